Background: an optimization exercise with open tools, aiming at small area, a short achievable clock period and few clock cycles. Do not read the settings as production practice. At most, simulation tests tie the RTL to the original design; equivalence was not proved. Order is by start time. A run may have started before the one above it ended, and the first run may already hold edits. Not every run is shown, and edits may drop behaviour that the tests do not exercise. Function not checked in runs 1, 5 to 7, 16 to 21, 23, 24, 27, 28, 31 and 33: the RTL went through the layout flow alone. Power is estimated from default activity; no workload was simulated.

## flow/design.v

```verilog
package sad_pkg;
  localparam int PixelWidth = 8;
  localparam int SadWidth   = 17;   
  localparam int SumWidth   = 12;   
  localparam int SAddrWidth = 10;   
  localparam int RAddrWidth = 8;
  typedef logic [PixelWidth-1:0] pixel_t;
  typedef logic [SadWidth-1:0] sad_t;
  typedef logic [SumWidth-1:0] sum_t;
  typedef logic [SAddrWidth-1:0] saddr_t;
  typedef logic [RAddrWidth-1:0] raddr_t;
endpackage
`timescale 1ns/1ns
module sad_scan_decode #(
  parameter int SImgSize = 19,
  parameter int RImgSize = 4
) (
  input  logic   clk_i,
  input  logic   rst_ni,
  input  logic   start_i,
  input  logic   finish_i,
  output logic   busy_o,
  output sad_pkg::saddr_t smem_raddr_o,
  output sad_pkg::raddr_t ref_raddr_o,
  output logic   ref_load_o,    
  output logic   accept_o,      
  output logic   cand_vld_o,    
  output logic   cand_last_o    
);
  localparam int PixNum = SImgSize * SImgSize;
  localparam int RefNum = RImgSize * RImgSize;
  localparam int AddrW  = $clog2(PixNum);
  localparam int RefW   = $clog2(RefNum);
  localparam int PosW   = $clog2(SImgSize);
  logic             active;   
  logic [AddrW-1:0] addr;
  logic [RefW-1:0]  raddr;
  logic [PosW-1:0]  col;      
  logic [PosW-1:0]  row;
  logic             col_ge;   
  logic             row_ge;   
  logic             col_last;
  logic             row_last;
  logic             accept;
  logic             issue;    
  assign accept   = start_i && !busy_o;
  assign issue    = accept || active;
  assign col_last = col == PosW'(SImgSize - 1);
  assign row_last = row == PosW'(SImgSize - 1);
  assign accept_o = accept && rst_ni;
  assign smem_raddr_o = sad_pkg::SAddrWidth'(addr);
  assign ref_raddr_o  = sad_pkg::RAddrWidth'(raddr);
  always_ff @(posedge clk_i) begin
    if (!rst_ni) begin
      busy_o      <= 1'b0;
      active      <= 1'b0;
      addr        <= '0;
      raddr       <= '0;
      col         <= '0;
      row         <= '0;
      col_ge      <= 1'b0;
      row_ge      <= 1'b0;
      ref_load_o  <= 1'b0;
      cand_vld_o  <= 1'b0;
      cand_last_o <= 1'b0;
    end else begin
      if (accept) begin
        busy_o <= 1'b1;
      end else if (finish_i) begin
        busy_o <= 1'b0;
      end
      ref_load_o  <= accept || (raddr != '0);
      cand_vld_o  <= issue && col_ge && row_ge;
      cand_last_o <= issue && col_last && row_last;
      if (accept || (raddr != '0)) begin
        raddr <= raddr + 1'b1;
      end
      if (issue) begin
        if (col_last && row_last) begin
          active <= 1'b0;
          addr   <= '0;
          col    <= '0;
          row    <= '0;
          col_ge <= 1'b0;
          row_ge <= 1'b0;
        end else begin
          active <= 1'b1;
          addr   <= addr + 1'b1;
          if (col_last) begin
            col    <= '0;
            col_ge <= 1'b0;
            row    <= row + 1'b1;
            if (row == PosW'(RImgSize - 2)) row_ge <= 1'b1;
          end else begin
            col <= col + 1'b1;
            if (col == PosW'(RImgSize - 2)) col_ge <= 1'b1;
          end
        end
      end
    end
  end
endmodule
`timescale 1ns/1ns
module sad_pe_array #(
  parameter int SImgSize = 19,
  parameter int RImgSize = 4
) (
  input  logic   clk_i,
  input  logic   ref_load_i,
  input  sad_pkg::pixel_t search_pix_i,
  input  sad_pkg::pixel_t ref_pix_i,
  output sad_pkg::sum_t   sum_o
);
  localparam int RefNum = RImgSize * RImgSize;
  localparam int LineLen = (RImgSize - 1) * SImgSize;
  sad_pkg::pixel_t ref_q  [RefNum];       
  sad_pkg::pixel_t pix_q;                 
  sad_pkg::pixel_t line_q [LineLen];      
  sad_pkg::pixel_t col_pix [RImgSize];    
  logic [8:0]      pair_q [RImgSize][2];  
  logic [9:0]      h0_q;
  logic [10:0]     h1_q;
  logic [11:0]     h2_q;
  function automatic logic [7:0] abs_diff(
    input logic [7:0] a,
    input logic [7:0] b
  );
    abs_diff = (a > b) ? a - b : b - a;
  endfunction
  always_ff @(posedge clk_i) begin
    if (ref_load_i) begin
      ref_q[0] <= ref_pix_i;
      for (int k = 1; k < RefNum; k++) ref_q[k] <= ref_q[k-1];
    end
  end
  always_ff @(posedge clk_i) begin
    pix_q     <= search_pix_i;
    line_q[0] <= pix_q;
    for (int k = 1; k < LineLen; k++) line_q[k] <= line_q[k-1];
  end
  always_comb begin
    for (int y = 0; y < RImgSize; y++) begin
      if (y == RImgSize - 1) col_pix[y] = pix_q;
      else col_pix[y] = line_q[(RImgSize - 1 - y) * SImgSize - 1];
    end
  end
  always_ff @(posedge clk_i) begin
    for (int x = 0; x < RImgSize; x++) begin
      for (int p = 0; p < 2; p++) begin
        pair_q[x][p] <=
          9'(abs_diff(col_pix[2*p],   ref_q[RefNum-1 - (4*(2*p)   + x)])) +
          9'(abs_diff(col_pix[2*p+1], ref_q[RefNum-1 - (4*(2*p+1) + x)]));
      end
    end
  end
  always_ff @(posedge clk_i) begin
    h0_q  <= 10'(pair_q[0][0]) + 10'(pair_q[0][1]);
    h1_q  <= 11'(h0_q) + 11'(pair_q[1][0]) + 11'(pair_q[1][1]);
    h2_q  <= 12'(h1_q) + 12'(pair_q[2][0]) + 12'(pair_q[2][1]);
    sum_o <= h2_q + 12'(pair_q[3][0]) + 12'(pair_q[3][1]);
  end
endmodule
`timescale 1ns/1ns
module sad_min_select #(
  parameter int SImgSize = 19,
  parameter int RImgSize = 4,
  parameter int Latency  = 4    
) (
  input  logic   clk_i,
  input  logic   rst_ni,
  input  logic   accept_i,
  input  logic   cand_vld_i,    
  input  logic   cand_last_i,
  input  sad_pkg::sum_t   sum_i,  
  output logic   finish_o,
  output sad_pkg::sad_t   min_sad_o,
  output sad_pkg::saddr_t min_addr_o
);
  localparam int Offset = (RImgSize - 1) * (SImgSize + 1);   
  localparam int CandW  = 9;
  logic [Latency-2:0] vld_q;
  logic [Latency-2:0] last_q;
  sad_pkg::sum_t      best_sad;
  logic [CandW-1:0]   best_addr;
  logic [CandW-1:0]   cand_addr;   
  assign min_sad_o  = sad_pkg::SadWidth'(best_sad);
  assign min_addr_o = sad_pkg::SAddrWidth'(best_addr);
  always_ff @(posedge clk_i) begin
    if (!rst_ni) begin
      vld_q    <= '0;
      last_q   <= '0;
      finish_o <= 1'b0;
    end else begin
      vld_q    <= {vld_q[Latency-3:0], cand_vld_i};
      last_q   <= {last_q[Latency-3:0], cand_last_i};
      finish_o <= last_q[Latency-2];
    end
  end
  always_ff @(posedge clk_i) begin
    if (accept_i) begin
      best_sad  <= '1;   
      cand_addr <= CandW'(1 - Latency - Offset);
    end else begin
      cand_addr <= cand_addr + 1'b1;
      if (vld_q[Latency-2] && (sum_i < best_sad)) begin
        best_sad  <= sum_i;
        best_addr <= cand_addr;
      end
    end
  end
endmodule
`timescale 1ns/1ns
module motion_search_top #(
  parameter int SImgSize = 19,
  parameter int RImgSize = 4,
  parameter int PeNum    = 16
) (
  input  logic   clk_i,
  input  logic   rst_ni,
  input  logic   start_i,
  input  sad_pkg::pixel_t smem_rdata_i,
  input  sad_pkg::pixel_t ref_rdata_i,
  output sad_pkg::saddr_t smem_raddr_o,
  output sad_pkg::raddr_t ref_raddr_o,
  output logic   busy_o,
  output logic   finish_o,
  output sad_pkg::sad_t   min_sad_o,
  output sad_pkg::saddr_t min_addr_o
);
  logic          ref_load;
  logic          accept;
  logic          cand_vld;
  logic          cand_last;
  sad_pkg::sum_t sum;
  sad_scan_decode #(
    .SImgSize(SImgSize),
    .RImgSize(RImgSize)
  ) i_decode (
    .clk_i       (clk_i),
    .rst_ni      (rst_ni),
    .start_i     (start_i),
    .finish_i    (finish_o),
    .busy_o      (busy_o),
    .smem_raddr_o(smem_raddr_o),
    .ref_raddr_o (ref_raddr_o),
    .ref_load_o  (ref_load),
    .accept_o    (accept),
    .cand_vld_o  (cand_vld),
    .cand_last_o (cand_last)
  );
  sad_pe_array #(
    .SImgSize(SImgSize),
    .RImgSize(RImgSize)
  ) i_execute (
    .clk_i       (clk_i),
    .ref_load_i  (ref_load),
    .search_pix_i(smem_rdata_i),
    .ref_pix_i   (ref_rdata_i),
    .sum_o       (sum)
  );
  sad_min_select #(
    .SImgSize(SImgSize),
    .RImgSize(RImgSize),
    .Latency (4)
  ) i_result (
    .clk_i      (clk_i),
    .rst_ni     (rst_ni),
    .accept_i   (accept),
    .cand_vld_i (cand_vld),
    .cand_last_i(cand_last),
    .sum_i      (sum),
    .finish_o   (finish_o),
    .min_sad_o  (min_sad_o),
    .min_addr_o (min_addr_o)
  );
endmodule
```

## flow/run.sh

```bash
#!/bin/bash
# synth_recipe.tcl (not shown) runs the flow's synth.tcl, then flattens the netlist and writes it again
# the make line also repeats each setting of config.mk as NAME=value (left out here)
make -C /OpenROAD-flow-scripts/flow DESIGN_CONFIG=/design/flow/config.mk WORK_HOME=/design/flow/orfs CLKGATE_MAP_FILE= SYNTH_SCRIPT=/design/flow/synth_recipe.tcl finish
```

## flow/config.mk

```make
export PLATFORM = sky130hd
export DESIGN_NAME = motion_search_top
export DESIGN_NICKNAME = motion_search_top
export VERILOG_FILES = /design/flow/design.v
export SDC_FILE = /design/flow/constraint.sdc
export NUM_CORES = 4
export LEC_CHECK = 0
export CAP_MARGIN = 20
export CORE_MARGIN = 2
export CORE_UTILIZATION = 40
export SLEW_MARGIN = 20
```

## flow/constraint.sdc

```tcl
create_clock -name core_clock -period 10.0 [get_ports {clk_i}]
set_input_delay 2.0000 -clock core_clock [delete_from_list [all_inputs] [get_ports {clk_i}]]
set_output_delay 2.0000 -clock core_clock [all_outputs]
set_load 0.01 [all_outputs]
```

==> results of run 1 <==
-- worst max-delay path, delay by kind of cell (launching register included) --
| family | cells | cell delay [ps] |
|---|---|---|
| multiplexers | 1 | 440 |
| adder cells (fa/ha/maj) | 2 | 710 |
| AND/OR/NAND/NOR | 2 | 200 |
| XOR/XNOR | 1 | 180 |
| buffers and inverters | 1 | 380 |
| AO/OA/AOI/OAI | 5 | 1590 |
| flip-flops | 1 | 680 |
-- metal layers --
| metal | routed length, um | share of wire, % | GRT usage, % | vias up |
|---|---|---|---|---|
| li1 | - | - | - | 9708 |
| met1 | 31300 | 45 | 21.7 | 9431 |
| met2 | 34100 | 49 | 29.3 | 335 |
| met3 | 2310 | 3.3 | 2.60 | 119 |
| met4 | 2350 | 3.4 | 6.26 | 0 |
| met5 | 0 | 0 | 0 | - |
-- cell families (layout without fill, tap and decap cells) --
group	after synthesis	in the layout	synth area share, %
XOR/XNOR	192	192	5.20
adder cells (fa/ha/maj)	430	430	18.3
AND/OR/NAND/NOR	413	413	6.04
flip-flops	776	776	52.2
AO/OA/AOI/OAI	542	542	10.5
buffers and inverters	365	525	4.55
other	1	11	0.0116
multiplexers	101	101	3.21
-- power by group --
group,switching [W],internal [W]
clock,0.00125,0.00181
sequential,0.000344,0.00383
combinational,0.00289,0.00221
-- metrics by stage --
stage	hold WS, ps	setup WS [ps]	util (%)
final	315	5730	45.8
after global routing	322	5350	45.8
after CTS	312	5700	45.8
after detailed placement	312	5730	42.4
after global placement	310	5780	42.4
after floorplan	310	6220	-
-- registers in the layout (all words and copies together) (netlist names), 10 cells and up --
name               count
i_execute.h0_q        10
i_execute.line_q     456
i_execute.h2_q        12
i_execute.ref_q      128
i_result.best_sad     12
i_execute.h1_q        11
i_execute.sum_o       12
i_execute.pair_q      72
-- path summary, 6_finish.rpt --
| kind | end | cells past startpoint |
|---|---|---|
| worst max register to register | i_execute.pair_q[1][7] | 12 |
| worst max-delay path | i_execute.pair_q[1][7] | 12 |
| worst min register to register | i_execute.line_q[45][2] | 0 |
| worst min-delay path | i_execute.line_q[45][2] | 0 |
-- synth_stat cells, drive strengths merged (4+ instances only) --
| cell type | number | area, sq um |
|---|---|---|
| o21bai | 38 | 285 |
| a21oi | 224 | 1140 |
| clkbuf | 10 | 37.5 |
| nor2 | 103 | 387 |
| nand2 | 131 | 492 |
| nand3 | 21 | 105 |
| a21o | 77 | 581 |
| buf | 35 | 234 |
| fa | 71 | 1420 |
| o21ai | 88 | 440 |
| mux2 | 16 | 188 |
| o211ai | 17 | 143 |
| nand4 | 23 | 144 |
| xor2 | 90 | 788 |
| nor2b | 36 | 225 |
| or2 | 4 | 25.0 |
| a31oi | 19 | 119 |
| a21boi | 23 | 184 |
| and3 | 11 | 68.8 |
| o31ai | 5 | 42.5 |
| edfxtp | 137 | 4110 |
| nor3 | 34 | 175 |
| a221oi | 9 | 97.6 |
| o41ai | 8 | 70.1 |
| ha | 359 | 4490 |
| mux2i | 85 | 851 |
| nand2b | 13 | 81.3 |
| inv | 320 | 1200 |
| dfxtp | 639 | 12800 |
| xnor2 | 102 | 893 |
| and2 | 25 | 156 |
| a211oi | 10 | 75.1 |
| o21a | 4 | 30.0 |
-- cell type report --
class / instances / area [sq um]
fill: 7302 / 43500
sequential: 776 / 16900
multi-input combinational: 1689 / 14000
clock buffer: 108 / 2360
tap: 1060 / 1330
inverter: 320 / 1200
timing repair buffer: 57 / 563
clock inverter: 40 / 414
==> flow_summary.toml, run 1 <==
[grt]
grt_max_degree = 65
grt_remaining_overflow = 0
grt_pass1_wl_um = 111000
grt_antenna_before_repair = 0
track_usage_pct = 17.1
first_global_vias = 20200

[final_layout]
nNetsFinal = 3373
antenna_cells = 0
mostFrequentLayoutCells = "dfxtp_1, ha_1, inv_1"
final_common_cell = "dfxtp_1"
drive_above_1_share_pct = 6.09
area_delta_synth_final_pct = 13.7
fin_cells = 4050
final_cell_area_sq_mm = 0.0368

[worst_setup_path]
critical_path_class = "flip-flop to flip-flop"
critPathMostFrequentCell = "ha_1"
worstSetupEndpointType = "flip-flop"
worstPathMaxFanout = 10
cp_cell_sequence = "inv_1, ha_1, nand4_1, nor2_1, o31ai_2, mux2_2, ha_1, a21o_1, a21oi_1, o21ai_0, o41ai_1, xnor2_1"
critPathMaxStageDelay_ps = 700
worst_ep_required_time_ps = 10530
arrival_ps = 4810
r2r_setup_slack_ps = 5730
worstSetupStartpointType = "flip-flop"
cp_slowest_cell = "o31ai_2"
r2r-start = "i_execute.line_q[18][1]"
cp-startpoint = "i_execute.line_q[18][1]"

[sta]
fin_crit_ps = 4270
setup_tns_ps = 0
period_share_pct = 42.7
max_freq_mhz = 234
rsz0062_at_grt = "false"
clock_skew_ps = 20.1
final_hold_viol_count = 0
tightest_slew_ps = 1000
slew_viol_final = 0
relSlewSlack_pct = 33.2
setup_violations = 0

[cts]
htreeDepth = 3
cts_tree = "done"
clock_latency_ps = 620
postCtsHoldBufs = 0
postCtsResizedCells = 0
post_cts_buffers = 0
root_buffer = "clkbuf_16"
numCtsBuffers = 80
cts.sinks = 776
clockBufferDepth = 3
cts.clk_slew.worst_paths_ps = 60

[power]
leakagePower_nw = 16.5
power_w = 0.0123
power_density_mw_per_mm2 = 335
ir_worst_vdd_mv = 0.160

[synthesis]
syn_avg_cell_area_sq_um = 11.5
ys.flop_type = "dfxtp_1"
ys_types = 67
yosysSeqAreaShare_pct = 52.2
yosys_warnings = 7
ys_ff_latch = 776
synth_edf_count = 137
synth_area_sq_mm = 0.0324
synth_cells = 2820
async_reset_ff_share_pct = 0

[floorplanning]
row_count = 104
die_y_um = 288
coreArea_sq_mm = 0.0803
die_area_sq_mm = 0.0832
io_pins = 66
start_util_pct = 40.3
die_w_um = 288

[hold_path]
hold_path_class = "flip-flop to flip-flop"
min_from = "i_execute.line_q[44][2]"

[place]
io_buffer_count = 54
place_congestion = 0.916
dp_hpwl_um = 54400
place_area_sq_mm = 0.0340
dp.cells = 3902

[outcome]
outcome = "finished clean"

[routing]
initialDrtViolationCount = 894
wire_per_inst_um = 17.3
first_pass_iters = 6
drt_wl_total_um = 70000
vias = 19600
drc = 0
ant_nets = 0
vias_per_cell = 4.84

[run]
maxCapViolCount = 0
==> run 2: changes to the inputs <==
--- a/flow/design.v
+++ b/flow/design.v
@@ -123,7 +123,17 @@
   logic [11:0]     h2_q;
-  function automatic logic [7:0] abs_diff(
-    input logic [7:0] a,
-    input logic [7:0] b
-  );
-    abs_diff = (a > b) ? a - b : b - a;
+  function automatic logic [8:0] abs_diff_sum(
+    input logic [7:0] a0,
+    input logic [7:0] b0,
+    input logic [7:0] a1,
+    input logic [7:0] b1
+  );
+    logic [8:0] x0;
+    logic [8:0] x1;
+    logic [7:0] y0;
+    logic [7:0] y1;
+    x0 = {1'b0, a0} + {1'b0, ~b0};
+    x1 = {1'b0, a1} + {1'b0, ~b1};
+    y0 = x0[7:0] ^ {8{~x0[8]}};
+    y1 = x1[7:0] ^ {8{~x1[8]}};
+    abs_diff_sum = {1'b0, y0} + {1'b0, y1} + {8'b0, x0[8]} + {8'b0, x1[8]};
   endfunction
@@ -149,5 +159,5 @@
       for (int p = 0; p < 2; p++) begin
-        pair_q[x][p] <=
-          9'(abs_diff(col_pix[2*p],   ref_q[RefNum-1 - (4*(2*p)   + x)])) +
-          9'(abs_diff(col_pix[2*p+1], ref_q[RefNum-1 - (4*(2*p+1) + x)]));
+        pair_q[x][p] <= abs_diff_sum(
+          col_pix[2*p],   ref_q[RefNum-1 - (4*(2*p)   + x)],
+          col_pix[2*p+1], ref_q[RefNum-1 - (4*(2*p+1) + x)]);
       end
--- a/flow/config.mk
+++ b/flow/config.mk
@@ -9,3 +9,3 @@
 export CORE_MARGIN = 2
-export CORE_UTILIZATION = 40
+export CORE_UTILIZATION = 70
 export SLEW_MARGIN = 20
==> run 2 against run 1 <==
Net effect:
- still clean on timing, DRC and antenna
- die area fell by 45%
- worst hold slack got worse by 5.9 ps
- first-iteration DRC count rose by 49%
==> flow_summary.toml, run 2 <==
[synthesis]
synth_edf_count = 137
synth_area_sq_mm = 0.0311
yosysSeqAreaShare_pct = 54.3
netlist.area_leader.share_pct = 41.1
yosys.area.top_type = "dfxtp_1"
ys.flop_type = "dfxtp_1"
synth_most_common_cell = "dfxtp_1"
synth.top_cells.by_count = "dfxtp_1, ha_1, inv_1"
synth_cells = 2686
syn_avg_cell_area_sq_um = 11.6
async_reset_ff_share_pct = 0
synth_area_leaders = "dfxtp_1, edfxtp_1, ha_1"
yosys_warnings = 7
ys_ff_latch = 776
ys_types = 76

[worst_setup_path]
worst_ep_required_time_ps = 10510
critPathMaxStageDelay_ps = 470
worstSetupEndpointType = "flip-flop"
cp_slowest_cell = "fa_1"
r2r-end = "i_execute.pair_q[1][8]"
r2r-start = "i_execute.ref_q[7][0]"
critPathMostFrequentCell = "a21o_1"
worstPathMaxFanout = 5
r2r_setup_slack_ps = 5520
cp_cell_sequence = "inv_1, ha_1, fa_1, a211oi_1, o21bai_1, a21o_1, a21o_1, a21oi_2, xor2_1, ha_1, fa_1, a21o_1, a21oi_1, o21ai_0, o41ai_1, xnor2_1"
worstSetupStartpointType = "flip-flop"
critical_path_class = "flip-flop to flip-flop"
arrival_ps = 5000
reg2regPathDepth = 16

[grt]
grt_antenna_before_repair = 0
track_usage_pct = 27.7
grt_remaining_overflow = 0
grt_pass1_wl_um = 101000
first_global_vias = 19600
grt_max_degree = 71

[routing]
drt_wl_total_um = 62800
ant_nets = 0
drc = 0
wire_per_inst_um = 18.3
first_pass_iters = 6
vias_per_cell = 5.63
vias = 19300
initialDrtViolationCount = 1331

[floorplanning]
die_w_um = 215
io_pins = 66
start_util_pct = 70.7
coreArea_sq_mm = 0.0440
die_area_sq_mm = 0.0462
die_y_um = 215
row_count = 77

[final_layout]
largestRegisters = "i_execute.line_q: 456 flops, i_execute.ref_q: 128 flops, i_execute.pair_q: 72 flops"
antenna_cells = 0
largest_reg_flops = 456
mostFrequentLayoutCells = "dfxtp_1, ha_1, inv_1"
regMostFlops = "i_execute.line_q"
area_delta_synth_final_pct = 11.7
final_common_cell = "dfxtp_1"
nNetsFinal = 3154
drive_above_1_share_pct = 5.79

[run]
maxCapViolCount = 0

[cts]
clock_latency_ps = 620
cts_tree = "done"
numCtsBuffers = 73
postCtsResizedCells = 0
cts.clk_slew.worst_paths_ps = 60
cts.sinks = 776
post_cts_buffers = 0
clockBufferDepth = 3
root_buffer = "clkbuf_16"
htreeDepth = 3
postCtsHoldBufs = 0

[sta]
setup_tns_ps = 0
tightest_slew_ps = 880
clock_skew_ps = 25.4
period_share_pct = 44.8
setup_violations = 0
rsz0062_at_grt = "false"
fin_crit_ps = 4480
final_hold_viol_count = 0
slew_viol_final = 0
relSlewSlack_pct = 41.3
max_freq_mhz = 223

[place]
place_congestion = 0.901
io_buffer_count = 54
dp_hpwl_um = 44000

[outcome]
outcome = "finished clean"

[hold_path]
min_delay_worst_endpoint = "i_execute.line_q[35][4]"
min_from = "i_execute.line_q[34][4]"
hold_path_class = "flip-flop to flip-flop"
hold_depth = 0
## run 2: changes by cell type after synthesis, moves of 56 or more
cell	change
ha_1	-56
a21oi_1	-105
mux2i_1	-66
inv_1	-92
nor2_1	+93
xnor2_1	+91
## run 2: routing by layer
layer | track usage (%) | share of wire, % | vias up
li1 | - | - | 9399
met1 | 33.8 | 41 | 9180
met2 | 48.6 | 50 | 531
met3 | 4.36 | 4.1 | 188
met4 | 12.3 | 4.4 | 0
met5 | 0 | 0 | -
## run 2: cells by family (layout without fill, tap and decap cells)
| family | Yosys count | after routing | share of synthesized area [%] |
|---|---|---|---|
| flops | 776 | 776 | 54.3 |
| simple gates | 532 | 532 | 8.09 |
| compound gates | 446 | 446 | 9.76 |
| fa+ha+maj | 358 | 358 | 15.7 |
| buf+inv | 275 | 413 | 3.50 |
| xor+xnor | 269 | 269 | 7.64 |
| mux | 29 | 29 | 0.973 |
| other cells | 1 | 11 | 0.0120 |
## run 2: worst max-delay path, delay by kind of cell (launching register included)
kind                     cells  cell delay [ps]
AO/OA/AOI/OAI                9             2140
adder cells (fa/ha/maj)      4             1450
flip-flops                   1              370
XOR/XNOR                     2              370
buffers and inverters        1               60
## run 2: area by class of cell
type	instances	area, sq um
flip-flops and latches	776	16900
multi-input cells	1645	13200
fillers	2612	9260
clock buffers	99	2180
inverters	225	845
well taps	592	741
repair buffers	56	556
clock inverters	33	364
## run 2: per-stage QoR
step                util (%)  area, sq um  hold WS (ps)  worst slack (ps)  instances
floorplan                  -        31200           310              6110       2696
global placement        73.2        32200           309              5850       3294
detailed placement      73.2        32200           312              5620       3294
CTS                     79.0        34800           310              5500       3426
global route            79.0        34800           316              5270       3426
finish                  79.0        34800           309              5520       3426
## run 2: how the worst max path moves through the flow
stage	depth (start not counted)	end	from	slack (ps)
after CTS	16	i_execute.pair_q[1][8]	i_execute.ref_q[7][0]	5500
after detailed placement	16	i_execute.pair_q[1][8]	i_execute.ref_q[7][0]	5620
after global routing	16	i_execute.pair_q[1][8]	i_execute.ref_q[7][0]	5270
after floorplan	15	i_execute.pair_q[1][8]	i_execute.line_q[18][0]	6110
after global placement	3	i_result.best_addr[0]	rst_ni	5850
final	16	i_execute.pair_q[1][8]	i_execute.ref_q[7][0]	5520
Testbench counts for the RTL of run 2, summed over its fixed seeds: cycles 23,416.
Power of run 2 is not shown: the default activity estimate is doubtful for this run.
==> run 3: changes to the inputs <==
==> flow/flow/run.sh (new file) <==
#!/bin/bash
set -euo pipefail
MARGIN=$(cat flow/margin.txt)
echo "export SETUP_SLACK_MARGIN = $MARGIN" >> config.mk
bash standard.sh > standard.log 2>&1
==> flow/flow/margin.txt (new file) <==
6.5
==> flow/standard.sh (new file) <==
#!/bin/bash
# synth_recipe.tcl (not shown) runs the flow's synth.tcl, then flattens the netlist and writes it again
# the make line also repeats each setting of config.mk as NAME=value (left out here)
make -C /OpenROAD-flow-scripts/flow DESIGN_CONFIG=/design/flow/config.mk WORK_HOME=/design/flow/orfs CLKGATE_MAP_FILE= SYNTH_SCRIPT=/design/flow/synth_recipe.tcl "${@:-finish}"
--- a/flow/config.mk
+++ b/flow/config.mk
@@ -7,2 +7,3 @@
 export LEC_CHECK = 0
+export ABC_AREA = 1
 export CAP_MARGIN = 20
@@ -11 +12,2 @@
 export SLEW_MARGIN = 20
+export SETUP_SLACK_MARGIN = 6.5
removed: flow/run.sh
==> run 3 against run 2 <==
Net effect:
- still clean on timing, DRC and antenna
- final area rose by 3.5%
- non-clock buffer count is 5 higher
- cell count is 17% higher
- critical path type unchanged
==> flow_summary.toml, run 3 <==
[grt]
grt_antenna_before_repair = 3
top_usage_layer = "met2"
grt_pass1_wl_um = 106000
grt_remaining_overflow = 0
use_met1_pct = 34.0
first_global_vias = 21600
use_met2_pct = 49.8
grt_max_degree = 78
met3_usage_pct = 5.03
track_usage_pct = 28.2

[worst_setup_path]
worst_ep_required_time_ps = 10500
worstSetupEndpointType = "flip-flop"
reg2regPathDepth = 16
critPathMostFrequentCell = "nand2_1"
cp_num_buf_inv = 3
worstSetupStartpointType = "flip-flop"
cp_cell_sequence = "ha_1, nand2_1, inv_1, a21oi_2, nand2_4, nand2_1, nand3_1, nand2_1, inv_1, ha_1, ha_1, nand2_1, inv_1, nor3_1, nand2_1, xor2_2"
cp_slowest_cell = "dfxtp_1"
worstPathMaxFanout = 8
critical_path_class = "flip-flop to flip-flop"
arrival_ps = 4000
r2r_setup_slack_ps = 6500
cp.depth = 16
cp_top_family = "simple AND/OR/NAND/NOR gates"
critPathMaxStageDelay_ps = 490

[floorplanning]
die_y_um = 218
die_area_sq_mm = 0.0475
io_pins = 66
die_w_um = 218
start_util_pct = 70.8
coreArea_sq_mm = 0.0453
row_count = 78

[place]
place_congestion = 0.883
dp.cells = 3874
dp_slack_ps = 5760
dp_hpwl_um = 45900
io_buffer_count = 54

[sta]
tightest_slew_ps = 1020
fin_crit_ps = 3500
timing.final.ws_setup_ps = 6500
relSlewSlack_pct = 32.2
setup_tns_ps = 0
rsz0062_at_grt = "true"
setup_violations = 0
slew_viol_final = 0
clock_skew_ps = 25.0
max_freq_mhz = 286
period_share_pct = 35.0
final_hold_viol_count = 0

[final_layout]
largest_reg_flops = 456
largestRegisters = "i_execute.line_q: 456 flops, i_execute.ref_q: 128 flops, i_execute.pair_q: 72 flops"
mostFrequentLayoutCells = "nand2_1, dfxtp_1, inv_1"
fin_cells = 4018
area_delta_synth_final_pct = 12.2
postLayoutCoreUtil_pct = 79.5
regMostFlops = "i_execute.line_q"
nNetsFinal = 3734
drive_above_1_share_pct = 7.37
final_common_cell = "nand2_1"

[synthesis]
synth_area_sq_mm = 0.0321
synth_edf_count = 137
ys.flop_type = "dfxtp_1"
syn_avg_cell_area_sq_um = 9.94
ys_ff_latch = 776
synth_cells = 3227
async_reset_ff_share_pct = 0
yosysSeqAreaShare_pct = 52.7
ys_types = 49
synth_area_leaders = "dfxtp_1, edfxtp_1, ha_1"
yosys_warnings = 7
yosys.area.top_type = "dfxtp_1"
synth_most_common_cell = "nand2_1"
netlist.area_leader.share_pct = 39.9
synth.top_cells.by_count = "nand2_1, dfxtp_1, inv_1"

[cts]
postCtsHoldBufs = 0
htreeDepth = 3
root_buffer = "clkbuf_16"
numCtsBuffers = 74
cts_tree = "done"
cts.sinks = 776
clockBufferDepth = 3
clock_latency_ps = 610
cts.clk_slew.worst_paths_ps = 70

[routing]
vias_per_cell = 5.29
wire_per_inst_um = 16.3
drt_wl_total_um = 65400
vias = 21300
first_pass_iters = 6
ant_nets = 0
initialDrtViolationCount = 1440
drc = 0

[outcome]
outcome = "finished clean"

[hold_path]
hold_path_class = "flip-flop to flip-flop"
hold_depth = 0

[run]
maxCapViolCount = 0
## run 3: per-stage QoR
stage / hold slack (ps) / cell area (sq um)
floorplan: 310 / 32100
global placement: 309 / 33300
detailed placement: 312 / 33300
CTS: 312 / 35700
global route: 325 / 36000
finish: 312 / 36000
## run 3: repair_timing
| action | CTS | global route |
|---|---|---|
| endpoints found under the setup margin | 43 | 32 |
| cloned | 0 | 2 |
| gates resized for setup | 37 | 49 |
| setup buffers | 0 | 5 |
| pin swaps | 0 | 4 |
## run 3: layer usage
layer / part of all wire (%) / wire, um
met1: 41 / 27000
met3: 4.7 / 3050
met2: 50 / 32600
met5: 0.041 / 27
met4: 4.2 / 2750
## run 3: logic make-up after synthesis
kind of cell | share of synthesized area [%]
xor+xnor | 5.99
flops | 52.7
buf+inv | 6.39
compound gates | 3.90
fa+ha+maj | 15.3
simple gates | 15.7
other cells | 0.0117
## run 3: area by class of cell
type	instances	area, sq um
Sequential cell	776	16900
Multi-Input combinational cell	1938	13400
Fill cell	2843	9290
Clock buffer	107	2200
Inverter	506	1910
Tap cell	600	751
Timing Repair Buffer	61	556
Clock inverter	29	283
Antenna cell	1	2.50
## run 3: worst paths after layout
check | start | to
worst max-delay path | i_execute.line_q[56][7] | i_execute.pair_q[0][8]
worst min-delay path | i_execute.line_q[46][1] | i_execute.line_q[47][1]
worst max register to register | i_execute.line_q[56][7] | i_execute.pair_q[0][8]
worst min register to register | i_execute.line_q[46][1] | i_execute.line_q[47][1]
## run 3: worst reg2reg max path, delay by kind of cell (launching register included)
kind | cells | cell delay (ps)
compound gates | 1 | 280
buf+inv | 3 | 240
fa+ha+maj | 3 | 990
simple gates | 8 | 1130
flops | 1 | 490
xor+xnor | 1 | 250
Power of run 3 is not shown: the default activity estimate is doubtful for this run.
==> run 4: changes to the inputs <==
==> flow/run.sh (new file) <==
#!/bin/bash
# synth_recipe.tcl (not shown) runs the flow's synth.tcl, then flattens the netlist and writes it again
# the make line also repeats each setting of config.mk as NAME=value (left out here)
make -C /OpenROAD-flow-scripts/flow DESIGN_CONFIG=/design/flow/config.mk WORK_HOME=/design/flow/orfs CLKGATE_MAP_FILE= SYNTH_SCRIPT=/design/flow/synth_recipe.tcl finish
--- a/flow/config.mk
+++ b/flow/config.mk
@@ -11,3 +11,3 @@
 export CORE_UTILIZATION = 70
+export CTS_BUF_LIST = sky130_fd_sc_hd__clkbuf_8
 export SLEW_MARGIN = 20
-export SETUP_SLACK_MARGIN = 6.5
removed: flow/flow/run.sh
removed: flow/flow/margin.txt
removed: flow/standard.sh
==> run 4 against run 3 <==
Net effect:
- global-route usage down 0.69 points
- die area unchanged
- sequential share of layout area up 0.45 points
- worst hold slack worse by 4.3 ps
- wire length down 3.1%
- critical endpoint is now i_execute.pair_q[3][8]
- clock-buffer cell count up 30
- via count up 0.18%
- fmax down 6.2%
- utilization down 0.85 points
- worst setup slack worse by 230 ps
==> flow_summary.toml, run 4 <==
[routing]
first_pass_iters = 6
initialDrtViolationCount = 1441
drc = 0
wire_per_inst_um = 15.6
ant_nets = 0
vias = 21300
drt_wl_total_um = 63400
vias_per_cell = 5.23

[place]
io_buffer_count = 54
place_area_sq_mm = 0.0333
dp_slack_ps = 5730
dp_hpwl_um = 45600
place_congestion = 0.886

[worst_setup_path]
r2r-start = "i_execute.pix_q[0]"
arrival_ps = 4310
critPathMaxStageDelay_ps = 510
cp_top_family = "adder cells"
worstSetupEndpointType = "flip-flop"
r2r-end = "i_execute.pair_q[3][8]"
critPathMostFrequentCell = "nand2_1"
cp_cell_sequence = "ha_1, inv_1, fa_1, nand3b_1, nand2_1, nand2_1, nand2_4, xor2_1, ha_1, inv_1, fa_1, o21ai_0, nand4_1, nand3_1, nand2_1"
r2r_setup_slack_ps = 6270
worstPathMaxFanout = 9
worst_ep_required_time_ps = 10580
critical_path_class = "flip-flop to flip-flop"
cp.depth = 15
reg2regPathDepth = 15
cp_num_buf_inv = 2
worstSetupEndpoint = "i_execute.pair_q[3][8]"
worstSetupStartpointType = "flip-flop"
cp_slowest_cell = "dfxtp_1"
cp-startpoint = "i_execute.pix_q[0]"

[grt]
grt_max_degree = 79
track_usage_pct = 27.5
first_global_vias = 21800
grt_remaining_overflow = 0
grt_pass1_wl_um = 104000
grt_antenna_before_repair = 1

[sta]
relSlewSlack_pct = 29.6
setup_violations = 0
setup_tns_ps = 0
clock_skew_ps = 31.3
fin_crit_ps = 3730
tightest_slew_ps = 1060
whs_ps = 307
period_share_pct = 37.3
timing.final.ws_setup_ps = 6270
slew_viol_final = 0
final_hold_viol_count = 0
max_freq_mhz = 268
rsz0062_at_grt = "false"

[cts]
post_cts_buffers = 0
numCtsBuffers = 110
postCtsHoldBufs = 0
cts.sinks = 776
cts.clk_slew.worst_paths_ps = 80
clockBufferDepth = 3
root_buffer = "clkbuf_8"
htreeDepth = 3
clock_latency_ps = 700
cts_tree = "done"
postCtsResizedCells = 0

[floorplanning]
die_area_sq_mm = 0.0475
start_util_pct = 70.8
row_count = 78
die_y_um = 218
die_w_um = 218
io_pins = 66
coreArea_sq_mm = 0.0453

[outcome]
outcome = "finished clean"

[synthesis]
synth_cells = 3227
ys_ff_latch = 776
ys_types = 49
synth_most_common_cell = "nand2_1"
async_reset_ff_share_pct = 0
synth.top_cells.by_count = "nand2_1, dfxtp_1, inv_1"
synth_area_leaders = "dfxtp_1, edfxtp_1, ha_1"
synth_area_sq_mm = 0.0321
yosys.area.top_type = "dfxtp_1"
netlist.area_leader.share_pct = 39.9
yosysSeqAreaShare_pct = 52.7
ys.flop_type = "dfxtp_1"
yosys_warnings = 7
synth_edf_count = 137
syn_avg_cell_area_sq_um = 9.94

[final_layout]
final_cell_area_sq_mm = 0.0356
largestRegisters = "i_execute.line_q: 456 flops, i_execute.ref_q: 128 flops, i_execute.pair_q: 72 flops"
area_delta_synth_final_pct = 11.0
nNetsFinal = 3763
largest_reg_flops = 456
mostFrequentLayoutCells = "nand2_1, dfxtp_1, inv_1"
regMostFlops = "i_execute.line_q"
drive_above_1_share_pct = 7.09
antenna_cells = 0
final_common_cell = "nand2_1"
n_fill_cell = 2947

[hold_path]
hold_path_class = "flip-flop to flip-flop"

[run]
maxCapViolCount = 0
## run 4: changes by cell type in the layout (fill, tap and decap cells not counted), moves of 11 or more
| cell | delta |
|---|---|
| clkbuf_8 | +117 |
| clkbuf_16 | -75 |
| inv_1 | +31 |
| clkdlybuf4s50_1 | +30 |
| dlygate4sd2_1 | -30 |
| dfxtp_1 | +12 |
| clkbuf_1 | -11 |
## run 4: layout make-up
cell class              instances  area (sq um)  share of cell area (%)
well taps                     600           751                    2.11
clock inverters                61           452                    1.27
multi-input cells            1936         13200                    36.9
repair buffers                 56           556                    1.56
clock buffers                 137          1890                    5.29
flip-flops and latches        776         16900                    47.5
inverters                     506          1900                    5.34
## run 4: metrics by stage
stage	cells	util, %
detailed placement	3874	73.5
finish	4072	78.6
floorplan	3237	-
global route	4072	78.6
CTS	4072	78.6
global placement	3874	73.5
## run 4: cells by family (layout without fill, tap and decap cells)
kind of cell | count (synthesis) | in the layout | synth area share [%]
XOR/XNOR | 215 | 215 | 5.99
AO/OA/AOI/OAI | 214 | 214 | 3.90
other | 1 | 11 | 0.0117
adder cells (fa/ha/maj) | 358 | 358 | 15.3
flip-flops | 776 | 776 | 52.7
AND/OR/NAND/NOR | 1138 | 1138 | 15.7
buffers and inverters | 525 | 760 | 6.39
## run 4: worst min path at each step
stage	from	to	cells after the start
finish	i_execute.line_q[47][4]	i_execute.line_q[48][4]	0
global route	i_execute.line_q[4][1]	i_execute.line_q[5][1]	0
CTS	i_execute.line_q[5][5]	i_execute.line_q[6][5]	0
detailed placement	i_execute.line_q[17][6]	i_execute.line_q[18][6]	0
global placement	i_execute.line_q[22][4]	i_execute.line_q[23][4]	0
floorplan	i_execute.line_q[9][0]	i_execute.line_q[10][0]	0
## run 4: worst reg2reg max path, stage by stage (launching register included)
cell and delay, ps:
dfxtp_1 510, ha_1 230, inv_1 60, fa_1 460
nand3b_1 180, nand2_1 130, nand2_1 120, nand2_4 170
xor2_1 100, ha_1 320, inv_1 70, fa_1 450
o21ai_0 440, nand4_1 210, nand3_1 150, nand2_1 60
## run 4: layer usage
layer | global-route usage, % | vias up | routed length (um)
li1 | - | 10600 | -
met1 | 33.0 | 9873 | 26500
met2 | 47.9 | 620 | 30900
met3 | 4.74 | 193 | 2980
met4 | 13.6 | 0 | 2970
met5 | 0 | - | 0
Power of run 4 is not shown: the default activity estimate is doubtful for this run.
==> run 5: changes to the inputs <==
--- a/flow/design.v
+++ b/flow/design.v
@@ -113,27 +113,29 @@
 );
-  localparam int RefNum = RImgSize * RImgSize;
+  localparam int RefNum  = RImgSize * RImgSize;
   localparam int LineLen = (RImgSize - 1) * SImgSize;
-  sad_pkg::pixel_t ref_q  [RefNum];       
+  localparam int SumW    = sad_pkg::SumWidth;
+  localparam sad_pkg::sum_t Offset = SumW'(-RefNum * 255);
+  typedef logic [SumW-1:0] vec_t;
+  sad_pkg::pixel_t ref_q   [RefNum];      
   sad_pkg::pixel_t pix_q;                 
-  sad_pkg::pixel_t line_q [LineLen];      
+  sad_pkg::pixel_t line_q  [LineLen];     
   sad_pkg::pixel_t col_pix [RImgSize];    
-  logic [8:0]      pair_q [RImgSize][2];  
-  logic [9:0]      h0_q;
-  logic [10:0]     h1_q;
-  logic [11:0]     h2_q;
-  function automatic logic [8:0] abs_diff_sum(
-    input logic [7:0] a0,
-    input logic [7:0] b0,
-    input logic [7:0] a1,
-    input logic [7:0] b1
-  );
-    logic [8:0] x0;
-    logic [8:0] x1;
-    logic [7:0] y0;
-    logic [7:0] y1;
-    x0 = {1'b0, a0} + {1'b0, ~b0};
-    x1 = {1'b0, a1} + {1'b0, ~b1};
-    y0 = x0[7:0] ^ {8{~x0[8]}};
-    y1 = x1[7:0] ^ {8{~x1[8]}};
-    abs_diff_sum = {1'b0, y0} + {1'b0, y1} + {8'b0, x0[8]} + {8'b0, x1[8]};
+  sad_pkg::pixel_t pre_pix [RImgSize];    
+  logic            gt_q    [RImgSize][RImgSize];   
+  vec_t            col_s   [RImgSize];
+  vec_t            col_c   [RImgSize];
+  vec_t            col_s_q [RImgSize];
+  vec_t            col_c_q [RImgSize];
+  vec_t            h_q     [RImgSize-1];
+  function automatic sad_pkg::pixel_t ref_px(input int x, input int y);
+    ref_px = ref_q[RefNum-1 - (RImgSize*y + x)];
+  endfunction
+  function automatic logic greater(input sad_pkg::pixel_t a, input sad_pkg::pixel_t b);
+    logic c;
+    c = 1'b0;
+    for (int i = 0; i < sad_pkg::PixelWidth; i++) c = (a[i] & ~b[i]) | ((a[i] | ~b[i]) & c);
+    greater = c;
+  endfunction
+  function automatic logic [2*SumW-1:0] csa(input vec_t a, input vec_t b, input vec_t c);
+    csa = {((a & b) | (a & c) | (b & c)) << 1, a ^ b ^ c};
   endfunction
@@ -152,4 +154,9 @@
     for (int y = 0; y < RImgSize; y++) begin
-      if (y == RImgSize - 1) col_pix[y] = pix_q;
-      else col_pix[y] = line_q[(RImgSize - 1 - y) * SImgSize - 1];
+      if (y == RImgSize - 1) begin
+        col_pix[y] = pix_q;
+        pre_pix[y] = search_pix_i;
+      end else begin
+        col_pix[y] = line_q[(RImgSize - 1 - y) * SImgSize - 1];
+        pre_pix[y] = line_q[(RImgSize - 1 - y) * SImgSize - 2];
+      end
     end
@@ -157,8 +164,28 @@
   always_ff @(posedge clk_i) begin
+    for (int y = 0; y < RImgSize; y++) begin
+      for (int x = 0; x < RImgSize; x++) begin
+        gt_q[y][x] <= greater(pre_pix[y], ref_px(x, y));
+      end
+    end
+  end
+  always_comb begin
+    vec_t op [2*RImgSize];
+    vec_t s1, c1, s2, c2, s3, c3, s4, c4, s5, c5;
     for (int x = 0; x < RImgSize; x++) begin
-      for (int p = 0; p < 2; p++) begin
-        pair_q[x][p] <= abs_diff_sum(
-          col_pix[2*p],   ref_q[RefNum-1 - (4*(2*p)   + x)],
-          col_pix[2*p+1], ref_q[RefNum-1 - (4*(2*p+1) + x)]);
+      for (int y = 0; y < RImgSize; y++) begin
+        op[2*y]   = SumW'(col_pix[y] ^ {8{~gt_q[y][x]}});
+        op[2*y+1] = SumW'(ref_px(x, y) ^ {8{gt_q[y][x]}});
       end
+      {c1, s1} = csa(op[0], op[1], op[2]);
+      {c2, s2} = csa(op[3], op[4], op[5]);
+      {c3, s3} = csa(s1, c1, s2);
+      {c4, s4} = csa(c2, op[6], op[7]);
+      {c5, s5} = csa(s3, c3, s4);
+      {col_c[x], col_s[x]} = csa(s5, c5, c4);
+    end
+  end
+  always_ff @(posedge clk_i) begin
+    for (int x = 0; x < RImgSize; x++) begin
+      col_s_q[x] <= col_s[x];
+      col_c_q[x] <= col_c[x];
     end
@@ -166,6 +193,7 @@
   always_ff @(posedge clk_i) begin
-    h0_q  <= 10'(pair_q[0][0]) + 10'(pair_q[0][1]);
-    h1_q  <= 11'(h0_q) + 11'(pair_q[1][0]) + 11'(pair_q[1][1]);
-    h2_q  <= 12'(h1_q) + 12'(pair_q[2][0]) + 12'(pair_q[2][1]);
-    sum_o <= h2_q + 12'(pair_q[3][0]) + 12'(pair_q[3][1]);
+    h_q[0] <= col_s_q[0] + col_c_q[0] + Offset;
+    for (int x = 1; x < RImgSize - 1; x++) begin
+      h_q[x] <= h_q[x-1] + col_s_q[x] + col_c_q[x];
+    end
+    sum_o <= h_q[RImgSize-2] + col_s_q[RImgSize-1] + col_c_q[RImgSize-1];
   end
==> flow/flow/run.sh (new file) <==
#!/bin/bash
set -euo pipefail
MARGIN=$(cat flow/margin.txt)
echo "export SETUP_SLACK_MARGIN = $MARGIN" >> config.mk
bash standard.sh > standard.log 2>&1
==> flow/flow/margin.txt (new file) <==
6.5
==> flow/standard.sh (new file) <==
#!/bin/bash
# synth_recipe.tcl (not shown) runs the flow's synth.tcl, then flattens the netlist and writes it again
# the make line also repeats each setting of config.mk as NAME=value (left out here)
make -C /OpenROAD-flow-scripts/flow DESIGN_CONFIG=/design/flow/config.mk WORK_HOME=/design/flow/orfs CLKGATE_MAP_FILE= SYNTH_SCRIPT=/design/flow/synth_recipe.tcl "${@:-finish}"
--- a/flow/config.mk
+++ b/flow/config.mk
@@ -11,3 +11,3 @@
 export CORE_UTILIZATION = 70
-export CTS_BUF_LIST = sky130_fd_sc_hd__clkbuf_8
 export SLEW_MARGIN = 20
+export SETUP_SLACK_MARGIN = 6.5
removed: flow/run.sh
==> run 5 against run 4 <==
Net effect:
- still clean
- sequential share of layout area grew 4.3 points
- critical path depth shrank 14
- register-to-register slack gained 440 ps
- final area shrank 6.2%
- clock skew shrank 4.0 ps
- clock-buffer cell count shrank 33
- via count shrank 21%
- cell count shrank 22%
- largest cell class unchanged
==> flow_summary.toml, run 5 <==
[worst_setup_path]
arrival_ps = 1310
r2r-start = "i_execute.gt_q[8]"
cp-startpoint = "i_decode.raddr[2]"
worstPathMaxFanout = 4
worstSetupEndpointType = "primary output"
reg2regPathDepth = 8
critical_path_class = "flip-flop to primary output"
cp_slowest_cell = "dfxtp_1"
worst_ep_required_time_ps = 8000
worstSetupStartpointType = "flip-flop"
cp_cell_sequence = "dlygate4sd2_1"
cp_num_buf_inv = 1
critPathMaxStageDelay_ps = 390
cp.depth = 1
cp_top_family = "flip-flops"

[cts]
clockBufferDepth = 3
numCtsBuffers = 75
cts_tree = "done"
cts.sinks = 795
clock_latency_ps = 630
htreeDepth = 3
root_buffer = "clkbuf_16"
postCtsHoldBufs = 0
cts.clk_slew.worst_paths_ps = 70

[place]
dp_hpwl_um = 42000
io_buffer_count = 54
place_congestion = 0.910

[floorplanning]
start_util_pct = 71.2
coreArea_sq_mm = 0.0420
row_count = 75
io_pins = 66
die_w_um = 211
die_y_um = 211
die_area_sq_mm = 0.0444

[grt]
grt_max_degree = 66
grt_antenna_before_repair = 0
grt_remaining_overflow = 0
track_usage_pct = 28.8
grt_pass1_wl_um = 96100
first_global_vias = 17900

[final_layout]
antenna_cells = 0
nNetsFinal = 2867
area_delta_synth_final_pct = 11.6
drive_above_1_share_pct = 6.72
mostFrequentLayoutCells = "dfxtp_1, inv_1, nand2_1"
largestRegisters = "i_execute.line_q: 456 flops, i_execute.ref_q: 128 flops, i_execute.col_s_q: 40 flops"
largest_reg_flops = 456
regMostFlops = "i_execute.line_q"
final_common_cell = "dfxtp_1"

[synthesis]
syn_avg_cell_area_sq_um = 12.1
yosysSeqAreaShare_pct = 57.7
async_reset_ff_share_pct = 0
netlist.area_leader.share_pct = 44.0
ys_types = 44
ys.flop_type = "dfxtp_1"
synth_area_sq_mm = 0.0299
yosys.area.top_type = "dfxtp_1"
synth_edf_count = 137
ys_ff_latch = 795
synth_most_common_cell = "dfxtp_1"
yosys_warnings = 14
synth_cells = 2482
synth_area_leaders = "dfxtp_1, fa_1, edfxtp_1"
synth.top_cells.by_count = "dfxtp_1, inv_1, nand2_1"

[routing]
vias_per_cell = 5.32
drt_wl_total_um = 60900
vias = 16800
first_pass_iters = 5
drc = 0
ant_nets = 0
wire_per_inst_um = 19.3
initialDrtViolationCount = 1275

[sta]
whs_ps = 311
max_freq_mhz = 302
tightest_slew_ps = 1170
fin_crit_ps = 3310
setup_violations = 0
slew_viol_final = 0
rsz0062_at_grt = "false"
clock_skew_ps = 27.3
final_hold_viol_count = 0
period_share_pct = 33.1
relSlewSlack_pct = 22.1
setup_tns_ps = 0

[hold_path]
hold_depth = 0
hold_path_class = "flip-flop to flip-flop"
min_from = "i_execute.line_q[13][6]"

[run]
maxCapViolCount = 0

[outcome]
outcome = "finished clean"
[run 5: cell count changes in the layout (fill, tap and decap cells not counted), sizes merged, moves of 86 or more]
| cell | delta |
|---|---|
| nand3 | -124 |
| a21oi | -86 |
| ha | -221 |
| fa | +153 |
| nand2 | -404 |
| xnor2 | +115 |
| inv | -159 |
[run 5: routing by layer]
layer  share of wire, %  track usage, %
met4                2.6            9.30
met2                 50            49.3
met1                 41            37.4
met5                  0               0
met3                6.1            5.49
[run 5: cell type report]
class	count	area, sq um
sequential	795	17300
multi-input combinational	1257	10900
timing repair buffer	58	547
tap	539	674
clock inverter	34	387
inverter	371	1390
fill	2481	8630
clock buffer	104	2170
[run 5: kinds of logic after synthesis]
family / synth area share, %
AO/OA/AOI/OAI: 3.10
other: 0.0125
adder cells (fa/ha/maj): 17.3
AND/OR/NAND/NOR: 7.33
buffers and inverters: 5.87
XOR/XNOR: 8.60
flip-flops: 57.7
[run 5: per-stage QoR]
step | area (sq um) | utilization [%] | std cells | worst slack (ps)
3_3_place_gp | 30900 | 73.4 | 3020 | 5800
3_5_place_dp | 30900 | 73.4 | 3020 | 5730
5_1_grt | 33400 | 79.5 | 3158 | 6620
6_report | 33400 | 79.5 | 3158 | 6690
2_1_floorplan | 30000 | - | 2492 | 6890
4_1_cts | 33400 | 79.4 | 3158 | 6500
[run 5: final timing paths]
check	endpoint	slack (ps)
setup reg to reg	i_execute.col_s_q[0][1]	6710
setup / recovery	ref_raddr_o[2]	6690
hold / removal	i_execute.line_q[14][6]	310
hold reg to reg	i_execute.line_q[14][6]	310
[run 5: what timing repair did]
action	CTS	global route
setup buffers	0	0
endpoints found under the setup margin	89	30
resized for setup	44	6
Power of run 5 is not shown: the default activity estimate is doubtful for this run.
==> run 6: changes to the inputs <==
==> flow/run.sh (new file) <==
#!/bin/bash
# synth_recipe.tcl (not shown) runs the flow's synth.tcl, then flattens the netlist and writes it again
# the make line also repeats each setting of config.mk as NAME=value (left out here)
make -C /OpenROAD-flow-scripts/flow DESIGN_CONFIG=/design/flow/config.mk WORK_HOME=/design/flow/orfs CLKGATE_MAP_FILE= SYNTH_SCRIPT=/design/flow/synth_recipe.tcl finish
--- a/flow/config.mk
+++ b/flow/config.mk
@@ -12,2 +12 @@
 export SLEW_MARGIN = 20
-export SETUP_SLACK_MARGIN = 6.5
removed: flow/flow/run.sh
removed: flow/flow/margin.txt
removed: flow/standard.sh
==> run 6 against run 5 <==
Net effect:
- sequential share of layout area is essentially flat
- wire length shrank 1.4%
- utilization shrank 0.057 points
- clock skew shrank 9.2 ps
- critical path type is now input pin to flip-flop
==> flow_summary.toml, run 6 <==
[outcome]
outcome = "finished clean"

[worst_setup_path]
r2r-end = "i_execute.col_s_q[0][1]"
r2r_setup_slack_ps = 6300
r2r-start = "i_execute.gt_q[8]"
cp_slowest_cell = "clkdlybuf4s50_1"
arrival_ps = 3930
reg2regPathDepth = 8
critPathMaxStageDelay_ps = 680
worstPathMaxFanout = 17
critical_path_class = "input pin to flip-flop"
worstSetupEndpointType = "flip-flop"
cp_cell_sequence = "clkdlybuf4s50_1, inv_1, nor2_2, nor2_1"
worstSetupStartpointType = "input pin"
worst_ep_required_time_ps = 10220

[final_layout]
area_delta_synth_final_pct = 11.5
final_common_cell = "dfxtp_1"
drive_above_1_share_pct = 6.18
mostFrequentLayoutCells = "dfxtp_1, inv_1, nand2_1"
antenna_cells = 0
n_fill_cell = 2520
largest_reg_flops = 456
regMostFlops = "i_execute.line_q"
largestRegisters = "i_execute.line_q: 456 flops, i_execute.ref_q: 128 flops, i_execute.col_s_q: 40 flops"
multi_input_area_sq_mm = 0.0109
nNetsFinal = 2869
seq_area_sq_mm = 0.0173

[hold_path]
min_delay_worst_endpoint = "i_execute.line_q[44][2]"
hold_path_class = "flip-flop to flip-flop"
min_from = "i_execute.line_q[43][2]"
hold_depth = 0

[routing]
initialDrtViolationCount = 1278
drt_wl_total_um = 60000
vias = 16800
ant_nets = 0
wire_per_inst_um = 19.0
first_pass_iters = 5
drc = 0
vias_per_cell = 5.32

[grt]
grt_pass1_wl_um = 94700
met3_usage_pct = 4.45
use_met1_pct = 37.4
grt_antenna_before_repair = 0
use_met2_pct = 48.2
grt_max_degree = 66
track_usage_pct = 28.2
grt_remaining_overflow = 0
top_usage_layer = "met2"
first_global_vias = 17800

[synthesis]
synth_most_common_cell = "dfxtp_1"
yosysSeqAreaShare_pct = 57.7
netlist.area_leader.share_pct = 44.0
ys_ff_latch = 795
async_reset_ff_share_pct = 0
ys.flop_type = "dfxtp_1"
synth_area_leaders = "dfxtp_1, fa_1, edfxtp_1"
ys_types = 44
synth_cells = 2482
yosys_warnings = 14
synth.top_cells.by_count = "dfxtp_1, inv_1, nand2_1"
synth_area_sq_mm = 0.0299
synth_edf_count = 137
syn_avg_cell_area_sq_um = 12.1
yosys.area.top_type = "dfxtp_1"

[sta]
fin_crit_ps = 3710
tightest_slew_ps = 1200
clock_skew_ps = 18.1
setup_violations = 0
rsz0062_at_grt = "false"
relSlewSlack_pct = 19.7
setup_tns_ps = 0
slew_viol_final = 0
max_freq_mhz = 269
final_hold_viol_count = 0
period_share_pct = 37.1

[floorplanning]
die_area_sq_mm = 0.0444
row_count = 75
coreArea_sq_mm = 0.0420
die_w_um = 211
die_y_um = 211
start_util_pct = 71.2
io_pins = 66

[cts]
clockBufferDepth = 3
clock_latency_ps = 600
numCtsBuffers = 75
post_cts_buffers = 0
postCtsResizedCells = 0
postCtsHoldBufs = 0
cts_tree = "done"
cts.sinks = 795
htreeDepth = 3
root_buffer = "clkbuf_16"
cts.clk_slew.worst_paths_ps = 60

[place]
dp_hpwl_um = 42600
place_congestion = 0.920
io_buffer_count = 54

[run]
maxCapViolCount = 0
==> run 6: layout make-up <==
type                       count  share of cell area, %
clock buffer                 110                   6.72
clock inverter                27                  0.813
inverter                     371                   4.17
multi-input combinational   1257                   32.7
sequential                   795                   51.8
tap                          539                   2.02
timing repair buffer          60                   1.75
==> run 6: worst max-delay path by stage <==
| stage | startpoint | to | slack, ps | depth (start not counted) |
|---|---|---|---|---|
| 6_report | rst_ni | i_result.best_addr[1] | 6290 | 4 |
| 5_1_grt | rst_ni | i_result.best_addr[1] | 6150 | 4 |
| 4_1_cts | rst_ni | i_result.best_addr[1] | 6320 | 4 |
| 3_5_place_dp | rst_ni | i_result.best_addr[6] | 5700 | 4 |
| 3_3_place_gp | rst_ni | i_result.best_addr[6] | 5790 | 4 |
| 2_1_floorplan | i_decode.ref_load_o | i_execute.ref_q[0][0] | 6430 | 0 |
==> run 6: metrics by stage <==
step	worst slack (ps)	hold slack, ps	instance area (sq um)	cells	utilization [%]
final	6290	317	33400	3159	79.4
after CTS	6320	317	33400	3159	79.4
after global routing	6150	323	33400	3159	79.4
after global placement	5790	310	30900	3022	73.4
after detailed placement	5700	312	30900	3022	73.4
after floorplan	6430	310	30000	2492	-
==> run 6: cells by family (layout without fill, tap and decap cells) <==
family,after synthesis,count (layout),synth area share [%]
simple gates,508,508,7.33
compound gates,154,154,3.10
buf+inv,440,568,5.87
xor+xnor,294,294,8.60
fa+ha+maj,290,290,17.3
other cells,1,11,0.0125
flops,795,795,57.7
==> run 6: layer usage <==
metal  part of all wire (%)  vias to the layer above
met5                      0                        -
met4                    2.6                        0
met3                    6.2                      118
met2                     50                      568
met1                     42                     8302
li1                       -                     7822
==> run 6: worst max-delay path, delay by kind of cell <==
kind	cells	cell delay (ps)
buf+inv	2	1150
simple gates	2	770
Power of run 6 is not shown: the default activity estimate is doubtful for this run.
==> run 7: changes to the inputs <==
==> flow/flow/run.sh (new file) <==
#!/bin/bash
set -euo pipefail
MARGIN=$(cat flow/margin.txt)
echo "export SETUP_SLACK_MARGIN = $MARGIN" >> config.mk
bash standard.sh > standard.log 2>&1
==> flow/flow/margin.txt (new file) <==
6.5
==> flow/standard.sh (new file) <==
#!/bin/bash
# synth_recipe.tcl (not shown) runs the flow's synth.tcl, then flattens the netlist and writes it again
# the make line also repeats each setting of config.mk as NAME=value (left out here)
make -C /OpenROAD-flow-scripts/flow DESIGN_CONFIG=/design/flow/config.mk WORK_HOME=/design/flow/orfs CLKGATE_MAP_FILE= SYNTH_SCRIPT=/design/flow/synth_recipe.tcl "${@:-finish}"
--- a/flow/config.mk
+++ b/flow/config.mk
@@ -10,3 +10,4 @@
 export CORE_MARGIN = 2
-export CORE_UTILIZATION = 70
+export CORE_UTILIZATION = 85
 export SLEW_MARGIN = 20
+export SETUP_SLACK_MARGIN = 6.5
removed: flow/run.sh
==> run 7 against run 6 <==
Net effect:
- the run now fails in 5_1_grt
- synthesized area unchanged
- synthesized cell count unchanged
==> flow_summary.toml, run 7 <==
[outcome]
outcome = "did not finish"
failed_stage = "5_1_grt"
toolErrorMsg = "[ERROR GRT-0232] Routing congestion too high. Check the congestion heatmap in the GUI."

[cts]
cts.sinks = 795
postCtsHoldBufs = 0
root_buffer = "clkbuf_16"
post_cts_buffers = 0
clockBufferDepth = 3
numCtsBuffers = 72
htreeDepth = 3

[floorplanning]
io_pins = 66
start_util_pct = 86.5
die_y_um = 192
die_w_um = 192
row_count = 68

[synthesis]
synth_area_leaders = "dfxtp_1, fa_1, edfxtp_1"
synth.top_cells.by_count = "dfxtp_1, inv_1, nand2_1"
synth_cells = 2482
yosys.area.top_type = "dfxtp_1"
syn_avg_cell_area_sq_um = 12.1
synth_area_sq_mm = 0.0299
ys.flop_type = "dfxtp_1"
async_reset_ff_share_pct = 0
synth_edf_count = 137
synth_most_common_cell = "dfxtp_1"
ys_types = 44
yosysSeqAreaShare_pct = 57.7
yosys_warnings = 14
ys_ff_latch = 795
netlist.area_leader.share_pct = 44.0

[place]
dp_hpwl_um = 49700
io_buffer_count = 54
dp_slack_ps = 5620
place_congestion = 0.960

[grt]
grt_remaining_overflow = 113
track_usage_pct = 73.2
grt_max_degree = 69

[sta]
worstEpCategory = "sequential cell input"
worst_endpoint = "i_execute.col_s_q[2][6]$_DFF_P_/D"
==> run 7: cell counts after synthesis <==
No cell type changed its count.
==> run 7: worst min path at each step <==
stage / from / endpoint / slack [ps]
after global placement: i_execute.line_q[27][7] / i_execute.line_q[28][7] / 310
after CTS: i_execute.line_q[40][0] / i_execute.line_q[41][0] / 320
after floorplan: i_execute.col_s_q[0][0] / i_execute.h_q[0][0] / 310
after detailed placement: i_execute.line_q[6][5] / i_execute.line_q[7][5] / 310
==> run 7: per-stage QoR <==
step                      utilization, %  instance area [sq um]  cells
after floorplan                        -                  30000   2492
after global placement              88.8                  30800   2936
after detailed placement            88.8                  30800   2936
after CTS                           95.7                  33100   3065
==> run 7: routing by layer <==
layer,GRT usage (%),GRT overflow
met4,75.7,57
met5,15.1,1
met3,56.4,2
met2,91.0,53
met1,73.0,0
==> run 7: timing repair <==
item / in CTS
pin swaps: 0
gates cloned: 0
endpoints found under the hold margin: 0
gates resized for setup: 48
endpoints found under the setup margin: 117
==> run 7: kinds of logic after synthesis <==
group                      count (synthesis)  share of synthesized area (%)
DFF                                      795                           57.7
and+or+nand+nor                          508                           7.33
buffers and inverters                    440                           5.87
xor gates and xnor gates                 294                           8.60
adders and majority gates                290                           17.3
AOI/OAI and AO/OA                        154                           3.10
other                                      1                         0.0125
==> run 8: changes to the inputs <==
--- a/flow/design.v
+++ b/flow/design.v
@@ -108,2 +108,3 @@
   input  logic   clk_i,
+  input  logic   accept_i,
   input  logic   ref_load_i,
@@ -116,25 +117,29 @@
   localparam int SumW    = sad_pkg::SumWidth;
-  localparam sad_pkg::sum_t Offset = SumW'(-RefNum * 255);
-  typedef logic [SumW-1:0] vec_t;
-  sad_pkg::pixel_t ref_q   [RefNum];      
-  sad_pkg::pixel_t pix_q;                 
-  sad_pkg::pixel_t line_q  [LineLen];     
-  sad_pkg::pixel_t col_pix [RImgSize];    
-  sad_pkg::pixel_t pre_pix [RImgSize];    
+  localparam int ColW    = 10;   
+  localparam sad_pkg::sum_t Offset = SumW'(-RefNum * 510);
+  typedef logic [ColW-1:0] col_t;
+  sad_pkg::pixel_t nref_q  [RefNum];      
+  sad_pkg::sum_t   ref_sum_q;             
+  sad_pkg::pixel_t npix_q;                
+  sad_pkg::pixel_t nline_q [LineLen];     
+  sad_pkg::pixel_t ncol    [RImgSize];    
+  sad_pkg::pixel_t npre    [RImgSize];    
   logic            gt_q    [RImgSize][RImgSize];   
-  vec_t            col_s   [RImgSize];
-  vec_t            col_c   [RImgSize];
-  vec_t            col_s_q [RImgSize];
-  vec_t            col_c_q [RImgSize];
-  vec_t            h_q     [RImgSize-1];
-  function automatic sad_pkg::pixel_t ref_px(input int x, input int y);
-    ref_px = ref_q[RefNum-1 - (RImgSize*y + x)];
+  col_t            min_s   [RImgSize];
+  col_t            min_c   [RImgSize];
+  col_t            min_s_q [RImgSize];
+  col_t            min_c_q [RImgSize];
+  col_t            pix_sum;
+  col_t            pix_sum_q;
+  sad_pkg::sum_t   h_q     [RImgSize-1];
+  function automatic sad_pkg::pixel_t nref_px(input int x, input int y);
+    nref_px = nref_q[RefNum-1 - (RImgSize*y + x)];
   endfunction
-  function automatic logic greater(input sad_pkg::pixel_t a, input sad_pkg::pixel_t b);
+  function automatic logic greater(input sad_pkg::pixel_t a, input sad_pkg::pixel_t nb);
     logic c;
     c = 1'b0;
-    for (int i = 0; i < sad_pkg::PixelWidth; i++) c = (a[i] & ~b[i]) | ((a[i] | ~b[i]) & c);
+    for (int i = 0; i < sad_pkg::PixelWidth; i++) c = (a[i] & nb[i]) | ((a[i] | nb[i]) & c);
     greater = c;
   endfunction
-  function automatic logic [2*SumW-1:0] csa(input vec_t a, input vec_t b, input vec_t c);
+  function automatic logic [2*ColW-1:0] csa(input col_t a, input col_t b, input col_t c);
     csa = {((a & b) | (a & c) | (b & c)) << 1, a ^ b ^ c};
@@ -143,4 +148,4 @@
     if (ref_load_i) begin
-      ref_q[0] <= ref_pix_i;
-      for (int k = 1; k < RefNum; k++) ref_q[k] <= ref_q[k-1];
+      nref_q[0] <= ~ref_pix_i;
+      for (int k = 1; k < RefNum; k++) nref_q[k] <= nref_q[k-1];
     end
@@ -148,5 +153,12 @@
   always_ff @(posedge clk_i) begin
-    pix_q     <= search_pix_i;
-    line_q[0] <= pix_q;
-    for (int k = 1; k < LineLen; k++) line_q[k] <= line_q[k-1];
+    if (accept_i) begin
+      ref_sum_q <= Offset;
+    end else if (ref_load_i) begin
+      ref_sum_q <= ref_sum_q + SumW'(ref_pix_i);
+    end
+  end
+  always_ff @(posedge clk_i) begin
+    npix_q     <= ~search_pix_i;
+    nline_q[0] <= npix_q;
+    for (int k = 1; k < LineLen; k++) nline_q[k] <= nline_q[k-1];
   end
@@ -155,7 +167,7 @@
       if (y == RImgSize - 1) begin
-        col_pix[y] = pix_q;
-        pre_pix[y] = search_pix_i;
+        ncol[y] = npix_q;
+        npre[y] = ~search_pix_i;
       end else begin
-        col_pix[y] = line_q[(RImgSize - 1 - y) * SImgSize - 1];
-        pre_pix[y] = line_q[(RImgSize - 1 - y) * SImgSize - 2];
+        ncol[y] = nline_q[(RImgSize - 1 - y) * SImgSize - 1];
+        npre[y] = nline_q[(RImgSize - 1 - y) * SImgSize - 2];
       end
@@ -166,3 +178,3 @@
       for (int x = 0; x < RImgSize; x++) begin
-        gt_q[y][x] <= greater(pre_pix[y], ref_px(x, y));
+        gt_q[y][x] <= greater(~npre[y], nref_px(x, y));
       end
@@ -171,29 +183,30 @@
   always_comb begin
-    vec_t op [2*RImgSize];
-    vec_t s1, c1, s2, c2, s3, c3, s4, c4, s5, c5;
+    col_t m [RImgSize];
+    col_t s1, c1;
     for (int x = 0; x < RImgSize; x++) begin
       for (int y = 0; y < RImgSize; y++) begin
-        op[2*y]   = SumW'(col_pix[y] ^ {8{~gt_q[y][x]}});
-        op[2*y+1] = SumW'(ref_px(x, y) ^ {8{gt_q[y][x]}});
+        m[y] = ColW'(gt_q[y][x] ? nref_px(x, y) : ncol[y]);
       end
-      {c1, s1} = csa(op[0], op[1], op[2]);
-      {c2, s2} = csa(op[3], op[4], op[5]);
-      {c3, s3} = csa(s1, c1, s2);
-      {c4, s4} = csa(c2, op[6], op[7]);
-      {c5, s5} = csa(s3, c3, s4);
-      {col_c[x], col_s[x]} = csa(s5, c5, c4);
+      {c1, s1} = csa(m[0], m[1], m[2]);
+      {min_c[x], min_s[x]} = csa(s1, c1, m[3]);
     end
   end
+  always_comb begin
+    pix_sum = '0;
+    for (int y = 0; y < RImgSize; y++) pix_sum = pix_sum + ColW'(~ncol[y]);
+  end
   always_ff @(posedge clk_i) begin
     for (int x = 0; x < RImgSize; x++) begin
-      col_s_q[x] <= col_s[x];
-      col_c_q[x] <= col_c[x];
+      min_s_q[x] <= min_s[x];
+      min_c_q[x] <= min_c[x];
     end
+    pix_sum_q <= pix_sum;
   end
   always_ff @(posedge clk_i) begin
-    h_q[0] <= col_s_q[0] + col_c_q[0] + Offset;
+    h_q[0] <= ref_sum_q + SumW'(pix_sum_q) + {min_s_q[0], 1'b0} + {min_c_q[0], 1'b0};
     for (int x = 1; x < RImgSize - 1; x++) begin
-      h_q[x] <= h_q[x-1] + col_s_q[x] + col_c_q[x];
+      h_q[x] <= h_q[x-1] + SumW'(pix_sum_q) + {min_s_q[x], 1'b0} + {min_c_q[x], 1'b0};
     end
-    sum_o <= h_q[RImgSize-2] + col_s_q[RImgSize-1] + col_c_q[RImgSize-1];
+    sum_o <= h_q[RImgSize-2] + SumW'(pix_sum_q) +
+             {min_s_q[RImgSize-1], 1'b0} + {min_c_q[RImgSize-1], 1'b0};
   end
@@ -293,2 +306,3 @@
     .clk_i       (clk_i),
+    .accept_i    (accept),
     .ref_load_i  (ref_load),
--- a/flow/config.mk
+++ b/flow/config.mk
@@ -10,3 +10,3 @@
 export CORE_MARGIN = 2
-export CORE_UTILIZATION = 85
+export CORE_UTILIZATION = 70
 export SLEW_MARGIN = 20
==> run 8 against run 7 <==
Net effect:
- the run now finishes clean
- synthesized cell count rose by 4.0%
- synthesized area fell by 4.1%
==> flow_summary.toml, run 8 <==
[routing]
vias = 17600
drc = 0
ant_nets = 0
vias_per_cell = 5.37
drt_wl_total_um = 62900
first_pass_iters = 5
wire_per_inst_um = 19.2
initialDrtViolationCount = 1835

[floorplanning]
row_count = 74
start_util_pct = 70.7
die_area_sq_mm = 0.0427
io_pins = 66
coreArea_sq_mm = 0.0406
die_y_um = 207
die_w_um = 207

[synthesis]
yosys_warnings = 14
synth.top_cells.by_count = "dfxtp_1, inv_1, nand2_1"
ys_types = 51
async_reset_ff_share_pct = 0
ys.flop_type = "dfxtp_1"
syn_avg_cell_area_sq_um = 11.1
yosysSeqAreaShare_pct = 61.4
synth_most_common_cell = "dfxtp_1"
synth_area_sq_mm = 0.0287
synth_edf_count = 137
synth_cells = 2582
netlist.area_leader.share_pct = 47.1
ys_ff_latch = 813
synth_area_leaders = "dfxtp_1, edfxtp_1, fa_1"
yosys.area.top_type = "dfxtp_1"

[cts]
postCtsHoldBufs = 0
numCtsBuffers = 75
clock_latency_ps = 610
cts_tree = "done"
clockBufferDepth = 3
cts.sinks = 813
cts.clk_slew.worst_paths_ps = 60
htreeDepth = 3
root_buffer = "clkbuf_16"

[sta]
setup_violations = 0
final_hold_viol_count = 0
relSlewSlack_pct = 26.1
fin_crit_ps = 3450
clock_skew_ps = 22.6
timing.final.ws_setup_ps = 6550
setup_tns_ps = 0
period_share_pct = 34.5
rsz0062_at_grt = "false"
tightest_slew_ps = 1110
whs_ps = 307
max_freq_mhz = 290
slew_viol_final = 0

[final_layout]
mostFrequentLayoutCells = "dfxtp_1, inv_1, nand2_1"
multi_input_area_sq_mm = 0.00911
largest_reg_flops = 456
regMostFlops = "i_execute.nline_q"
fin_cells = 3273
largestRegisters = "i_execute.nline_q: 456 flops, i_execute.nref_q: 128 flops"
seq_area_sq_mm = 0.0177
nNetsFinal = 2937
final_common_cell = "dfxtp_1"
drive_above_1_share_pct = 5.80
n_fill_cell = 2403
antenna_cells = 0
area_delta_synth_final_pct = 12.1

[place]
dp_hpwl_um = 44200
dp.cells = 3136
dp_slack_ps = 5670
io_buffer_count = 54
place_congestion = 0.941

[worst_setup_path]
cp_cell_sequence = "clkdlybuf4s50_1"
worstPathMaxFanout = 1
cp_slowest_cell = "clkdlybuf4s50_1"
r2r-start = "i_execute.nline_q[18][1]"
cp_top_family = "buffers and inverters"
cp-startpoint = "i_result.best_addr[1]"
worst_ep_required_time_ps = 8000
worstSetupEndpointType = "primary output"
critPathMaxStageDelay_ps = 530
critical_path_class = "flip-flop to primary output"
cp_num_buf_inv = 1
worstSetupStartpointType = "flip-flop"
arrival_ps = 1450

[outcome]
outcome = "finished clean"

[hold_path]
hold_path_class = "flip-flop to flip-flop"
min_from = "i_execute.nline_q[43][1]"

[grt]
grt_remaining_overflow = 0
grt_pass1_wl_um = 96400
grt_antenna_before_repair = 0
first_global_vias = 17500
track_usage_pct = 30.4
grt_max_degree = 79

[run]
maxCapViolCount = 0
[run 8: changes by cell type after synthesis, moves of 18 or more]
cell,change
xnor2_1,-154
buf_2,-30
nand2_1,+76
xor2_1,-85
a21oi_1,+44
dfxtp_1,+18
o21ai_0,+132
inv_1,+104
nor2_1,+25
fa_1,-59
[run 8: path summary, 6_finish.rpt]
check | cells past startpoint | slack, ps | to
worst max register to register | 14 | 6600 | i_execute.pix_sum_q[7]
worst min register to register | 0 | 310 | i_execute.nline_q[44][1]
worst min-delay path | 0 | 310 | i_execute.nline_q[44][1]
worst max-delay path | 1 | 6550 | min_addr_o[1]
[run 8: cell families after synthesis]
group | share of synthesized area, %
AO/OA/AOI/OAI | 6.46
other | 0.0131
buffers and inverters | 7.00
flip-flops | 61.4
adder cells (fa/ha/maj) | 14.2
XOR/XNOR | 1.68
AND/OR/NAND/NOR | 9.19
[run 8: cell type report]
| cell class | count | share of cell area [%] |
|---|---|---|
| Inverter | 475 | 5.55 |
| Multi-Input combinational cell | 1261 | 28.3 |
| Clock inverter | 30 | 0.863 |
| Sequential cell | 813 | 54.8 |
| Tap cell | 532 | 2.07 |
| Clock buffer | 107 | 6.81 |
| Timing Repair Buffer | 55 | 1.62 |
[run 8: timing repair]
action                     in CTS  in global routing
setup endpoints to repair      56                 30
resized for setup              34                  6
setup buffers                   0                  0
gates cloned                    0                  0
[run 8: routing by layer]
metal / GRT usage, % / routed length, um / vias up / share of wire [%]
met1: 41.2 / 26000 / 8427 / 41
li1: - / - / 8313 / -
met2: 50.5 / 30300 / 719 / 48
met3: 5.43 / 4810 / 122 / 7.6
met5: 0 / 0 / - / 0
met4: 9.08 / 1790 / 0 / 2.8
[run 8: through the flow]
stage	cell area, sq um	utilization [%]
after CTS	32200	79.2
after global routing	32200	79.2
after floorplan	28800	-
after global placement	29700	73.2
final	32200	79.2
after detailed placement	29700	73.2
Testbench counts for the RTL of run 8, summed over its fixed seeds: cycles 23,416.
Power of run 8 is not shown: the default activity estimate is doubtful for this run.
==> run 9: changes to the inputs <==
--- a/flow/design.v
+++ b/flow/design.v
@@ -131,3 +131,3 @@
   col_t            min_c_q [RImgSize];
-  col_t            pix_sum;
+  logic [8:0]      pix_pair_q [2];        
   col_t            pix_sum_q;
@@ -193,5 +193,5 @@
   end
-  always_comb begin
-    pix_sum = '0;
-    for (int y = 0; y < RImgSize; y++) pix_sum = pix_sum + ColW'(~ncol[y]);
+  always_ff @(posedge clk_i) begin
+    pix_pair_q[0] <= 9'(~npre[0]) + 9'(~npre[1]);
+    pix_pair_q[1] <= 9'(~npre[2]) + 9'(~npre[3]);
   end
@@ -202,3 +202,3 @@
     end
-    pix_sum_q <= pix_sum;
+    pix_sum_q <= ColW'(pix_pair_q[0]) + ColW'(pix_pair_q[1]);
   end
==> run 9 against run 8 <==
Net effect:
- still clean on timing, DRC and antenna
- synthesized area increased by 3.0%
- clock skew increased by 7.2 ps
- clock-buffer cell count increased by 10
- synthesized cell count increased by 5.4%
- final area increased by 3.8%
- critical path depth unchanged
- fmax decreased by 0.70%
- sequential share of layout area decreased by 0.92 points
- highest routed layer unchanged
==> flow_summary.toml, run 9 <==
[outcome]
outcome = "finished clean"

[cts]
htreeDepth = 3
cts_tree = "done"
cts.clk_slew.worst_paths_ps = 60
clock_latency_ps = 630
numCtsBuffers = 78
root_buffer = "clkbuf_16"
cts.sinks = 831
clockBufferDepth = 3
post_cts_buffers = 0
postCtsHoldBufs = 0

[synthesis]
synth_most_common_cell = "dfxtp_1"
yosys.area.top_type = "dfxtp_1"
synth_edf_count = 137
synth_area_leaders = "dfxtp_1, edfxtp_1, fa_1"
synth_area_sq_mm = 0.0296
yosys_warnings = 15
synth_mux_area_share_pct = 0.681
synth_xor_area_share_pct = 1.87
synth_fa_ha_area_share_pct = 13.6
synth_compound_area_share_pct = 6.05
async_reset_ff_share_pct = 0
ys_types = 46
synth_cells = 2722
synth-simple-area-share_pct = 9.76
synth_comb_area_leader = "adder cells"
ys.flop_type = "dfxtp_1"
yosysSeqAreaShare_pct = 60.9
syn_avg_cell_area_sq_um = 10.9
ys_ff_latch = 831
netlist.area_leader.share_pct = 47.0
synth.top_cells.by_count = "dfxtp_1, inv_1, nand2_1"

[run]
maxCapViolCount = 0

[grt]
grt_max_degree = 72
grt_remaining_overflow = 0
first_global_vias = 19000
grt_pass1_wl_um = 104000
track_usage_pct = 31.7
grt_antenna_before_repair = 0

[floorplanning]
die_area_sq_mm = 0.0439
die_w_um = 210
row_count = 75
start_util_pct = 70.7
coreArea_sq_mm = 0.0419
io_pins = 66
die_y_um = 210

[hold_path]
min_delay_worst_endpoint = "i_execute.nline_q[42][3]"
hold_depth = 0
hold_path_class = "flip-flop to flip-flop"
min_from = "i_execute.nline_q[41][3]"

[worst_setup_path]
worst_ep_required_time_ps = 8000
r2r-end = "i_execute.h_q[0][8]"
cp_slowest_cell = "clkdlybuf4s50_1"
worstSetupEndpointType = "primary output"
cp-startpoint = "i_result.best_addr[4]"
critical_path_class = "flip-flop to primary output"
cp_num_buf_inv = 1
r2r_setup_slack_ps = 6870
reg2regPathDepth = 11
cp_cell_sequence = "clkdlybuf4s50_1"
critPathMaxStageDelay_ps = 530
arrival_ps = 1470
cp_top_family = "buffers and inverters"
r2r-start = "i_execute.pix_sum_q[1]"
worstSetupStartpointType = "flip-flop"
worstPathMaxFanout = 1

[routing]
vias = 18900
first_pass_iters = 6
ant_nets = 0
drc = 0
initialDrtViolationCount = 1796
wire_per_inst_um = 19.8
drt_wl_total_um = 67900
vias_per_cell = 5.50

[place]
place_congestion = 0.956
dp_hpwl_um = 46800
io_buffer_count = 54

[final_layout]
antenna_cells = 0
largest_reg_flops = 456
regMostFlops = "i_execute.nline_q"
area_delta_synth_final_pct = 13.0
n_fill_cell = 2441
drive_above_1_share_pct = 5.81
largestRegisters = "i_execute.nline_q: 456 flops, i_execute.nref_q: 128 flops"
mostFrequentLayoutCells = "dfxtp_1, inv_1, nand2_1"
final_common_cell = "dfxtp_1"
nNetsFinal = 3086

[sta]
period_share_pct = 34.7
relSlewSlack_pct = 31.0
tightest_slew_ps = 1040
setup_tns_ps = 0
rsz0062_at_grt = "false"
slew_viol_final = 0
max_freq_mhz = 288
final_hold_viol_count = 0
setup_violations = 0
fin_crit_ps = 3470
clock_skew_ps = 29.8
run 9: changes by cell type after synthesis, moves of 6 or more:
cell	delta
mux2i_1	+19
clkbuf_1	-6
a21oi_1	-11
o21ai_0	+10
nand2_1	+79
inv_1	+21
ha_1	+16
fa_1	-13
xnor2_1	+10
nand3_1	+9
nor2_1	-12
clkinv_1	+6
dfxtp_1	+18
run 9: layer usage:
layer  global-route usage (%)  routed length (um)  vias to the layer above
li1                         -                   -                     8745
met3                     6.96                5790                      208
met5                        0                   0                        -
met1                     41.0               26500                     9002
met4                     13.9                3210                        0
met2                     52.0               32300                      923
run 9: cells by family (layout without fill, tap and decap cells):
kind of cell | Yosys count | after routing
flops | 831 | 831
simple gates | 692 | 692
buf+inv | 544 | 705
compound gates | 331 | 331
fa+ha+maj | 240 | 240
xor+xnor | 63 | 63
mux | 20 | 20
other cells | 1 | 11
run 9: cell type report:
class / instances / area [sq um] / area share (%)
clock buffers: 117 / 2410 / 7.21
clock inverters: 29 / 410 / 1.23
inverters: 503 / 1890 / 5.66
multi-input cells: 1357 / 9500 / 28.4
flip-flops and latches: 831 / 18000 / 53.9
well taps: 539 / 674 / 2.02
repair buffers: 56 / 519 / 1.55
run 9: stage by stage:
| stage | worst slack, ps | std cells | utilization [%] | hold WS (ps) | area [sq um] |
|---|---|---|---|---|---|
| 6_report | 6530 | 3432 | 79.9 | 313 | 33400 |
| 5_1_grt | 6500 | 3432 | 79.9 | 322 | 33400 |
| 4_1_cts | 6510 | 3432 | 79.8 | 316 | 33400 |
| 3_5_place_dp | 5730 | 3286 | 73.2 | 312 | 30600 |
| 3_3_place_gp | 5840 | 3286 | 73.2 | 310 | 30600 |
| 2_1_floorplan | 6730 | 2732 | - | 310 | 29600 |
run 9: how the worst max path moves through the flow:
stage                              endpoint  depth (start not counted)
global placement     i_execute.ref_sum_q[7]                          7
CTS                           min_addr_o[6]                          1
detailed placement    i_result.best_addr[1]                          4
global route                  min_addr_o[2]                          1
floorplan           i_execute.ref_sum_q[10]                         10
finish                        min_addr_o[4]                          1
run 9: what timing repair did:
action / 4_1_cts / 5_1_grt
pin swaps: 0 / 1
setup endpoints to repair: 46 / 8
resized for setup: 37 / 8
cloned: 0 / 0
Testbench counts for the RTL of run 9, summed over its fixed seeds: cycles 23,416.
Power of run 9 is not shown: the default activity estimate is doubtful for this run.
==> run 10: changes to the inputs <==
==> flow/flow/margin.txt (replaced) <==
7.5
--- a/flow/config.mk
+++ b/flow/config.mk
@@ -12,2 +12,2 @@
 export SLEW_MARGIN = 20
-export SETUP_SLACK_MARGIN = 6.5
+export SETUP_SLACK_MARGIN = 7.5
==> run 10 against run 9 <==
Net effect:
- still clean
- worst hold slack better by 4.5 ps
- clock skew is 6.2 ps lower
- sequential cell count unchanged
- critical path type unchanged
- largest cell class unchanged
==> flow_summary.toml, run 10 <==
[floorplanning]
row_count = 75
die_w_um = 210
die_y_um = 210
die_area_sq_mm = 0.0439
io_pins = 66
start_util_pct = 70.7
coreArea_sq_mm = 0.0419

[sta]
whs_ps = 318
period_share_pct = 32.0
setup_violations = 0
tightest_slew_ps = 997
setup_tns_ps = 0
final_hold_viol_count = 0
relSlewSlack_pct = 32.8
clock_skew_ps = 23.6
max_freq_mhz = 312
rsz0062_at_grt = "true"
slew_viol_final = 0
fin_crit_ps = 3200
timing.final.ws_setup_ps = 6800

[cts]
cts_tree = "done"
numCtsBuffers = 77
clockBufferDepth = 3
root_buffer = "clkbuf_16"
clock_latency_ps = 630
postCtsHoldBufs = 0
cts.clk_slew.worst_paths_ps = 80
htreeDepth = 3
cts.sinks = 831

[synthesis]
synth_area_leaders = "dfxtp_1, edfxtp_1, fa_1"
netlist.area_leader.share_pct = 47.0
async_reset_ff_share_pct = 0
synth.top_cells.by_count = "dfxtp_1, inv_1, nand2_1"
yosys_warnings = 15
synth_most_common_cell = "dfxtp_1"
synth_area_sq_mm = 0.0296
ys_ff_latch = 831
ys_types = 46
yosys.area.top_type = "dfxtp_1"
synth_edf_count = 137
yosysSeqAreaShare_pct = 60.9
syn_avg_cell_area_sq_um = 10.9
synth_cells = 2722
ys.flop_type = "dfxtp_1"

[routing]
drc = 0
vias_per_cell = 5.80
top_layer = "met5"
first_pass_iters = 8
route.met2.wl_um = 40000
wire_per_inst_um = 23.4
drt_wl_total_um = 82300
vias = 20400
wl_met3_um = 7310
ant_nets = 0
initialDrtViolationCount = 2140
wl_met1_um = 28800

[final_layout]
nNetsFinal = 3174
antenna_cells = 0
mostFrequentLayoutCells = "dfxtp_1, inv_1, nand2_1"
n_fill_cell = 1962
largest_reg_flops = 456
regMostFlops = "i_execute.nline_q"
drive_above_1_share_pct = 19.0
final_common_cell = "dfxtp_1"
largestRegisters = "i_execute.nline_q: 456 flops, i_execute.nref_q: 128 flops"
area_delta_synth_final_pct = 19.9

[place]
place_congestion = 0.967
dp_slack_ps = 5600
io_buffer_count = 54
dp_hpwl_um = 48900

[worst_setup_path]
reg2regPathDepth = 11
worstSetupStartpointType = "flip-flop"
worst_ep_required_time_ps = 8000
arrival_ps = 1200
cp_top_family = "flip-flops"
r2r-start = "i_execute.min_s_q[1][2]"
cp_num_buf_inv = 1
r2r-end = "i_execute.h_q[1][8]"
cp_slowest_cell = "edfxtp_1"
cp_cell_sequence = "buf_2"
worstSetupEndpointType = "primary output"
r2r_setup_slack_ps = 7200
worstPathMaxFanout = 1
critPathMaxStageDelay_ps = 420
critical_path_class = "flip-flop to primary output"

[hold_path]
min_delay_worst_endpoint = "i_execute.nline_q[16][7]"
min_from = "i_execute.nline_q[15][7]"
hold_depth = 0
hold_path_class = "flip-flop to flip-flop"

[grt]
grt_max_degree = 72
grt_pass1_wl_um = 115000
first_global_vias = 20500
grt_antenna_before_repair = 1
grt_remaining_overflow = 0
track_usage_pct = 35.4

[outcome]
outcome = "finished clean"

[run]
maxCapViolCount = 0
==> run 10: worst max path at each step <==
stage,from,cells after the start,endpoint
2_1_floorplan,ref_rdata_i[0],10,i_execute.ref_sum_q[10]
3_3_place_gp,rst_ni,6,i_execute.ref_sum_q[5]
3_5_place_dp,rst_ni,6,i_execute.ref_sum_q[5]
4_1_cts,i_result.best_addr[1],1,min_addr_o[1]
5_1_grt,i_result.best_addr[3],1,min_addr_o[3]
6_report,i_result.best_addr[3],1,min_addr_o[3]
==> run 10: logic make-up after synthesis <==
family          synth area share, %
flops                          60.9
simple gates                   9.76
buf+inv                        7.16
compound gates                 6.05
fa+ha+maj                      13.6
xor+xnor                       1.87
mux                           0.681
other cells                  0.0127
==> run 10: metal layers <==
layer	vias to the layer above	track usage, %
li1	8913	-
met1	9862	41.6
met2	1191	60.8
met3	453	7.48
met4	2	20.2
met5	-	0
==> run 10: final cells by class <==
type                            instances  area, sq um  share of cell area, %
Sequential cell                       831        18100                   51.0
Multi-Input combinational cell       1357        10700                   30.2
Clock buffer                          110         2310                   6.51
Inverter                              503         1930                   5.45
Timing Repair Buffer                  144         1290                   3.63
Tap cell                              539          674                   1.90
Clock inverter                         33          462                   1.30
Timing Repair inverter                  1         6.26                 0.0176
==> run 10: repair_timing <==
| action | in CTS | in global routing |
|---|---|---|
| pin swaps | 68 | 94 |
| hold endpoints to repair | 0 | 0 |
| resized for setup | 402 | 154 |
| gates cloned | 1 | 1 |
| setup endpoints to repair | 143 | 104 |
| setup buffers | 58 | 29 |
==> run 10: per-stage QoR <==
step	utilization, %	area, sq um	instances
4_1_cts	82.8	34600	3488
3_5_place_dp	74.0	31000	3286
6_report	84.8	35500	3518
3_3_place_gp	74.0	31000	3286
5_1_grt	84.8	35500	3518
2_1_floorplan	-	30000	2732
Power of run 10 is not shown: the default activity estimate is doubtful for this run.
==> run 11: changes to the inputs <==
--- a/flow/design.v
+++ b/flow/design.v
@@ -131,3 +131,3 @@
   col_t            min_c_q [RImgSize];
-  logic [8:0]      pix_pair_q [2];        
+  col_t            pix_sum;
   col_t            pix_sum_q;
@@ -193,5 +193,5 @@
   end
-  always_ff @(posedge clk_i) begin
-    pix_pair_q[0] <= 9'(~npre[0]) + 9'(~npre[1]);
-    pix_pair_q[1] <= 9'(~npre[2]) + 9'(~npre[3]);
+  always_comb begin
+    pix_sum = '0;
+    for (int y = 0; y < RImgSize; y++) pix_sum = pix_sum + ColW'(~ncol[y]);
   end
@@ -202,3 +202,3 @@
     end
-    pix_sum_q <= ColW'(pix_pair_q[0]) + ColW'(pix_pair_q[1]);
+    pix_sum_q <= pix_sum;
   end
==> flow/flow/margin.txt (replaced) <==
7.0
--- a/flow/config.mk
+++ b/flow/config.mk
@@ -12,2 +12,2 @@
 export SLEW_MARGIN = 20
-export SETUP_SLACK_MARGIN = 7.5
+export SETUP_SLACK_MARGIN = 7.0
==> run 11 against run 10 <==
Net effect:
- worst setup slack gained 80 ps
- global-route usage shrank 4.4 points
- cell count shrank 5.7%
- first-iteration DRC count shrank 12%
- non-clock buffer count shrank 47
- synthesized area shrank 2.9%
- sequential share of layout area grew 2.9 points
- register-to-register slack lost 110 ps
==> flow_summary.toml, run 11 <==
[sta]
period_share_pct = 31.2
relSlewSlack_pct = 22.8
setup_violations = 0
tightest_slew_ps = 1160
final_hold_viol_count = 0
fin_crit_ps = 3120
clock_skew_ps = 22.6
slew_viol_final = 0
setup_tns_ps = 0
max_freq_mhz = 320
rsz0062_at_grt = "true"

[worst_setup_path]
critPathMaxStageDelay_ps = 350
r2r-end = "i_execute.pix_sum_q[7]"
cp_slowest_cell = "edfxtp_1"
worst_ep_required_time_ps = 8000
r2r-start = "i_execute.nline_q[18][4]"
r2r_setup_slack_ps = 7090
cp_top_family = "flip-flops"
cp_cell_sequence = "buf_2"
cp_num_buf_inv = 1
arrival_ps = 1120
worstSetupEndpointType = "primary output"
worstPathMaxFanout = 1
critical_path_class = "flip-flop to primary output"
reg2regPathDepth = 10
worstSetupStartpointType = "flip-flop"

[final_layout]
n_fill_cell = 2361
nNetsFinal = 2981
final_cell_area_sq_mm = 0.0329
area_delta_synth_final_pct = 14.4
regMostFlops = "i_execute.nline_q"
largestRegisters = "i_execute.nline_q: 456 flops, i_execute.nref_q: 128 flops"
final_common_cell = "dfxtp_1"
mostFrequentLayoutCells = "dfxtp_1, inv_1, nand2_1"
drive_above_1_share_pct = 10.7
largest_reg_flops = 456
antenna_cells = 0

[synthesis]
ys_ff_latch = 813
ys_types = 51
synth_area_leaders = "dfxtp_1, edfxtp_1, fa_1"
ys.flop_type = "dfxtp_1"
yosys_warnings = 14
synth_area_sq_mm = 0.0287
syn_avg_cell_area_sq_um = 11.1
netlist.area_leader.share_pct = 47.1
async_reset_ff_share_pct = 0
synth.top_cells.by_count = "dfxtp_1, inv_1, nand2_1"
synth_cells = 2582
yosysSeqAreaShare_pct = 61.4
yosys.area.top_type = "dfxtp_1"
synth_most_common_cell = "dfxtp_1"
synth_edf_count = 137

[routing]
wire_per_inst_um = 19.7
drc = 0
vias = 18100
initialDrtViolationCount = 1881
ant_nets = 0
first_pass_iters = 7
vias_per_cell = 5.46
drt_wl_total_um = 65400

[cts]
cts_tree = "done"
clock_latency_ps = 640
cts.sinks = 813
numCtsBuffers = 77
htreeDepth = 3
postCtsHoldBufs = 0
clockBufferDepth = 3
cts.clk_slew.worst_paths_ps = 60
root_buffer = "clkbuf_16"

[hold_path]
hold_path_class = "flip-flop to flip-flop"
min_delay_worst_endpoint = "i_execute.nline_q[45][3]"
hold_depth = 0
min_from = "i_execute.nline_q[44][3]"

[floorplanning]
io_pins = 66
die_area_sq_mm = 0.0427
die_w_um = 207
coreArea_sq_mm = 0.0406
row_count = 74
die_y_um = 207
start_util_pct = 70.7

[grt]
grt_remaining_overflow = 0
track_usage_pct = 31.1
grt_pass1_wl_um = 98700
first_global_vias = 18200
grt_antenna_before_repair = 0
grt_max_degree = 81

[place]
place_area_sq_mm = 0.0298
io_buffer_count = 54
dp_hpwl_um = 43400
place_congestion = 0.981

[outcome]
outcome = "finished clean"

[run]
maxCapViolCount = 0
==> run 11: cell count changes in the layout (fill, tap and decap cells not counted), moves of 24 or more <==
cell	delta
nand2_1	-41
buf_4	-36
a21oi_1	+35
nand3_2	-31
ha_4	-29
nand2_2	-28
nand3_1	+25
nor2_1	+24
==> run 11: layout make-up <==
| type | instances | area [sq um] | area share [%] |
|---|---|---|---|
| Clock inverter | 26 | 256 | 0.780 |
| Sequential cell | 813 | 17700 | 53.9 |
| Clock buffer | 112 | 2290 | 6.96 |
| Timing Repair Buffer | 97 | 866 | 2.63 |
| Multi-Input combinational cell | 1261 | 9290 | 28.3 |
| Tap cell | 532 | 666 | 2.03 |
| Inverter | 475 | 1790 | 5.44 |
==> run 11: cell families (layout without fill, tap and decap cells) <==
family,after synthesis,in the layout,synth area share (%)
flip-flops,813,813,61.4
adder cells (fa/ha/maj),237,237,14.2
AO/OA/AOI/OAI,337,337,6.46
AND/OR/NAND/NOR,621,621,9.19
XOR/XNOR,55,55,1.68
other,1,11,0.0131
buffers and inverters,518,710,7.00
==> run 11: per-layer routing <==
layer / global-route usage [%] / share of wire, %
met5: 0 / 0
met4: 12.3 / 4.1
met3: 6.20 / 7.6
met2: 51.6 / 48
met1: 40.4 / 40
==> run 11: what timing repair did <==
action	CTS	global route
endpoints found under the setup margin	86	69
pin swaps	5	13
setup buffers	29	13
resized for setup	221	35
==> run 11: worst max-delay path by stage <==
stage               depth (start not counted)                       to             startpoint  slack (ps)
floorplan                                   9  i_execute.ref_sum_q[10]         ref_rdata_i[0]        6850
global route                                1            min_addr_o[1]  i_result.best_addr[1]        6820
CTS                                         1            min_addr_o[7]  i_result.best_addr[7]        6840
finish                                      1            min_addr_o[7]  i_result.best_addr[7]        6880
global placement                            7   i_execute.ref_sum_q[6]                 rst_ni        5710
detailed placement                          7   i_execute.ref_sum_q[6]                 rst_ni        5600
==> run 11: through the flow <==
stage | hold WS [ps] | cells | setup slack (ps) | utilization [%]
3_5_place_dp | 312 | 3136 | 5600 | 73.4
3_3_place_gp | 309 | 3136 | 5710 | 73.4
2_1_floorplan | 310 | 2592 | 6850 | -
4_1_cts | 310 | 3303 | 6840 | 80.4
5_1_grt | 314 | 3316 | 6820 | 80.9
6_report | 312 | 3316 | 6880 | 80.9
Testbench counts for the RTL of run 11, summed over its fixed seeds: cycles 23,416.
Power of run 11 is not shown: the default activity estimate is doubtful for this run.
==> run 12: changes to the inputs <==
--- a/flow/design.v
+++ b/flow/design.v
@@ -131,3 +131,3 @@
   col_t            min_c_q [RImgSize];
-  col_t            pix_sum;
+  logic [8:0]      pix_pair_q [2];        
   col_t            pix_sum_q;
@@ -193,5 +193,5 @@
   end
-  always_comb begin
-    pix_sum = '0;
-    for (int y = 0; y < RImgSize; y++) pix_sum = pix_sum + ColW'(~ncol[y]);
+  always_ff @(posedge clk_i) begin
+    pix_pair_q[0] <= 9'(~npre[0]) + 9'(~npre[1]);
+    pix_pair_q[1] <= 9'(~npre[2]) + 9'(~npre[3]);
   end
@@ -202,3 +202,3 @@
     end
-    pix_sum_q <= pix_sum;
+    pix_sum_q <= ColW'(pix_pair_q[0]) + ColW'(pix_pair_q[1]);
   end
==> run 12 against run 11 <==
Net effect:
- global-route usage is 0.30 points higher
- critical endpoint is now min_addr_o[0]
- critical path type unchanged
- critical path depth unchanged
- via count is 4.3% higher
- clock-buffer cell count shrank 1
- wire length increased by 4.3%
- final area rose by 2.7%
==> flow_summary.toml, run 12 <==
[routing]
drt_wl_total_um = 68200
ant_nets = 0
wire_per_inst_um = 19.7
initialDrtViolationCount = 1813
first_pass_iters = 6
drc = 0
vias = 18900
vias_per_cell = 5.46

[cts]
clock_latency_ps = 620
htreeDepth = 3
cts_tree = "done"
clockBufferDepth = 3
cts.sinks = 831
cts.clk_slew.worst_paths_ps = 70
numCtsBuffers = 78
root_buffer = "clkbuf_16"

[grt]
first_global_vias = 19000
grt_pass1_wl_um = 103000
grt_max_degree = 75
track_usage_pct = 31.4
grt_antenna_before_repair = 0
grt_remaining_overflow = 0

[place]
dp_slack_ps = 5720
io_buffer_count = 54
dp_hpwl_um = 47100
place_congestion = 0.955

[worst_setup_path]
cp_num_buf_inv = 1
critical_path_class = "flip-flop to primary output"
cp_top_family = "flip-flops"
arrival_ps = 1130
cp_cell_sequence = "buf_2"
critPathMaxStageDelay_ps = 370
worst_ep_required_time_ps = 8000
worstSetupEndpointType = "primary output"
worstSetupStartpointType = "flip-flop"
worstPathMaxFanout = 1
cp_slowest_cell = "edfxtp_1"

[synthesis]
yosysSeqAreaShare_pct = 60.9
synth_area_sq_mm = 0.0296
ys_types = 46
synth_cells = 2722
ys.flop_type = "dfxtp_1"
syn_avg_cell_area_sq_um = 10.9
netlist.area_leader.share_pct = 47.0
synth_edf_count = 137
async_reset_ff_share_pct = 0
synth.top_cells.by_count = "dfxtp_1, inv_1, nand2_1"
ys_ff_latch = 831
yosys_warnings = 15
synth_most_common_cell = "dfxtp_1"
yosys.area.top_type = "dfxtp_1"
synth_area_leaders = "dfxtp_1, edfxtp_1, fa_1"

[outcome]
outcome = "finished clean"

[floorplanning]
io_pins = 66
coreArea_sq_mm = 0.0419
die_y_um = 210
start_util_pct = 70.7
die_w_um = 210
die_area_sq_mm = 0.0439
row_count = 75

[sta]
setup_tns_ps = 0
final_hold_viol_count = 0
max_freq_mhz = 319
timing.final.ws_setup_ps = 6870
relSlewSlack_pct = 30.5
tightest_slew_ps = 1040
slew_viol_final = 0
rsz0062_at_grt = "true"
fin_crit_ps = 3130
period_share_pct = 31.3
setup_violations = 0
clock_skew_ps = 20.2

[final_layout]
final_common_cell = "dfxtp_1"
largest_reg_flops = 456
antenna_cells = 0
regMostFlops = "i_execute.nline_q"
mostFrequentLayoutCells = "dfxtp_1, inv_1, nand2_1"
n_fill_cell = 2418
multi_input_area_sq_mm = 0.00969
nNetsFinal = 3122
largestRegisters = "i_execute.nline_q: 456 flops, i_execute.nref_q: 128 flops"
drive_above_1_share_pct = 10.0
seq_area_sq_mm = 0.0181
area_delta_synth_final_pct = 14.1
postLayoutCoreUtil_pct = 80.6

[hold_path]
hold_path_class = "flip-flop to flip-flop"

[run]
maxCapViolCount = 0
run 12: cell count changes after synthesis, sizes merged, moves of 16 or more:
cell / delta
nand2: +77
inv: +22
mux2i: +19
dfxtp: +18
ha: +16
run 12: through the flow:
step | hold slack [ps] | cell area [sq um] | std cells
2_1_floorplan | 310 | 29700 | 2732
3_3_place_gp | 310 | 30700 | 3285
3_5_place_dp | 312 | 30700 | 3285
4_1_cts | 316 | 33600 | 3455
5_1_grt | 316 | 33700 | 3464
6_report | 322 | 33700 | 3464
run 12: final timing paths:
kind,cells after the start,endpoint,from,slack [ps]
worst min register to register,0,i_execute.nline_q[39][4],i_execute.nline_q[38][4],320
worst max-delay path,1,min_addr_o[0],i_result.best_addr[0],6870
worst min-delay path,0,i_execute.nline_q[39][4],i_execute.nline_q[38][4],320
worst max register to register,11,i_execute.h_q[0][8],i_execute.pix_sum_q[2],7110
run 12: area by class of cell:
class	instances	area share (%)
Tap cell	539	2.00
Multi-Input combinational cell	1357	28.7
Clock buffer	111	6.97
Inverter	503	5.62
Timing Repair Buffer	92	2.42
Clock inverter	31	0.767
Sequential cell	831	53.5
run 12: routing by layer:
metal	track usage, %	vias to the layer above	routed length [um]
met5	0	-	0
met4	11.2	0	2400
met3	6.48	167	5340
met2	53.1	928	33200
met1	40.4	9005	27200
li1	-	8808	-
run 12: logic make-up (layout without fill, tap and decap cells):
kind of cell / after synthesis / in the layout / synth area share (%)
simple gates: 692 / 692 / 9.76
mux: 20 / 20 / 0.681
compound gates: 331 / 331 / 6.05
flops: 831 / 831 / 60.9
other cells: 1 / 11 / 0.0127
buf+inv: 544 / 737 / 7.16
xor+xnor: 63 / 63 / 1.87
fa+ha+maj: 240 / 240 / 13.6
run 12: what timing repair did:
item	4_1_cts	5_1_grt
gates resized for setup	225	24
pin swaps	5	9
endpoints found under the setup margin	96	76
setup buffers	28	9
hold buffers	0	0
Testbench counts for the RTL of run 12, summed over its fixed seeds: cycles 23,416.
Power of run 12 is not shown: the default activity estimate is doubtful for this run.
==> run 13: changes to the inputs <==
--- a/flow/design.v
+++ b/flow/design.v
@@ -131,3 +131,3 @@
   col_t            min_c_q [RImgSize];
-  logic [8:0]      pix_pair_q [2];        
+  col_t            pix_sum;
   col_t            pix_sum_q;
@@ -193,5 +193,5 @@
   end
-  always_ff @(posedge clk_i) begin
-    pix_pair_q[0] <= 9'(~npre[0]) + 9'(~npre[1]);
-    pix_pair_q[1] <= 9'(~npre[2]) + 9'(~npre[3]);
+  always_comb begin
+    pix_sum = '0;
+    for (int y = 0; y < RImgSize; y++) pix_sum = pix_sum + ColW'(~ncol[y]);
   end
@@ -202,3 +202,3 @@
     end
-    pix_sum_q <= ColW'(pix_pair_q[0]) + ColW'(pix_pair_q[1]);
+    pix_sum_q <= pix_sum;
   end
--- a/flow/config.mk
+++ b/flow/config.mk
@@ -7,3 +7,2 @@
 export LEC_CHECK = 0
-export ABC_AREA = 1
 export CAP_MARGIN = 20
==> run 13 against run 12 <==
Net effect:
- global-route usage rose by 2.4 points
- largest cell class unchanged
- fmax shrank 1.9%
- synthesized cell count fell by 20%
- critical path type is now input pin to flip-flop
- sequential share of layout area increased by 0.43 points
- cell count decreased by 16%
- wire length up 4.4%
==> flow_summary.toml, run 13 <==
[synthesis]
synth_most_common_cell = "dfxtp_1"
synth_cells = 2174
synth_area_sq_mm = 0.0282
yosys_warnings = 14
synth_edf_count = 137
syn_avg_cell_area_sq_um = 13.0
async_reset_ff_share_pct = 0
ys.flop_type = "dfxtp_1"
yosys.area.top_type = "dfxtp_1"
ys_ff_latch = 813
synth.top_cells.by_count = "dfxtp_1, inv_1, fa_1"
yosysSeqAreaShare_pct = 62.5
netlist.area_leader.share_pct = 48.0
ys_types = 57
synth_area_leaders = "dfxtp_1, edfxtp_1, fa_1"

[sta]
clock_skew_ps = 30.3
setup_tns_ps = 0
fin_crit_ps = 3190
slew_viol_final = 0
relSlewSlack_pct = 28.7
tightest_slew_ps = 1070
period_share_pct = 31.9
rsz0062_at_grt = "true"
final_hold_viol_count = 0
setup_violations = 0
max_freq_mhz = 313

[floorplanning]
die_area_sq_mm = 0.0419
die_w_um = 205
die_y_um = 205
io_pins = 66
row_count = 73
coreArea_sq_mm = 0.0397
start_util_pct = 71.0

[worst_setup_path]
critPathMostFrequentCell = "o21ai_2"
worstPathMaxFanout = 2
critPathMaxStageDelay_ps = 470
cp_cell_sequence = "buf_8, ha_4, inv_2, fa_2, nor2b_2, o21ai_2, a21boi_2, o21ai_2, a21oi_2, buf_4, or4b_4, nand3_2"
critical_path_class = "input pin to flip-flop"
arrival_ps = 3750
worstSetupEndpointType = "flip-flop"
cp_top_family = "simple AND/OR/NAND/NOR gates"
cp_slowest_cell = "or4b_4"
worstSetupStartpointType = "input pin"
cp_num_buf_inv = 3
worst_ep_required_time_ps = 10550

[final_layout]
nNetsFinal = 2593
area_delta_synth_final_pct = 16.5
largestRegisters = "i_execute.nline_q: 456 flops, i_execute.nref_q: 128 flops"
antenna_cells = 0
regMostFlops = "i_execute.nline_q"
largest_reg_flops = 456
mostFrequentLayoutCells = "dfxtp_1, inv_1, fa_1"
n_fill_cell = 1960
final_common_cell = "dfxtp_1"
drive_above_1_share_pct = 16.7

[place]
dp_hpwl_um = 43700
io_buffer_count = 54
place_congestion = 0.953

[grt]
grt_antenna_before_repair = 4
track_usage_pct = 33.7
use_met2_pct = 57.9
top_usage_layer = "met2"
met3_usage_pct = 6.79
grt_remaining_overflow = 0
grt_max_degree = 77
first_global_vias = 17500
grt_pass1_wl_um = 103000
use_met1_pct = 42.0

[cts]
cts.sinks = 813
root_buffer = "clkbuf_16"
clock_latency_ps = 630
htreeDepth = 3
postCtsHoldBufs = 0
cts.clk_slew.worst_paths_ps = 60
cts_tree = "done"
clockBufferDepth = 3
numCtsBuffers = 76

[routing]
first_pass_iters = 6
vias_per_cell = 5.76
vias = 16900
initialDrtViolationCount = 1806
drt_wl_total_um = 71200
wire_per_inst_um = 24.3
drc = 0
ant_nets = 0

[run]
maxCapViolCount = 0

[hold_path]
hold_path_class = "flip-flop to flip-flop"

[outcome]
outcome = "finished clean"
[run 13: path summary, 6_finish.rpt]
| kind | start | end | depth (start not counted) | slack [ps] |
|---|---|---|---|---|
| worst max-delay path | ref_rdata_i[0] | i_execute.ref_sum_q[10] | 12 | 6810 |
| worst min-delay path | i_execute.nline_q[40][6] | i_execute.nline_q[41][6] | 0 | 310 |
| worst max register to register | i_execute.pix_sum_q[7] | i_execute.h_q[0][11] | 10 | 6890 |
| worst min register to register | i_execute.nline_q[40][6] | i_execute.nline_q[41][6] | 0 | 310 |
[run 13: routing by layer]
| metal | up-vias | share of wire, % |
|---|---|---|
| li1 | 7392 | - |
| met1 | 8329 | 38 |
| met2 | 884 | 50 |
| met3 | 243 | 7.6 |
| met4 | 6 | 4.9 |
| met5 | - | 0.065 |
[run 13: cell families after synthesis]
kind of cell	count (synthesis)	synth area share, %
flip-flops	813	62.5
buffers and inverters	385	5.27
adder cells (fa/ha/maj)	286	16.2
AND/OR/NAND/NOR	284	4.84
AO/OA/AOI/OAI	234	5.17
multiplexers	106	3.90
XOR/XNOR	65	2.02
other	1	0.0133
[run 13: timing repair]
item / 4_1_cts / 5_1_grt
setup endpoints to repair: 107 / 86
setup buffers: 39 / 26
gates resized for setup: 294 / 79
pin swaps: 30 / 56
[run 13: stage by stage]
step	setup slack, ps	util [%]	cell area [sq um]	hold slack (ps)	instances
after detailed placement	5550	73.8	29300	312	2719
after floorplan	6380	-	28300	310	2184
after global routing	6760	82.7	32900	328	2924
final	6810	82.7	32900	314	2924
after CTS	6820	81.5	32400	323	2898
after global placement	5610	73.8	29300	310	2719
[run 13: cell type report]
| cell class | count | area (sq um) | area share [%] |
|---|---|---|---|
| sequential | 813 | 17700 | 54.0 |
| multi-input combinational | 986 | 9600 | 29.2 |
| clock buffer | 110 | 2190 | 6.68 |
| inverter | 339 | 1280 | 3.89 |
| timing repair buffer | 121 | 1060 | 3.23 |
| tap | 525 | 657 | 2.00 |
| clock inverter | 30 | 342 | 1.04 |
Testbench counts for the RTL of run 13, summed over its fixed seeds: cycles 23,416.
Power of run 13 is not shown: the default activity estimate is doubtful for this run.
==> run 14: changes to the inputs <==
--- a/flow/config.mk
+++ b/flow/config.mk
@@ -7,2 +7,3 @@
 export LEC_CHECK = 0
+export ABC_AREA = 1
 export CAP_MARGIN = 20
@@ -10,2 +11,4 @@
 export CORE_UTILIZATION = 70
+export CTS_CLUSTER_DIAMETER = 60
+export CTS_CLUSTER_SIZE = 30
 export SLEW_MARGIN = 20
==> run 14 against run 13 <==
Net effect:
- still clean on timing, DRC and antenna
- worst hold slack improved by 13 ps
- fmax rose by 2.5%
- global-route usage fell by 5.1 points
- clock skew fell by 7.2 ps
- worst setup slack improved by 78 ps
- utilization fell by 4.7 points
- via count rose by 3.5%
- first-iteration DRC count rose by 2.5%
- non-clock buffer count fell by 27
- sequential cell count did not move
- critical path type is now flip-flop to primary output
- critical endpoint is now min_addr_o[7]
- highest routed layer unchanged
==> flow_summary.toml, run 14 <==
[worst_setup_path]
critical_path_class = "flip-flop to primary output"
worst_ep_required_time_ps = 8000
worstSetupEndpointType = "primary output"
critPathMaxStageDelay_ps = 370
cp_slowest_cell = "edfxtp_1"
reg2regPathDepth = 14
r2r-end = "i_execute.pix_sum_q[7]"
cp_top_family = "flip-flops"
worstSetupStartpointType = "flip-flop"
cp_num_buf_inv = 1
r2r_setup_slack_ps = 7070
worstPathMaxFanout = 1
cp_cell_sequence = "buf_2"
r2r-start = "i_execute.nline_q[18][1]"
arrival_ps = 1120

[routing]
drc = 0
initialDrtViolationCount = 1852
route.met2.wl_um = 28300
wire_per_inst_um = 18.5
top_layer = "met5"
wl_met3_um = 4460
first_pass_iters = 6
wl_met1_um = 25100
vias_per_cell = 5.37
ant_nets = 0
drt_wl_total_um = 60000
vias = 17400

[cts]
postCtsHoldBufs = 0
numCtsBuffers = 42
cts.sinks = 813
cts.clk_slew.worst_paths_ps = 100
clockBufferDepth = 3
clock_latency_ps = 610
htreeDepth = 2
root_buffer = "clkbuf_16"
cts_tree = "done"

[final_layout]
antenna_cells = 0
largestRegisters = "i_execute.nline_q: 456 flops, i_execute.nref_q: 128 flops"
final_cell_area_sq_mm = 0.0317
nNetsFinal = 2943
area_delta_synth_final_pct = 10.5
mostFrequentLayoutCells = "dfxtp_1, inv_1, nand2_1"
drive_above_1_share_pct = 8.73
final_common_cell = "dfxtp_1"
largest_reg_flops = 456
regMostFlops = "i_execute.nline_q"

[floorplanning]
io_pins = 66
die_y_um = 207
row_count = 74
die_area_sq_mm = 0.0427
coreArea_sq_mm = 0.0406
die_w_um = 207
start_util_pct = 70.7

[hold_path]
hold_depth = 0
min_delay_worst_endpoint = "i_execute.nline_q[39][1]"
min_from = "i_execute.nline_q[38][1]"
hold_path_class = "flip-flop to flip-flop"

[synthesis]
synth_mux_area_share_pct = 0
yosys_warnings = 14
synth_most_common_cell = "dfxtp_1"
ys_types = 51
netlist.area_leader.share_pct = 47.1
synth_cells = 2582
synth_compound_area_share_pct = 6.46
synth_fa_ha_area_share_pct = 14.2
synth_area_sq_mm = 0.0287
ys_ff_latch = 813
synth.top_cells.by_count = "dfxtp_1, inv_1, nand2_1"
synth_comb_area_leader = "adder cells"
ys.flop_type = "dfxtp_1"
yosys.area.top_type = "dfxtp_1"
synth-simple-area-share_pct = 9.19
synth_xor_area_share_pct = 1.68
syn_avg_cell_area_sq_um = 11.1
yosysSeqAreaShare_pct = 61.4
async_reset_ff_share_pct = 0
synth_edf_count = 137
synth_area_leaders = "dfxtp_1, edfxtp_1, fa_1"

[run]
maxCapViolCount = 0

[place]
io_buffer_count = 54
place_congestion = 0.981
place_area_sq_mm = 0.0298
dp_hpwl_um = 43400

[grt]
grt_remaining_overflow = 0
track_usage_pct = 28.7
grt_max_degree = 81
first_global_vias = 17100
grt_antenna_before_repair = 1
grt_pass1_wl_um = 91600

[sta]
fin_crit_ps = 3120
setup_tns_ps = 0
slew_viol_final = 0
tightest_slew_ps = 1160
max_freq_mhz = 321
period_share_pct = 31.2
final_hold_viol_count = 0
whs_ps = 327
rsz0062_at_grt = "true"
relSlewSlack_pct = 22.4
setup_violations = 0
clock_skew_ps = 23.1

[outcome]
outcome = "finished clean"
==> run 14: cell types whose count changed in the layout (fill, tap and decap cells not counted), sizes merged, moves of 30 or more <==
| cell | change |
|---|---|
| nand3 | +61 |
| inv | +147 |
| buf | -30 |
| maj3 | -49 |
| mux2i | -74 |
| o21ai | +107 |
| mux2 | -32 |
| clkbuf | -59 |
| nand2 | +320 |
==> run 14: routing by layer <==
metal | up-vias | global-route usage [%]
li1 | 8279 | -
met1 | 8348 | 39.8
met2 | 673 | 46.1
met3 | 139 | 4.63
met4 | 2 | 10.4
met5 | - | 0
==> run 14: kinds of logic after synthesis <==
group | count (synthesis)
compound gates | 337
xor+xnor | 55
fa+ha+maj | 237
buf+inv | 518
flops | 813
other cells | 1
simple gates | 621
==> run 14: cell type report <==
type / count / area [sq um]
fillers: 2565 / 8920
clock buffers: 51 / 1110
inverters: 475 / 1790
clock inverters: 22 / 353
well taps: 532 / 666
flip-flops and latches: 813 / 17700
multi-input cells: 1261 / 9270
repair buffers: 94 / 830
==> run 14: through the flow <==
step	instances	util [%]	setup WS [ps]
floorplan	2592	-	6850
global placement	3136	73.4	5710
detailed placement	3136	73.4	5600
CTS	3238	77.7	6860
global route	3248	78.1	6840
finish	3248	78.1	6880
==> run 14: worst max path at each step <==
stage                              endpoint                   from  cells after the start  slack, ps
finish                        min_addr_o[7]  i_result.best_addr[7]                      1       6880
global route                  min_addr_o[1]  i_result.best_addr[1]                      1       6840
CTS                           min_addr_o[7]  i_result.best_addr[7]                      1       6860
detailed placement   i_execute.ref_sum_q[6]                 rst_ni                      7       5600
global placement     i_execute.ref_sum_q[6]                 rst_ni                      7       5710
floorplan           i_execute.ref_sum_q[10]         ref_rdata_i[0]                      9       6850
==> run 14: what timing repair did <==
action	in CTS	in global routing
hold endpoints to repair	0	0
pin swaps	5	8
endpoints found under the setup margin	87	67
gates resized for setup	227	25
cloned	0	0
setup buffers	29	10
Power of run 14 is not shown: the default activity estimate is doubtful for this run.
==> run 15: changes to the inputs <==
--- a/flow/config.mk
+++ b/flow/config.mk
@@ -11,4 +11,4 @@
 export CORE_UTILIZATION = 70
-export CTS_CLUSTER_DIAMETER = 60
-export CTS_CLUSTER_SIZE = 30
+export CTS_CLUSTER_DIAMETER = 50
+export CTS_CLUSTER_SIZE = 36
 export SLEW_MARGIN = 20
==> run 15 against run 14 <==
Net effect:
- cell count up 0.74%
- via count up 0.80%
- register-to-register slack worse by 20 ps
- die area unchanged
- sequential share of layout area shrank 0.86 points
- fmax fell by 0.47%
==> flow_summary.toml, run 15 <==
[final_layout]
n_fill_cell = 2494
largest_reg_flops = 456
regMostFlops = "i_execute.nline_q"
antenna_cells = 0
largestRegisters = "i_execute.nline_q: 456 flops, i_execute.nref_q: 128 flops"
seq_area_sq_mm = 0.0177
fin_cells = 3272
nNetsFinal = 2955
area_delta_synth_final_pct = 12.2
drive_above_1_share_pct = 10.1
multi_input_area_sq_mm = 0.00930
final_common_cell = "dfxtp_1"
postLayoutCoreUtil_pct = 79.3
mostFrequentLayoutCells = "dfxtp_1, inv_1, nand2_1"

[grt]
grt_remaining_overflow = 0
first_global_vias = 17300
grt_max_degree = 81
grt_antenna_before_repair = 2
grt_pass1_wl_um = 92900
track_usage_pct = 29.1

[sta]
fin_crit_ps = 3130
setup_tns_ps = 0
relSlewSlack_pct = 45.0
slew_viol_final = 0
clock_skew_ps = 37.1
setup_violations = 0
tightest_slew_ps = 816
period_share_pct = 31.3
final_hold_viol_count = 0
rsz0062_at_grt = "true"
max_freq_mhz = 319

[worst_setup_path]
cp_top_family = "flip-flops"
cp_num_buf_inv = 1
reg2regPathDepth = 14
r2r_setup_slack_ps = 7050
worstSetupEndpointType = "primary output"
cp_slowest_cell = "edfxtp_1"
critPathMaxStageDelay_ps = 370
arrival_ps = 1130
cp_cell_sequence = "buf_2"
worstSetupStartpointType = "flip-flop"
worstPathMaxFanout = 1
worst_ep_required_time_ps = 8000
critical_path_class = "flip-flop to primary output"
r2r-end = "i_execute.pix_sum_q[7]"
r2r-start = "i_execute.nline_q[37][1]"

[cts]
postCtsHoldBufs = 0
numCtsBuffers = 50
clock_latency_ps = 630
cts.clk_slew.worst_paths_ps = 90
cts.sinks = 813
root_buffer = "clkbuf_16"
cts_tree = "done"
htreeDepth = 2
clockBufferDepth = 3

[floorplanning]
die_area_sq_mm = 0.0427
coreArea_sq_mm = 0.0406
io_pins = 66
die_y_um = 207
start_util_pct = 70.7
die_w_um = 207
row_count = 74

[synthesis]
synth.top_cells.by_count = "dfxtp_1, inv_1, nand2_1"
ys.flop_type = "dfxtp_1"
yosys_warnings = 14
synth_area_sq_mm = 0.0287
synth_area_leaders = "dfxtp_1, edfxtp_1, fa_1"
syn_avg_cell_area_sq_um = 11.1
yosysSeqAreaShare_pct = 61.4
netlist.area_leader.share_pct = 47.1
synth_most_common_cell = "dfxtp_1"
async_reset_ff_share_pct = 0
synth_cells = 2582
yosys.area.top_type = "dfxtp_1"
ys_types = 51
ys_ff_latch = 813
synth_edf_count = 137

[routing]
initialDrtViolationCount = 1827
first_pass_iters = 6
ant_nets = 0
drt_wl_total_um = 60800
vias = 17600
wire_per_inst_um = 18.6
vias_per_cell = 5.37
drc = 0

[place]
dp_hpwl_um = 43400
place_congestion = 0.981
io_buffer_count = 54
dp.cells = 3136

[hold_path]
hold_depth = 0
min_from = "i_execute.nline_q[41][1]"
min_delay_worst_endpoint = "i_execute.nline_q[42][1]"
hold_path_class = "flip-flop to flip-flop"

[outcome]
outcome = "finished clean"

[run]
maxCapViolCount = 0
==> run 15: worst max path at each step <==
| stage | startpoint | end | slack (ps) | depth (start not counted) |
|---|---|---|---|---|
| 2_1_floorplan | ref_rdata_i[0] | i_execute.ref_sum_q[10] | 6850 | 9 |
| 3_3_place_gp | rst_ni | i_execute.ref_sum_q[6] | 5710 | 7 |
| 3_5_place_dp | rst_ni | i_execute.ref_sum_q[6] | 5600 | 7 |
| 4_1_cts | i_result.best_addr[7] | min_addr_o[7] | 6840 | 1 |
| 5_1_grt | i_result.best_addr[7] | min_addr_o[7] | 6820 | 1 |
| 6_report | i_result.best_addr[7] | min_addr_o[7] | 6870 | 1 |
==> run 15: metrics by stage <==
stage	setup WS [ps]	cell area, sq um	hold slack, ps
finish	6870	32200	312
CTS	6840	32000	305
floorplan	6850	28900	310
detailed placement	5600	29800	312
global placement	5710	29800	309
global route	6820	32200	321
==> run 15: logic make-up after synthesis <==
group,count (synthesis),share of synthesized area [%]
DFF,813,61.4
and+or+nand+nor,621,9.19
adders and majority gates,237,14.2
buffers and inverters,518,7.00
xor gates and xnor gates,55,1.68
other,1,0.0131
AOI/OAI and AO/OA,337,6.46
==> run 15: cell type report <==
type,count,area share (%)
well taps,532,2.07
multi-input cells,1261,28.9
clock buffers,55,4.21
repair buffers,98,2.73
flip-flops and latches,813,55.0
inverters,475,5.55
clock inverters,38,1.62
==> run 15: per-layer routing <==
layer | global-route usage (%) | part of all wire [%]
met5 | 0 | 0.013
met3 | 5.13 | 7.5
met2 | 47.0 | 47
met1 | 40.0 | 42
met4 | 10.3 | 3.6
==> run 15: timing repair <==
action / 4_1_cts / 5_1_grt
setup buffers: 30 / 12
gates resized for setup: 224 / 37
pin swaps: 5 / 17
setup endpoints to repair: 88 / 68
Power of run 15 is not shown: the default activity estimate is doubtful for this run.
==> run 16: changes to the inputs <==
--- a/flow/design.v
+++ b/flow/design.v
@@ -15,3 +15,4 @@
   parameter int SImgSize = 19,
-  parameter int RImgSize = 4
+  parameter int RImgSize = 4,
+  parameter int Tail     = 4
 ) (
@@ -35,2 +36,3 @@
   logic             active;   
+  logic             past;     
   logic [AddrW-1:0] addr;
@@ -45,2 +47,3 @@
   logic             issue;    
+  logic             addr_end;
   assign accept   = start_i && !busy_o;
@@ -49,2 +52,3 @@
   assign row_last = row == PosW'(SImgSize - 1);
+  assign addr_end = addr == AddrW'(PixNum - 1 + Tail);
   assign accept_o = accept && rst_ni;
@@ -56,2 +60,3 @@
       active      <= 1'b0;
+      past        <= 1'b0;
       addr        <= '0;
@@ -72,3 +77,3 @@
       ref_load_o  <= accept || (raddr != '0);
-      cand_vld_o  <= issue && col_ge && row_ge;
+      cand_vld_o  <= issue && col_ge && row_ge && !past;
       cand_last_o <= issue && col_last && row_last;
@@ -78,4 +83,5 @@
       if (issue) begin
-        if (col_last && row_last) begin
+        if (addr_end) begin
           active <= 1'b0;
+          past   <= 1'b0;
           addr   <= '0;
@@ -88,2 +94,3 @@
           addr   <= addr + 1'b1;
+          if (col_last && row_last) past <= 1'b1;
           if (col_last) begin
@@ -225,2 +232,3 @@
   input  sad_pkg::sum_t   sum_i,  
+  input  sad_pkg::saddr_t raddr_i,  
   output logic   finish_o,
@@ -235,3 +243,2 @@
   logic [CandW-1:0]   best_addr;
-  logic [CandW-1:0]   cand_addr;   
   assign min_sad_o  = sad_pkg::SadWidth'(best_sad);
@@ -252,9 +259,5 @@
       best_sad  <= '1;   
-      cand_addr <= CandW'(1 - Latency - Offset);
-    end else begin
-      cand_addr <= cand_addr + 1'b1;
-      if (vld_q[Latency-2] && (sum_i < best_sad)) begin
-        best_sad  <= sum_i;
-        best_addr <= cand_addr;
-      end
+    end else if (vld_q[Latency-2] && (sum_i < best_sad)) begin
+      best_sad  <= sum_i;
+      best_addr <= CandW'(raddr_i - sad_pkg::SAddrWidth'(Latency + Offset));
     end
@@ -287,3 +290,4 @@
     .SImgSize(SImgSize),
-    .RImgSize(RImgSize)
+    .RImgSize(RImgSize),
+    .Tail    (4)
   ) i_decode (
@@ -323,2 +327,3 @@
     .sum_i      (sum),
+    .raddr_i    (smem_raddr_o),
     .finish_o   (finish_o),
--- a/flow/config.mk
+++ b/flow/config.mk
@@ -11,4 +11,4 @@
 export CORE_UTILIZATION = 70
-export CTS_CLUSTER_DIAMETER = 50
-export CTS_CLUSTER_SIZE = 36
+export CTS_CLUSTER_DIAMETER = 60
+export CTS_CLUSTER_SIZE = 30
 export SLEW_MARGIN = 20
==> run 16 against run 15 <==
Net effect:
- via count decreased by 0.26%
- utilization shrank 0.42 points
- worst setup slack lost 12 ps
- worst hold slack improved by 15 ps
- non-clock buffer count up 1
- sequential share of layout area rose by 0.67 points
- synthesized area shrank 0.71%
- die area is 0.70% lower
- sequential cell count shrank 8
- first-iteration DRC count down 0.38%
- clock skew fell by 11 ps
==> flow_summary.toml, run 16 <==
[synthesis]
async_reset_ff_share_pct = 0
synth_most_common_cell = "dfxtp_1"
netlist.area_leader.share_pct = 46.9
syn_avg_cell_area_sq_um = 11.0
synth_edf_count = 137
yosys.area.top_type = "dfxtp_1"
synth_area_leaders = "dfxtp_1, edfxtp_1, fa_1"
synth.top_cells.by_count = "dfxtp_1, inv_1, nand2_1"
ys_types = 37
synth_cells = 2595
ys.flop_type = "dfxtp_1"
yosys_warnings = 14
ys_ff_latch = 805
synth_area_sq_mm = 0.0285
yosysSeqAreaShare_pct = 61.3

[cts]
cts.clk_slew.worst_paths_ps = 110
numCtsBuffers = 41
cts.sinks = 805
htreeDepth = 2
root_buffer = "clkbuf_16"
clockBufferDepth = 3
cts_tree = "done"
clock_latency_ps = 610

[final_layout]
largest_reg_flops = 456
drive_above_1_share_pct = 8.34
regMostFlops = "i_execute.nline_q"
n_fill_cell = 2433
seq_area_sq_mm = 0.0176
final_common_cell = "dfxtp_1"
mostFrequentLayoutCells = "dfxtp_1, inv_1, nand2_1"
multi_input_area_sq_mm = 0.00920
area_delta_synth_final_pct = 10.6
postLayoutCoreUtil_pct = 78.9
nNetsFinal = 2965
largestRegisters = "i_execute.nline_q: 456 flops, i_execute.nref_q: 128 flops"
antenna_cells = 0

[grt]
met3_usage_pct = 4.43
grt_antenna_before_repair = 0
first_global_vias = 17100
grt_remaining_overflow = 0
use_met1_pct = 40.7
grt_pass1_wl_um = 93400
use_met2_pct = 49.5
grt_max_degree = 79
top_usage_layer = "met2"
track_usage_pct = 29.6

[worst_setup_path]
critical_path_class = "flip-flop to primary output"
cp_num_buf_inv = 1
critPathMaxStageDelay_ps = 400
worst_ep_required_time_ps = 8000
cp_top_family = "flip-flops"
arrival_ps = 1140
cp_cell_sequence = "buf_2"
cp_slowest_cell = "edfxtp_1"
worstSetupEndpointType = "primary output"
worstSetupStartpointType = "flip-flop"
worstPathMaxFanout = 1

[routing]
vias_per_cell = 5.38
drt_wl_total_um = 61000
ant_nets = 0
drc = 0
initialDrtViolationCount = 1820
vias = 17500
wire_per_inst_um = 18.7
first_pass_iters = 5

[sta]
rsz0062_at_grt = "true"
relSlewSlack_pct = 25.4
final_hold_viol_count = 0
fin_crit_ps = 3140
max_freq_mhz = 318
tightest_slew_ps = 1120
setup_violations = 0
slew_viol_final = 0
clock_skew_ps = 25.7
period_share_pct = 31.4
setup_tns_ps = 0

[floorplanning]
die_area_sq_mm = 0.0424
io_pins = 66
coreArea_sq_mm = 0.0400
row_count = 73
start_util_pct = 71.3
die_y_um = 206
die_w_um = 206

[place]
place_congestion = 0.996
dp_hpwl_um = 44700
io_buffer_count = 54

[outcome]
outcome = "finished clean"

[run]
maxCapViolCount = 0

[hold_path]
hold_path_class = "flip-flop to flip-flop"
==> run 16: changes by cell type in the layout (fill, tap and decap cells not counted), moves of 6 or more <==
cell | previous run | this run
nand4_1 | 17 | 26
inv_1 | 464 | 481
nand2_1 | 389 | 400
nor3_1 | 13 | 5
clkbuf_16 | 54 | 42
o21ai_0 | 158 | 175
nor2_1 | 86 | 99
dfxtp_1 | 640 | 634
o21bai_1 | 9 | 15
o211ai_1 | 10 | 4
nand3_1 | 78 | 66
==> run 16: path summary, 6_finish.rpt <==
path,startpoint,end,slack [ps],depth (start not counted)
max,i_result.best_addr[4],min_addr_o[4],6860,1
min,i_execute.nline_q[28][7],i_execute.nline_q[29][7],330,0
max reg2reg,i_execute.h_q[1][2],i_execute.h_q[2][8],7130,11
min reg2reg,i_execute.nline_q[28][7],i_execute.nline_q[29][7],330,0
==> run 16: kinds of logic after synthesis <==
group	share of synthesized area [%]
simple gates	8.89
compound gates	6.49
xor+xnor	1.66
flops	61.3
other cells	0.0132
fa+ha+maj	14.5
buf+inv	7.17
==> run 16: stage by stage <==
stage / area, sq um / hold WS [ps] / std cells / setup slack [ps]
after detailed placement: 29600 / 312 / 3144 / 5340
final: 31500 / 327 / 3259 / 6860
after CTS: 31400 / 329 / 3246 / 6840
after global placement: 29600 / 310 / 3144 / 5470
after floorplan: 28600 / 310 / 2605 / 6850
after global routing: 31500 / 331 / 3259 / 6800
==> run 16: final cells by class <==
cell class,count,area share [%]
Sequential cell,805,55.6
Multi-Input combinational cell,1268,29.2
Inverter,490,5.88
Clock buffer,48,3.40
Timing Repair Buffer,99,2.78
Tap cell,525,2.08
Clock inverter,23,1.02
Timing Repair inverter,1,0.0238
==> run 16: metal layers <==
layer	share of wire [%]	up-vias
met5	0	-
met4	2.6	0
met3	7.4	98
met2	48	711
met1	42	8414
li1	-	8313
==> run 16: repair_timing <==
action,4_1_cts,5_1_grt
setup buffers,30,13
pin swaps,8,6
hold buffers,0,0
endpoints found under the setup margin,96,74
gates cloned,1,0
resized for setup,235,25
==> run 16: worst reg2reg max path, delay by kind of cell (launching register included) <==
| kind | cells | cell delay, ps |
|---|---|---|
| AOI/OAI and AO/OA | 3 | 470 |
| adders and majority gates | 4 | 1620 |
| xor gates and xnor gates | 1 | 190 |
| buffers and inverters | 3 | 190 |
| DFF | 1 | 320 |
Power of run 16 is not shown: the default activity estimate is doubtful for this run.
==> run 17: changes to the inputs <==
--- a/flow/config.mk
+++ b/flow/config.mk
@@ -10,3 +10,3 @@
 export CORE_MARGIN = 2
-export CORE_UTILIZATION = 70
+export CORE_UTILIZATION = 76
 export CTS_CLUSTER_DIAMETER = 60
==> run 17 against run 16 <==
Net effect:
- clock-buffer cell count up 4
- sequential share of layout area down 0.27 points
- still clean
- worst hold slack worse by 14 ps
- critical path depth unchanged
==> flow_summary.toml, run 17 <==
[worst_setup_path]
cp_cell_sequence = "buf_2"
critPathMaxStageDelay_ps = 410
arrival_ps = 1180
cp_top_family = "flip-flops"
worstSetupStartpointType = "flip-flop"
cp_slowest_cell = "edfxtp_1"
worstPathMaxFanout = 1
cp_num_buf_inv = 1
worst_ep_required_time_ps = 8000
critical_path_class = "flip-flop to primary output"
worstSetupEndpointType = "primary output"

[synthesis]
synth.top_cells.by_count = "dfxtp_1, inv_1, nand2_1"
async_reset_ff_share_pct = 0
ys_types = 37
synth_cells = 2595
yosysSeqAreaShare_pct = 61.3
synth_edf_count = 137
netlist.area_leader.share_pct = 46.9
synth_area_sq_mm = 0.0285
synth_area_leaders = "dfxtp_1, edfxtp_1, fa_1"
synth_most_common_cell = "dfxtp_1"
syn_avg_cell_area_sq_um = 11.0
ys.flop_type = "dfxtp_1"
yosys_warnings = 14
yosys.area.top_type = "dfxtp_1"
ys_ff_latch = 805

[final_layout]
n_fill_cell = 1599
area_delta_synth_final_pct = 11.2
largestRegisters = "i_execute.nline_q: 456 flops, i_execute.nref_q: 128 flops"
seq_area_sq_mm = 0.0176
largest_reg_flops = 456
drive_above_1_share_pct = 9.12
final_cell_area_sq_mm = 0.0317
nNetsFinal = 2981
mostFrequentLayoutCells = "dfxtp_1, inv_1, nand2_1"
regMostFlops = "i_execute.nline_q"
multi_input_area_sq_mm = 0.00921
final_common_cell = "dfxtp_1"

[floorplanning]
coreArea_sq_mm = 0.0368
die_y_um = 198
row_count = 70
die_area_sq_mm = 0.0391
io_pins = 66
die_w_um = 198
start_util_pct = 77.5

[sta]
max_freq_mhz = 314
final_hold_viol_count = 0
tightest_slew_ps = 1000
fin_crit_ps = 3180
setup_violations = 0
clock_skew_ps = 36.2
setup_tns_ps = 0
period_share_pct = 31.8
relSlewSlack_pct = 32.4
slew_viol_final = 0
rsz0062_at_grt = "true"

[routing]
drt_wl_total_um = 77100
top_layer = "met5"
first_pass_iters = 7
drc = 0
wl_met1_um = 26800
vias = 19600
ant_nets = 0
wire_per_inst_um = 23.9
initialDrtViolationCount = 2682
route.met2.wl_um = 36500
vias_per_cell = 6.07
wl_met3_um = 8150

[cts]
root_buffer = "clkbuf_16"
clockBufferDepth = 3
cts_tree = "done"
cts.sinks = 805
postCtsHoldBufs = 0
numCtsBuffers = 42
cts.clk_slew.worst_paths_ps = 110
htreeDepth = 2
clock_latency_ps = 620

[place]
place_area_sq_mm = 0.0296
place_congestion = 0.989
io_buffer_count = 54
dp_hpwl_um = 47500

[grt]
grt_max_degree = 75
grt_antenna_before_repair = 3
track_usage_pct = 38.9
grt_remaining_overflow = 0
first_global_vias = 19400
grt_pass1_wl_um = 111000

[outcome]
outcome = "finished clean"

[hold_path]
hold_path_class = "flip-flop to flip-flop"

[run]
maxCapViolCount = 0
## run 17: cell counts after synthesis
Identical to the previous run, type by type.
## run 17: cell type report
cell class	instances	share of cell area [%]
Sequential cell	805	55.4
Multi-Input combinational cell	1268	29.0
Inverter	490	5.87
Clock buffer	52	3.53
Timing Repair Buffer	114	3.06
Tap cell	468	1.85
Clock inverter	22	1.22
Timing Repair inverter	1	0.0237
Antenna cell	3	0.0237
## run 17: path summary, 6_finish.rpt
path                                                from                  endpoint  slack (ps)  cells after the start
worst max-delay path               i_result.best_addr[2]             min_addr_o[2]        6820                      1
worst min-delay path            i_execute.nline_q[42][0]  i_execute.nline_q[43][0]         310                      0
worst max register to register    i_execute.pix_sum_q[1]       i_execute.sum_o[10]        6930                      9
worst min register to register  i_execute.nline_q[42][0]  i_execute.nline_q[43][0]         310                      0
## run 17: logic make-up after synthesis
family	share of synthesized area [%]
flops	61.3
simple gates	8.89
buf+inv	7.17
compound gates	6.49
fa+ha+maj	14.5
xor+xnor	1.66
other cells	0.0132
## run 17: routing by layer
layer	up-vias	global-route usage, %
li1	8345	-
met1	9231	48.0
met2	1534	63.4
met3	455	8.48
met4	2	23.3
met5	-	0
## run 17: worst reg2reg max path: cells and delay by family, from the launching register on
| family | cells | cell delay (ps) |
|---|---|---|
| simple gates | 1 | 120 |
| fa+ha+maj | 4 | 1790 |
| xor+xnor | 1 | 210 |
| buf+inv | 1 | 120 |
| compound gates | 2 | 340 |
| flops | 1 | 400 |
## run 17: through the flow
| step | utilization, % | hold slack (ps) | instances | setup WS, ps |
|---|---|---|---|---|
| after floorplan | - | 310 | 2605 | 6850 |
| after global placement | 80.4 | 310 | 3087 | 5500 |
| after detailed placement | 80.4 | 312 | 3087 | 5350 |
| after CTS | 85.5 | 310 | 3198 | 6840 |
| after global routing | 86.2 | 319 | 3220 | 6810 |
| final | 86.2 | 313 | 3223 | 6820 |
## run 17: repair_timing
action,CTS,global route
setup buffers,36,22
pin swaps,4,10
gates resized for setup,240,32
cloned,1,0
setup endpoints to repair,97,90
Power of run 17 is not shown: the default activity estimate is doubtful for this run.
==> run 18: changes to the inputs <==
==> flow/flow/margin.txt (replaced) <==
7.2
--- a/flow/config.mk
+++ b/flow/config.mk
@@ -10,3 +10,3 @@
 export CORE_MARGIN = 2
-export CORE_UTILIZATION = 76
+export CORE_UTILIZATION = 70
 export CTS_CLUSTER_DIAMETER = 60
@@ -14,2 +14,2 @@
 export SLEW_MARGIN = 20
-export SETUP_SLACK_MARGIN = 7.0
+export SETUP_SLACK_MARGIN = 7.2
==> run 18 against run 17 <==
Net effect:
- still clean
- clock skew fell by 8.7 ps
- sequential cell count did not move
- first-iteration DRC count fell by 42%
- die area rose by 8.4%
- register-to-register slack improved by 280 ps
- worst setup slack improved by 53 ps
- non-clock buffer count fell by 5
- critical path type unchanged
- highest routed layer is now met4
==> flow_summary.toml, run 18 <==
[final_layout]
drive_above_1_share_pct = 10.4
n_fill_cell = 2448
largest_reg_flops = 456
nNetsFinal = 2976
largestRegisters = "i_execute.nline_q: 456 flops, i_execute.nref_q: 128 flops"
area_delta_synth_final_pct = 11.8
antenna_cells = 0
regMostFlops = "i_execute.nline_q"
mostFrequentLayoutCells = "dfxtp_1, inv_1, nand2_1"
fin_cells = 3273
final_common_cell = "dfxtp_1"

[grt]
grt_remaining_overflow = 0
track_usage_pct = 30.1
grt_pass1_wl_um = 95200
grt_max_degree = 77
first_global_vias = 17800
grt_antenna_before_repair = 0

[synthesis]
synth_most_common_cell = "dfxtp_1"
synth_area_leaders = "dfxtp_1, edfxtp_1, fa_1"
yosysSeqAreaShare_pct = 61.3
ys.flop_type = "dfxtp_1"
synth_edf_count = 137
ys_ff_latch = 805
yosys.area.top_type = "dfxtp_1"
syn_avg_cell_area_sq_um = 11.0
async_reset_ff_share_pct = 0
netlist.area_leader.share_pct = 46.9
synth_area_sq_mm = 0.0285
synth_cells = 2595
ys_types = 37
synth.top_cells.by_count = "dfxtp_1, inv_1, nand2_1"
yosys_warnings = 14

[run]
maxCapViolCount = 0

[place]
place_congestion = 0.981
dp_hpwl_um = 45300
dp.cells = 3143
dp_slack_ps = 5450
io_buffer_count = 54

[routing]
vias = 17900
ant_nets = 0
first_pass_iters = 6
vias_per_cell = 5.46
initialDrtViolationCount = 1565
drt_wl_total_um = 62900
wire_per_inst_um = 19.2
drc = 0

[floorplanning]
row_count = 73
coreArea_sq_mm = 0.0400
die_w_um = 206
io_pins = 66
die_y_um = 206
die_area_sq_mm = 0.0424
start_util_pct = 71.3

[hold_path]
min_from = "i_execute.nline_q[13][0]"
hold_path_class = "flip-flop to flip-flop"
hold_depth = 0
min_delay_worst_endpoint = "i_execute.nline_q[14][0]"

[sta]
rsz0062_at_grt = "true"
timing.final.ws_setup_ps = 6870
final_hold_viol_count = 0
tightest_slew_ps = 1080
period_share_pct = 31.3
fin_crit_ps = 3130
clock_skew_ps = 27.5
setup_tns_ps = 0
slew_viol_final = 0
setup_violations = 0
max_freq_mhz = 320
relSlewSlack_pct = 28.1

[worst_setup_path]
worstPathMaxFanout = 1
critPathMaxStageDelay_ps = 380
worst_ep_required_time_ps = 8000
cp_slowest_cell = "edfxtp_1"
critical_path_class = "flip-flop to primary output"
worstSetupStartpointType = "flip-flop"
cp_cell_sequence = "buf_2"
r2r-start = "i_execute.nline_q[37][1]"
worstSetupEndpointType = "primary output"
r2r_setup_slack_ps = 7210
arrival_ps = 1130
cp_num_buf_inv = 1
cp_top_family = "flip-flops"
r2r-end = "i_execute.pix_sum_q[7]"
reg2regPathDepth = 10

[cts]
cts_tree = "done"
cts.clk_slew.worst_paths_ps = 100
clockBufferDepth = 3
clock_latency_ps = 610
postCtsHoldBufs = 0
cts.sinks = 805
root_buffer = "clkbuf_16"
htreeDepth = 2
numCtsBuffers = 42

[outcome]
outcome = "finished clean"
run 18: cell types whose count changed in the layout (fill, tap and decap cells not counted), sizes merged, moves of 2 or more:
cell           previous run  this run
dlygate4sd2               8         4
diode                     3         0
clkbuf                   52        57
buf                      97        93
clkdlybuf4s50             6         3
clkinv                   10        12
run 18: cell type report:
cell class / instances / area [sq um] / area share (%)
flip-flops and latches: 805 / 17600 / 55.1
well taps: 525 / 657 / 2.06
repair inverters: 1 / 7.51 / 0.0235
inverters: 490 / 1860 / 5.84
clock buffers: 52 / 1130 / 3.55
multi-input cells: 1268 / 9360 / 29.4
clock inverters: 23 / 360 / 1.13
repair buffers: 109 / 930 / 2.92
run 18: metal layers:
metal	global-route usage [%]	up-vias	routed length (um)
li1	-	8332	-
met1	38.5	8617	24300
met2	50.1	769	30500
met3	6.16	156	5240
met4	13.0	0	2750
met5	0	-	0
run 18: cell families (layout without fill, tap and decap cells):
| logic type | after synthesis | in the layout | share of synthesized area, % |
|---|---|---|---|
| fa+ha+maj | 240 | 240 | 14.5 |
| compound gates | 345 | 345 | 6.49 |
| flops | 805 | 805 | 61.3 |
| xor+xnor | 54 | 54 | 1.66 |
| buf+inv | 532 | 675 | 7.17 |
| simple gates | 618 | 618 | 8.89 |
| other cells | 1 | 11 | 0.0132 |
run 18: worst max-delay path by stage:
stage / from / endpoint / slack, ps / cells after the start
floorplan: ref_rdata_i[0] / i_execute.ref_sum_q[10] / 6850 / 10
CTS: i_result.best_addr[6] / min_addr_o[6] / 6840 / 1
detailed placement: rst_ni / i_execute.ref_sum_q[5] / 5450 / 6
global route: i_result.best_addr[6] / min_addr_o[6] / 6830 / 1
global placement: rst_ni / i_execute.ref_sum_q[5] / 5510 / 6
finish: i_result.best_addr[1] / min_addr_o[1] / 6870 / 1
run 18: repair_timing:
item,CTS,global route
pin swaps,14,37
setup endpoints to repair,107,85
setup buffers,31,23
cloned,1,0
resized for setup,275,60
run 18: metrics by stage:
| step | hold WS (ps) | utilization (%) | instance area [sq um] |
|---|---|---|---|
| 2_1_floorplan | 310 | - | 28700 |
| 4_1_cts | 317 | 78.9 | 31600 |
| 3_5_place_dp | 312 | 74.2 | 29700 |
| 3_3_place_gp | 309 | 74.2 | 29700 |
| 6_report | 327 | 79.7 | 31900 |
| 5_1_grt | 317 | 79.7 | 31900 |
Power of run 18 is not shown: the default activity estimate is doubtful for this run.
==> run 19: changes to the inputs <==
==> flow/flow/margin.txt (replaced) <==
6.8
--- a/flow/config.mk
+++ b/flow/config.mk
@@ -14,2 +14,2 @@
 export SLEW_MARGIN = 20
-export SETUP_SLACK_MARGIN = 7.2
+export SETUP_SLACK_MARGIN = 6.8
==> run 19 against run 18 <==
Net effect:
- critical path depth did not move
- cell count fell by 1.2%
- first-iteration DRC count rose by 10%
- worst hold slack got worse by 25 ps
- register-to-register slack got worse by 260 ps
- highest routed layer unchanged
- non-clock buffer count fell by 34
==> flow_summary.toml, run 19 <==
[grt]
first_global_vias = 17500
track_usage_pct = 30.0
grt_remaining_overflow = 0
grt_max_degree = 78
grt_antenna_before_repair = 0
grt_pass1_wl_um = 94500

[place]
io_buffer_count = 54
place_congestion = 0.979
dp_hpwl_um = 45100

[synthesis]
synth_most_common_cell = "dfxtp_1"
synth.top_cells.by_count = "dfxtp_1, inv_1, nand2_1"
yosys.area.top_type = "dfxtp_1"
synth_area_leaders = "dfxtp_1, edfxtp_1, fa_1"
yosysSeqAreaShare_pct = 61.3
netlist.area_leader.share_pct = 46.9
yosys_warnings = 14
synth_edf_count = 137
ys.flop_type = "dfxtp_1"
async_reset_ff_share_pct = 0
synth_area_sq_mm = 0.0285
ys_types = 37
synth_cells = 2595
ys_ff_latch = 805
syn_avg_cell_area_sq_um = 11.0

[cts]
clockBufferDepth = 3
numCtsBuffers = 41
cts.sinks = 805
htreeDepth = 2
postCtsHoldBufs = 0
cts.clk_slew.worst_paths_ps = 110
root_buffer = "clkbuf_16"
cts_tree = "done"
clock_latency_ps = 610

[floorplanning]
die_area_sq_mm = 0.0424
row_count = 73
start_util_pct = 71.3
die_y_um = 206
coreArea_sq_mm = 0.0400
die_w_um = 206
io_pins = 66

[sta]
tightest_slew_ps = 1100
slew_viol_final = 0
setup_violations = 0
max_freq_mhz = 313
fin_crit_ps = 3200
period_share_pct = 32.0
setup_tns_ps = 0
clock_skew_ps = 34.6
relSlewSlack_pct = 26.9
final_hold_viol_count = 0
rsz0062_at_grt = "true"

[worst_setup_path]
critPathMaxStageDelay_ps = 440
cp_slowest_cell = "edfxtp_1"
worstSetupEndpointType = "primary output"
cp_num_buf_inv = 1
cp-startpoint = "i_result.best_addr[8]"
arrival_ps = 1200
cp_top_family = "flip-flops"
worst_ep_required_time_ps = 8000
critical_path_class = "flip-flop to primary output"
worstPathMaxFanout = 1
worstSetupStartpointType = "flip-flop"
r2r-start = "i_execute.pix_sum_q[2]"
cp_cell_sequence = "buf_6"

[hold_path]
hold_path_class = "flip-flop to flip-flop"
min_from = "i_execute.nline_q[26][0]"

[final_layout]
area_delta_synth_final_pct = 9.38
antenna_cells = 0
largestRegisters = "i_execute.nline_q: 456 flops, i_execute.nref_q: 128 flops"
largest_reg_flops = 456
drive_above_1_share_pct = 6.42
final_common_cell = "dfxtp_1"
regMostFlops = "i_execute.nline_q"
mostFrequentLayoutCells = "dfxtp_1, inv_1, nand2_1"
nNetsFinal = 2940
n_fill_cell = 2507

[outcome]
outcome = "finished clean"

[routing]
first_pass_iters = 6
ant_nets = 0
wire_per_inst_um = 19.0
vias = 17500
drt_wl_total_um = 61600
drc = 0
initialDrtViolationCount = 1721
vias_per_cell = 5.41

[run]
maxCapViolCount = 0
[run 19: cell counts after synthesis]
No cell type changed its count.
[run 19: final timing paths]
path         depth (start not counted)  slack (ps)                        to
max reg2reg                         11        6950       i_execute.h_q[0][8]
min reg2reg                          0         300  i_execute.nline_q[27][0]
min                                  0         300  i_execute.nline_q[27][0]
max                                  1        6800             min_addr_o[8]
[run 19: cell type report]
type | instances | area (sq um) | share of cell area [%]
multi-input combinational | 1268 | 9080 | 29.1
inverter | 490 | 1850 | 5.92
timing repair buffer | 75 | 677 | 2.17
clock inverter | 21 | 304 | 0.975
sequential | 805 | 17500 | 56.2
clock buffer | 51 | 1080 | 3.47
tap | 525 | 657 | 2.11
[run 19: per-stage QoR]
step	util (%)	worst slack [ps]	cells	hold WS (ps)	area, sq um
final	78.0	6800	3235	302	31200
after global routing	78.0	6770	3235	316	31200
after global placement	73.9	5710	3144	310	29600
after floorplan	-	6800	2605	310	28600
after detailed placement	73.9	5680	3144	312	29600
after CTS	77.9	6780	3231	309	31100
[run 19: metal layers]
layer  track usage (%)  share of wire, %  vias to the layer above
met4              9.95               3.5                        0
li1                  -                 -                     8252
met2              52.2                50                      696
met3              4.51               7.7                      111
met1              38.7                39                     8440
met5                 0                 0                        -
[run 19: what timing repair did]
action,CTS,global route
cloned,0,0
pin swaps,4,3
endpoints found under the setup margin,73,23
gates resized for setup,151,23
setup buffers,15,4
[run 19: cell families (layout without fill, tap and decap cells)]
| group | Yosys count | after routing | synth area share (%) |
|---|---|---|---|
| AO/OA/AOI/OAI | 345 | 345 | 6.49 |
| XOR/XNOR | 54 | 54 | 1.66 |
| adder cells (fa/ha/maj) | 240 | 240 | 14.5 |
| buffers and inverters | 532 | 637 | 7.17 |
| flip-flops | 805 | 805 | 61.3 |
| other | 1 | 11 | 0.0132 |
| AND/OR/NAND/NOR | 618 | 618 | 8.89 |
Power of run 19 is not shown: the default activity estimate is doubtful for this run.
==> run 20: changes to the inputs <==
--- a/flow/design.v
+++ b/flow/design.v
@@ -129,2 +129,3 @@
   sad_pkg::sum_t   ref_sum_q;             
+  logic            ref_add_q;             
   sad_pkg::pixel_t npix_q;                
@@ -134,6 +135,4 @@
   logic            gt_q    [RImgSize][RImgSize];   
-  col_t            min_s   [RImgSize];
-  col_t            min_c   [RImgSize];
-  col_t            min_s_q [RImgSize];
-  col_t            min_c_q [RImgSize];
+  col_t            min_sum   [RImgSize];
+  col_t            min_sum_q [RImgSize];
   col_t            pix_sum;
@@ -160,6 +159,7 @@
   always_ff @(posedge clk_i) begin
+    ref_add_q <= ref_load_i;
     if (accept_i) begin
       ref_sum_q <= Offset;
-    end else if (ref_load_i) begin
-      ref_sum_q <= ref_sum_q + SumW'(ref_pix_i);
+    end else if (ref_add_q) begin
+      ref_sum_q <= ref_sum_q + SumW'(~nref_q[0]);
     end
@@ -191,3 +191,3 @@
     col_t m [RImgSize];
-    col_t s1, c1;
+    col_t s1, c1, s2, c2;
     for (int x = 0; x < RImgSize; x++) begin
@@ -197,3 +197,4 @@
       {c1, s1} = csa(m[0], m[1], m[2]);
-      {min_c[x], min_s[x]} = csa(s1, c1, m[3]);
+      {c2, s2} = csa(s1, c1, m[3]);
+      min_sum[x] = s2 + c2;
     end
@@ -206,4 +207,3 @@
     for (int x = 0; x < RImgSize; x++) begin
-      min_s_q[x] <= min_s[x];
-      min_c_q[x] <= min_c[x];
+      min_sum_q[x] <= min_sum[x];
     end
@@ -212,8 +212,7 @@
   always_ff @(posedge clk_i) begin
-    h_q[0] <= ref_sum_q + SumW'(pix_sum_q) + {min_s_q[0], 1'b0} + {min_c_q[0], 1'b0};
+    h_q[0] <= ref_sum_q + SumW'(pix_sum_q) + {min_sum_q[0], 1'b0};
     for (int x = 1; x < RImgSize - 1; x++) begin
-      h_q[x] <= h_q[x-1] + SumW'(pix_sum_q) + {min_s_q[x], 1'b0} + {min_c_q[x], 1'b0};
+      h_q[x] <= h_q[x-1] + SumW'(pix_sum_q) + {min_sum_q[x], 1'b0};
     end
-    sum_o <= h_q[RImgSize-2] + SumW'(pix_sum_q) +
-             {min_s_q[RImgSize-1], 1'b0} + {min_c_q[RImgSize-1], 1'b0};
+    sum_o <= h_q[RImgSize-2] + SumW'(pix_sum_q) + {min_sum_q[RImgSize-1], 1'b0};
   end
==> flow/flow/margin.txt (replaced) <==
7.0
--- a/flow/config.mk
+++ b/flow/config.mk
@@ -14,2 +14,2 @@
 export SLEW_MARGIN = 20
-export SETUP_SLACK_MARGIN = 6.8
+export SETUP_SLACK_MARGIN = 7.0
==> run 20 against run 19 <==
Net effect:
- still clean on timing, DRC and antenna
- die area shrank 0.97%
- global-route usage is 1.1 points higher
- wire length up 6.7%
- synthesized area shrank 0.99%
- critical endpoint is now min_addr_o[1]
- clock skew rose by 0.61 ps
- cell count grew 2.3%
- highest routed layer unchanged
- synthesized cell count is 0.23% higher
- non-clock buffer count is 69 higher
- register-to-register slack lost 40 ps
==> flow_summary.toml, run 20 <==
[outcome]
outcome = "finished clean"

[worst_setup_path]
cp_num_buf_inv = 1
worstSetupEndpointType = "primary output"
worstSetupStartpointType = "flip-flop"
arrival_ps = 1140
cp_top_family = "flip-flops"
cp.depth = 1
cp_cell_sequence = "buf_2"
cp_slowest_cell = "edfxtp_1"
reg2regPathDepth = 12
critPathMaxStageDelay_ps = 410
critical_path_class = "flip-flop to primary output"
worst_ep_required_time_ps = 8000
worstPathMaxFanout = 1

[final_layout]
antenna_cells = 0
mostFrequentLayoutCells = "dfxtp_1, nand2_1, inv_1"
regMostFlops = "i_execute.nline_q"
nNetsFinal = 3020
area_delta_synth_final_pct = 13.8
seq_area_sq_mm = 0.0171
largest_reg_flops = 456
final_common_cell = "dfxtp_1"
multi_input_area_sq_mm = 0.0103
n_fill_cell = 2230
largestRegisters = "i_execute.nline_q: 456 flops, i_execute.nref_q: 128 flops, i_execute.min_sum_q: 40 flops"
drive_above_1_share_pct = 13.0

[floorplanning]
start_util_pct = 71.1
die_w_um = 205
io_pins = 66
row_count = 73
die_area_sq_mm = 0.0420
die_y_um = 205
coreArea_sq_mm = 0.0397

[synthesis]
synth_area_leaders = "dfxtp_1, edfxtp_1, fa_1"
synth_most_common_cell = "dfxtp_1"
yosysSeqAreaShare_pct = 60.0
synth_area_sq_mm = 0.0282
netlist.area_leader.share_pct = 45.5
yosys_warnings = 12
synth.top_cells.by_count = "dfxtp_1, nand2_1, inv_1"
synth_cells = 2601
ys_ff_latch = 778
synth_xor_area_share_pct = 2.57
synth_comb_area_leader = "adder cells"
syn_avg_cell_area_sq_um = 10.9
synth_fa_ha_area_share_pct = 14.0
synth_edf_count = 137
ys.flop_type = "dfxtp_1"
ys_types = 37
synth_compound_area_share_pct = 6.50
async_reset_ff_share_pct = 0
yosys.area.top_type = "dfxtp_1"
synth-simple-area-share_pct = 10.6
synth_mux_area_share_pct = 0.603

[sta]
rsz0062_at_grt = "true"
slew_viol_final = 0
setup_tns_ps = 0
period_share_pct = 31.4
final_hold_viol_count = 0
max_freq_mhz = 318
clock_skew_ps = 35.3
relSlewSlack_pct = 34.1
fin_crit_ps = 3140
tightest_slew_ps = 988
setup_violations = 0

[cts]
clockBufferDepth = 3
root_buffer = "clkbuf_16"
cts.clk_slew.worst_paths_ps = 110
cts_tree = "done"
htreeDepth = 2
numCtsBuffers = 40
clock_latency_ps = 610
cts.sinks = 778
postCtsHoldBufs = 0

[routing]
vias_per_cell = 5.63
initialDrtViolationCount = 1689
vias = 18600
drc = 0
drt_wl_total_um = 65700
ant_nets = 0
first_pass_iters = 5
wire_per_inst_um = 19.9

[place]
io_buffer_count = 54
dp_hpwl_um = 44500
place_congestion = 0.995

[grt]
grt_pass1_wl_um = 98400
first_global_vias = 18300
track_usage_pct = 31.1
grt_remaining_overflow = 0
grt_max_degree = 71
grt_antenna_before_repair = 0

[hold_path]
hold_path_class = "flip-flop to flip-flop"
hold_depth = 0

[run]
maxCapViolCount = 0
==> run 20: cells by family (layout without fill, tap and decap cells) <==
group                      Yosys count  after routing
AOI/OAI and AO/OA                  342            342
xor gates and xnor gates            83             83
adders and majority gates          244            244
buffers and inverters              412            587
DFF                                778            778
muxes                               17             17
other                                1             11
and+or+nand+nor                    724            724
==> run 20: routing by layer <==
| layer | up-vias | GRT usage, % | wire length [um] |
|---|---|---|---|
| li1 | 8629 | - | - |
| met1 | 8884 | 39.8 | 25400 |
| met2 | 950 | 53.1 | 32600 |
| met3 | 165 | 5.11 | 5250 |
| met4 | 0 | 11.9 | 2420 |
| met5 | - | 0 | 0 |
==> run 20: what timing repair did <==
item | 4_1_cts | 5_1_grt
resized for setup | 315 | 119
gates cloned | 1 | 0
pin swaps | 9 | 54
endpoints found under the setup margin | 124 | 98
endpoints found under the hold margin | 0 | 0
setup buffers | 51 | 38
==> run 20: worst paths after layout <==
check             slack (ps)                startpoint                   endpoint
setup reg to reg        6910         i_execute.gt_q[0]  i_execute.min_sum_q[0][6]
hold / removal           320  i_execute.nline_q[27][1]   i_execute.nline_q[28][1]
hold reg to reg          320  i_execute.nline_q[27][1]   i_execute.nline_q[28][1]
setup / recovery        6860     i_result.best_addr[1]              min_addr_o[1]
==> run 20: layout make-up <==
class / instances / area share (%)
repair buffers: 144 / 3.91
clock buffers: 49 / 3.38
well taps: 525 / 2.04
repair inverters: 1 / 0.0234
flip-flops and latches: 778 / 53.2
multi-input cells: 1421 / 32.0
inverters: 371 / 4.39
clock inverters: 22 / 1.12
==> run 20: per-stage QoR <==
| stage | hold WS (ps) | instance area (sq um) | instances | setup slack (ps) | util (%) |
|---|---|---|---|---|---|
| 2_1_floorplan | 310 | 28300 | 2611 | 6980 | - |
| 3_3_place_gp | 310 | 29300 | 3150 | 5130 | 73.7 |
| 3_5_place_dp | 312 | 29300 | 3150 | 5040 | 73.7 |
| 4_1_cts | 307 | 31400 | 3273 | 6830 | 79.0 |
| 5_1_grt | 326 | 32100 | 3311 | 6750 | 80.9 |
| 6_report | 315 | 32100 | 3311 | 6860 | 80.9 |
Power of run 20 is not shown: the default activity estimate is doubtful for this run.
==> run 21: changes to the inputs <==
--- a/flow/design.v
+++ b/flow/design.v
@@ -135,4 +135,6 @@
   logic            gt_q    [RImgSize][RImgSize];   
-  col_t            min_sum   [RImgSize];
-  col_t            min_sum_q [RImgSize];
+  col_t            min_s   [RImgSize];
+  col_t            min_c   [RImgSize];
+  col_t            min_s_q [RImgSize];
+  col_t            min_c_q [RImgSize];
   col_t            pix_sum;
@@ -191,3 +193,3 @@
     col_t m [RImgSize];
-    col_t s1, c1, s2, c2;
+    col_t s1, c1;
     for (int x = 0; x < RImgSize; x++) begin
@@ -197,4 +199,3 @@
       {c1, s1} = csa(m[0], m[1], m[2]);
-      {c2, s2} = csa(s1, c1, m[3]);
-      min_sum[x] = s2 + c2;
+      {min_c[x], min_s[x]} = csa(s1, c1, m[3]);
     end
@@ -207,3 +208,4 @@
     for (int x = 0; x < RImgSize; x++) begin
-      min_sum_q[x] <= min_sum[x];
+      min_s_q[x] <= min_s[x];
+      min_c_q[x] <= min_c[x];
     end
@@ -212,8 +214,9 @@
   always_ff @(posedge clk_i) begin
-    h_q[0] <= ref_sum_q + SumW'(pix_sum_q) + {min_sum_q[0], 1'b0};
+    h_q[0] <= ref_sum_q + SumW'(pix_sum_q) + {min_s_q[0], 1'b0} + {min_c_q[0], 1'b0};
     for (int x = 1; x < RImgSize - 1; x++) begin
-      h_q[x] <= h_q[x-1] + SumW'(pix_sum_q) + {min_sum_q[x], 1'b0};
+      h_q[x] <= h_q[x-1] + SumW'(pix_sum_q) + {min_s_q[x], 1'b0} + {min_c_q[x], 1'b0};
     end
-    sum_o <= h_q[RImgSize-2] + SumW'(pix_sum_q) + {min_sum_q[RImgSize-1], 1'b0};
   end
+  assign sum_o = h_q[RImgSize-2] + SumW'(pix_sum_q) +
+                 {min_s_q[RImgSize-1], 1'b0} + {min_c_q[RImgSize-1], 1'b0};
 endmodule
@@ -290,3 +293,3 @@
     .RImgSize(RImgSize),
-    .Tail    (4)
+    .Tail    (3)
   ) i_decode (
@@ -318,3 +321,3 @@
     .RImgSize(RImgSize),
-    .Latency (4)
+    .Latency (3)
   ) i_result (
==> run 21 against run 20 <==
Net effect:
- critical path type is now flip-flop to flip-flop
- wire length rose by 0.72%
- critical path depth rose by 18
- first-iteration DRC count rose by 8.3%
- synthesized area fell by 1.1%
- synthesized cell count fell by 5.5%
- register-to-register slack got worse by 630 ps
- worst setup slack got worse by 570 ps
- global-route usage rose by 0.65 points
- utilization fell by 1.2 points
- cell count fell by 5.1%
- non-clock buffer count fell by 36
- final area fell by 2.0%
==> flow_summary.toml, run 21 <==
[outcome]
outcome = "finished clean"

[sta]
relSlewSlack_pct = 35.8
slew_viol_final = 0
fin_crit_ps = 3720
max_freq_mhz = 269
tightest_slew_ps = 962
final_hold_viol_count = 0
setup_tns_ps = 0
clock_skew_ps = 33.4
period_share_pct = 37.2
rsz0062_at_grt = "true"
setup_violations = 0

[hold_path]
hold_path_class = "flip-flop to flip-flop"
min_from = "i_execute.nline_q[29][0]"
hold_depth = 0
min_delay_worst_endpoint = "i_execute.nline_q[30][0]"

[worst_setup_path]
worstSetupEndpointType = "flip-flop"
critical_path_class = "flip-flop to flip-flop"
worstPathMaxFanout = 9
r2r_setup_slack_ps = 6280
worst_ep_required_time_ps = 10320
r2r-end = "i_result.best_addr[3]"
worstSetupStartpointType = "flip-flop"
r2r-start = "i_execute.h_q[2][8]"
reg2regPathDepth = 19
arrival_ps = 4030

[place]
dp_hpwl_um = 46900
io_buffer_count = 54
place_area_sq_mm = 0.0291
place_congestion = 1.00

[grt]
grt_pass1_wl_um = 98200
grt_remaining_overflow = 0
grt_max_degree = 69
grt_antenna_before_repair = 3
first_global_vias = 17300
track_usage_pct = 31.7

[synthesis]
syn_avg_cell_area_sq_um = 11.4
netlist.area_leader.share_pct = 47.0
synth_area_sq_mm = 0.0279
ys_types = 49
synth_edf_count = 137
synth_most_common_cell = "dfxtp_1"
synth_cells = 2457
ys.flop_type = "dfxtp_1"
ys_ff_latch = 792
yosys_warnings = 14
async_reset_ff_share_pct = 0
synth_area_leaders = "dfxtp_1, edfxtp_1, fa_1"
synth.top_cells.by_count = "dfxtp_1, nand2_1, inv_1"
yosys.area.top_type = "dfxtp_1"
yosysSeqAreaShare_pct = 61.7

[routing]
vias_per_cell = 5.62
drc = 0
vias = 17700
first_pass_iters = 8
drt_wl_total_um = 66200
initialDrtViolationCount = 1829
wire_per_inst_um = 21.1
ant_nets = 0

[cts]
root_buffer = "clkbuf_16"
postCtsHoldBufs = 0
clock_latency_ps = 620
htreeDepth = 2
cts.sinks = 792
cts.clk_slew.worst_paths_ps = 100
cts_tree = "done"
clockBufferDepth = 3
numCtsBuffers = 43

[run]
maxCapViolCount = 0

[final_layout]
postLayoutCoreUtil_pct = 79.6
antenna_cells = 0
largestRegisters = "i_execute.nline_q: 456 flops, i_execute.nref_q: 128 flops"
largest_reg_flops = 456
regMostFlops = "i_execute.nline_q"
area_delta_synth_final_pct = 12.8
final_common_cell = "dfxtp_1"
final_cell_area_sq_mm = 0.0315
drive_above_1_share_pct = 11.2
mostFrequentLayoutCells = "dfxtp_1, nand2_1, inv_1"
n_fill_cell = 2244
nNetsFinal = 2840

[floorplanning]
io_pins = 66
die_y_um = 204
die_w_um = 204
coreArea_sq_mm = 0.0395
start_util_pct = 70.6
row_count = 73
die_area_sq_mm = 0.0415
==> run 21: changes by cell type in the layout (fill, tap and decap cells not counted), moves of 23 or more <==
cell | previous run | this run
a21oi_1 | 104 | 73
buf_4 | 83 | 51
dfxtp_1 | 587 | 621
fa_1 | 112 | 143
ha_1 | 107 | 71
nand2_1 | 461 | 413
nand3_1 | 91 | 67
nor2_1 | 87 | 60
o21ai_0 | 110 | 155
o21ai_1 | 31 | 8
xor2_1 | 66 | 42
==> run 21: worst max-delay path by stage <==
stage                             start               endpoint  slack, ps  cells past startpoint
global placement                start_i        i_decode.col[1]       5980                      9
detailed placement  i_execute.h_q[2][8]  i_result.best_addr[8]       5870                     18
finish              i_execute.h_q[2][8]  i_result.best_addr[3]       6280                     19
global route        i_execute.h_q[2][8]  i_result.best_addr[3]       6150                     19
floorplan           i_execute.h_q[2][2]  i_result.best_addr[0]       6320                     16
CTS                 i_execute.h_q[2][2]  i_result.best_addr[2]       6260                     16
==> run 21: kinds of logic after synthesis <==
kind of cell | after synthesis | share of synthesized area (%)
AO/OA/AOI/OAI | 324 | 6.43
XOR/XNOR | 54 | 1.69
adder cells (fa/ha/maj) | 236 | 14.6
buffers and inverters | 417 | 5.83
flip-flops | 792 | 61.7
multiplexers | 18 | 0.645
other | 1 | 0.0134
AND/OR/NAND/NOR | 615 | 9.12
==> run 21: per-layer routing <==
layer | GRT usage (%) | up-vias | routed length (um)
met1 | 42.9 | 8588 | 26700
met3 | 6.30 | 183 | 5430
li1 | - | 8040 | -
met2 | 52.0 | 849 | 31700
met4 | 10.2 | 0 | 2360
met5 | 0 | - | 0
==> run 21: repair_timing <==
item / CTS / global route
hold endpoints to repair: 0 / 0
pin swaps: 3 / 11
setup buffers: 32 / 21
gates cloned: 0 / 1
gates resized for setup: 224 / 66
endpoints found under the setup margin: 96 / 89
==> run 21: layout make-up <==
cell class,instances,area (sq um),area share [%]
clock buffer,53,1160,3.70
clock inverter,24,420,1.34
inverter,381,1450,4.60
multi-input combinational,1258,9550,30.3
sequential,792,17300,54.9
tap,525,657,2.09
timing repair buffer,108,955,3.03
timing repair inverter,1,6.26,0.0199
==> run 21: stage by stage <==
step | hold slack [ps] | std cells | setup WS (ps)
2_1_floorplan | 310 | 2467 | 6320
3_3_place_gp | 309 | 3011 | 5980
3_5_place_dp | 312 | 3011 | 5870
4_1_cts | 315 | 3120 | 6260
5_1_grt | 322 | 3142 | 6150
6_report | 322 | 3142 | 6280
==> run 21: worst max-delay path, cell delays in order, from the launching register on <==
cell     delay (ps)
dfxtp_2         330
inv_1            50
fa_1            500
fa_1            510
inv_2            50
ha_4            280
nand2_1          70
nor2_2          150
nand3_2         120
nand3_2          90
nand2_1          60
nand2_2          80
inv_4            50
ha_4            230
a21oi_4         170
o21ai_4          80
a21oi_4         150
nand3_4         160
nor2_4          160
buf_12          140
Power of run 21 is left out: the tool's default activity adds up to more than one toggle a clock period on the data nets, which glitch-free logic cannot reach.
==> run 22: changes to the inputs <==
--- a/flow/design.v
+++ b/flow/design.v
@@ -218,5 +218,5 @@
     end
+    sum_o <= h_q[RImgSize-2] + SumW'(pix_sum_q) +
+             {min_s_q[RImgSize-1], 1'b0} + {min_c_q[RImgSize-1], 1'b0};
   end
-  assign sum_o = h_q[RImgSize-2] + SumW'(pix_sum_q) +
-                 {min_s_q[RImgSize-1], 1'b0} + {min_c_q[RImgSize-1], 1'b0};
 endmodule
@@ -293,3 +293,3 @@
     .RImgSize(RImgSize),
-    .Tail    (3)
+    .Tail    (4)
   ) i_decode (
@@ -321,3 +321,3 @@
     .RImgSize(RImgSize),
-    .Latency (3)
+    .Latency (4)
   ) i_result (
==> run 22 against run 21 <==
Net effect:
- still clean
- utilization shrank 0.52 points
- synthesized cell count is 5.0% higher
- die area grew 2.0%
- global-route usage fell by 1.9 points
- sequential share of layout area up 0.73 points
- fmax rose by 19%
- final area rose by 0.27%
- wire length down 7.2%
- clock skew is 8.7 ps lower
- first-iteration DRC count fell by 19%
- critical path type is now flip-flop to primary output
- critical endpoint is now min_addr_o[4]
==> flow_summary.toml, run 22 <==
[sta]
relSlewSlack_pct = 35.2
fin_crit_ps = 3130
max_freq_mhz = 319
period_share_pct = 31.3
setup_tns_ps = 0
final_hold_viol_count = 0
rsz0062_at_grt = "true"
slew_viol_final = 0
clock_skew_ps = 24.6
tightest_slew_ps = 972
setup_violations = 0

[cts]
cts.clk_slew.worst_paths_ps = 110
cts.sinks = 806
cts_tree = "done"
clockBufferDepth = 3
root_buffer = "clkbuf_16"
clock_latency_ps = 610
numCtsBuffers = 43
htreeDepth = 2

[synthesis]
synth.top_cells.by_count = "dfxtp_1, inv_1, nand2_1"
netlist.area_leader.share_pct = 47.0
yosys.area.top_type = "dfxtp_1"
synth_area_sq_mm = 0.0285
synth_most_common_cell = "dfxtp_1"
yosysSeqAreaShare_pct = 61.5
synth_area_leaders = "dfxtp_1, edfxtp_1, fa_1"
syn_avg_cell_area_sq_um = 11.0
ys_types = 39
ys_ff_latch = 806
yosys_warnings = 14
ys.flop_type = "dfxtp_1"
async_reset_ff_share_pct = 0
synth_cells = 2580
synth_edf_count = 137

[routing]
drc = 0
vias_per_cell = 5.35
drt_wl_total_um = 61500
vias = 17400
initialDrtViolationCount = 1490
ant_nets = 0
first_pass_iters = 5
wire_per_inst_um = 18.9

[worst_setup_path]
arrival_ps = 1130
worstSetupStartpointType = "flip-flop"
worst_ep_required_time_ps = 8000
cp_top_family = "flip-flops"
r2r-start = "i_execute.nline_q[18][3]"
cp_cell_sequence = "buf_6"
r2r-end = "i_execute.pix_sum_q[6]"
r2r_setup_slack_ps = 7160
critPathMaxStageDelay_ps = 400
worstSetupEndpointType = "primary output"
reg2regPathDepth = 11
critical_path_class = "flip-flop to primary output"
worstPathMaxFanout = 1
cp_slowest_cell = "edfxtp_1"
cp_num_buf_inv = 1

[final_layout]
area_delta_synth_final_pct = 10.8
largestRegisters = "i_execute.nline_q: 456 flops, i_execute.nref_q: 128 flops"
n_fill_cell = 2411
regMostFlops = "i_execute.nline_q"
seq_area_sq_mm = 0.0176
drive_above_1_share_pct = 7.98
nNetsFinal = 2957
largest_reg_flops = 456
multi_input_area_sq_mm = 0.00902
mostFrequentLayoutCells = "dfxtp_1, inv_1, nand2_1"
final_common_cell = "dfxtp_1"

[run]
maxCapViolCount = 0

[grt]
grt_max_degree = 71
grt_remaining_overflow = 0
grt_antenna_before_repair = 0
first_global_vias = 17400
track_usage_pct = 29.8
use_met1_pct = 41.2
met3_usage_pct = 4.88
use_met2_pct = 49.0
grt_pass1_wl_um = 94200
top_usage_layer = "met2"

[place]
dp_hpwl_um = 44600
place_congestion = 0.956
io_buffer_count = 54

[outcome]
outcome = "finished clean"

[floorplanning]
die_w_um = 206
row_count = 73
start_util_pct = 71.4
die_area_sq_mm = 0.0423
coreArea_sq_mm = 0.0399
io_pins = 66
die_y_um = 206

[hold_path]
min_delay_worst_endpoint = "i_execute.nline_q[14][2]"
hold_depth = 0
hold_path_class = "flip-flop to flip-flop"
min_from = "i_execute.nline_q[13][2]"
==> run 22: cell count changes in the layout (fill, tap and decap cells not counted), moves of 7 or more <==
cell / delta
inv_1: +123
nor2_1: +30
a21oi_1: +25
ha_1: +18
mux2i_1: -18
nand2_1: -18
dfxtp_1: +16
nand2_2: -15
ha_4: -12
inv_2: -7
==> run 22: per-stage QoR <==
| step | area [sq um] | setup WS [ps] | std cells | util (%) | hold WS (ps) |
|---|---|---|---|---|---|
| final | 31600 | 6870 | 3258 | 79.1 | 310 |
| after global routing | 31600 | 6820 | 3257 | 79.1 | 322 |
| after CTS | 31400 | 6850 | 3246 | 78.7 | 315 |
| after detailed placement | 29500 | 5240 | 3130 | 74.0 | 312 |
| after global placement | 29500 | 5350 | 3130 | 74.0 | 310 |
| after floorplan | 28500 | 7000 | 2590 | - | 310 |
==> run 22: repair_timing <==
item,CTS,global route
setup endpoints to repair,82,70
gates cloned,1,0
gates resized for setup,222,27
pin swaps,2,8
setup buffers,36,11
hold buffers,0,0
==> run 22: layout make-up <==
cell class / count / share of cell area, %
diodes: 1 / 0.00793
clock buffers: 56 / 3.73
clock inverters: 23 / 1.09
inverters: 496 / 5.94
multi-input cells: 1247 / 28.6
flip-flops and latches: 806 / 55.6
well taps: 525 / 2.08
repair buffers: 103 / 2.92
repair inverters: 1 / 0.0238
==> run 22: cell families after synthesis <==
family | after synthesis | synth area share [%]
other | 1 | 0.0132
AND/OR/NAND/NOR | 603 | 8.67
flip-flops | 806 | 61.5
XOR/XNOR | 54 | 1.66
AO/OA/AOI/OAI | 339 | 6.47
adder cells (fa/ha/maj) | 240 | 14.5
buffers and inverters | 537 | 7.26
==> run 22: worst max path at each step <==
| stage | start | endpoint | depth (start not counted) |
|---|---|---|---|
| 2_1_floorplan | start_i | i_decode.addr[7] | 10 |
| 6_report | i_result.best_addr[4] | min_addr_o[4] | 1 |
| 5_1_grt | i_result.best_addr[4] | min_addr_o[4] | 1 |
| 3_5_place_dp | rst_ni | i_execute.ref_sum_q[4] | 7 |
| 4_1_cts | i_result.best_addr[4] | min_addr_o[4] | 1 |
| 3_3_place_gp | rst_ni | i_execute.ref_sum_q[4] | 7 |
==> run 22: layer usage <==
metal | part of all wire (%) | routed length (um)
met1 | 43 | 26200
met2 | 47 | 29200
met3 | 7.1 | 4390
met4 | 2.8 | 1720
met5 | 0 | 0
Testbench counts for the RTL of run 22, summed over its fixed seeds: cycles 23,416.
Power of run 22 is not shown: the default activity estimate is doubtful for this run.
==> run 23: changes to the inputs <==
--- a/flow/design.v
+++ b/flow/design.v
@@ -208,4 +208,4 @@
     for (int x = 0; x < RImgSize; x++) begin
-      min_s_q[x] <= min_s[x];
-      min_c_q[x] <= min_c[x];
+      min_s_q[x] <= ~min_s[x];   
+      min_c_q[x] <= ~min_c[x];
     end
@@ -214,8 +214,8 @@
   always_ff @(posedge clk_i) begin
-    h_q[0] <= ref_sum_q + SumW'(pix_sum_q) + {min_s_q[0], 1'b0} + {min_c_q[0], 1'b0};
+    h_q[0] <= ref_sum_q + SumW'(pix_sum_q) + {~min_s_q[0], 1'b0} + {~min_c_q[0], 1'b0};
     for (int x = 1; x < RImgSize - 1; x++) begin
-      h_q[x] <= h_q[x-1] + SumW'(pix_sum_q) + {min_s_q[x], 1'b0} + {min_c_q[x], 1'b0};
+      h_q[x] <= h_q[x-1] + SumW'(pix_sum_q) + {~min_s_q[x], 1'b0} + {~min_c_q[x], 1'b0};
     end
     sum_o <= h_q[RImgSize-2] + SumW'(pix_sum_q) +
-             {min_s_q[RImgSize-1], 1'b0} + {min_c_q[RImgSize-1], 1'b0};
+             {~min_s_q[RImgSize-1], 1'b0} + {~min_c_q[RImgSize-1], 1'b0};
   end
==> run 23 against run 22 <==
Net effect:
- register-to-register slack worse by 80 ps
- fmax up 0.58%
- sequential cell count unchanged
- first-iteration DRC count up 27%
- final area down 0.96%
- sequential share of layout area up 0.54 points
- highest routed layer unchanged
==> flow_summary.toml, run 23 <==
[sta]
rsz0062_at_grt = "true"
relSlewSlack_pct = 37.4
tightest_slew_ps = 939
fin_crit_ps = 3110
period_share_pct = 31.1
setup_tns_ps = 0
slew_viol_final = 0
clock_skew_ps = 47.0
setup_violations = 0
max_freq_mhz = 321
final_hold_viol_count = 0

[cts]
cts.clk_slew.worst_paths_ps = 100
cts.sinks = 806
root_buffer = "clkbuf_16"
clock_latency_ps = 620
clockBufferDepth = 3
postCtsHoldBufs = 0
cts_tree = "done"
htreeDepth = 2
numCtsBuffers = 43

[synthesis]
syn_avg_cell_area_sq_um = 11.3
synth_mux_area_share_pct = 0.0353
ys.flop_type = "dfxtp_1"
synth_area_leaders = "dfxtp_1, edfxtp_1, fa_1"
netlist.area_leader.share_pct = 47.2
synth.top_cells.by_count = "dfxtp_1, nand2_1, inv_1"
synth-simple-area-share_pct = 9.31
ys_types = 54
synth_area_sq_mm = 0.0284
synth_cells = 2502
yosysSeqAreaShare_pct = 61.7
synth_edf_count = 137
async_reset_ff_share_pct = 0
synth_comb_area_leader = "adder cells"
synth_compound_area_share_pct = 6.53
synth_most_common_cell = "dfxtp_1"
ys_ff_latch = 806
yosys_warnings = 14
synth_fa_ha_area_share_pct = 14.5
yosys.area.top_type = "dfxtp_1"
synth_xor_area_share_pct = 1.64

[routing]
ant_nets = 0
wire_per_inst_um = 20.4
vias_per_cell = 5.53
vias = 17500
drt_wl_total_um = 64600
first_pass_iters = 9
initialDrtViolationCount = 1888
drc = 0

[worst_setup_path]
critical_path_class = "flip-flop to primary output"
r2r-start = "i_execute.nline_q[56][1]"
worstSetupEndpointType = "primary output"
cp.depth = 1
worstPathMaxFanout = 1
worstSetupStartpointType = "flip-flop"
critPathMaxStageDelay_ps = 380
cp_cell_sequence = "buf_2"
cp_slowest_cell = "edfxtp_1"
arrival_ps = 1110
cp_num_buf_inv = 1
cp-startpoint = "i_result.best_addr[0]"
reg2regPathDepth = 11
worst_ep_required_time_ps = 8000
r2r-end = "i_execute.pix_sum_q[7]"
cp_top_family = "flip-flops"
r2r_setup_slack_ps = 7080

[place]
place_congestion = 1.01
place_area_sq_mm = 0.0294
dp_hpwl_um = 46200
io_buffer_count = 54
dp.cells = 3056

[grt]
use_met1_pct = 42.3
use_met2_pct = 51.2
grt_pass1_wl_um = 98100
grt_remaining_overflow = 0
met3_usage_pct = 6.03
grt_max_degree = 65
top_usage_layer = "met2"
first_global_vias = 17400
track_usage_pct = 31.2
grt_antenna_before_repair = 1

[floorplanning]
io_pins = 66
row_count = 73
die_y_um = 205
die_w_um = 205
die_area_sq_mm = 0.0422
start_util_pct = 71.1
coreArea_sq_mm = 0.0399

[final_layout]
drive_above_1_share_pct = 8.96
seq_area_sq_mm = 0.0176
area_delta_synth_final_pct = 10.2
final_common_cell = "dfxtp_1"
largestRegisters = "i_execute.nline_q: 456 flops, i_execute.nref_q: 128 flops"
regMostFlops = "i_execute.nline_q"
fin_cells = 3171
largest_reg_flops = 456
final_cell_area_sq_mm = 0.0313
n_fill_cell = 2347
nNetsFinal = 2876
mostFrequentLayoutCells = "dfxtp_1, nand2_1, inv_1"
antenna_cells = 0
multi_input_area_sq_mm = 0.00917

[run]
maxCapViolCount = 0

[hold_path]
hold_depth = 0
min_delay_worst_endpoint = "i_execute.nline_q[54][1]"
min_from = "i_execute.nline_q[53][1]"
hold_path_class = "flip-flop to flip-flop"

[outcome]
outcome = "finished clean"
[run 23: cell types whose count changed after synthesis, sizes merged, moves of 6 or more]
cell,delta
inv,-83
a21oi,-18
nand2,+17
a22o,+11
o21ai,-9
nand3,-8
clkbuf,-6
[run 23: worst max path at each step]
stage	to	slack (ps)
6_report	min_addr_o[0]	6890
5_1_grt	min_addr_o[0]	6860
3_5_place_dp	i_execute.ref_sum_q[5]	5580
3_3_place_gp	i_execute.ref_sum_q[6]	5670
2_1_floorplan	i_execute.ref_sum_q[5]	7060
4_1_cts	min_addr_o[0]	6860
[run 23: what timing repair did]
item	CTS	global route
gates cloned	1	0
setup endpoints to repair	74	82
setup buffers	33	7
resized for setup	216	24
pin swaps	2	4
[run 23: per-layer routing]
metal  share of wire [%]  wire, um
met5                   0         0
met4                 3.1      1970
met3                 8.1      5260
met2                  47     30700
met1                  41     26700
[run 23: through the flow]
stage | util (%) | hold WS (ps) | setup slack (ps)
6_report | 78.3 | 307 | 6890
5_1_grt | 78.3 | 310 | 6860
4_1_cts | 78.1 | 309 | 6860
3_5_place_dp | 73.7 | 312 | 5580
3_3_place_gp | 73.7 | 310 | 5670
2_1_floorplan | - | 310 | 7060
[run 23: area by class of cell]
type                    instances  area share, %
clock buffers                  52           3.58
clock inverters                22          0.980
inverters                     417           5.03
multi-input cells            1252           29.3
flip-flops and latches        806           56.2
well taps                     525           2.10
repair buffers                 96           2.76
repair inverters                1         0.0240
[run 23: logic make-up after synthesis]
group                    count (synthesis)
AO/OA/AOI/OAI                          328
XOR/XNOR                                53
adder cells (fa/ha/maj)                240
buffers and inverters                  454
flip-flops                             806
multiplexers                             1
other                                    1
AND/OR/NAND/NOR                        619
Power of run 23 is not shown: the default activity estimate is doubtful for this run.
==> run 24: changes to the inputs <==
--- a/flow/design.v
+++ b/flow/design.v
@@ -143,3 +143,3 @@
   function automatic sad_pkg::pixel_t nref_px(input int x, input int y);
-    nref_px = nref_q[RefNum-1 - (RImgSize*y + x)];
+    nref_px = ~nref_q[RefNum-1 - (RImgSize*y + x)];
   endfunction
@@ -156,3 +156,3 @@
     if (ref_load_i) begin
-      nref_q[0] <= ~ref_pix_i;
+      nref_q[0] <= ref_pix_i;   
       for (int k = 1; k < RefNum; k++) nref_q[k] <= nref_q[k-1];
@@ -165,3 +165,3 @@
     end else if (ref_add_q) begin
-      ref_sum_q <= ref_sum_q + SumW'(~nref_q[0]);
+      ref_sum_q <= ref_sum_q + SumW'(nref_q[0]);
     end
==> run 24 against run 23 <==
Net effect:
- still clean
- clock-buffer cell count down 2
- die area down 0.75%
- sequential cell count unchanged
- final area down 0.63%
- critical path type unchanged
==> flow_summary.toml, run 24 <==
[final_layout]
drive_above_1_share_pct = 9.58
largest_reg_flops = 456
regMostFlops = "i_execute.nline_q"
largestRegisters = "i_execute.nline_q: 456 flops, i_execute.nref_q: 128 flops"
final_common_cell = "dfxtp_1"
nNetsFinal = 2809
mostFrequentLayoutCells = "dfxtp_1, nand2_1, inv_1"
area_delta_synth_final_pct = 10.4

[worst_setup_path]
worstPathMaxFanout = 1
cp_top_family = "flip-flops"
critPathMaxStageDelay_ps = 410
arrival_ps = 1140
r2r-end = "i_execute.pix_sum_q[7]"
cp_cell_sequence = "buf_2"
cp-startpoint = "i_result.best_addr[3]"
worstSetupStartpointType = "flip-flop"
cp_num_buf_inv = 1
reg2regPathDepth = 13
worst_ep_required_time_ps = 8000
cp_slowest_cell = "edfxtp_1"
worstSetupEndpointType = "primary output"
r2r-start = "i_execute.nline_q[18][1]"
r2r_setup_slack_ps = 7000
critical_path_class = "flip-flop to primary output"

[place]
place_congestion = 0.941
dp_hpwl_um = 44400
io_buffer_count = 54

[grt]
grt_max_degree = 75
first_global_vias = 17100
grt_antenna_before_repair = 1
grt_remaining_overflow = 0
track_usage_pct = 30.7
grt_pass1_wl_um = 95500

[sta]
rsz0062_at_grt = "true"
slew_viol_final = 0
fin_crit_ps = 3140
setup_tns_ps = 0
setup_violations = 0
max_freq_mhz = 319
tightest_slew_ps = 1140
period_share_pct = 31.4
final_hold_viol_count = 0
relSlewSlack_pct = 24.3
clock_skew_ps = 48.0

[synthesis]
synth_most_common_cell = "dfxtp_1"
ys_types = 56
yosys.area.top_type = "dfxtp_1"
yosysSeqAreaShare_pct = 62.2
synth_cells = 2446
async_reset_ff_share_pct = 0
ys.flop_type = "dfxtp_1"
syn_avg_cell_area_sq_um = 11.5
netlist.area_leader.share_pct = 47.6
synth_area_sq_mm = 0.0282
synth_edf_count = 137
synth_area_leaders = "dfxtp_1, edfxtp_1, fa_1"
ys_ff_latch = 806
synth.top_cells.by_count = "dfxtp_1, nand2_1, inv_1"
yosys_warnings = 14

[floorplanning]
die_area_sq_mm = 0.0418
coreArea_sq_mm = 0.0397
row_count = 73
start_util_pct = 70.9
die_y_um = 205
io_pins = 66
die_w_um = 205

[cts]
postCtsHoldBufs = 0
root_buffer = "clkbuf_16"
numCtsBuffers = 42
cts.clk_slew.worst_paths_ps = 110
clockBufferDepth = 3
cts_tree = "done"
clock_latency_ps = 610
cts.sinks = 806
htreeDepth = 2

[hold_path]
min_from = "i_execute.nline_q[9][5]"
hold_path_class = "flip-flop to flip-flop"
hold_depth = 0
min_delay_worst_endpoint = "i_execute.nline_q[10][5]"

[routing]
ant_nets = 0
drt_wl_total_um = 62900
vias_per_cell = 5.53
vias = 17200
initialDrtViolationCount = 1712
first_pass_iters = 6
wire_per_inst_um = 20.3
drc = 0

[outcome]
outcome = "finished clean"

[run]
maxCapViolCount = 0
[run 24: routing by layer]
metal | wire [um] | vias to the layer above | GRT usage (%)
met5 | 0 | - | 0
met4 | 1990 | 0 | 10.4
met3 | 5320 | 131 | 5.60
met2 | 30900 | 787 | 52.0
met1 | 24700 | 8262 | 40.0
li1 | - | 7981 | -
[run 24: how the worst max path moves through the flow]
stage	to	slack, ps	depth (start not counted)
floorplan	i_result.best_addr[0]	7080	4
global placement	i_execute.ref_sum_q[4]	5430	7
detailed placement	i_execute.ref_sum_q[6]	5400	7
CTS	min_addr_o[6]	6840	1
global route	min_addr_o[8]	6820	1
finish	min_addr_o[3]	6860	1
[run 24: area by class of cell]
cell class / count / area [sq um]
fillers: 2410 / 8660
repair inverters: 1 / 7.51
inverters: 329 / 1250
repair buffers: 98 / 895
flip-flops and latches: 806 / 17600
well taps: 525 / 657
diodes: 1 / 2.50
multi-input cells: 1272 / 9260
clock buffers: 50 / 1090
clock inverters: 22 / 335
[run 24: metrics by stage]
stage	cell area (sq um)	setup slack (ps)	instances	hold WS [ps]	util, %
after floorplan	28200	7080	2456	310	-
after global placement	29100	5430	2987	310	73.4
after detailed placement	29100	5400	2987	312	73.4
after CTS	30900	6840	3092	327	77.7
after global routing	31100	6820	3103	328	78.2
final	31100	6860	3104	325	78.2
[run 24: kinds of logic (layout without fill, tap and decap cells)]
family	after synthesis	in the layout	share of synthesized area, %
AO/OA/AOI/OAI	310	310	6.11
XOR/XNOR	55	55	1.71
adder cells (fa/ha/maj)	240	240	14.6
buffers and inverters	378	500	5.34
flip-flops	806	806	62.2
other	1	12	0.0133
AND/OR/NAND/NOR	656	656	10.0
[run 24: what timing repair did]
item / in CTS / in global routing
cloned: 1 / 0
setup endpoints to repair: 85 / 64
gates resized for setup: 219 / 32
pin swaps: 2 / 6
setup buffers: 32 / 11
Power of run 24 is not shown: the default activity estimate is doubtful for this run.
==> run 25: changes to the inputs <==
--- a/flow/design.v
+++ b/flow/design.v
@@ -143,3 +143,3 @@
   function automatic sad_pkg::pixel_t nref_px(input int x, input int y);
-    nref_px = ~nref_q[RefNum-1 - (RImgSize*y + x)];
+    nref_px = nref_q[RefNum-1 - (RImgSize*y + x)];
   endfunction
@@ -156,3 +156,3 @@
     if (ref_load_i) begin
-      nref_q[0] <= ref_pix_i;   
+      nref_q[0] <= ~ref_pix_i;
       for (int k = 1; k < RefNum; k++) nref_q[k] <= nref_q[k-1];
@@ -165,3 +165,3 @@
     end else if (ref_add_q) begin
-      ref_sum_q <= ref_sum_q + SumW'(nref_q[0]);
+      ref_sum_q <= ref_sum_q + SumW'(~nref_q[0]);
     end
@@ -271,3 +271,3 @@
   parameter int RImgSize = 4,
-  parameter int PeNum    = 16
+  parameter int PeNum    = 8    
 ) (
==> run 25 against run 24 <==
Net effect:
- still clean on timing, DRC and antenna
- via count up 2.2%
- final area increased by 0.63%
- clock-buffer cell count increased by 2
- first-iteration DRC count up 10%
- fmax up 0.79%
- worst setup slack gained 24 ps
- clock skew fell by 1.0 ps
- synthesized cell count is 2.3% higher
- global-route usage grew 0.50 points
- non-clock buffer count decreased by 2
- sequential share of layout area shrank 0.37 points
- worst hold slack worse by 18 ps
- critical path type unchanged
==> flow_summary.toml, run 25 <==
[outcome]
outcome = "finished clean"

[place]
dp_hpwl_um = 46200
io_buffer_count = 54
place_congestion = 1.01

[routing]
wire_per_inst_um = 20.4
first_pass_iters = 9
vias = 17500
drc = 0
vias_per_cell = 5.53
ant_nets = 0
initialDrtViolationCount = 1888
drt_wl_total_um = 64600

[grt]
met3_usage_pct = 6.03
grt_remaining_overflow = 0
grt_antenna_before_repair = 1
top_usage_layer = "met2"
track_usage_pct = 31.2
grt_max_degree = 65
grt_pass1_wl_um = 98100
first_global_vias = 17400
use_met1_pct = 42.3
use_met2_pct = 51.2

[synthesis]
yosysSeqAreaShare_pct = 61.7
synth.top_cells.by_count = "dfxtp_1, nand2_1, inv_1"
syn_avg_cell_area_sq_um = 11.3
synth_area_leaders = "dfxtp_1, edfxtp_1, fa_1"
ys_types = 54
async_reset_ff_share_pct = 0
yosys_warnings = 14
synth_cells = 2502
synth_edf_count = 137
ys.flop_type = "dfxtp_1"
synth_area_sq_mm = 0.0284
ys_ff_latch = 806
netlist.area_leader.share_pct = 47.2
synth_most_common_cell = "dfxtp_1"
yosys.area.top_type = "dfxtp_1"

[final_layout]
largest_reg_flops = 456
mostFrequentLayoutCells = "dfxtp_1, nand2_1, inv_1"
final_common_cell = "dfxtp_1"
area_delta_synth_final_pct = 10.2
antenna_cells = 0
n_fill_cell = 2347
nNetsFinal = 2876
regMostFlops = "i_execute.nline_q"
drive_above_1_share_pct = 8.96
largestRegisters = "i_execute.nline_q: 456 flops, i_execute.nref_q: 128 flops"

[cts]
clockBufferDepth = 3
numCtsBuffers = 43
postCtsHoldBufs = 0
root_buffer = "clkbuf_16"
htreeDepth = 2
cts.clk_slew.worst_paths_ps = 100
cts_tree = "done"
cts.sinks = 806
clock_latency_ps = 620

[sta]
setup_tns_ps = 0
fin_crit_ps = 3110
tightest_slew_ps = 939
final_hold_viol_count = 0
slew_viol_final = 0
relSlewSlack_pct = 37.4
setup_violations = 0
max_freq_mhz = 321
clock_skew_ps = 47.0
period_share_pct = 31.1
rsz0062_at_grt = "true"

[floorplanning]
row_count = 73
die_area_sq_mm = 0.0422
io_pins = 66
coreArea_sq_mm = 0.0399
start_util_pct = 71.1
die_w_um = 205
die_y_um = 205

[worst_setup_path]
arrival_ps = 1110
cp_slowest_cell = "edfxtp_1"
cp_num_buf_inv = 1
worst_ep_required_time_ps = 8000
cp_top_family = "flip-flops"
critical_path_class = "flip-flop to primary output"
worstSetupStartpointType = "flip-flop"
reg2regPathDepth = 11
worstSetupEndpointType = "primary output"
critPathMaxStageDelay_ps = 380
cp_cell_sequence = "buf_2"
worstPathMaxFanout = 1
cp.depth = 1

[hold_path]
hold_depth = 0
hold_path_class = "flip-flop to flip-flop"

[run]
maxCapViolCount = 0
## run 25: changes by cell type in the layout (fill, tap and decap cells not counted), moves of 5 or more
cell	change
inv_1	+85
nand3_1	-17
or2_2	-14
o22ai_1	+13
nor2_1	-12
o22a_1	-10
o21bai_1	+7
inv_2	+6
a22oi_1	+5
nand2_1	+5
## run 25: stage by stage
stage	hold slack (ps)	area, sq um	util (%)	setup WS [ps]	cells
CTS	309	31200	78.1	6860	3164
global placement	310	29400	73.7	5670	3056
floorplan	310	28400	-	7060	2512
finish	307	31300	78.3	6890	3171
global route	310	31300	78.3	6860	3171
detailed placement	312	29400	73.7	5580	3056
## run 25: cells by family after synthesis
| kind of cell | synth area share, % |
|---|---|
| other | 0.0132 |
| xor gates and xnor gates | 1.64 |
| muxes | 0.0353 |
| DFF | 61.7 |
| adders and majority gates | 14.5 |
| and+or+nand+nor | 9.31 |
| AOI/OAI and AO/OA | 6.53 |
| buffers and inverters | 6.26 |
## run 25: layout make-up
| type | instances | area (sq um) | share of cell area (%) |
|---|---|---|---|
| tap | 525 | 657 | 2.10 |
| inverter | 417 | 1570 | 5.03 |
| clock inverter | 22 | 307 | 0.980 |
| timing repair buffer | 96 | 865 | 2.76 |
| sequential | 806 | 17600 | 56.2 |
| timing repair inverter | 1 | 7.51 | 0.0240 |
| clock buffer | 52 | 1120 | 3.58 |
| multi-input combinational | 1252 | 9170 | 29.3 |
## run 25: worst paths after layout
kind                       startpoint  slack (ps)                  endpoint
min          i_execute.nline_q[53][1]         310  i_execute.nline_q[54][1]
min reg2reg  i_execute.nline_q[53][1]         310  i_execute.nline_q[54][1]
max reg2reg  i_execute.nline_q[56][1]        7080    i_execute.pix_sum_q[7]
max             i_result.best_addr[0]        6890             min_addr_o[0]
## run 25: layer usage
layer / vias to the layer above / routed length (um)
li1: 8114 / -
met1: 8466 / 26700
met2: 816 / 30700
met3: 146 / 5260
met4: 0 / 1970
met5: - / 0
## run 25: what timing repair did
item / CTS / global route
gates resized for setup: 216 / 24
setup buffers: 33 / 7
gates cloned: 1 / 0
setup endpoints to repair: 74 / 82
pin swaps: 2 / 4
Testbench counts for the RTL of run 25, summed over its fixed seeds: cycles 23,416.
Power of run 25 is not shown: the default activity estimate is doubtful for this run.
==> run 26: changes to the inputs <==
--- a/flow/config.mk
+++ b/flow/config.mk
@@ -13,2 +13,3 @@
 export CTS_CLUSTER_SIZE = 30
+export GPL_TIMING_DRIVEN = 0
 export SLEW_MARGIN = 20
==> run 26 against run 25 <==
Net effect:
- clock-buffer cell count grew 1
- register-to-register slack improved by 50 ps
- sequential share of layout area is 0.58 points lower
- via count is 0.25% higher
- wire length shrank 1.0%
- fmax decreased by 1.6%
- die area stayed put
- worst hold slack got worse by 4.2 ps
- clock skew down 20 ps
- critical path type unchanged
- highest routed layer unchanged
==> flow_summary.toml, run 26 <==
[sta]
setup_violations = 0
period_share_pct = 31.6
max_freq_mhz = 316
rsz0062_at_grt = "true"
final_hold_viol_count = 0
setup_tns_ps = 0
clock_skew_ps = 27.0
slew_viol_final = 0
tightest_slew_ps = 911
fin_crit_ps = 3160
relSlewSlack_pct = 38.6

[cts]
clock_latency_ps = 620
cts.sinks = 806
htreeDepth = 2
numCtsBuffers = 43
root_buffer = "clkbuf_16"
postCtsHoldBufs = 0
cts_tree = "done"
clockBufferDepth = 3
cts.clk_slew.worst_paths_ps = 110

[worst_setup_path]
critPathMaxStageDelay_ps = 400
cp_slowest_cell = "edfxtp_1"
cp_cell_sequence = "buf_2"
critical_path_class = "flip-flop to primary output"
r2r_setup_slack_ps = 7130
worstSetupStartpointType = "flip-flop"
arrival_ps = 1160
cp_top_family = "flip-flops"
worst_ep_required_time_ps = 8000
cp-startpoint = "i_result.best_addr[0]"
cp_num_buf_inv = 1
r2r-start = "i_execute.h_q[0][2]"
worstPathMaxFanout = 1
worstSetupEndpointType = "primary output"

[grt]
grt_antenna_before_repair = 0
first_global_vias = 17200
grt_max_degree = 56
grt_pass1_wl_um = 95500
track_usage_pct = 30.7
grt_remaining_overflow = 0

[routing]
ant_nets = 0
initialDrtViolationCount = 1930
drt_wl_total_um = 63900
wl_met1_um = 25900
top_layer = "met4"
wl_met3_um = 5400
drc = 0
first_pass_iters = 6
vias_per_cell = 5.48
wire_per_inst_um = 19.9
vias = 17600
route.met2.wl_um = 30700

[final_layout]
final_common_cell = "dfxtp_1"
postLayoutCoreUtil_pct = 79.2
nNetsFinal = 2914
n_fill_cell = 2306
drive_above_1_share_pct = 9.42
mostFrequentLayoutCells = "dfxtp_1, nand2_1, inv_1"
regMostFlops = "i_execute.nline_q"
antenna_cells = 0
area_delta_synth_final_pct = 11.3
largestRegisters = "i_execute.nline_q: 456 flops, i_execute.nref_q: 128 flops"
largest_reg_flops = 456

[hold_path]
hold_path_class = "flip-flop to flip-flop"
min_from = "i_execute.nline_q[12][1]"

[synthesis]
synth_area_sq_mm = 0.0284
async_reset_ff_share_pct = 0
yosysSeqAreaShare_pct = 61.7
synth.top_cells.by_count = "dfxtp_1, nand2_1, inv_1"
synth_area_leaders = "dfxtp_1, edfxtp_1, fa_1"
synth_edf_count = 137
synth_most_common_cell = "dfxtp_1"
syn_avg_cell_area_sq_um = 11.3
ys_ff_latch = 806
ys_types = 54
synth_cells = 2502
yosys.area.top_type = "dfxtp_1"
netlist.area_leader.share_pct = 47.2
ys.flop_type = "dfxtp_1"
yosys_warnings = 14

[run]
maxCapViolCount = 0

[floorplanning]
coreArea_sq_mm = 0.0399
die_w_um = 205
row_count = 73
start_util_pct = 71.1
io_pins = 66
die_area_sq_mm = 0.0422
die_y_um = 205

[place]
place_congestion = 1.03
dp_hpwl_um = 46400
io_buffer_count = 53

[outcome]
outcome = "finished clean"
run 26: final timing paths:
kind | end | cells past startpoint
worst min-delay path | i_execute.nline_q[13][1] | 0
worst max-delay path | min_addr_o[0] | 1
worst max register to register | i_execute.h_q[1][8] | 11
worst min register to register | i_execute.nline_q[13][1] | 0
run 26: layout make-up:
| class | count | area (sq um) | share of cell area [%] |
|---|---|---|---|
| buffer | 37 | 210 | 0.665 |
| clock buffer | 53 | 1140 | 3.62 |
| clock inverter | 24 | 357 | 1.13 |
| inverter | 417 | 1570 | 4.97 |
| multi-input combinational | 1252 | 9170 | 29.0 |
| sequential | 806 | 17600 | 55.6 |
| tap | 525 | 657 | 2.08 |
| timing repair buffer | 98 | 915 | 2.90 |
run 26: cell families after synthesis:
group	Yosys count	share of synthesized area, %
DFF	806	61.7
and+or+nand+nor	619	9.31
buffers and inverters	454	6.26
AOI/OAI and AO/OA	328	6.53
adders and majority gates	240	14.5
muxes	1	0.0353
xor gates and xnor gates	53	1.64
other	1	0.0132
run 26: timing repair:
action	CTS	global route
setup buffers	26	16
pin swaps	2	7
endpoints found under the setup margin	59	50
cloned	0	1
resized for setup	209	18
run 26: layer usage:
metal,vias up,track usage (%)
met3,144,6.18
met5,-,0
li1,8207,-
met2,772,51.0
met1,8463,41.1
met4,0,9.61
run 26: per-stage QoR:
| stage | worst slack (ps) | hold WS [ps] | area, sq um | cells |
|---|---|---|---|---|
| after floorplan | 7060 | 310 | 28400 | 2512 |
| after global routing | 6830 | 311 | 31600 | 3212 |
| after detailed placement | 6270 | 312 | 29700 | 3092 |
| after global placement | 6310 | 310 | 29600 | 3090 |
| after CTS | 6830 | 303 | 31400 | 3195 |
| final | 6840 | 302 | 31600 | 3212 |
Power of run 26 is not shown: the default activity estimate is doubtful for this run.
==> run 27: changes to the inputs <==
--- a/flow/design.v
+++ b/flow/design.v
@@ -40,3 +40,2 @@
   logic [PosW-1:0]  col;      
-  logic [PosW-1:0]  row;
   logic             col_ge;   
@@ -44,3 +43,3 @@
   logic             col_last;
-  logic             row_last;
+  logic             pix_last;   
   logic             accept;
@@ -51,3 +50,3 @@
   assign col_last = col == PosW'(SImgSize - 1);
-  assign row_last = row == PosW'(SImgSize - 1);
+  assign pix_last = addr == AddrW'(PixNum - 1);
   assign addr_end = addr == AddrW'(PixNum - 1 + Tail);
@@ -64,3 +63,2 @@
       col         <= '0;
-      row         <= '0;
       col_ge      <= 1'b0;
@@ -78,3 +76,3 @@
       cand_vld_o  <= issue && col_ge && row_ge && !past;
-      cand_last_o <= issue && col_last && row_last;
+      cand_last_o <= issue && pix_last;
       if (accept || (raddr != '0)) begin
@@ -88,3 +86,2 @@
           col    <= '0;
-          row    <= '0;
           col_ge <= 1'b0;
@@ -94,3 +91,4 @@
           addr   <= addr + 1'b1;
-          if (col_last && row_last) past <= 1'b1;
+          if (pix_last) past <= 1'b1;
+          if (addr == AddrW'((RImgSize - 1) * SImgSize - 1)) row_ge <= 1'b1;
           if (col_last) begin
@@ -98,4 +96,2 @@
             col_ge <= 1'b0;
-            row    <= row + 1'b1;
-            if (row == PosW'(RImgSize - 2)) row_ge <= 1'b1;
           end else begin
--- a/flow/config.mk
+++ b/flow/config.mk
@@ -13,3 +13,2 @@
 export CTS_CLUSTER_SIZE = 30
-export GPL_TIMING_DRIVEN = 0
 export SLEW_MARGIN = 20
==> run 27 against run 26 <==
Net effect:
- via count shrank 1.8%
- die area fell by 0.88%
- wire length is 0.97% lower
- cell count fell by 2.4%
- sequential share of layout area is 0.69 points higher
==> flow_summary.toml, run 27 <==
[worst_setup_path]
cp_slowest_cell = "edfxtp_1"
critPathMaxStageDelay_ps = 390
critical_path_class = "flip-flop to primary output"
cp_top_family = "flip-flops"
cp_num_buf_inv = 1
cp_cell_sequence = "buf_2"
worstSetupEndpointType = "primary output"
arrival_ps = 1170
cp.depth = 1
reg2regPathDepth = 11
worstSetupStartpointType = "flip-flop"
worst_ep_required_time_ps = 8000
worstPathMaxFanout = 1

[cts]
clockBufferDepth = 3
numCtsBuffers = 42
cts.sinks = 801
cts_tree = "done"
root_buffer = "clkbuf_16"
cts.clk_slew.worst_paths_ps = 100
clock_latency_ps = 630
htreeDepth = 2

[final_layout]
antenna_cells = 0
area_delta_synth_final_pct = 10.4
regMostFlops = "i_execute.nline_q"
nNetsFinal = 2838
largestRegisters = "i_execute.nline_q: 456 flops, i_execute.nref_q: 128 flops"
largest_reg_flops = 456
mostFrequentLayoutCells = "dfxtp_1, nand2_1, inv_1"
n_fill_cell = 2331
final_common_cell = "dfxtp_1"
drive_above_1_share_pct = 8.92
seq_area_sq_mm = 0.0175
multi_input_area_sq_mm = 0.00910
fin_cells = 3136

[sta]
setup_tns_ps = 0
slew_viol_final = 0
clock_skew_ps = 34.8
relSlewSlack_pct = 35.8
fin_crit_ps = 3170
setup_violations = 0
tightest_slew_ps = 953
period_share_pct = 31.7
max_freq_mhz = 315
final_hold_viol_count = 0
rsz0062_at_grt = "true"

[hold_path]
hold_path_class = "flip-flop to flip-flop"
hold_depth = 0

[synthesis]
yosys.area.top_type = "dfxtp_1"
synth_most_common_cell = "dfxtp_1"
ys_types = 49
synth_edf_count = 137
syn_avg_cell_area_sq_um = 11.4
synth_area_sq_mm = 0.0281
yosys_warnings = 14
synth.top_cells.by_count = "dfxtp_1, nand2_1, inv_1"
ys_ff_latch = 801
yosysSeqAreaShare_pct = 61.9
ys.flop_type = "dfxtp_1"
async_reset_ff_share_pct = 0
netlist.area_leader.share_pct = 47.3
synth_area_leaders = "dfxtp_1, edfxtp_1, fa_1"
synth_cells = 2474

[grt]
grt_max_degree = 68
grt_antenna_before_repair = 0
first_global_vias = 17300
grt_remaining_overflow = 0
grt_pass1_wl_um = 95500
track_usage_pct = 30.8

[floorplanning]
coreArea_sq_mm = 0.0397
die_area_sq_mm = 0.0418
io_pins = 66
start_util_pct = 70.8
die_y_um = 204
die_w_um = 204
row_count = 73

[routing]
drc = 0
first_pass_iters = 6
drt_wl_total_um = 63300
initialDrtViolationCount = 1607
vias_per_cell = 5.51
wire_per_inst_um = 20.2
vias = 17300
ant_nets = 0

[run]
maxCapViolCount = 0

[place]
dp_hpwl_um = 45000
dp.cells = 3028
place_congestion = 0.956
io_buffer_count = 54

[outcome]
outcome = "finished clean"
==> run 27: cell types whose count changed in the layout (fill, tap and decap cells not counted), sizes merged, moves of 5 or more <==
cell and change:
dfxtp -5, inv -18, clkinv +6, buf -28, o211ai +5, nand2 -7, a22o -5, nand3 +5
clkbuf -23
==> run 27: final timing paths <==
path	start	end	slack, ps
setup / recovery	i_result.best_addr[8]	min_addr_o[8]	6830
hold / removal	i_execute.nline_q[1][4]	i_execute.nline_q[2][4]	320
setup reg to reg	i_execute.pix_sum_q[2]	i_execute.h_q[0][8]	7140
hold reg to reg	i_execute.nline_q[1][4]	i_execute.nline_q[2][4]	320
==> run 27: what timing repair did <==
| item | 4_1_cts | 5_1_grt |
|---|---|---|
| pin swaps | 0 | 3 |
| hold endpoints to repair | 0 | 0 |
| resized for setup | 212 | 19 |
| hold buffers | 0 | 0 |
| endpoints found under the setup margin | 71 | 56 |
| setup buffers | 26 | 7 |
==> run 27: cells by family (layout without fill, tap and decap cells) <==
logic type                 Yosys count  after routing  synth area share [%]
AOI/OAI and AO/OA                  321            321                  6.58
DFF                                801            801                  61.9
buffers and inverters              438            565                  6.09
adders and majority gates          239            239                  14.6
other                                1             11                0.0133
and+or+nand+nor                    623            623                  9.21
xor gates and xnor gates            51             51                  1.59
==> run 27: cell type report <==
cell class,instances,area share (%)
sequential,801,56.3
tap,525,2.12
clock buffer,50,3.55
clock inverter,25,1.34
multi-input combinational,1245,29.3
timing repair buffer,88,2.53
inverter,402,4.87
==> run 27: metal layers <==
layer	track usage, %	wire (um)	vias to the layer above
met1	39.8	24500	8282
li1	-	-	8012
met3	6.07	5170	173
met4	11.1	2430	0
met5	0	0	-
met2	52.0	31300	797
==> run 27: per-stage QoR <==
stage	instance area (sq um)	hold slack [ps]	utilization (%)	worst slack, ps
6_report	31000	318	78.1	6830
5_1_grt	31000	329	78.1	6790
4_1_cts	30900	322	77.8	6810
3_5_place_dp	29200	312	73.4	5860
3_3_place_gp	29200	310	73.4	5940
2_1_floorplan	28200	310	-	7020
Power of run 27 is not shown: the default activity estimate is doubtful for this run.
==> run 28: changes to the inputs <==
--- a/flow/design.v
+++ b/flow/design.v
@@ -28,3 +28,3 @@
   output logic   cand_vld_o,    
-  output logic   cand_last_o    
+  output logic   scan_end_o     
 );
@@ -53,2 +53,3 @@
   assign accept_o = accept && rst_ni;
+  assign scan_end_o = active && addr_end;
   assign smem_raddr_o = sad_pkg::SAddrWidth'(addr);
@@ -67,3 +68,2 @@
       cand_vld_o  <= 1'b0;
-      cand_last_o <= 1'b0;
     end else begin
@@ -76,3 +76,2 @@
       cand_vld_o  <= issue && col_ge && row_ge && !past;
-      cand_last_o <= issue && pix_last;
       if (accept || (raddr != '0)) begin
@@ -228,3 +227,3 @@
   input  logic   cand_vld_i,    
-  input  logic   cand_last_i,
+  input  logic   scan_end_i,    
   input  sad_pkg::sum_t   sum_i,  
@@ -238,3 +237,2 @@
   logic [Latency-2:0] vld_q;
-  logic [Latency-2:0] last_q;
   sad_pkg::sum_t      best_sad;
@@ -246,3 +244,2 @@
       vld_q    <= '0;
-      last_q   <= '0;
       finish_o <= 1'b0;
@@ -250,4 +247,3 @@
       vld_q    <= {vld_q[Latency-3:0], cand_vld_i};
-      last_q   <= {last_q[Latency-3:0], cand_last_i};
-      finish_o <= last_q[Latency-2];
+      finish_o <= scan_end_i;
     end
@@ -284,3 +280,3 @@
   logic          cand_vld;
-  logic          cand_last;
+  logic          scan_end;
   sad_pkg::sum_t sum;
@@ -301,3 +297,3 @@
     .cand_vld_o  (cand_vld),
-    .cand_last_o (cand_last)
+    .scan_end_o  (scan_end)
   );
@@ -323,3 +319,3 @@
     .cand_vld_i (cand_vld),
-    .cand_last_i(cand_last),
+    .scan_end_i (scan_end),
     .sum_i      (sum),
==> run 28 against run 27 <==
Net effect:
- first-iteration DRC count increased by 3.9%
- sequential share of layout area about the same
- synthesized area decreased by 0.68%
- via count decreased by 1.2%
- fmax increased by 0.92%
- die area decreased by 0.66%
- clock skew increased by 0.52 ps
- cell count decreased by 0.61%
- critical path depth unchanged
- worst setup slack improved by 29 ps
- sequential cell count decreased by 4
- wire length decreased by 0.94%
- critical endpoint is now min_addr_o[7]
==> flow_summary.toml, run 28 <==
[worst_setup_path]
cp-startpoint = "i_result.best_addr[7]"
r2r-start = "i_execute.nline_q[18][1]"
worstSetupEndpointType = "primary output"
cp_cell_sequence = "buf_2"
worst_ep_required_time_ps = 8000
reg2regPathDepth = 12
worstSetupStartpointType = "flip-flop"
critical_path_class = "flip-flop to primary output"
cp_slowest_cell = "edfxtp_1"
cp_top_family = "flip-flops"
worstPathMaxFanout = 1
arrival_ps = 1140
r2r_setup_slack_ps = 7070
critPathMaxStageDelay_ps = 390
r2r-end = "i_execute.pix_sum_q[7]"
cp_num_buf_inv = 1

[final_layout]
final_cell_area_sq_mm = 0.0309
final_common_cell = "dfxtp_1"
antenna_cells = 0
mostFrequentLayoutCells = "dfxtp_1, nand2_1, inv_1"
area_delta_synth_final_pct = 10.5
regMostFlops = "i_execute.nline_q"
nNetsFinal = 2820
drive_above_1_share_pct = 8.56
largest_reg_flops = 456
largestRegisters = "i_execute.nline_q: 456 flops, i_execute.nref_q: 128 flops"

[cts]
clock_latency_ps = 610
numCtsBuffers = 43
cts.sinks = 797
clockBufferDepth = 3
root_buffer = "clkbuf_16"
cts_tree = "done"
postCtsHoldBufs = 0
htreeDepth = 2
cts.clk_slew.worst_paths_ps = 100

[synthesis]
netlist.area_leader.share_pct = 47.3
synth_area_sq_mm = 0.0279
ys_ff_latch = 797
ys.flop_type = "dfxtp_1"
syn_avg_cell_area_sq_um = 11.4
ys_types = 48
yosys_warnings = 14
yosys.area.top_type = "dfxtp_1"
synth_area_leaders = "dfxtp_1, edfxtp_1, fa_1"
synth_cells = 2449
async_reset_ff_share_pct = 0
synth_edf_count = 137
synth_most_common_cell = "dfxtp_1"
yosysSeqAreaShare_pct = 62.0
synth.top_cells.by_count = "dfxtp_1, nand2_1, inv_1"

[hold_path]
hold_path_class = "flip-flop to flip-flop"
min_delay_worst_endpoint = "i_execute.nline_q[39][0]"
min_from = "i_execute.nline_q[38][0]"
hold_depth = 0

[grt]
grt_pass1_wl_um = 96000
grt_remaining_overflow = 0
grt_antenna_before_repair = 0
track_usage_pct = 31.1
grt_max_degree = 82
first_global_vias = 17200

[sta]
clock_skew_ps = 35.3
setup_tns_ps = 0
period_share_pct = 31.4
final_hold_viol_count = 0
slew_viol_final = 0
relSlewSlack_pct = 25.3
setup_violations = 0
fin_crit_ps = 3140
max_freq_mhz = 318
rsz0062_at_grt = "true"
tightest_slew_ps = 1120

[floorplanning]
row_count = 73
die_w_um = 204
coreArea_sq_mm = 0.0395
io_pins = 66
die_y_um = 204
die_area_sq_mm = 0.0415
start_util_pct = 70.6

[place]
io_buffer_count = 54
dp_hpwl_um = 45000
place_congestion = 0.985
place_area_sq_mm = 0.0290

[routing]
drc = 0
vias_per_cell = 5.47
wire_per_inst_um = 20.1
vias = 17100
first_pass_iters = 6
ant_nets = 0
drt_wl_total_um = 62700
initialDrtViolationCount = 1669

[outcome]
outcome = "finished clean"

[run]
maxCapViolCount = 0
-- run 28: changes by cell type after synthesis, moves of 5 or more --
cell     before  now
a21oi_1      77   86
a22o_1        6   13
inv_2        13    1
nor2_1       93   88
-- run 28: timing repair --
item	CTS	global route
cloned	1	0
endpoints found under the setup margin	74	51
pin swaps	1	5
setup buffers	26	14
resized for setup	213	20
-- run 28: how the worst max path moves through the flow --
stage,end,cells past startpoint,slack [ps]
after floorplan,i_result.best_addr[0],3,7160
after global placement,i_execute.ref_sum_q[4],7,5950
after detailed placement,i_execute.ref_sum_q[4],7,5890
after CTS,min_addr_o[7],1,6820
after global routing,min_addr_o[7],1,6820
final,min_addr_o[7],1,6860
-- run 28: logic make-up after synthesis --
| kind of cell | count (synthesis) | synth area share [%] |
|---|---|---|
| fa+ha+maj | 239 | 14.7 |
| mux | 1 | 0.0358 |
| other cells | 1 | 0.0134 |
| compound gates | 321 | 6.57 |
| xor+xnor | 51 | 1.60 |
| flops | 797 | 62.0 |
| buf+inv | 431 | 6.02 |
| simple gates | 608 | 9.01 |
-- run 28: per-stage QoR --
step / utilization (%) / cells / setup WS (ps) / hold WS (ps)
final: 78.0 / 3117 / 6860 / 320
after CTS: 77.6 / 3103 / 6820 / 314
after floorplan: - / 2459 / 7160 / 310
after global routing: 78.0 / 3117 / 6820 / 316
after global placement: 73.3 / 3001 / 5950 / 310
after detailed placement: 73.3 / 3001 / 5890 / 312
-- run 28: final cells by class --
type,instances,area (sq um)
Sequential cell,797,17400
Multi-Input combinational cell,1231,9010
Fill cell,2389,8690
Inverter,393,1480
Clock buffer,50,1110
Timing Repair Buffer,95,851
Tap cell,525,657
Clock inverter,25,362
Timing Repair inverter,1,7.51
-- run 28: metal layers --
metal,global-route usage (%),vias to the layer above,wire [um],part of all wire (%)
met3,6.33,149,4440,7.1
li1,-,7973,-,-
met4,12.7,0,2610,4.2
met1,40.1,8242,25200,40
met2,51.6,694,30400,49
met5,0,-,0,0
Power of run 28 is not shown: the default activity estimate is doubtful for this run.
==> run 29: changes to the inputs <==
--- a/flow/design.v
+++ b/flow/design.v
@@ -26,3 +26,3 @@
   output logic   ref_load_o,    
-  output logic   accept_o,      
+  output logic   accepted_o,    
   output logic   cand_vld_o,    
@@ -52,3 +52,2 @@
   assign addr_end = addr == AddrW'(PixNum - 1 + Tail);
-  assign accept_o = accept && rst_ni;
   assign scan_end_o = active && addr_end;
@@ -67,2 +66,3 @@
       ref_load_o  <= 1'b0;
+      accepted_o  <= 1'b0;
       cand_vld_o  <= 1'b0;
@@ -75,2 +75,3 @@
       ref_load_o  <= accept || (raddr != '0);
+      accepted_o  <= accept;
       cand_vld_o  <= issue && col_ge && row_ge && !past;
@@ -110,3 +111,3 @@
   input  logic   clk_i,
-  input  logic   accept_i,
+  input  logic   accept_i,      
   input  logic   ref_load_i,
@@ -225,3 +226,3 @@
   input  logic   rst_ni,
-  input  logic   accept_i,
+  input  logic   accept_i,      
   input  logic   cand_vld_i,    
@@ -252,5 +253,9 @@
     if (accept_i) begin
-      best_sad  <= '1;   
+      best_sad <= '1;   
     end else if (vld_q[Latency-2] && (sum_i < best_sad)) begin
-      best_sad  <= sum_i;
+      best_sad <= sum_i;
+    end
+  end
+  always_ff @(posedge clk_i) begin
+    if (vld_q[Latency-2] && (sum_i < best_sad)) begin
       best_addr <= CandW'(raddr_i - sad_pkg::SAddrWidth'(Latency + Offset));
@@ -278,3 +283,3 @@
   logic          ref_load;
-  logic          accept;
+  logic          accepted;
   logic          cand_vld;
@@ -295,3 +300,3 @@
     .ref_load_o  (ref_load),
-    .accept_o    (accept),
+    .accepted_o  (accepted),
     .cand_vld_o  (cand_vld),
@@ -304,3 +309,3 @@
     .clk_i       (clk_i),
-    .accept_i    (accept),
+    .accept_i    (accepted),
     .ref_load_i  (ref_load),
@@ -317,3 +322,3 @@
     .rst_ni     (rst_ni),
-    .accept_i   (accept),
+    .accept_i   (accepted),
     .cand_vld_i (cand_vld),
==> run 29 against run 28 <==
Net effect:
- critical path depth unchanged
- sequential cell count increased by 1
- synthesized area about the same
- sequential share of layout area increased by 0.23 points
- worst setup slack improved by 55 ps
- final area decreased by 0.29%
==> flow_summary.toml, run 29 <==
[synthesis]
syn_avg_cell_area_sq_um = 11.4
synth_edf_count = 137
ys.flop_type = "dfxtp_1"
synth_mux_area_share_pct = 0
synth_xor_area_share_pct = 1.63
netlist.area_leader.share_pct = 47.3
synth_comb_area_leader = "adder cells"
synth_area_leaders = "dfxtp_1, edfxtp_1, fa_1"
ys_ff_latch = 798
synth_area_sq_mm = 0.0280
ys_types = 48
synth-simple-area-share_pct = 8.87
synth_cells = 2443
async_reset_ff_share_pct = 0
synth_most_common_cell = "dfxtp_1"
yosysSeqAreaShare_pct = 62.1
synth_fa_ha_area_share_pct = 14.7
synth.top_cells.by_count = "dfxtp_1, inv_1, nand2_1"
yosys.area.top_type = "dfxtp_1"
yosys_warnings = 14
synth_compound_area_share_pct = 6.57

[final_layout]
largestRegisters = "i_execute.nline_q: 456 flops, i_execute.nref_q: 128 flops"
drive_above_1_share_pct = 8.21
area_delta_synth_final_pct = 10.1
antenna_cells = 0
n_fill_cell = 2392
largest_reg_flops = 456
nNetsFinal = 2807
mostFrequentLayoutCells = "dfxtp_1, inv_1, nand2_1"
regMostFlops = "i_execute.nline_q"
final_common_cell = "dfxtp_1"

[sta]
final_hold_viol_count = 0
period_share_pct = 30.9
max_freq_mhz = 324
setup_tns_ps = 0
fin_crit_ps = 3090
relSlewSlack_pct = 32.6
clock_skew_ps = 45.0
rsz0062_at_grt = "true"
tightest_slew_ps = 1010
slew_viol_final = 0
setup_violations = 0

[hold_path]
hold_path_class = "flip-flop to flip-flop"
min_delay_worst_endpoint = "i_execute.nline_q[53][1]"
hold_depth = 0
min_from = "i_execute.nline_q[52][1]"

[grt]
grt_max_degree = 68
grt_remaining_overflow = 0
first_global_vias = 17300
grt_pass1_wl_um = 96000
track_usage_pct = 31.0
grt_antenna_before_repair = 1

[run]
maxCapViolCount = 0

[worst_setup_path]
r2r-end = "i_execute.pix_sum_q[7]"
reg2regPathDepth = 12
cp_num_buf_inv = 1
arrival_ps = 1090
cp_top_family = "flip-flops"
worstSetupStartpointType = "flip-flop"
cp_cell_sequence = "buf_2"
worst_ep_required_time_ps = 8000
cp_slowest_cell = "edfxtp_1"
r2r_setup_slack_ps = 7100
critical_path_class = "flip-flop to primary output"
r2r-start = "i_execute.nline_q[18][1]"
critPathMaxStageDelay_ps = 360
worstSetupEndpointType = "primary output"
worstPathMaxFanout = 1

[floorplanning]
die_area_sq_mm = 0.0415
die_w_um = 204
coreArea_sq_mm = 0.0395
row_count = 73
io_pins = 66
start_util_pct = 70.7
die_y_um = 204

[routing]
ant_nets = 0
initialDrtViolationCount = 1802
drc = 0
drt_wl_total_um = 63100
vias_per_cell = 5.53
vias = 17200
wire_per_inst_um = 20.3
first_pass_iters = 6

[cts]
htreeDepth = 2
postCtsHoldBufs = 0
clockBufferDepth = 3
root_buffer = "clkbuf_16"
clock_latency_ps = 610
cts.clk_slew.worst_paths_ps = 100
numCtsBuffers = 42
cts.sinks = 798
cts_tree = "done"

[place]
place_congestion = 0.969
io_buffer_count = 54
dp_hpwl_um = 45900

[outcome]
outcome = "finished clean"
==> run 29: cell types whose count changed after synthesis, moves of 4 or more <==
cell / delta
inv_1: +12
nand2_1: -44
o21ai_0: +7
nor2_1: +10
a21oi_1: +5
a22o_1: +4
or2_2: +8
xor2_1: +4
o211ai_1: -5
o22ai_1: -4
==> run 29: routing by layer <==
metal	track usage, %	wire length (um)	vias up
met4	12.0	2270	2
met2	51.3	30500	756
met5	0	12	-
li1	-	-	7937
met1	40.5	25000	8341
met3	6.55	5280	137
==> run 29: final cells by class <==
cell class,instances,area [sq um],share of cell area [%]
multi-input combinational,1214,8940,29.0
inverter,403,1520,4.93
clock buffer,56,1170,3.79
clock inverter,21,282,0.915
timing repair buffer,90,807,2.62
tap,525,657,2.13
sequential,798,17400,56.6
==> run 29: what timing repair did <==
item / 4_1_cts / 5_1_grt
setup buffers: 25 / 10
pin swaps: 0 / 2
setup endpoints to repair: 38 / 54
gates resized for setup: 206 / 19
==> run 29: how the worst max path moves through the flow <==
stage                               start                  to  cells after the start
detailed placement        smem_rdata_i[2]  i_execute.gt_q[14]                      9
global placement                  start_i    i_decode.addr[7]                      8
floorplan                 smem_rdata_i[2]  i_execute.gt_q[15]                      8
finish              i_result.best_addr[2]       min_addr_o[2]                      1
CTS                 i_result.best_addr[2]       min_addr_o[2]                      1
global route        i_result.best_addr[6]       min_addr_o[6]                      1
==> run 29: cells by family (layout without fill, tap and decap cells) <==
kind of cell | after synthesis | in the layout
other | 1 | 11
DFF | 798 | 798
xor gates and xnor gates | 52 | 52
AOI/OAI and AO/OA | 324 | 324
and+or+nand+nor | 588 | 588
buffers and inverters | 441 | 570
adders and majority gates | 239 | 239
==> run 29: metrics by stage <==
stage | hold slack [ps] | cell area [sq um] | util, % | setup slack [ps] | std cells
6_report | 312 | 30800 | 77.8 | 6910 | 3107
5_1_grt | 317 | 30800 | 77.8 | 6870 | 3107
3_3_place_gp | 310 | 29000 | 73.3 | 6510 | 2995
2_1_floorplan | 310 | 28000 | - | 7170 | 2453
3_5_place_dp | 312 | 29000 | 73.3 | 6420 | 2995
4_1_cts | 311 | 30700 | 77.5 | 6880 | 3097
Testbench counts for the RTL of run 29, summed over its fixed seeds: cycles 23,416.
Power of run 29 is not shown: the default activity estimate is doubtful for this run.
==> run 30: changes to the inputs <==
--- a/flow/config.mk
+++ b/flow/config.mk
@@ -11,2 +11,3 @@
 export CORE_UTILIZATION = 70
+export CTS_BUF_LIST = sky130_fd_sc_hd__clkbuf_16 sky130_fd_sc_hd__clkbuf_8
 export CTS_CLUSTER_DIAMETER = 60
==> run 30 against run 29 <==
Net effect:
- critical path depth stayed put
- clock skew rose by 2.1 ps
- worst hold slack got worse by 1.3 ps
- synthesized area stayed put
- sequential share of layout area unchanged
- first-iteration DRC count fell by 6.5%
- register-to-register slack is essentially flat
- worst setup slack improved by 0.99 ps
- synthesized cell count did not move
==> flow_summary.toml, run 30 <==
[sta]
tightest_slew_ps = 1060
relSlewSlack_pct = 28.4
max_freq_mhz = 324
setup_violations = 0
clock_skew_ps = 47.1
setup_tns_ps = 0
timing.final.ws_setup_ps = 6910
period_share_pct = 30.9
fin_crit_ps = 3090
slew_viol_final = 0
rsz0062_at_grt = "true"
final_hold_viol_count = 0

[routing]
drt_wl_total_um = 63100
initialDrtViolationCount = 1685
ant_nets = 0
wire_per_inst_um = 20.3
vias_per_cell = 5.53
drc = 0
first_pass_iters = 6
vias = 17200

[cts]
cts.clk_slew.worst_paths_ps = 100
htreeDepth = 2
numCtsBuffers = 42
cts.sinks = 798
cts_tree = "done"
clock_latency_ps = 620
postCtsHoldBufs = 0
root_buffer = "clkbuf_16"
clockBufferDepth = 3

[run]
maxCapViolCount = 0

[worst_setup_path]
reg2regPathDepth = 12
cp_top_family = "flip-flops"
r2r-end = "i_execute.pix_sum_q[7]"
r2r_setup_slack_ps = 7100
worstSetupEndpointType = "primary output"
cp-startpoint = "i_result.best_addr[2]"
r2r-start = "i_execute.nline_q[18][1]"
critPathMaxStageDelay_ps = 360
cp_slowest_cell = "edfxtp_1"
cp_num_buf_inv = 1
arrival_ps = 1090
worstSetupStartpointType = "flip-flop"
worst_ep_required_time_ps = 8000
critical_path_class = "flip-flop to primary output"
cp_cell_sequence = "buf_2"
worstPathMaxFanout = 1

[synthesis]
netlist.area_leader.share_pct = 47.3
synth_cells = 2443
async_reset_ff_share_pct = 0
syn_avg_cell_area_sq_um = 11.4
synth-simple-area-share_pct = 8.87
ys_ff_latch = 798
yosys.area.top_type = "dfxtp_1"
synth_area_sq_mm = 0.0280
synth_xor_area_share_pct = 1.63
synth_fa_ha_area_share_pct = 14.7
yosys_warnings = 14
synth_mux_area_share_pct = 0
synth_most_common_cell = "dfxtp_1"
synth_edf_count = 137
ys_types = 48
synth_area_leaders = "dfxtp_1, edfxtp_1, fa_1"
synth_comb_area_leader = "adder cells"
synth_compound_area_share_pct = 6.57
synth.top_cells.by_count = "dfxtp_1, inv_1, nand2_1"
yosysSeqAreaShare_pct = 62.1
ys.flop_type = "dfxtp_1"

[final_layout]
mostFrequentLayoutCells = "dfxtp_1, inv_1, nand2_1"
largestRegisters = "i_execute.nline_q: 456 flops, i_execute.nref_q: 128 flops"
largest_reg_flops = 456
final_common_cell = "dfxtp_1"
antenna_cells = 0
drive_above_1_share_pct = 8.21
area_delta_synth_final_pct = 10.1
final_cell_area_sq_mm = 0.0308
postLayoutCoreUtil_pct = 77.8
nNetsFinal = 2807
regMostFlops = "i_execute.nline_q"

[grt]
first_global_vias = 17300
grt_max_degree = 68
grt_pass1_wl_um = 96100
grt_remaining_overflow = 0
track_usage_pct = 31.0
grt_antenna_before_repair = 1

[place]
io_buffer_count = 54
dp_hpwl_um = 45900
dp_slack_ps = 6420
place_congestion = 0.969
place_area_sq_mm = 0.0290

[floorplanning]
coreArea_sq_mm = 0.0395
die_y_um = 204
row_count = 73
io_pins = 66
die_w_um = 204
start_util_pct = 70.7
die_area_sq_mm = 0.0415

[hold_path]
hold_depth = 0
min_delay_worst_endpoint = "i_execute.nline_q[53][1]"
hold_path_class = "flip-flop to flip-flop"
min_from = "i_execute.nline_q[52][1]"

[outcome]
outcome = "finished clean"
run 30: cell counts after synthesis:
No cell type changed its count.
run 30: kinds of logic (layout without fill, tap and decap cells):
kind of cell | count (synthesis) | in the layout
and+or+nand+nor | 588 | 588
adders and majority gates | 239 | 239
AOI/OAI and AO/OA | 324 | 324
buffers and inverters | 441 | 570
xor gates and xnor gates | 52 | 52
other | 1 | 11
DFF | 798 | 798
run 30: routing by layer:
| metal | global-route usage, % | share of wire (%) |
|---|---|---|
| met4 | 11.8 | 3.7 |
| met1 | 40.5 | 39 |
| met5 | 0 | 0.014 |
| met2 | 51.3 | 48 |
| met3 | 6.57 | 8.5 |
run 30: stage by stage:
step,hold slack (ps),cells
global placement,310,2995
detailed placement,312,2995
global route,317,3107
CTS,311,3097
floorplan,310,2453
finish,311,3107
run 30: cell type report:
cell class	instances	area [sq um]
Sequential cell	798	17400
Multi-Input combinational cell	1214	8940
Fill cell	2392	8770
Inverter	403	1520
Clock buffer	45	1130
Timing Repair Buffer	90	807
Tap cell	525	657
Clock inverter	32	323
run 30: how the worst max path moves through the flow:
| stage | endpoint | slack [ps] | depth (start not counted) |
|---|---|---|---|
| CTS | min_addr_o[2] | 6880 | 1 |
| finish | min_addr_o[2] | 6910 | 1 |
| detailed placement | i_execute.gt_q[14] | 6420 | 9 |
| global placement | i_decode.addr[7] | 6510 | 8 |
| global route | min_addr_o[6] | 6870 | 1 |
| floorplan | i_execute.gt_q[15] | 7170 | 8 |
run 30: repair_timing:
item,4_1_cts,5_1_grt
pin swaps,0,2
resized for setup,206,19
setup buffers,25,10
setup endpoints to repair,38,54
run 30: worst reg2reg max path, stage by stage, from the launching register on:
cell and delay (ps):
dfxtp_2 350, inv_2 60, fa_1 490, fa_1 490
ha_1 160, inv_1 60, fa_1 450, nand3b_1 190
nand2_2 120, nand2_1 70, a21oi_2 120, nor2_1 60
xnor2_1 130
Power of run 30 is not shown: the default activity estimate is doubtful for this run.
==> run 31: changes to the inputs <==
--- a/flow/design.v
+++ b/flow/design.v
@@ -147,2 +147,33 @@
   endfunction
+  function automatic sad_pkg::sum_t add(input sad_pkg::sum_t a, input sad_pkg::sum_t b);
+    sad_pkg::sum_t g, p, pg, pp;
+    g  = a & b;
+    p  = a ^ b;
+    pg = g;
+    pp = p;
+    for (int d = 1; d < SumW; d = 2 * d) begin
+      for (int i = 2 * d - 1; i < SumW; i += 2 * d) begin
+        pg[i] = pg[i] | (pp[i] & pg[i-d]);
+        pp[i] = pp[i] & pp[i-d];
+      end
+    end
+    for (int d = 1 << ($clog2(SumW) - 1); d >= 1; d = d / 2) begin
+      for (int i = 3 * d - 1; i < SumW; i += 2 * d) begin
+        pg[i] = pg[i] | (pp[i] & pg[i-d]);
+        pp[i] = pp[i] & pp[i-d];
+      end
+    end
+    add = p ^ {pg[SumW-2:0], 1'b0};
+  endfunction
+  function automatic logic [2*SumW-1:0] csa12(input sad_pkg::sum_t a, input sad_pkg::sum_t b,
+                                              input sad_pkg::sum_t c);
+    csa12 = {((a & b) | (a & c) | (b & c)) << 1, a ^ b ^ c};
+  endfunction
+  function automatic sad_pkg::sum_t add4(input sad_pkg::sum_t a, input sad_pkg::sum_t b,
+                                         input sad_pkg::sum_t c, input sad_pkg::sum_t d);
+    sad_pkg::sum_t s1, c1, s2, c2;
+    {c1, s1} = csa12(a, b, c);
+    {c2, s2} = csa12(s1, c1, d);
+    add4 = add(s2, c2);
+  endfunction
   function automatic logic [2*ColW-1:0] csa(input col_t a, input col_t b, input col_t c);
@@ -161,3 +192,3 @@
     end else if (ref_add_q) begin
-      ref_sum_q <= ref_sum_q + SumW'(~nref_q[0]);
+      ref_sum_q <= add(ref_sum_q, SumW'(~nref_q[0]));
     end
@@ -199,4 +230,5 @@
   always_comb begin
-    pix_sum = '0;
-    for (int y = 0; y < RImgSize; y++) pix_sum = pix_sum + ColW'(~ncol[y]);
+    sad_pkg::sum_t v;
+    v = add4(SumW'(~ncol[0]), SumW'(~ncol[1]), SumW'(~ncol[2]), SumW'(~ncol[3]));
+    pix_sum = v[ColW-1:0];
   end
@@ -210,8 +242,8 @@
   always_ff @(posedge clk_i) begin
-    h_q[0] <= ref_sum_q + SumW'(pix_sum_q) + {~min_s_q[0], 1'b0} + {~min_c_q[0], 1'b0};
+    h_q[0] <= add4(ref_sum_q, SumW'(pix_sum_q), {~min_s_q[0], 1'b0}, {~min_c_q[0], 1'b0});
     for (int x = 1; x < RImgSize - 1; x++) begin
-      h_q[x] <= h_q[x-1] + SumW'(pix_sum_q) + {~min_s_q[x], 1'b0} + {~min_c_q[x], 1'b0};
+      h_q[x] <= add4(h_q[x-1], SumW'(pix_sum_q), {~min_s_q[x], 1'b0}, {~min_c_q[x], 1'b0});
     end
-    sum_o <= h_q[RImgSize-2] + SumW'(pix_sum_q) +
-             {~min_s_q[RImgSize-1], 1'b0} + {~min_c_q[RImgSize-1], 1'b0};
+    sum_o <= add4(h_q[RImgSize-2], SumW'(pix_sum_q),
+                  {~min_s_q[RImgSize-1], 1'b0}, {~min_c_q[RImgSize-1], 1'b0});
   end
@@ -240,2 +272,9 @@
   logic [CandW-1:0]   best_addr;
+  logic               better;      
+  always_comb begin
+    better = 1'b0;
+    for (int i = 0; i < sad_pkg::SumWidth; i++) begin
+      better = (best_sad[i] & ~sum_i[i]) | ((best_sad[i] | ~sum_i[i]) & better);
+    end
+  end
   assign min_sad_o  = sad_pkg::SadWidth'(best_sad);
@@ -254,3 +293,3 @@
       best_sad <= '1;   
-    end else if (vld_q[Latency-2] && (sum_i < best_sad)) begin
+    end else if (vld_q[Latency-2] && better) begin
       best_sad <= sum_i;
@@ -259,3 +298,3 @@
   always_ff @(posedge clk_i) begin
-    if (vld_q[Latency-2] && (sum_i < best_sad)) begin
+    if (vld_q[Latency-2] && better) begin
       best_addr <= CandW'(raddr_i - sad_pkg::SAddrWidth'(Latency + Offset));
--- a/flow/config.mk
+++ b/flow/config.mk
@@ -11,3 +11,2 @@
 export CORE_UTILIZATION = 70
-export CTS_BUF_LIST = sky130_fd_sc_hd__clkbuf_16 sky130_fd_sc_hd__clkbuf_8
 export CTS_CLUSTER_DIAMETER = 60
==> run 31 against run 30 <==
Net effect:
- worst hold slack better by 17 ps
- cell count fell by 4.7%
- largest cell class unchanged
- non-clock buffer count up 20
- still clean
- wire length is 13% lower
- register-to-register slack got worse by 240 ps
- synthesized area down 2.6%
- worst setup slack worse by 51 ps
- highest routed layer is now met4
- via count decreased by 8.9%
- clock skew decreased by 23 ps
- critical path depth up 14
- critical endpoint is now i_execute.h_q[0][10]
==> flow_summary.toml, run 31 <==
[final_layout]
nNetsFinal = 2669
seq_area_sq_mm = 0.0174
mostFrequentLayoutCells = "dfxtp_1, inv_1, nand2_1"
n_fill_cell = 2252
fin_cells = 2960
multi_input_area_sq_mm = 0.00835
postLayoutCoreUtil_pct = 79.0
largest_reg_flops = 456
drive_above_1_share_pct = 11.4
final_common_cell = "dfxtp_1"
largestRegisters = "i_execute.nline_q: 456 flops, i_execute.nref_q: 128 flops"
area_delta_synth_final_pct = 11.8
regMostFlops = "i_execute.nline_q"

[cts]
cts.clk_slew.worst_paths_ps = 110
cts.sinks = 798
htreeDepth = 2
root_buffer = "clkbuf_16"
clockBufferDepth = 3
postCtsHoldBufs = 0
clock_latency_ps = 610
cts_tree = "done"
numCtsBuffers = 41

[worst_setup_path]
critical_path_class = "flip-flop to flip-flop"
worstSetupEndpointType = "flip-flop"
worst_ep_required_time_ps = 10490
r2r_setup_slack_ps = 6860
worstSetupStartpointType = "flip-flop"
worstPathMaxFanout = 2
reg2regPathDepth = 15
cp-startpoint = "i_execute.ref_sum_q[2]"
worstSetupEndpoint = "i_execute.h_q[0][10]"
r2r-end = "i_execute.h_q[0][10]"
arrival_ps = 3630
r2r-start = "i_execute.ref_sum_q[2]"

[sta]
relSlewSlack_pct = 26.4
setup_violations = 0
slew_viol_final = 0
timing.final.ws_setup_ps = 6860
fin_crit_ps = 3140
tightest_slew_ps = 1100
setup_tns_ps = 0
rsz0062_at_grt = "true"
clock_skew_ps = 23.9
period_share_pct = 31.4
final_hold_viol_count = 0
max_freq_mhz = 319

[place]
io_buffer_count = 54
dp_slack_ps = 5810
dp.cells = 2828
dp_hpwl_um = 38000
place_congestion = 0.915

[grt]
track_usage_pct = 27.9
grt_remaining_overflow = 0
grt_max_degree = 80
first_global_vias = 16000
grt_antenna_before_repair = 7
grt_pass1_wl_um = 86300

[floorplanning]
die_area_sq_mm = 0.0405
io_pins = 66
coreArea_sq_mm = 0.0386
die_w_um = 201
start_util_pct = 70.6
row_count = 72
die_y_um = 201

[synthesis]
async_reset_ff_share_pct = 0
ys_ff_latch = 798
synth_area_sq_mm = 0.0272
synth_edf_count = 137
yosys.area.top_type = "dfxtp_1"
ys_types = 35
yosysSeqAreaShare_pct = 63.7
netlist.area_leader.share_pct = 48.6
yosys_warnings = 14
synth_cells = 2281
synth.top_cells.by_count = "dfxtp_1, inv_1, nand2_1"
synth_most_common_cell = "dfxtp_1"
ys.flop_type = "dfxtp_1"
synth_area_leaders = "dfxtp_1, edfxtp_1, fa_1"
syn_avg_cell_area_sq_um = 11.9

[routing]
drc = 0
drt_wl_total_um = 54700
vias = 15600
initialDrtViolationCount = 1264
wire_per_inst_um = 18.5
vias_per_cell = 5.28
first_pass_iters = 7
ant_nets = 0

[hold_path]
hold_path_class = "flip-flop to flip-flop"
min_from = "i_execute.nline_q[27][0]"

[run]
maxCapViolCount = 0

[outcome]
outcome = "finished clean"
## run 31: changes by cell type after synthesis, moves of 14 or more
cell	change
nand3_1	-14
o221ai_1	+17
inv_1	+29
a22o_1	-16
nand4_1	-23
a21oi_1	-31
ha_1	-19
nand2_1	-69
fa_1	+22
xor2_1	-24
o21ai_0	+34
nor2_1	-39
## run 31: area by class of cell
cell class	count	area share, %
multi-input combinational	1024	27.4
timing repair buffer	110	3.14
antenna	3	0.0247
clock inverter	21	0.916
sequential	798	57.2
tap	518	2.13
inverter	433	5.37
clock buffer	53	3.76
## run 31: cells by family (layout without fill, tap and decap cells)
logic type      count (synthesis)  after routing  synth area share (%)
fa+ha+maj                     242            242                  15.8
other cells                     1             14                0.0138
simple gates                  415            415                  6.08
compound gates                320            320                  6.55
buf+inv                       469            617                  6.66
xor+xnor                       36             36                  1.16
flops                         798            798                  63.7
## run 31: per-layer routing
| layer | wire length (um) | global-route usage, % |
|---|---|---|
| met1 | 23000 | 38.5 |
| met5 | 0 | 0 |
| met3 | 3380 | 3.56 |
| met2 | 26700 | 46.5 |
| met4 | 1660 | 9.77 |
## run 31: worst min-delay path by stage
stage | to | depth (start not counted)
after detailed placement | i_execute.nline_q[10][0] | 0
after global routing | i_execute.nline_q[28][0] | 0
after CTS | i_execute.nline_q[55][6] | 0
after floorplan | i_execute.nline_q[10][0] | 0
after global placement | i_execute.nline_q[2][7] | 0
final | i_execute.nline_q[28][0] | 0
## run 31: what timing repair did
action                                  4_1_cts  5_1_grt
pin swaps                                    37       14
endpoints found under the hold margin         0        0
gates resized for setup                     251       35
cloned                                        0        0
setup buffers                                48        7
endpoints found under the setup margin       75       80
## run 31: critical path: stages (launching register included)
cell      delay [ps]
dfxtp_2          340
inv_2             50
fa_1             490
inv_1             50
fa_1             480
ha_2             170
inv_2             30
fa_2             330
inv_2             80
nand3_2           70
nand2_2           90
a21oi_2           60
o21bai_2         170
nand3_1          110
nand2_2           90
fa_1             400
## run 31: per-stage QoR
step,instance area (sq um),hold WS [ps]
final,30400,327
after global routing,30400,335
after CTS,30300,330
after detailed placement,28300,312
after global placement,28300,310
after floorplan,27300,310
Power of run 31 is not shown: the default activity estimate is doubtful for this run.
==> run 32: changes to the inputs <==
--- a/flow/design.v
+++ b/flow/design.v
@@ -147,33 +147,2 @@
   endfunction
-  function automatic sad_pkg::sum_t add(input sad_pkg::sum_t a, input sad_pkg::sum_t b);
-    sad_pkg::sum_t g, p, pg, pp;
-    g  = a & b;
-    p  = a ^ b;
-    pg = g;
-    pp = p;
-    for (int d = 1; d < SumW; d = 2 * d) begin
-      for (int i = 2 * d - 1; i < SumW; i += 2 * d) begin
-        pg[i] = pg[i] | (pp[i] & pg[i-d]);
-        pp[i] = pp[i] & pp[i-d];
-      end
-    end
-    for (int d = 1 << ($clog2(SumW) - 1); d >= 1; d = d / 2) begin
-      for (int i = 3 * d - 1; i < SumW; i += 2 * d) begin
-        pg[i] = pg[i] | (pp[i] & pg[i-d]);
-        pp[i] = pp[i] & pp[i-d];
-      end
-    end
-    add = p ^ {pg[SumW-2:0], 1'b0};
-  endfunction
-  function automatic logic [2*SumW-1:0] csa12(input sad_pkg::sum_t a, input sad_pkg::sum_t b,
-                                              input sad_pkg::sum_t c);
-    csa12 = {((a & b) | (a & c) | (b & c)) << 1, a ^ b ^ c};
-  endfunction
-  function automatic sad_pkg::sum_t add4(input sad_pkg::sum_t a, input sad_pkg::sum_t b,
-                                         input sad_pkg::sum_t c, input sad_pkg::sum_t d);
-    sad_pkg::sum_t s1, c1, s2, c2;
-    {c1, s1} = csa12(a, b, c);
-    {c2, s2} = csa12(s1, c1, d);
-    add4 = add(s2, c2);
-  endfunction
   function automatic logic [2*ColW-1:0] csa(input col_t a, input col_t b, input col_t c);
@@ -192,3 +161,3 @@
     end else if (ref_add_q) begin
-      ref_sum_q <= add(ref_sum_q, SumW'(~nref_q[0]));
+      ref_sum_q <= ref_sum_q + SumW'(~nref_q[0]);
     end
@@ -230,5 +199,4 @@
   always_comb begin
-    sad_pkg::sum_t v;
-    v = add4(SumW'(~ncol[0]), SumW'(~ncol[1]), SumW'(~ncol[2]), SumW'(~ncol[3]));
-    pix_sum = v[ColW-1:0];
+    pix_sum = '0;
+    for (int y = 0; y < RImgSize; y++) pix_sum = pix_sum + ColW'(~ncol[y]);
   end
@@ -242,8 +210,8 @@
   always_ff @(posedge clk_i) begin
-    h_q[0] <= add4(ref_sum_q, SumW'(pix_sum_q), {~min_s_q[0], 1'b0}, {~min_c_q[0], 1'b0});
+    h_q[0] <= ref_sum_q + SumW'(pix_sum_q) + {~min_s_q[0], 1'b0} + {~min_c_q[0], 1'b0};
     for (int x = 1; x < RImgSize - 1; x++) begin
-      h_q[x] <= add4(h_q[x-1], SumW'(pix_sum_q), {~min_s_q[x], 1'b0}, {~min_c_q[x], 1'b0});
+      h_q[x] <= h_q[x-1] + SumW'(pix_sum_q) + {~min_s_q[x], 1'b0} + {~min_c_q[x], 1'b0};
     end
-    sum_o <= add4(h_q[RImgSize-2], SumW'(pix_sum_q),
-                  {~min_s_q[RImgSize-1], 1'b0}, {~min_c_q[RImgSize-1], 1'b0});
+    sum_o <= h_q[RImgSize-2] + SumW'(pix_sum_q) +
+             {~min_s_q[RImgSize-1], 1'b0} + {~min_c_q[RImgSize-1], 1'b0};
   end
==> run 32 against run 31 <==
Net effect:
- sequential cell count is the same
- still clean on timing, DRC and antenna
- critical path type is now flip-flop to primary output
- clock-buffer cell count grew 4
- wire length grew 7.0%
- critical path depth shrank 14
- critical endpoint is now min_addr_o[0]
- cell count grew 1.0%
- global-route usage grew 1.5 points
- synthesized area grew 0.47%
==> flow_summary.toml, run 32 <==
[worst_setup_path]
cp_top_family = "flip-flops"
worstSetupEndpointType = "primary output"
cp-startpoint = "i_result.best_addr[0]"
cp_num_buf_inv = 1
critical_path_class = "flip-flop to primary output"
critPathMaxStageDelay_ps = 370
cp_cell_sequence = "buf_2"
worstSetupStartpointType = "flip-flop"
arrival_ps = 1100
cp_slowest_cell = "edfxtp_1"
worstPathMaxFanout = 1
worst_ep_required_time_ps = 8000
r2r-start = "i_execute.nline_q[18][3]"

[synthesis]
ys.flop_type = "dfxtp_1"
ys_ff_latch = 798
synth_edf_count = 137
syn_avg_cell_area_sq_um = 11.8
async_reset_ff_share_pct = 0
synth_area_sq_mm = 0.0274
yosys_warnings = 14
netlist.area_leader.share_pct = 48.4
synth_cells = 2322
synth_most_common_cell = "dfxtp_1"
synth.top_cells.by_count = "dfxtp_1, inv_1, nand2_1"
yosys.area.top_type = "dfxtp_1"
synth_area_leaders = "dfxtp_1, edfxtp_1, fa_1"
ys_types = 43
yosysSeqAreaShare_pct = 63.4

[cts]
postCtsHoldBufs = 0
root_buffer = "clkbuf_16"
cts_tree = "done"
cts.sinks = 798
clockBufferDepth = 3
cts.clk_slew.worst_paths_ps = 100
numCtsBuffers = 42
clock_latency_ps = 600
htreeDepth = 2

[sta]
relSlewSlack_pct = 36.1
clock_skew_ps = 30.0
setup_tns_ps = 0
final_hold_viol_count = 0
slew_viol_final = 0
tightest_slew_ps = 959
rsz0062_at_grt = "true"
max_freq_mhz = 323
fin_crit_ps = 3100
setup_violations = 0
period_share_pct = 31.0

[floorplanning]
coreArea_sq_mm = 0.0386
die_w_um = 202
start_util_pct = 70.8
die_area_sq_mm = 0.0407
row_count = 72
io_pins = 66
die_y_um = 202

[grt]
first_global_vias = 16400
grt_max_degree = 71
grt_remaining_overflow = 0
grt_pass1_wl_um = 90800
grt_antenna_before_repair = 1
track_usage_pct = 29.4

[routing]
drc = 0
vias = 16100
wl_met1_um = 24500
route.met2.wl_um = 28400
wl_met3_um = 3920
top_layer = "met4"
vias_per_cell = 5.39
drt_wl_total_um = 58500
ant_nets = 0
wire_per_inst_um = 19.6
initialDrtViolationCount = 1605
first_pass_iters = 6

[final_layout]
area_delta_synth_final_pct = 11.0
seq_area_sq_mm = 0.0174
final_common_cell = "dfxtp_1"
largest_reg_flops = 456
regMostFlops = "i_execute.nline_q"
multi_input_area_sq_mm = 0.00855
largestRegisters = "i_execute.nline_q: 456 flops, i_execute.nref_q: 128 flops"
drive_above_1_share_pct = 9.18
mostFrequentLayoutCells = "dfxtp_1, inv_1, nand2_1"
n_fill_cell = 2318
nNetsFinal = 2687

[place]
dp_hpwl_um = 42000
place_congestion = 0.933
io_buffer_count = 54

[outcome]
outcome = "finished clean"

[hold_path]
hold_path_class = "flip-flop to flip-flop"
min_from = "i_execute.nline_q[19][0]"

[run]
maxCapViolCount = 0
==> run 32: cell types whose count changed after synthesis, moves of 8 or more <==
| cell | previous run | this run |
|---|---|---|
| o21ai_0 | 180 | 209 |
| ha_1 | 71 | 79 |
| fa_1 | 171 | 149 |
| mux2i_1 | 0 | 9 |
| o22ai_1 | 27 | 15 |
| xor2_1 | 23 | 42 |
| nand3_1 | 57 | 67 |
| nand2_1 | 286 | 323 |
| inv_1 | 430 | 366 |
| a31oi_1 | 13 | 1 |
| a21oi_1 | 60 | 68 |
==> run 32: worst paths after layout <==
path | end | slack [ps] | cells past startpoint
setup reg to reg | i_execute.pix_sum_q[8] | 7060 | 12
hold reg to reg | i_execute.nline_q[20][0] | 330 | 0
setup / recovery | min_addr_o[0] | 6900 | 1
hold / removal | i_execute.nline_q[20][0] | 330 | 0
==> run 32: through the flow <==
stage          hold slack, ps  utilization [%]  worst slack, ps  std cells  area, sq um
3_5_place_dp              312             73.5             6110       2869        28400
4_1_cts                   324             78.2             6880       2977        30200
6_report                  326             78.6             6900       2991        30400
5_1_grt                   328             78.6             6880       2990        30400
3_3_place_gp              310             73.5             6230       2869        28400
2_1_floorplan             310                -             6930       2332        27400
==> run 32: cell families after synthesis <==
group	synth area share [%]
other	0.0137
buffers and inverters	5.79
AND/OR/NAND/NOR	7.18
adder cells (fa/ha/maj)	14.5
multiplexers	0.329
AO/OA/AOI/OAI	7.00
flip-flops	63.4
XOR/XNOR	1.76
==> run 32: cell type report <==
| class | instances | share of cell area (%) |
|---|---|---|
| multi-input cells | 1128 | 28.1 |
| well taps | 518 | 2.13 |
| inverters | 369 | 4.58 |
| clock buffers | 57 | 3.99 |
| repair buffers | 101 | 2.89 |
| clock inverters | 19 | 0.939 |
| diodes | 1 | 0.00824 |
| flip-flops and latches | 798 | 57.3 |
==> run 32: layer usage <==
| layer | track usage [%] | up-vias |
|---|---|---|
| met3 | 4.45 | 119 |
| met2 | 49.5 | 626 |
| li1 | - | 7610 |
| met1 | 39.7 | 7772 |
| met5 | 0 | - |
| met4 | 9.43 | 0 |
==> run 32: what timing repair did <==
| action | in CTS | in global routing |
|---|---|---|
| setup buffers | 32 | 13 |
| resized for setup | 229 | 27 |
| endpoints found under the setup margin | 51 | 51 |
| pin swaps | 5 | 16 |
Testbench counts for the RTL of run 32, summed over its fixed seeds: cycles 23,416.
Power of run 32 is not shown: the default activity estimate is doubtful for this run.
==> run 33: changes to the inputs <==
--- a/flow/design.v
+++ b/flow/design.v
@@ -47,2 +47,10 @@
   logic             addr_end;
+  function automatic logic [AddrW-1:0] incr(input logic [AddrW-1:0] v);
+    logic c;
+    c = 1'b1;
+    for (int i = 0; i < AddrW; i++) begin
+      incr[i] = v[i] ^ c;
+      c = v[i] & c;
+    end
+  endfunction
   assign accept   = start_i && !busy_o;
@@ -78,3 +86,3 @@
       if (accept || (raddr != '0)) begin
-        raddr <= raddr + 1'b1;
+        raddr <= RefW'(incr(AddrW'(raddr)));
       end
@@ -90,3 +98,3 @@
           active <= 1'b1;
-          addr   <= addr + 1'b1;
+          addr   <= incr(addr);
           if (pix_last) past <= 1'b1;
@@ -97,3 +105,3 @@
           end else begin
-            col <= col + 1'b1;
+            col <= PosW'(incr(AddrW'(col)));
             if (col == PosW'(RImgSize - 2)) col_ge <= 1'b1;
@@ -147,2 +155,22 @@
   endfunction
+  function automatic sad_pkg::sum_t add(input sad_pkg::sum_t a, input sad_pkg::sum_t b);
+    sad_pkg::sum_t g, p, pg, pp;
+    g  = a & b;
+    p  = a ^ b;
+    pg = g;
+    pp = p;
+    for (int d = 1; d < SumW; d = 2 * d) begin
+      for (int i = 2 * d - 1; i < SumW; i += 2 * d) begin
+        pg[i] = pg[i] | (pp[i] & pg[i-d]);
+        pp[i] = pp[i] & pp[i-d];
+      end
+    end
+    for (int d = 1 << ($clog2(SumW) - 1); d >= 1; d = d / 2) begin
+      for (int i = 3 * d - 1; i < SumW; i += 2 * d) begin
+        pg[i] = pg[i] | (pp[i] & pg[i-d]);
+        pp[i] = pp[i] & pp[i-d];
+      end
+    end
+    add = p ^ {pg[SumW-2:0], 1'b0};
+  endfunction
   function automatic logic [2*ColW-1:0] csa(input col_t a, input col_t b, input col_t c);
@@ -161,3 +189,3 @@
     end else if (ref_add_q) begin
-      ref_sum_q <= ref_sum_q + SumW'(~nref_q[0]);
+      ref_sum_q <= add(ref_sum_q, SumW'(~nref_q[0]));
     end
==> run 33 against run 32 <==
Net effect:
- via count grew 0.14%
- worst setup slack lost 56 ps
- register-to-register slack got worse by 80 ps
- synthesized area shrank 0.59%
- synthesized cell count shrank 2.5%
- first-iteration DRC count decreased by 12%
- largest cell class unchanged
==> flow_summary.toml, run 33 <==
[outcome]
outcome = "finished clean"

[sta]
relSlewSlack_pct = 27.6
setup_tns_ps = 0
fin_crit_ps = 3150
slew_viol_final = 0
setup_violations = 0
period_share_pct = 31.5
rsz0062_at_grt = "true"
final_hold_viol_count = 0
clock_skew_ps = 33.7
tightest_slew_ps = 1080
max_freq_mhz = 317

[floorplanning]
die_w_um = 201
io_pins = 66
die_y_um = 201
die_area_sq_mm = 0.0404
start_util_pct = 70.7
coreArea_sq_mm = 0.0385
row_count = 72

[synthesis]
async_reset_ff_share_pct = 0
yosysSeqAreaShare_pct = 63.8
synth_edf_count = 137
syn_avg_cell_area_sq_um = 12.0
ys_ff_latch = 798
synth_area_leaders = "dfxtp_1, edfxtp_1, fa_1"
synth.top_cells.by_count = "dfxtp_1, inv_1, nand2_1"
yosys_warnings = 14
yosys.area.top_type = "dfxtp_1"
ys.flop_type = "dfxtp_1"
ys_types = 42
synth_area_sq_mm = 0.0272
netlist.area_leader.share_pct = 48.7
synth_most_common_cell = "dfxtp_1"
synth_cells = 2264

[grt]
first_global_vias = 16400
track_usage_pct = 30.2
grt_pass1_wl_um = 91500
grt_max_degree = 72
grt_remaining_overflow = 0
grt_antenna_before_repair = 4

[cts]
clockBufferDepth = 3
clock_latency_ps = 610
htreeDepth = 2
cts_tree = "done"
postCtsHoldBufs = 0
cts.sinks = 798
root_buffer = "clkbuf_16"
numCtsBuffers = 41
cts.clk_slew.worst_paths_ps = 100

[routing]
drt_wl_total_um = 59700
vias_per_cell = 5.48
initialDrtViolationCount = 1407
ant_nets = 0
first_pass_iters = 7
drc = 0
wire_per_inst_um = 20.3
vias = 16100

[worst_setup_path]
cp_num_buf_inv = 1
reg2regPathDepth = 14
r2r-end = "i_execute.sum_o[11]"
worstSetupEndpoint = "min_addr_o[1]"
critical_path_class = "flip-flop to primary output"
critPathMaxStageDelay_ps = 400
r2r-start = "i_execute.min_c_q[3][3]"
worstSetupStartpointType = "flip-flop"
r2r_setup_slack_ps = 6980
cp.depth = 1
cp_slowest_cell = "edfxtp_1"
cp_top_family = "flip-flops"
arrival_ps = 1150
cp_cell_sequence = "buf_2"
worstPathMaxFanout = 1
worst_ep_required_time_ps = 8000
worstSetupEndpointType = "primary output"
cp-startpoint = "i_result.best_addr[1]"

[final_layout]
nNetsFinal = 2655
area_delta_synth_final_pct = 12.7
regMostFlops = "i_execute.nline_q"
largest_reg_flops = 456
final_common_cell = "dfxtp_1"
mostFrequentLayoutCells = "dfxtp_1, inv_1, nand2_1"
largestRegisters = "i_execute.nline_q: 456 flops, i_execute.nref_q: 128 flops"
drive_above_1_share_pct = 12.2

[run]
maxCapViolCount = 0

[place]
io_buffer_count = 54
place_congestion = 0.966
dp_hpwl_um = 42200

[hold_path]
min_from = "i_execute.nline_q[44][7]"
hold_path_class = "flip-flop to flip-flop"
[run 33: per-layer routing]
metal | vias up | share of wire, % | wire [um] | global-route usage, %
li1 | 7468 | - | - | -
met1 | 7829 | 40 | 23800 | 39.8
met2 | 704 | 48 | 28400 | 49.3
met3 | 146 | 8.7 | 5190 | 6.79
met4 | 2 | 3.8 | 2240 | 11.6
met5 | - | 0.018 | 11 | 0
[run 33: worst min-delay path by stage]
stage	depth (start not counted)	slack, ps	endpoint
5_1_grt	0	330	i_execute.nline_q[7][0]
6_report	0	320	i_execute.nline_q[45][7]
2_1_floorplan	0	310	i_execute.nline_q[10][0]
3_3_place_gp	0	310	i_execute.nline_q[30][1]
3_5_place_dp	0	310	i_execute.nline_q[30][5]
4_1_cts	0	320	i_execute.nline_q[46][5]
[run 33: timing repair]
action | CTS | global route
resized for setup | 264 | 66
hold endpoints to repair | 0 | 0
pin swaps | 21 | 61
setup buffers | 32 | 31
endpoints found under the setup margin | 73 | 69
[run 33: cells by family (layout without fill, tap and decap cells)]
family	after synthesis	in the layout	share of synthesized area (%)
AOI/OAI and AO/OA	354	354	7.44
and+or+nand+nor	422	422	6.22
adders and majority gates	240	240	15.2
xor gates and xnor gates	48	48	1.55
DFF	798	798	63.8
other	1	12	0.0138
buffers and inverters	401	555	5.76
[run 33: through the flow]
| step | worst slack [ps] | instance area, sq um | util, % | std cells | hold slack, ps |
|---|---|---|---|---|---|
| 3_5_place_dp | 5750 | 28200 | 73.4 | 2808 | 312 |
| 5_1_grt | 6800 | 30600 | 79.6 | 2946 | 330 |
| 4_1_cts | 6850 | 30200 | 78.6 | 2915 | 324 |
| 6_report | 6850 | 30600 | 79.6 | 2947 | 322 |
| 3_3_place_gp | 5800 | 28200 | 73.4 | 2808 | 310 |
| 2_1_floorplan | 7040 | 27200 | - | 2274 | 310 |
[run 33: layout make-up]
cell class              instances  area [sq um]
well taps                     518           648
clock inverters                21           348
repair buffers                118          1010
clock buffers                  54          1160
flip-flops and latches        798         17400
inverters                     362          1370
multi-input cells            1075          8680
fillers                      2241          7830
diodes                          1          2.50
[run 33: worst register-to-register path: stages, from the launching register on]
cell and delay (ps):
dfxtp_1 320, inv_1 50, fa_1 520, fa_1 470
ha_4 300, a21oi_4 140, o21ai_1 80, a21oi_1 210
nor2_1 100, o21ai_1 160, nand2_1 110, a21oi_1 130
nor2_1 50, nor2_1 100, xor2_1 200
Power of run 33 is not shown: the default activity estimate is doubtful for this run.

## re-timing with driven ports
Ports are ideal in the flow. The routed layouts listed here were re-timed in OpenROAD.
Step 1 assumes that a clkbuf_16 drives the clock port and a buf_2 every other input.
Step 2 moves the port delays by t, midway between the first and last clock arrival at a register: inputs arrive t later, outputs are due t later. That takes back most of the time a late clock gives input paths.
a / b / c = ideal / step 1 / step 2; a / b = the first two.
run	t (ns)	setup WS [ns]	worst setup path at the end	clock arrival spread, ns	slew at the worst register clock pin (ns)
run 1	0.672	5.727 / 5.727 / 5.727	register to register	0.027 / 0.026	0.07 / 0.07
run 2	0.661	5.515 / 5.515 / 5.515	register to register	0.025 / 0.025	0.07 / 0.07
run 3	0.659	6.503 / 6.496 / 6.089	input to register	0.029 / 0.029	0.07 / 0.07
run 4	0.742	6.270 / 6.235 / 5.661	input to register	0.032 / 0.032	0.08 / 0.08
run 5	0.676	6.686 / 6.628 / 6.250	input to register	0.033 / 0.033	0.07 / 0.07
run 6	0.655	6.286 / 6.300 / 5.664	input to register	0.020 / 0.021	0.07 / 0.07
run 8	0.651	6.553 / 6.499 / 6.093	input to register	0.024 / 0.024	0.07 / 0.07
run 9	0.680	6.529 / 6.469 / 5.949	input to register	0.032 / 0.032	0.07 / 0.07
run 10	0.673	6.796 / 6.740 / 6.549	input to register	0.029 / 0.029	0.08 / 0.08
run 11	0.676	6.876 / 6.821 / 6.354	input to register	0.026 / 0.027	0.07 / 0.07
run 12	0.667	6.865 / 6.809 / 6.389	input to register	0.020 / 0.021	0.07 / 0.07
run 13	0.669	6.805 / 6.797 / 6.145	input to register	0.033 / 0.032	0.08 / 0.08
run 14	0.655	6.884 / 6.823 / 6.464	input to register	0.026 / 0.025	0.11 / 0.11
run 15	0.665	6.869 / 6.813 / 6.395	input to register	0.039 / 0.039	0.12 / 0.12
run 16	0.650	6.857 / 6.802 / 6.414	input to register	0.026 / 0.026	0.11 / 0.11
run 17	0.651	6.817 / 6.763 / 6.358	input to register	0.037 / 0.037	0.12 / 0.12
run 18	0.649	6.870 / 6.815 / 6.601	input to register	0.029 / 0.029	0.11 / 0.11
run 19	0.643	6.800 / 6.744 / 6.252	input to register	0.039 / 0.040	0.11 / 0.11
run 20	0.642	6.857 / 6.801 / 6.495	input to register	0.040 / 0.040	0.11 / 0.11
run 21	0.658	6.285 / 6.285 / 6.285	register to register	0.038 / 0.038	0.11 / 0.11
run 22	0.653	6.869 / 6.812 / 6.348	input to register	0.030 / 0.030	0.11 / 0.11
run 23	0.652	6.887 / 6.830 / 6.435	input to register	0.050 / 0.050	0.11 / 0.11
run 24	0.645	6.863 / 6.808 / 6.417	input to register	0.048 / 0.048	0.11 / 0.11
run 25	0.652	6.887 / 6.830 / 6.435	input to register	0.050 / 0.050	0.11 / 0.11
run 26	0.655	6.837 / 6.784 / 6.418	input to register	0.029 / 0.029	0.11 / 0.11
run 27	0.667	6.829 / 6.769 / 6.360	input to register	0.035 / 0.035	0.11 / 0.11
run 28	0.655	6.858 / 6.799 / 6.414	input to register	0.035 / 0.035	0.11 / 0.11
run 29	0.649	6.912 / 6.856 / 6.391	input to register	0.045 / 0.045	0.11 / 0.11
run 30	0.647	6.913 / 6.858 / 6.417	input to register	0.047 / 0.048	0.11 / 0.11
run 31	0.657	6.862 / 6.826 / 6.480	input to register	0.025 / 0.025	0.11 / 0.11
run 32	0.640	6.903 / 6.848 / 6.449	input to register	0.031 / 0.032	0.11 / 0.11
run 33	0.647	6.847 / 6.790 / 6.411	input to register	0.035 / 0.035	0.11 / 0.11
After both steps setup and hold are still met in every run listed. The setup slack of run 13, which loses most, moves by -0.008 ns with the drivers and by -0.660 ns with both steps.
